Source: an optimization exercise on an open RTL-to-GDS flow (aim: small area, a short achievable clock period and few clock cycles per item). Production flows keep margins and buffers that such runs may drop. At most, simulation tests tie the RTL to the original design; equivalence was not proved. Runs are listed by start time; runs that overlapped did not see each other's results, and the first one shown may already differ from the original design. The series may have gaps, and a smaller design here may also do less where the tests do not look. The RTL of run 3 was laid out without a check of its function.

### design/flow/run.sh
#!/bin/bash
# synth_recipe.tcl (not shown) runs the flow's synth.tcl, then flattens the netlist and writes it again
# the make line also repeats each setting of config.mk as NAME=value (left out here)
make -C /OpenROAD-flow-scripts/flow DESIGN_CONFIG=/design/flow/config.mk WORK_HOME=/design/flow/orfs CLKGATE_MAP_FILE= SYNTH_SCRIPT=/design/flow/synth_recipe.tcl finish
### design/flow/constraint.sdc
create_clock -name core_clock -period 11.0 [get_ports {clk_i}]
set_input_delay 2.2000 -clock core_clock [delete_from_list [all_inputs] [get_ports {clk_i}]]
set_output_delay 2.2000 -clock core_clock [all_outputs]
set_load 0.01 [all_outputs]
### design/flow/design.v
`timescale 1ns / 1ps
package rfa_pkg;
  localparam int OperandWidth = 32;
  localparam int ValueWidth   = 64;
  localparam int QueueDepth   = 2;
  typedef enum logic [1:0] {
    ActAdd = 2'd0,
    ActSub = 2'd1,
    ActMul = 2'd2,
    ActDiv = 2'd3
  } action_e;
  typedef struct packed {
    logic [1:0]         action;
    logic signed [31:0] num_a;
    logic signed [31:0] den_a;
    logic signed [31:0] num_b;
    logic signed [31:0] den_b;
  } in_t;
  typedef struct packed {
    logic               status;
    logic signed [63:0] result_num;
    logic signed [63:0] result_den;
  } out_t;
  typedef struct packed {
    logic                  err;
    logic [ValueWidth-1:0] x;
    logic [ValueWidth-1:0] y;
  } job_t;
  typedef struct packed {
    logic                  busy;
    logic                  done;
    logic [ValueWidth-1:0] quo;
    logic [ValueWidth-1:0] rem;
  } div_rsp_t;
  function automatic logic [ValueWidth-1:0] mag(input logic [ValueWidth-1:0] v);
    mag = v[ValueWidth-1] ? (~v + 1'b1) : v;
  endfunction
  function automatic logic [ValueWidth-1:0] negate_if(input logic neg,
                                                      input logic [ValueWidth-1:0] v);
    negate_if = neg ? (~v + 1'b1) : v;
  endfunction
endpackage
`timescale 1ns / 1ps
module rfa_div (
  input  logic                           clk_i,
  input  logic                           rst_ni,
  input  logic                           start_i,
  input  logic [rfa_pkg::ValueWidth-1:0] dividend_i,
  input  logic [rfa_pkg::ValueWidth-1:0] divisor_i,
  output rfa_pkg::div_rsp_t              rsp_o
);
  localparam int CntW = $clog2(rfa_pkg::ValueWidth);
  logic busy_q, done_q;
  logic [CntW-1:0] cnt_q;
  logic [rfa_pkg::ValueWidth-1:0] rem_q, quo_q, dsr_q;
  logic [rfa_pkg::ValueWidth:0] shifted, trial;
  always_comb begin
    shifted = {rem_q, quo_q[rfa_pkg::ValueWidth-1]};
    trial   = shifted - {1'b0, dsr_q};
  end
  always_ff @(posedge clk_i or negedge rst_ni) begin
    if (!rst_ni) begin
      busy_q <= 1'b0;
      done_q <= 1'b0;
      cnt_q  <= '0;
    end else begin
      done_q <= 1'b0;
      if (busy_q) begin
        cnt_q <= cnt_q + 1'b1;
        if (cnt_q == CntW'(rfa_pkg::ValueWidth - 1)) begin
          busy_q <= 1'b0;
          done_q <= 1'b1;
        end
      end else if (start_i) begin
        busy_q <= 1'b1;
        cnt_q  <= '0;
      end
    end
  end
  always_ff @(posedge clk_i) begin
    if (busy_q) begin
      rem_q <= trial[rfa_pkg::ValueWidth] ? shifted[rfa_pkg::ValueWidth-1:0] : trial[rfa_pkg::ValueWidth-1:0];
      quo_q <= {quo_q[rfa_pkg::ValueWidth-2:0], ~trial[rfa_pkg::ValueWidth]};
    end else if (start_i) begin
      rem_q <= '0;
      quo_q <= dividend_i;
      dsr_q <= divisor_i;
    end
  end
  assign rsp_o.busy = busy_q;
  assign rsp_o.done = done_q;
  assign rsp_o.quo  = quo_q;
  assign rsp_o.rem  = rem_q;
endmodule
`timescale 1ns / 1ps
module rfa_queue (
  input  logic          clk_i,
  input  logic          rst_ni,
  input  logic          wr_valid_i,
  output logic          wr_ready_o,
  input  rfa_pkg::job_t wr_i,
  output logic          rd_valid_o,
  input  logic          rd_ready_i,
  output rfa_pkg::job_t rd_o
);
  localparam int PtrW = (rfa_pkg::QueueDepth > 1) ? $clog2(rfa_pkg::QueueDepth) : 1;
  localparam int CntW = $clog2(rfa_pkg::QueueDepth + 1);
  logic [2*rfa_pkg::ValueWidth:0] mem_q [0:rfa_pkg::QueueDepth-1];
  logic [PtrW-1:0] wp_q, rp_q;
  logic [CntW-1:0] cnt_q;
  logic push, pop;
  assign wr_ready_o = (cnt_q != CntW'(rfa_pkg::QueueDepth));
  assign rd_valid_o = (cnt_q != '0);
  assign push = wr_valid_i && wr_ready_o;
  assign pop  = rd_valid_o && rd_ready_i;
  assign rd_o = mem_q[rp_q];
  always_ff @(posedge clk_i or negedge rst_ni) begin
    if (!rst_ni) begin
      wp_q  <= '0;
      rp_q  <= '0;
      cnt_q <= '0;
    end else begin
      if (push) wp_q <= (wp_q == PtrW'(rfa_pkg::QueueDepth - 1)) ? '0 : wp_q + 1'b1;
      if (pop)  rp_q <= (rp_q == PtrW'(rfa_pkg::QueueDepth - 1)) ? '0 : rp_q + 1'b1;
      cnt_q <= cnt_q + CntW'(push) - CntW'(pop);
    end
  end
  always_ff @(posedge clk_i) begin
    if (push) mem_q[wp_q] <= wr_i;
  end
endmodule
`timescale 1ns / 1ps
module rfa_front #(
  parameter int OPERAND_WIDTH = rfa_pkg::OperandWidth
) (
  input  logic          clk_i,
  input  logic          rst_ni,
  input  logic          in_valid_i,
  output logic          in_ready_o,
  input  rfa_pkg::in_t  in_i,
  output logic          job_valid_o,
  input  logic          job_ready_i,
  output rfa_pkg::job_t job_o
);
  localparam int PW = 2 * OPERAND_WIDTH;
  typedef enum logic [2:0] {
    FIdle = 3'b001,
    FMul  = 3'b010,
    FPush = 3'b100
  } fstate_e;
  fstate_e state_q, state_d;
  logic [1:0] step_q, step_d;
  logic signed [OPERAND_WIDTH-1:0] a_q, b_q, c_q, d_q;
  rfa_pkg::action_e act_q;
  logic err_q;
  logic signed [PW-1:0] p0_q, p1_q, p2_q;
  logic signed [OPERAND_WIDTH-1:0] m_l, m_r;
  logic signed [PW-1:0] prod;
  logic [rfa_pkg::ValueWidth-1:0] e0, e1, e2;
  logic bad;
  assign in_ready_o = (state_q == FIdle);
  always_comb begin
    bad = (in_i.den_a[OPERAND_WIDTH-1:0] == '0) || (in_i.den_b[OPERAND_WIDTH-1:0] == '0) ||
          ((rfa_pkg::action_e'(in_i.action) == rfa_pkg::ActDiv) && (in_i.num_b[OPERAND_WIDTH-1:0] == '0));
  end
  always_comb begin
    unique case (step_q)
      2'd0: begin
        m_l = a_q;
        m_r = (act_q == rfa_pkg::ActMul) ? c_q : d_q;
      end
      2'd1: begin
        m_l = c_q;
        m_r = b_q;
      end
      default: begin
        m_l = b_q;
        m_r = (act_q == rfa_pkg::ActDiv) ? c_q : d_q;
      end
    endcase
    prod = m_l * m_r;
  end
  always_comb begin
    state_d = state_q;
    step_d  = step_q;
    unique case (state_q)
      FIdle: begin
        if (in_valid_i) begin
          state_d = bad ? FPush : FMul;
          step_d  = 2'd0;
        end
      end
      FMul: begin
        step_d = step_q + 2'd1;
        if (step_q == 2'd2) state_d = FPush;
      end
      FPush: begin
        if (job_ready_i) state_d = FIdle;
      end
      default: state_d = FIdle;
    endcase
  end
  always_ff @(posedge clk_i or negedge rst_ni) begin
    if (!rst_ni) begin
      state_q <= FIdle;
      step_q  <= 2'd0;
    end else begin
      state_q <= state_d;
      step_q  <= step_d;
    end
  end
  always_ff @(posedge clk_i) begin
    if (in_ready_o && in_valid_i) begin
      a_q   <= in_i.num_a[OPERAND_WIDTH-1:0];
      b_q   <= in_i.den_a[OPERAND_WIDTH-1:0];
      c_q   <= in_i.num_b[OPERAND_WIDTH-1:0];
      d_q   <= in_i.den_b[OPERAND_WIDTH-1:0];
      act_q <= rfa_pkg::action_e'(in_i.action);
      err_q <= bad;
    end
    if (state_q == FMul) begin
      unique case (step_q)
        2'd0:    p0_q <= prod;
        2'd1:    p1_q <= prod;
        default: p2_q <= prod;
      endcase
    end
  end
  always_comb begin
    e0 = rfa_pkg::ValueWidth'(p0_q);
    e1 = rfa_pkg::ValueWidth'(p1_q);
    e2 = rfa_pkg::ValueWidth'(p2_q);
    job_o.err = err_q;
    job_o.y   = err_q ? '0 : e2;
    unique case (act_q)
      rfa_pkg::ActAdd:  job_o.x = e0 + e1;
      rfa_pkg::ActSub:  job_o.x = e0 - e1;
      default: job_o.x = e0;
    endcase
    if (err_q) job_o.x = '0;
  end
  assign job_valid_o = (state_q == FPush);
endmodule
`timescale 1ns / 1ps
module rfa_back (
  input  logic          clk_i,
  input  logic          rst_ni,
  input  logic          job_valid_i,
  output logic          job_ready_o,
  input  rfa_pkg::job_t job_i,
  output logic          out_valid_o,
  input  logic          out_ready_i,
  output rfa_pkg::out_t out_o
);
  typedef enum logic [4:0] {
    BIdle = 5'b00001,
    BGcd  = 5'b00010,
    BRem  = 5'b00100,
    BDivX = 5'b01000,
    BDivY = 5'b10000
  } bstate_e;
  bstate_e state_q, state_d;
  logic [rfa_pkg::ValueWidth-1:0] x_q, y_q, ox_q, oy_q, rnum_q;
  logic out_valid_q;
  rfa_pkg::out_t out_q;
  logic start;
  logic [rfa_pkg::ValueWidth-1:0] dvd, dsr;
  rfa_pkg::div_rsp_t rsp;
  rfa_div u_div (
    .clk_i      (clk_i),
    .rst_ni     (rst_ni),
    .start_i    (start),
    .dividend_i (dvd),
    .divisor_i  (dsr),
    .rsp_o      (rsp)
  );
  assign job_ready_o = (state_q == BIdle) && !out_valid_q;
  assign out_valid_o = out_valid_q;
  assign out_o       = out_q;
  always_comb begin
    state_d = state_q;
    start   = 1'b0;
    dvd     = rfa_pkg::mag(x_q);
    dsr     = rfa_pkg::mag(y_q);
    unique case (state_q)
      BIdle: begin
        if (job_valid_i && job_ready_o && !job_i.err) state_d = BGcd;
      end
      BGcd: begin
        start = 1'b1;
        if (y_q == '0) begin
          dvd     = rfa_pkg::mag(ox_q);
          dsr     = rfa_pkg::mag(x_q);
          state_d = BDivX;
        end else begin
          state_d = BRem;
        end
      end
      BRem: begin
        if (rsp.done) state_d = BGcd;
      end
      BDivX: begin
        dvd = rfa_pkg::mag(oy_q);
        dsr = rfa_pkg::mag(x_q);
        if (rsp.done) begin
          start   = 1'b1;
          state_d = BDivY;
        end
      end
      BDivY: begin
        if (rsp.done) state_d = BIdle;
      end
      default: state_d = BIdle;
    endcase
  end
  always_ff @(posedge clk_i or negedge rst_ni) begin
    if (!rst_ni) begin
      state_q     <= BIdle;
      out_valid_q <= 1'b0;
    end else begin
      state_q <= state_d;
      if (out_valid_q && out_ready_i) begin
        out_valid_q <= 1'b0;
      end else if ((state_q == BIdle) && job_valid_i && job_ready_o && job_i.err) begin
        out_valid_q <= 1'b1;
      end else if ((state_q == BDivY) && rsp.done) begin
        out_valid_q <= 1'b1;
      end
    end
  end
  always_ff @(posedge clk_i) begin
    unique case (state_q)
      BIdle: begin
        if (job_valid_i && job_ready_o) begin
          x_q  <= job_i.x;
          y_q  <= job_i.y;
          ox_q <= job_i.x;
          oy_q <= job_i.y;
          if (job_i.err) begin
            out_q.status     <= 1'b1;
            out_q.result_num <= '0;
            out_q.result_den <= '0;
          end
        end
      end
      BRem: begin
        if (rsp.done) begin
          y_q <= rfa_pkg::negate_if(x_q[rfa_pkg::ValueWidth-1], rsp.rem);
          x_q <= y_q;
        end
      end
      BDivX: begin
        if (rsp.done) rnum_q <= rfa_pkg::negate_if(ox_q[rfa_pkg::ValueWidth-1] ^ x_q[rfa_pkg::ValueWidth-1], rsp.quo);
      end
      BDivY: begin
        if (rsp.done) begin
          out_q.status     <= 1'b0;
          out_q.result_num <= rnum_q;
          out_q.result_den <= rfa_pkg::negate_if(oy_q[rfa_pkg::ValueWidth-1] ^ x_q[rfa_pkg::ValueWidth-1], rsp.quo);
        end
      end
      default: begin
      end
    endcase
  end
endmodule
`timescale 1ns / 1ps
module rational_fraction_alu (
  input  logic        clk_i,
  input  logic        rst_ni,
  input  logic        in_valid_i,
  output logic        in_ready_o,
  input  logic [1:0]  in_action_i,
  input  logic [31:0] in_num_a_i,
  input  logic [31:0] in_den_a_i,
  input  logic [31:0] in_num_b_i,
  input  logic [31:0] in_den_b_i,
  output logic        out_valid_o,
  input  logic        out_ready_i,
  output logic        out_status_o,
  output logic [63:0] out_num_o,
  output logic [63:0] out_den_o
);
  localparam int OPERAND_WIDTH = rfa_pkg::OperandWidth;
  rfa_pkg::in_t  in_i;
  rfa_pkg::out_t out_o;
  assign in_i.action = in_action_i;
  assign in_i.num_a  = in_num_a_i;
  assign in_i.den_a  = in_den_a_i;
  assign in_i.num_b  = in_num_b_i;
  assign in_i.den_b  = in_den_b_i;
  assign out_status_o = out_o.status;
  assign out_num_o    = out_o.result_num;
  assign out_den_o    = out_o.result_den;
  logic f_valid, f_ready, q_valid, q_ready;
  rfa_pkg::job_t f_job, q_job;
  rfa_front #(.OPERAND_WIDTH(OPERAND_WIDTH)) u_front (
    .clk_i       (clk_i),
    .rst_ni      (rst_ni),
    .in_valid_i  (in_valid_i),
    .in_ready_o  (in_ready_o),
    .in_i        (in_i),
    .job_valid_o (f_valid),
    .job_ready_i (f_ready),
    .job_o       (f_job)
  );
  rfa_queue u_queue (
    .clk_i      (clk_i),
    .rst_ni     (rst_ni),
    .wr_valid_i (f_valid),
    .wr_ready_o (f_ready),
    .wr_i       (f_job),
    .rd_valid_o (q_valid),
    .rd_ready_i (q_ready),
    .rd_o       (q_job)
  );
  rfa_back u_back (
    .clk_i       (clk_i),
    .rst_ni      (rst_ni),
    .job_valid_i (q_valid),
    .job_ready_o (q_ready),
    .job_i       (q_job),
    .out_valid_o (out_valid_o),
    .out_ready_i (out_ready_i),
    .out_o       (out_o)
  );
endmodule
### design/flow/config.mk
export PLATFORM = sky130hd
export DESIGN_NAME = rational_fraction_alu
export DESIGN_NICKNAME = rational_fraction_alu
export VERILOG_FILES = /design/flow/design.v
export SDC_FILE = /design/flow/constraint.sdc
export NUM_CORES = 4
export LEC_CHECK = 0
export CAP_MARGIN = 20
export CORE_MARGIN = 2
export CORE_UTILIZATION = 40
export SLEW_MARGIN = 20
==> out/results.ini, run 1 <==
[run_status]
status=finished clean

[yosys]
synthesis.area_mm2=0.101
syn_avg_cell_area_um2=10.5
synth_async_sr_flop_share_pct=1.85
yosysTopAreaCell=edfxtp_1
synth_ff_type=edfxtp_1
synth_top_area_share_pct=36.5
netlist_instances=9564
ys_top_cells_by_area=edfxtp_1 36%, fa_1 22%, inv_1 4.3%, ha_1 4.0%, nand2_1 3.7%
synth_warnings=4
synth_seq_cells=1245
synth.distinct_cells=80
seq_area_frac_synth_pct=37.1
synth_edf_count=1222

[place]
dp_hpwl_um=242000
gp_congestion=0.951
postPlaceCellArea_mm2=0.108
pre_cts_slack_ns=0.285
portBuffers=264

[global_route]
grt_max_degree=88
grt_pass1_wl_um=459000
gr-usage-met1_pct=32.0
grtUsageTotal_pct=23.5
grt.busiest_layer=met2
gr-total-overflow=0
grt_pass1_vias=73800
use_met2_pct=38.2
antenna_found_initial=4
met3_usage_pct=3.24

[routing]
firstDrtPassIters=6
postRouteAntennaNets=0
drc=0
viasPerCell=5.43
via_count=71700
wl_per_cell_um=23.0
routed_wl_um=303000
first_iter_violations=6223

[setup_path]
cpMaxStageDelayCell=fa_1
crit_type=reg2reg
crit_top_cell=fa_1
critPathArrivalTime_ns=11.02
cp_max_fo=46
start_kind=register
end_kind=register
cp.required_ns=11.54
critPathMaxStageDelay_ns=0.58

[final_layout]
multi_input_area_mm2=0.0577
syn2layout_area_growth_pct=12.1
final_area_mm2=0.113
seq_area_mm2=0.0373
largest_register_ffs=258
reg_top3=u_queue.mem_q x258, u_back.out_q x129
fin_util_pct=45.0
drive_gt1_share_pct=8.32
top_register=u_queue.mem_q
mostFrequentLayoutCells=1222 x edfxtp_1, 1158 x inv_1, 1083 x fa_1
fin_nets=11300
num-fill-cells=23300
layout_commonest_cell=edfxtp_1

[clock_tree]
root_buffer=clkbuf_16
numCtsBuffers=139
clkTransAtPathRegs_ns=0.06
clk_path_buf_depth=3
h-tree-depth=4
clock-sinks=1245
postCtsHoldBufs=0
cts-resized-gates=0
clock_latency_ns=0.81
cts_setup_buffers=0
cts_tree=built

[timing]
layout_worst_path_cycle_share_pct=95.2
finalClockSkew_ns=0.0797
worst_slew_pin_slew_ns=1.14
relSlewSlack_pct=24.2
finalHoldViolations=0
finalWorstSetupSlack_ns=0.523
final_max_slew_viol_count=0
max_freq_mhz=95.5
setup_viol=0
finalCriticalPeriod_ns=10.48
fin_tns_setup_ns=0
rsz0062_at_grt=no

[die]
coreArea_mm2=0.251
rows=184
die_width_um=505
die-area_mm2=0.255
io_pins=265
start_util_pct=40.1
die_h_um=505

[run]
maxCapViolations=0

[min_path]
min_path_type=reg2reg

## cells by family after synthesis
logic type / share of synthesized area (%)
adders and majority gates: 25.6
AOI/OAI and AO/OA: 9.57
buffers and inverters: 6.06
muxes: 3.52
xor gates and xnor gates: 5.72
and+or+nand+nor: 12.4
DFF: 37.1
## metrics by stage
stage,hold WS (ns),instances
2_1_floorplan,0.451,9564
3_3_place_gp,0.486,12900
3_5_place_dp,0.503,12900
4_1_cts,0.517,13200
5_1_grt,0.529,13200
6_report,0.510,13200
## layout make-up
cell class	count	area share, %
antenna	2	0.00444
multi-input combinational	6698	51.2
inverter	1164	3.88
clock buffer	166	3.18
clock inverter	90	1.11
sequential	1245	33.1
timing repair buffer	489	3.86
tap	3348	3.72
## worst max-delay path, delay by kind of cell (launching register included)
family / cells / cell delay [ns]
AO/OA/AOI/OAI: 6 / 1.39
XOR/XNOR: 1 / 0.30
adder cells (fa/ha/maj): 10 / 4.76
buffers and inverters: 7 / 1.59
flip-flops: 1 / 0.40
AND/OR/NAND/NOR: 6 / 1.74
## synthesized netlist by cell type (all sizes together) (9+ instances only)
cell	number
nand4	45
inv	1163
edfxtp	1222
a221oi	15
a21o	115
nor4	71
nor3	87
nand2b	71
a21oi	518
xnor2	408
a211oi	58
o21bai	26
fa	1084
nor3b	13
o31ai	122
o41ai	52
or2	30
nor2b	127
nand3b	11
o21ai	371
or3	108
dfrtp	21
nor2	906
buf	37
xor2	249
o221a	22
and3	30
o221ai	26
and2	115
or4	69
mux2	253
o211ai	10
o31a	9
nand3	73
clkbuf	421
a31oi	29
mux2i	69
nand2	992
ha	325
o22ai	46
o21a	58
## worst paths after layout
kind                                               to  cells past startpoint  slack (ns)          startpoint
max in group asynchronous          u_front.state_q[0]                      2        8.87              rst_ni
worst min register to register     u_back.out_valid_q                      1        0.51  u_back.out_valid_q
worst min-delay path               u_back.out_valid_q                      1        0.51  u_back.out_valid_q
worst max-delay path                 u_front.p0_q[60]                     30        0.52   u_front.step_q[0]
min in group asynchronous       u_back.u_div.cnt_q[4]                      2        1.78              rst_ni
worst max register to register       u_front.p0_q[60]                     30        0.52   u_front.step_q[0]
## routing by layer
metal	vias to the layer above	share of wire, %
li1	32500	-
met1	36100	43
met2	2589	46
met3	488	6.2
met4	2	4.0
met5	-	0.0043
Testbench counts, summed over its fixed seeds: cycles 2,054,178, items 1,200.
Power of run 1 is left out: the tool's default activity adds up to more than one toggle a clock period on the data nets, which glitch-free logic cannot reach.
==> run 2: changes to the inputs <==
==> design/flow/design.v (replaced) <==
`timescale 1ns / 1ps
package rfa_pkg;
  localparam int OperandWidth = 32;
  localparam int ValueWidth   = 64;
  localparam int QueueDepth   = 2;
  typedef enum logic [1:0] {
    ActAdd = 2'd0,
    ActSub = 2'd1,
    ActMul = 2'd2,
    ActDiv = 2'd3
  } action_e;
  typedef struct packed {
    logic [1:0]         action;
    logic signed [31:0] num_a;
    logic signed [31:0] den_a;
    logic signed [31:0] num_b;
    logic signed [31:0] den_b;
  } in_t;
  typedef struct packed {
    logic               status;
    logic signed [63:0] result_num;
    logic signed [63:0] result_den;
  } out_t;
  typedef struct packed {
    logic                  err;
    logic [ValueWidth-1:0] x;
    logic [ValueWidth-1:0] y;
  } job_t;
  typedef struct packed {
    logic                  busy;
    logic                  done;
    logic [ValueWidth-1:0] quo;
    logic [ValueWidth-1:0] rem;
  } div_rsp_t;
  function automatic logic [ValueWidth-1:0] mag(input logic [ValueWidth-1:0] v);
    mag = v[ValueWidth-1] ? (~v + 1'b1) : v;
  endfunction
  function automatic logic [ValueWidth-1:0] negate_if(input logic neg,
                                                      input logic [ValueWidth-1:0] v);
    negate_if = neg ? (~v + 1'b1) : v;
  endfunction
endpackage
`timescale 1ns / 1ps
module rational_fraction_alu (
  input  logic        clk_i,
  input  logic        rst_ni,
  input  logic        in_valid_i,
  output logic        in_ready_o,
  input  logic [1:0]  in_action_i,
  input  logic [31:0] in_num_a_i,
  input  logic [31:0] in_den_a_i,
  input  logic [31:0] in_num_b_i,
  input  logic [31:0] in_den_b_i,
  output logic        out_valid_o,
  input  logic        out_ready_i,
  output logic        out_status_o,
  output logic [63:0] out_num_o,
  output logic [63:0] out_den_o
);
  typedef enum logic [2:0] {
    SIdle = 3'd0,
    SMul  = 3'd1,
    SComb = 3'd2,
    SGcd  = 3'd3,
    SFin  = 3'd4,
    SOut  = 3'd5
  } state_e;
  state_e state_q, state_d;
  logic in_ready_q, in_ready_d;
  logic out_valid_q, out_valid_d;
  logic [63:0] g_q, h_q, a_q, b_q, c_q, d_q;
  logic [63:0] g_d, h_d, a_d, b_d, c_d, d_d;
  logic [5:0]  cnt_q, cnt_d;
  logic [1:0]  act_q, act_d;
  logic        sx_q, sx_d, sy_q, sy_d;
  logic        sub_q, sub_d;        
  logic        par_q, par_d;        
  logic        st1_q, st1_d;        
  logic        eq_q, eq_d;          
  logic        status_q, status_d;
  logic [63:0] op_g, op_p, op_q;
  logic        sb_g, sb_p, sb_q;
  logic [64:0] sum_g, sum_p, sum_q;
  logic        ge;                
  logic        can_shift;         
  logic        h_zero;
  function automatic logic [64:0] addsub(input logic [63:0] x, input logic [63:0] y,
                                         input logic sb);
    logic [65:0] t;
    t = {1'b0, x, 1'b1} + {1'b0, y ^ {64{sb}}, sb};
    addsub = t[65:1];
  endfunction
  assign sum_g = addsub(g_q, op_g, sb_g);
  assign sum_p = addsub(a_q, op_p, sb_p);
  assign sum_q = addsub(c_q, op_q, sb_q);
  assign ge        = sum_g[64];
  assign can_shift = !h_q[63] && ({h_q[62:0], 1'b0} <= g_q);
  assign h_zero    = (h_q == 64'd0);
  logic first, bit_p, bit_g, bit_q, is_addsub;
  assign first     = (cnt_q == 6'd31);
  assign is_addsub = !act_q[1];
  assign bit_p = (act_q == 2'd2) ? d_q[63] : d_q[31];    
  assign bit_g = (act_q == 2'd3) ? d_q[63] : d_q[31];    
  assign bit_q = d_q[63] & is_addsub;                    
  logic neg_num, neg_den, type_x;
  assign type_x  = par_q & !eq_q;
  assign neg_num = !type_x & (sx_q ^ sy_q);
  assign neg_den =  type_x & (sx_q ^ sy_q);
  always_comb begin
    op_g = h_q;
    sb_g = 1'b1;
    op_p = b_q;
    sb_p = 1'b0;
    op_q = d_q;
    sb_q = 1'b0;
    unique case (state_q)
      SMul: begin
        op_g = bit_g ? h_q : 64'd0;
        sb_g = first ^ sy_q;
        op_p = bit_p ? b_q : 64'd0;
        sb_p = first;
        op_q = bit_q ? h_q : 64'd0;
        sb_q = first ^ (act_q == 2'd0);
      end
      SComb: begin
        op_p = c_q;
        sb_p = 1'b1;
        op_q = a_q;
        sb_q = 1'b1;
      end
      SFin: begin
        sb_p = neg_num;
        sb_q = neg_den;
      end
      default: begin
      end
    endcase
  end
  logic bad;
  assign bad = (in_den_a_i == 32'd0) || (in_den_b_i == 32'd0) ||
               ((in_action_i == 2'd3) && (in_num_b_i == 32'd0));
  always_comb begin
    state_d     = state_q;
    in_ready_d  = in_ready_q;
    out_valid_d = out_valid_q;
    g_d = g_q; h_d = h_q; a_d = a_q; b_d = b_q; c_d = c_q; d_d = d_q;
    cnt_d = cnt_q;
    act_d = act_q;
    sx_d = sx_q; sy_d = sy_q;
    sub_d = sub_q; par_d = par_q; st1_d = st1_q; eq_d = eq_q;
    status_d = status_q;
    unique case (state_q)
      SIdle: begin
        if (in_valid_i) begin
          in_ready_d = 1'b0;
          a_d = 64'd0;
          c_d = 64'd0;
          g_d = 64'd0;
          b_d = {in_num_a_i[31], in_num_a_i, 31'd0};
          h_d = {in_den_a_i[31], in_den_a_i, 31'd0};
          d_d = {in_num_b_i, in_den_b_i};
          act_d = in_action_i;
          sy_d  = in_den_a_i[31] ^ ((in_action_i == 2'd3) ? in_num_b_i[31] : in_den_b_i[31]);
          cnt_d = 6'd31;
          status_d = bad;
          if (bad) begin
            out_valid_d = 1'b1;
            state_d = SOut;
          end else begin
            state_d = SMul;
          end
        end
      end
      SMul: begin
        g_d = sum_g[63:0];
        a_d = sum_p[63:0];
        c_d = sum_q[63:0];
        b_d = {b_q[63], b_q[63:1]};
        h_d = {h_q[63], h_q[63:1]};
        d_d = {d_q[62:0], 1'b0};
        cnt_d = cnt_q - 6'd1;
        if (cnt_q == 6'd0) state_d = SComb;
      end
      SComb: begin
        h_d  = sum_p[63] ? sum_q[63:0] : sum_p[63:0];
        sx_d = sum_p[63];
        a_d = 64'd1;
        b_d = 64'd0;
        c_d = 64'd0;
        d_d = 64'd1;
        cnt_d = 6'd0;
        sub_d = 1'b0;
        par_d = 1'b0;
        st1_d = 1'b1;
        eq_d  = 1'b0;
        state_d = SGcd;
      end
      SGcd: begin
        if (h_zero) begin
          a_d = 64'd0;
          c_d = 64'd0;
          state_d = SFin;
        end else if (!sub_q && can_shift) begin
          h_d = {h_q[62:0], 1'b0};
          b_d = {b_q[62:0], 1'b0};
          d_d = {d_q[62:0], 1'b0};
          cnt_d = cnt_q + 6'd1;
        end else begin
          if (cnt_q == 6'd0) begin
            g_d = h_q;
            h_d = ge ? sum_g[63:0] : g_q;
            a_d = b_q;
            b_d = ge ? sum_p[63:0] : a_q;
            c_d = d_q;
            d_d = ge ? sum_q[63:0] : c_q;
            sub_d = 1'b0;
            par_d = !par_q;
            st1_d = 1'b0;
            eq_d  = st1_q && !sub_q && ge;
          end else begin
            if (ge) begin
              g_d = sum_g[63:0];
              a_d = sum_p[63:0];
              c_d = sum_q[63:0];
            end
            h_d = {1'b0, h_q[63:1]};
            b_d = {1'b0, b_q[63:1]};
            d_d = {1'b0, d_q[63:1]};
            cnt_d = cnt_q - 6'd1;
            sub_d = 1'b1;
          end
        end
      end
      SFin: begin
        a_d = sum_p[63:0];
        c_d = sum_q[63:0];
        out_valid_d = 1'b1;
        state_d = SOut;
      end
      SOut: begin
        if (out_ready_i) begin
          out_valid_d = 1'b0;
          in_ready_d  = 1'b1;
          state_d     = SIdle;
        end
      end
      default: begin
        state_d = SIdle;
      end
    endcase
  end
  always_ff @(posedge clk_i or negedge rst_ni) begin
    if (!rst_ni) begin
      state_q     <= SIdle;
      in_ready_q  <= 1'b1;
      out_valid_q <= 1'b0;
    end else begin
      state_q     <= state_d;
      in_ready_q  <= in_ready_d;
      out_valid_q <= out_valid_d;
    end
  end
  always_ff @(posedge clk_i) begin
    g_q <= g_d; h_q <= h_d; a_q <= a_d; b_q <= b_d; c_q <= c_d; d_q <= d_d;
    cnt_q <= cnt_d;
    act_q <= act_d;
    sx_q <= sx_d; sy_q <= sy_d;
    sub_q <= sub_d; par_q <= par_d; st1_q <= st1_d; eq_q <= eq_d;
    status_q <= status_d;
  end
  assign in_ready_o   = in_ready_q;
  assign out_valid_o  = out_valid_q;
  assign out_status_o = status_q;
  assign out_num_o    = a_q;
  assign out_den_o    = c_q;
endmodule
==> run 2 against run 1 <==
Net effect: core utilization rose by 0.34 points; final area fell by 57%; wire length fell by 31%; setup slack improved by 1.9 ns; register-to-register slack improved by 1.9 ns; area after synthesis fell by 57%; still clean on timing, DRC and antenna; non-clock buffer count fell by 150; final cell count fell by 48%; sequential share of layout area fell by 8.1 points; first-iteration DRC count rose by 6.4%.
==> out/results.ini, run 2 <==
[run_status]
status=finished clean

[clock_tree]
postCtsHoldBufs=0
clock_latency_ns=0.68
cts-resized-gates=0
clkTransAtPathRegs_ns=0.07
root_buffer=clkbuf_16
cts_tree=built
clock-sinks=404
numCtsBuffers=52
cts_setup_buffers=0
h-tree-depth=2
clk_path_buf_depth=3

[routing]
routed_wl_um=210000
viasPerCell=6.79
first_iter_violations=6621
wl_per_cell_um=30.3
via_count=47000
firstDrtPassIters=9
postRouteAntennaNets=0
drc=0

[final_layout]
fin_nets=5894
drive_gt1_share_pct=4.16
multi_input_area_mm2=0.0291
syn2layout_area_growth_pct=12.3
seq_area_mm2=0.0121
mostFrequentLayoutCells=701 x a21oi_1, 644 x o21ai_0, 535 x nand2_1
num-fill-cells=10800
layout_commonest_cell=a21oi_1
final_area_mm2=0.0486

[global_route]
grt.busiest_layer=met2
grtUsageTotal_pct=36.2
antenna_found_initial=3
use_met2_pct=56.9
gr-total-overflow=0
grt_pass1_wl_um=302000
met3_usage_pct=6.93
grt_pass1_vias=43500
grt_max_degree=163
gr-usage-met1_pct=45.4

[place]
postPlaceCellArea_mm2=0.0469
dp_hpwl_um=152000
portBuffers=264
gp_congestion=1.02

[yosys]
synth_warnings=1
yosysTopAreaCell=edfxtp_1
netlist_instances=5520
ys_top_cells_by_area=edfxtp_1 28%, a21oi_1 8.1%, ha_1 7.9%, o21ai_0 7.5%, xnor2_1 6.3%
synth_seq_cells=404
synth_ff_type=edfxtp_1
synth.distinct_cells=91
synth_compound_area_share_pct=33.2
synth_top_area_share_pct=27.7
synth_edf_count=399
synth_xor_area_share_pct=7.91
synth_comb_area_leader=compound AO/OA/AOI/OAI gates
seq_area_frac_synth_pct=28.0
synthAdderAreaFrac_pct=7.90
synth_most_common_cell=a21oi_1
syn_avg_cell_area_um2=7.84
synthesis.area_mm2=0.0433
synthSimpleGateAreaFrac_pct=15.7
synth_async_sr_flop_share_pct=1.24
synthTopCellsByCount=704 x a21oi_1, 644 x o21ai_0, 537 x nand2_1, 460 x nor2_1, 399 x edfxtp_1
muxShareOfSynthArea_pct=2.20

[timing]
worst_slew_pin_slew_ns=1.30
finalClockSkew_ns=0.0444
fin_tns_setup_ns=0
layout_worst_path_cycle_share_pct=77.9
finalCriticalPeriod_ns=8.57
rsz0062_at_grt=no
final_max_slew_viol_count=0
setup_viol=0
max_freq_mhz=117
relSlewSlack_pct=13.3
finalHoldViolations=0

[setup_path]
critPathLaunch=state_q[2]
critPathMaxStageDelay_ns=0.99
path_cells=or3b_4 > o31ai_1 > or2_4 > buf_4 > xnor2_1 > ha_1 > a21o_1 > a31o_2 > a221oi_1 > o21ai_0 > a311oi_1 > a21oi_1 > nor3_4 > inv_2 > nand2_1 > nor2_1 > a2111oi_0 > a21oi_1
cp_num_cells=18
crit_top_cell=a21oi_1
cpMaxStageDelayCell=o31ai_1
start_kind=register
crit_buf_inv=2
cp.required_ns=11.40
worstReg2RegStart=state_q[2]
critPathArrivalTime_ns=8.96
cp_top_family=compound AO/OA/AOI/OAI gates
end_kind=register
worst-r2r-cell-count=18
crit_type=reg2reg
cp_max_fo=49

[die]
rows=120
die_width_um=333
start_util_pct=40.3
io_pins=265
die_h_um=333
die-area_mm2=0.111
coreArea_mm2=0.107

[min_path]
worstHoldPathCells=1
min_from=par_q
min_path_type=reg2reg

[run]
maxCapViolations=0

run 2: cell types whose count changed after synthesis, sizes merged, moves of 279 or more:
| cell | change |
|---|---|
| fa | -1084 |
| edfxtp | -823 |
| o21ai | +279 |
| nor2 | -446 |
| nand2 | -455 |
| inv | -1012 |
run 2: path summary, 6_finish.rpt:
check / to / slack [ns]
min in group asynchronous: out_valid_q / 1.84
max in group asynchronous: in_ready_q / 8.83
setup reg to reg: h_q[58] / 2.43
hold reg to reg: par_q / 0.59
setup / recovery: h_q[58] / 2.43
hold / removal: par_q / 0.59
run 2: routing by layer:
metal | vias up | part of all wire (%)
met1 | 22500 | 38
met2 | 3116 | 44
met3 | 661 | 10
met4 | 0 | 7.8
met5 | - | 0
li1 | 20800 | -
run 2: worst reg2reg max path: cells and delay by family (launching register included):
kind / cells / cell delay, ns
DFF: 1 / 0.70
xor gates and xnor gates: 1 / 0.18
and+or+nand+nor: 5 / 2.33
adders and majority gates: 1 / 0.43
AOI/OAI and AO/OA: 9 / 3.56
buffers and inverters: 2 / 1.11
run 2: final cells by class:
| cell class | count | share of cell area, % |
|---|---|---|
| well taps | 1403 | 3.61 |
| diodes | 1 | 0.00515 |
| inverters | 152 | 1.19 |
| flip-flops and latches | 404 | 24.9 |
| clock buffers | 67 | 2.90 |
| repair buffers | 339 | 6.86 |
| multi-input cells | 4538 | 60.0 |
| clock inverters | 25 | 0.495 |
run 2: stage by stage:
stage	std cells	hold WS [ns]	util, %	worst slack (ns)
floorplan	5520	0.531	-	2.53
global placement	6836	0.543	43.7	2.70
detailed placement	6836	0.575	43.8	2.71
CTS	6928	0.583	45.3	2.71
global route	6928	0.592	45.3	2.43
finish	6929	0.589	45.3	2.43
run 2: cell families after synthesis:
group           after synthesis
simple gates               1498
flops                       404
fa+ha+maj                   273
xor+xnor                    389
mux                          93
buf+inv                     578
compound gates             2285
Testbench counts for the RTL of run 2, summed over its fixed seeds: cycles 167,805, items 1,200.
Power of run 2 is left out for the same reason.
==> run 3: changes to the inputs <==
==> design/flow/design.v (replaced) <==
`timescale 1ns / 1ps
package rfa_pkg;
  localparam int OperandWidth = 32;
  localparam int ValueWidth   = 64;
  localparam int QueueDepth   = 2;
  typedef enum logic [1:0] {
    ActAdd = 2'd0,
    ActSub = 2'd1,
    ActMul = 2'd2,
    ActDiv = 2'd3
  } action_e;
  typedef struct packed {
    logic [1:0]         action;
    logic signed [31:0] num_a;
    logic signed [31:0] den_a;
    logic signed [31:0] num_b;
    logic signed [31:0] den_b;
  } in_t;
  typedef struct packed {
    logic               status;
    logic signed [63:0] result_num;
    logic signed [63:0] result_den;
  } out_t;
  typedef struct packed {
    logic                  err;
    logic [ValueWidth-1:0] x;
    logic [ValueWidth-1:0] y;
  } job_t;
  typedef struct packed {
    logic                  busy;
    logic                  done;
    logic [ValueWidth-1:0] quo;
    logic [ValueWidth-1:0] rem;
  } div_rsp_t;
  function automatic logic [ValueWidth-1:0] mag(input logic [ValueWidth-1:0] v);
    mag = v[ValueWidth-1] ? (~v + 1'b1) : v;
  endfunction
  function automatic logic [ValueWidth-1:0] negate_if(input logic neg,
                                                      input logic [ValueWidth-1:0] v);
    negate_if = neg ? (~v + 1'b1) : v;
  endfunction
endpackage
`timescale 1ns / 1ps
module rational_fraction_alu (
  input  logic        clk_i,
  input  logic        rst_ni,
  input  logic        in_valid_i,
  output logic        in_ready_o,
  input  logic [1:0]  in_action_i,
  input  logic [31:0] in_num_a_i,
  input  logic [31:0] in_den_a_i,
  input  logic [31:0] in_num_b_i,
  input  logic [31:0] in_den_b_i,
  output logic        out_valid_o,
  input  logic        out_ready_i,
  output logic        out_status_o,
  output logic [63:0] out_num_o,
  output logic [63:0] out_den_o
);
  logic st_idle_q, st_out_q, st_wait_q, st_mul_q, st_comb_q, st_gcd_q, st_fin_q;
  logic st_idle_d, st_out_d, st_wait_d, st_mul_d, st_comb_d, st_gcd_d, st_fin_d;
  logic in_ready_q, out_valid_q;
  logic [63:0] g_q, h_q, a_q, b_q, c_q, d_q;
  logic [63:0] g_d, h_d, a_d, b_d, c_d, d_d;
  logic [5:0]  cnt_q, cnt_d;
  logic        act_mul_q, act_div_q, act_add_q, act_as_q;
  logic        sx_q, sx_d, sy_q;
  logic        sub_q, sub_d;        
  logic        par_q, par_d;        
  logic        st1_q, st1_d;        
  logic        eq_q, eq_d;          
  logic        err_q;               
  logic        status_q, status_d;
  logic [63:0] op_g, op_p, op_q;
  logic        sb_g, sb_p, sb_q;
  logic [64:0] sum_g, sum_p, sum_q;
  logic        ge;                
  logic        can_shift;         
  logic        h_zero;
  function automatic logic [64:0] addsub(input logic [63:0] x, input logic [63:0] y,
                                         input logic sb);
    logic [65:0] t;
    t = {1'b0, x, 1'b1} + {1'b0, y ^ {64{sb}}, sb};
    addsub = t[65:1];
  endfunction
  function automatic logic [63:0] booth_op(input logic [63:0] m, input logic [2:0] t);
    logic one, two;
    one = t[1] ^ t[0];
    two = (t[2] & !t[1] & !t[0]) | (!t[2] & t[1] & t[0]);
    booth_op = ({64{one}} & m) | ({64{two}} & {m[62:0], 1'b0});
  endfunction
  function automatic logic booth_neg(input logic [2:0] t);
    booth_neg = t[2] & !(t[1] & t[0]);
  endfunction
  assign sum_g = addsub(g_q, op_g, sb_g);
  assign sum_p = addsub(a_q, op_p, sb_p);
  assign sum_q = addsub(c_q, op_q, sb_q);
  assign ge        = sum_g[64];
  assign can_shift = !h_q[63] && ({h_q[62:0], 1'b0} <= g_q);
  assign h_zero    = (h_q == 64'd0);
  logic       last_mul;
  logic [2:0] tc, td, t_p, t_g, t_q;
  assign last_mul = (cnt_q[3:0] == 4'd0);
  assign tc  = {d_q[63], d_q[62], d_q[61] & !last_mul};
  assign td  = {d_q[31], d_q[30], d_q[29]};
  assign t_p = act_mul_q ? tc : td;                     
  assign t_g = act_div_q ? tc : td;                     
  assign t_q = act_as_q  ? tc : 3'b000;                 
  logic neg_num, neg_den, type_x;
  assign type_x  = par_q & !eq_q;
  assign neg_num = !type_x & (sx_q ^ sy_q);
  assign neg_den =  type_x & (sx_q ^ sy_q);
  always_comb begin
    if (st_mul_q) begin
      op_g = booth_op(h_q, t_g);
      sb_g = booth_neg(t_g) ^ sy_q;
      op_p = booth_op(b_q, t_p);
      sb_p = booth_neg(t_p);
      op_q = booth_op(h_q, t_q);
      sb_q = booth_neg(t_q) ^ act_add_q;
    end else begin
      op_g = h_q;
      sb_g = 1'b1;
      op_p = st_comb_q ? c_q : b_q;
      sb_p = st_comb_q | (st_fin_q & neg_num);
      op_q = st_comb_q ? a_q : d_q;
      sb_q = st_comb_q | (st_fin_q & neg_den);
    end
  end
  logic bad, accept, take, zero_ac, to_mul, to_err;
  assign bad = (in_den_a_i == 32'd0) || (in_den_b_i == 32'd0) ||
               ((in_action_i == 2'd3) && (in_num_b_i == 32'd0));
  assign accept = in_ready_q & in_valid_i;
  assign take   = out_valid_q & out_ready_i;
  assign to_mul = (st_idle_q & in_valid_i & !bad) | (st_out_q & take & in_valid_i & !bad) |
                  (st_wait_q & take & !err_q);
  assign to_err = (st_idle_q & in_valid_i & bad) | (st_out_q & take & in_valid_i & bad) |
                  (st_wait_q & take & err_q);
  assign zero_ac = to_mul | to_err | (st_gcd_q & h_zero);
  always_comb begin
    st_idle_d = (st_idle_q & !in_valid_i) | (st_out_q & take & !in_valid_i);
    st_wait_d = (st_out_q & !take & in_valid_i) | (st_wait_q & !take);
    st_out_d  = to_err | (st_out_q & !take & !in_valid_i) | st_fin_q;
    st_mul_d  = to_mul | (st_mul_q & !last_mul);
    st_comb_d = st_mul_q & last_mul;
    st_gcd_d  = st_comb_q | (st_gcd_q & !h_zero);
    st_fin_d  = st_gcd_q & h_zero;
  end
  logic sub_last;         
  logic do_shift;
  assign do_shift = !h_zero && !sub_q && can_shift;
  assign sub_last = (cnt_q == 6'd0);
  always_comb begin
    g_d = g_q; h_d = h_q; a_d = a_q; b_d = b_q; c_d = c_q; d_d = d_q;
    cnt_d = cnt_q;
    sx_d = sx_q;
    sub_d = sub_q; par_d = par_q; st1_d = st1_q; eq_d = eq_q;
    if (in_ready_q) begin
      g_d = 64'd0;
      b_d = {{2{in_num_a_i[31]}}, in_num_a_i, 30'd0};
      h_d = {{2{in_den_a_i[31]}}, in_den_a_i, 30'd0};
      d_d = {in_num_b_i, in_den_b_i};
      cnt_d = 6'd15;
    end
    if (st_mul_q) begin
      g_d = sum_g[63:0];
      a_d = sum_p[63:0];
      c_d = sum_q[63:0];
      b_d = {{2{b_q[63]}}, b_q[63:2]};
      h_d = {{2{h_q[63]}}, h_q[63:2]};
      d_d = {d_q[61:0], 2'b00};
      cnt_d = cnt_q - 6'd1;
    end
    if (st_comb_q) begin
      h_d  = sum_p[63] ? sum_q[63:0] : sum_p[63:0];
      sx_d = sum_p[63];
      a_d = 64'd1;
      b_d = 64'd0;
      c_d = 64'd0;
      d_d = 64'd1;
      cnt_d = 6'd0;
      sub_d = 1'b0;
      par_d = 1'b0;
      st1_d = 1'b1;
      eq_d  = 1'b0;
    end
    if (st_gcd_q && !h_zero) begin
      if (do_shift) begin
        h_d = {h_q[62:0], 1'b0};
        b_d = {b_q[62:0], 1'b0};
        d_d = {d_q[62:0], 1'b0};
        cnt_d = cnt_q + 6'd1;
      end else if (sub_last) begin
        g_d = h_q;
        h_d = ge ? sum_g[63:0] : g_q;
        a_d = b_q;
        b_d = ge ? sum_p[63:0] : a_q;
        c_d = d_q;
        d_d = ge ? sum_q[63:0] : c_q;
        sub_d = 1'b0;
        par_d = !par_q;
        st1_d = 1'b0;
        eq_d  = st1_q && !sub_q && ge;
      end else begin
        if (ge) begin
          g_d = sum_g[63:0];
          a_d = sum_p[63:0];
          c_d = sum_q[63:0];
        end
        h_d = {1'b0, h_q[63:1]};
        b_d = {1'b0, b_q[63:1]};
        d_d = {1'b0, d_q[63:1]};
        cnt_d = cnt_q - 6'd1;
        sub_d = 1'b1;
      end
    end
    if (st_fin_q) begin
      a_d = sum_p[63:0];
      c_d = sum_q[63:0];
    end
    if (zero_ac) begin
      a_d = 64'd0;
      c_d = 64'd0;
    end
  end
  always_comb begin
    status_d = status_q;
    if (to_err) status_d = 1'b1;
    if (st_fin_q) status_d = 1'b0;
  end
  always_ff @(posedge clk_i or negedge rst_ni) begin
    if (!rst_ni) begin
      st_idle_q   <= 1'b1;
      st_out_q    <= 1'b0;
      st_wait_q   <= 1'b0;
      st_mul_q    <= 1'b0;
      st_comb_q   <= 1'b0;
      st_gcd_q    <= 1'b0;
      st_fin_q    <= 1'b0;
      in_ready_q  <= 1'b1;
      out_valid_q <= 1'b0;
    end else begin
      st_idle_q   <= st_idle_d;
      st_out_q    <= st_out_d;
      st_wait_q   <= st_wait_d;
      st_mul_q    <= st_mul_d;
      st_comb_q   <= st_comb_d;
      st_gcd_q    <= st_gcd_d;
      st_fin_q    <= st_fin_d;
      in_ready_q  <= st_idle_d | st_out_d;
      out_valid_q <= st_out_d | st_wait_d;
    end
  end
  always_ff @(posedge clk_i) begin
    g_q <= g_d; h_q <= h_d; a_q <= a_d; b_q <= b_d; c_q <= c_d; d_q <= d_d;
    cnt_q <= cnt_d;
    sx_q <= sx_d;
    sub_q <= sub_d; par_q <= par_d; st1_q <= st1_d; eq_q <= eq_d;
    status_q <= status_d;
    if (accept) begin
      act_mul_q <= (in_action_i == 2'd2);
      act_div_q <= (in_action_i == 2'd3);
      act_add_q <= (in_action_i == 2'd0);
      act_as_q  <= !in_action_i[1];
      sy_q      <= in_den_a_i[31] ^ ((in_action_i == 2'd3) ? in_num_b_i[31] : in_den_b_i[31]);
      err_q     <= bad;
    end
  end
  assign in_ready_o   = in_ready_q;
  assign out_valid_o  = out_valid_q;
  assign out_status_o = status_q;
  assign out_num_o    = a_q;
  assign out_den_o    = c_q;
endmodule
--- a/design/flow/config.mk
+++ b/design/flow/config.mk
@@ -5,7 +5,9 @@
 export SDC_FILE = /design/flow/constraint.sdc
 export NUM_CORES = 4
 export LEC_CHECK = 0
+export ABC_CLOCK_PERIOD_IN_PS = 4000
 export CAP_MARGIN = 20
 export CORE_MARGIN = 2
 export CORE_UTILIZATION = 40
+export SETUP_SLACK_MARGIN = 5
 export SLEW_MARGIN = 20
==> run 3 against run 2 <==
Net effect: wire length is 28% higher; highest routed layer is now met5; global-route usage is 3.8 points higher; setup slack better by 2.3 ns; die area is 11% higher; area after synthesis is 12% higher; final cell count is 19% higher; non-clock buffer count is 365 higher; core utilization is 5.6 points higher; critical endpoint is now h_q[59]; final area is 26% higher; critical path depth is 4 lower.
==> out/results.ini, run 3 <==
[clock_tree]
clkTransAtPathRegs_ns=0.06
postCtsHoldBufs=0
root_buffer=clkbuf_16
h-tree-depth=2
cts_tree=built
clock_latency_ns=0.67
clock-sinks=411
clk_path_buf_depth=3
numCtsBuffers=51

[setup_path]
critPathArrivalTime_ns=6.73
cp_max_fo=41
worst-r2r-cell-count=14
crit_buf_inv=2
critPathMaxStageDelay_ns=0.69
cpMaxStageDelayCell=edfxtp_1
cp_top_family=simple AND/OR/NAND/NOR gates
path_cells=nor4_4 > nand4_1 > nor4_2 > nor3_1 > and3_1 > o2111ai_2 > nand3_4 > nor2_4 > buf_4 > buf_4 > nand2_1 > a211oi_1 > a2111oi_4 > nand2_1
crit_type=reg2reg
cp.required_ns=11.51
start_kind=register
cp_num_cells=14
end_kind=register

[timing]
layout_worst_path_cycle_share_pct=56.5
finalHoldViolations=0
max_freq_mhz=161
setup_viol=0
relSlewSlack_pct=16.6
rsz0062_at_grt=yes
hold_ws_ns=0.466
finalClockSkew_ns=0.0350
fin_tns_setup_ns=0
final_max_slew_viol_count=0
finalCriticalPeriod_ns=6.22
worst_slew_pin_slew_ns=1.24

[global_route]
antenna_found_initial=6
grt_pass1_wl_um=367000
gr-total-overflow=0
grt_pass1_vias=51700
grt_max_degree=136
grtUsageTotal_pct=40.0

[yosys]
seq_area_frac_synth_pct=21.3
synth_top_area_share_pct=12.4
synth_seq_cells=411
ys_top_cells_by_area=edfxtp_1 12%, dfxtp_1 8.4%, a21oi_1 7.8%, ha_1 7.0%, o21ai_0 5.8%
synth_most_common_cell=a21oi_1
synth_ff_type=dfxtp_1
synth.distinct_cells=113
yosysTopAreaCell=edfxtp_1
synth_edf_count=199
synthTopCellsByCount=752 x a21oi_1, 600 x nand2_1, 557 x o21ai_0, 510 x nor2_1, 483 x clkbuf_1
synthesis.area_mm2=0.0483
synth_warnings=1
syn_avg_cell_area_um2=7.47
synth_async_sr_flop_share_pct=2.19
netlist_instances=6460

[routing]
drc=0
routed_wl_um=269000
wl_per_cell_um=32.6
firstDrtPassIters=10
via_count=58200
first_iter_violations=10000
viasPerCell=7.06
postRouteAntennaNets=0

[final_layout]
seq_area_mm2=0.0103
mostFrequentLayoutCells=693 x a21oi_1, 568 x nand2_1, 488 x o21ai_0
drive_gt1_share_pct=16.8
num-fill-cells=11400
multi_input_area_mm2=0.0384
fin_nets=6999
syn2layout_area_growth_pct=26.2
layout_commonest_cell=a21oi_1

[run_status]
status=finished clean

[place]
dp_hpwl_um=174000
portBuffers=264
gp_congestion=1.04

[die]
start_util_pct=40.3
rows=127
die_width_um=351
io_pins=265
coreArea_mm2=0.120
die_h_um=351
die-area_mm2=0.124

[min_path]
min_path_type=reg2reg
worstHoldPathCells=2

[run]
maxCapViolations=0

==> run 3: cell types whose count changed in the layout (fill, tap and decap cells not counted), moves of 50 or more <==
cell,previous run,this run
edfxtp_1,399,199
xor2_1,76,191
dfxtp_1,0,201
ha_1,273,190
buf_4,65,275
a221oi_1,29,111
mux2i_1,76,238
xnor2_1,312,151
and3_1,79,24
buf_12,10,61
ha_2,0,50
a22oi_1,68,185
o21ai_1,6,72
o21ai_0,644,488
==> run 3: layout make-up <==
type / count / area share [%]
clock buffers: 77 / 2.34
multi-input cells: 5286 / 63.0
well taps: 1612 / 3.31
diodes: 2 / 0.00821
clock inverters: 19 / 0.267
repair buffers: 704 / 13.3
flip-flops and latches: 411 / 16.9
inverters: 141 / 0.893
==> run 3: worst reg2reg max path, stage by stage, from the launching register on <==
cell and delay (ns):
edfxtp_1 0.69, nor4_4 0.65, nand4_1 0.28, nor4_2 0.44, nor3_1 0.18, and3_1 0.26, o2111ai_2 0.26, nand3_4 0.62
nor2_4 0.25, buf_4 0.55, buf_4 0.66, nand2_1 0.57, a211oi_1 0.54, a2111oi_4 0.05, nand2_1 0.09
==> run 3: stage by stage <==
| step | instance area [um^2] | instances | worst slack [ns] | util [%] |
|---|---|---|---|---|
| after detailed placement | 51600 | 7811 | 3.12 | 43.1 |
| after global placement | 51600 | 7811 | 3.27 | 43.0 |
| after floorplan | 48400 | 6460 | 4.97 | - |
| after global routing | 60900 | 8250 | 4.76 | 50.9 |
| after CTS | 57000 | 8080 | 5.00 | 47.6 |
| final | 61000 | 8252 | 4.78 | 50.9 |
==> run 3: cells by family (layout without fill, tap and decap cells) <==
logic type / after synthesis / after routing / synth area share (%)
xor+xnor: 396 / 396 / 7.30
compound gates: 2624 / 2625 / 35.8
fa+ha+maj: 270 / 270 / 7.00
flops: 411 / 411 / 21.3
mux: 325 / 325 / 6.90
simple gates: 1663 / 1670 / 15.5
buf+inv: 771 / 941 / 6.27
other cells: 0 / 2 / 0
==> run 3: timing repair <==
action | in CTS | in global routing
cloned | 35 | 28
gates resized for setup | 380 | 446
setup buffers | 138 | 142
endpoints found under the setup margin | 386 | 361
pin swaps | 96 | 162
==> run 3: metal layers <==
layer  share of wire [%]  vias up  global-route usage (%)  wire, um
li1                    -    24700                       -         -
met1                  38    27700                    54.2    101000
met2                  40     4893                    56.3    107000
met3                  15      930                    11.7     40400
met4                 7.4        6                    22.1     19900
met5               0.014        -                       0        39
==> run 3: path summary, 6_finish.rpt <==
kind	start	to	slack, ns
setup / recovery	h_q[52]	h_q[59]	4.78
hold / removal	sub_q	sub_q	0.47
setup reg to reg	h_q[52]	h_q[59]	4.78
hold reg to reg	sub_q	sub_q	0.47
max in group asynchronous	rst_ni	st_comb_q	8.74
min in group asynchronous	rst_ni	st_mul_q	1.87
Power of run 3 is not shown: the default activity estimate is doubtful for this run.
==> run 4: changes to the inputs <==
==> design/flow/design.v (replaced) <==
`timescale 1ns / 1ps
package rfa_pkg;
  localparam int OperandWidth = 32;
  localparam int ValueWidth   = 64;
  localparam int QueueDepth   = 2;
  typedef enum logic [1:0] {
    ActAdd = 2'd0,
    ActSub = 2'd1,
    ActMul = 2'd2,
    ActDiv = 2'd3
  } action_e;
  typedef struct packed {
    logic [1:0]         action;
    logic signed [31:0] num_a;
    logic signed [31:0] den_a;
    logic signed [31:0] num_b;
    logic signed [31:0] den_b;
  } in_t;
  typedef struct packed {
    logic               status;
    logic signed [63:0] result_num;
    logic signed [63:0] result_den;
  } out_t;
  typedef struct packed {
    logic                  err;
    logic [ValueWidth-1:0] x;
    logic [ValueWidth-1:0] y;
  } job_t;
  typedef struct packed {
    logic                  busy;
    logic                  done;
    logic [ValueWidth-1:0] quo;
    logic [ValueWidth-1:0] rem;
  } div_rsp_t;
  function automatic logic [ValueWidth-1:0] mag(input logic [ValueWidth-1:0] v);
    mag = v[ValueWidth-1] ? (~v + 1'b1) : v;
  endfunction
  function automatic logic [ValueWidth-1:0] negate_if(input logic neg,
                                                      input logic [ValueWidth-1:0] v);
    negate_if = neg ? (~v + 1'b1) : v;
  endfunction
endpackage
`timescale 1ns / 1ps
module rfa_add #(
  parameter int W = 64
) (
  input  logic [W-1:0] a_i,
  input  logic [W-1:0] b_i,
  input  logic         cin_i,
  output logic [W-1:0] s_o,
  output logic         co_o
);
  localparam int L = $clog2(W);
  logic [L:0][W-1:0] g, p;
  logic [W-1:0] p0;
  assign p0 = a_i ^ b_i;
  assign g[0] = (a_i & b_i) | {{(W-1){1'b0}}, p0[0] & cin_i};
  assign p[0] = p0;
  for (genvar l = 0; l < L; l++) begin : g_lvl
    for (genvar i = 0; i < W; i++) begin : g_bit
      if ((i % (2 << l)) >= (1 << l)) begin : g_node
        localparam int J = i - (i % (2 << l)) + (1 << l) - 1;
        assign g[l+1][i] = g[l][i] | (p[l][i] & g[l][J]);
        assign p[l+1][i] = p[l][i] & p[l][J];
      end else begin : g_pass
        assign g[l+1][i] = g[l][i];
        assign p[l+1][i] = p[l][i];
      end
    end
  end
  assign s_o  = p0 ^ {g[L][W-2:0], cin_i};
  assign co_o = g[L][W-1];
endmodule
`timescale 1ns / 1ps
module rational_fraction_alu (
  input  logic        clk_i,
  input  logic        rst_ni,
  input  logic        in_valid_i,
  output logic        in_ready_o,
  input  logic [1:0]  in_action_i,
  input  logic [31:0] in_num_a_i,
  input  logic [31:0] in_den_a_i,
  input  logic [31:0] in_num_b_i,
  input  logic [31:0] in_den_b_i,
  output logic        out_valid_o,
  input  logic        out_ready_i,
  output logic        out_status_o,
  output logic [63:0] out_num_o,
  output logic [63:0] out_den_o
);
  logic st_idle_q, st_out_q, st_wait_q, st_mul_q, st_comb_q, st_gcd_q, st_fin_q;
  logic st_idle_d, st_out_d, st_wait_d, st_mul_d, st_comb_d, st_gcd_d, st_fin_d;
  logic in_ready_q, out_valid_q;
  logic [63:0] g_q, h_q, a_q, b_q, c_q, d_q;
  logic [63:0] g_d, h_d, a_d, b_d, c_d, d_d;
  logic [5:0]  cnt_q, cnt_d;
  logic        cz_q;                
  logic        act_mul_q, act_div_q, act_add_q, act_as_q;
  logic        sx_q, sx_d, sy_q;
  logic        sub_q, sub_d;        
  logic        par_q, par_d;        
  logic        st1_q, st1_d;        
  logic        eq_q, eq_d;          
  logic        err_q;               
  logic        status_q, status_d;
  logic pa_sh1_q, pa_sh2_q, pa_sub_q, pa_swap_q, pa_ge_q;
  logic one_g_q, two_g_q, one_p_q, two_p_q, one_q_q, two_q_q;
  logic neg_g_q, neg_p_q, neg_q_q;
  logic [63:0] op_g, op_p, op_q;
  logic        sb_g, sb_p, sb_q;
  logic [63:0] sum_g, sum_p, sum_q;
  logic        ge;                
  logic        can1, can2;        
  logic        h_zero;
  logic neg_num, neg_den, type_x;
  assign type_x  = par_q & !eq_q;
  assign neg_num = !type_x & (sx_q ^ sy_q);
  assign neg_den =  type_x & (sx_q ^ sy_q);
  assign op_g = ({64{one_g_q}} & h_q) | ({64{two_g_q}} & {h_q[62:0], 1'b0});
  assign op_p = ({64{one_p_q}} & b_q) | ({64{two_p_q}} & {b_q[62:0], 1'b0}) |
                ({64{st_comb_q}} & c_q);
  assign op_q = ({64{one_q_q}} & h_q) | ({64{two_q_q}} & {h_q[62:0], 1'b0}) |
                ({64{st_comb_q}} & a_q) | ({64{st_gcd_q | st_fin_q}} & d_q);
  assign sb_g = !st_mul_q | neg_g_q;
  assign sb_p = (st_mul_q & neg_p_q) | st_comb_q | (st_fin_q & neg_num);
  assign sb_q = (st_mul_q & neg_q_q) | st_comb_q | (st_fin_q & neg_den);
  logic co_p, co_q;
  rfa_add u_add_g (.a_i(g_q), .b_i(op_g ^ {64{sb_g}}), .cin_i(sb_g), .s_o(sum_g), .co_o(ge));
  rfa_add u_add_p (.a_i(a_q), .b_i(op_p ^ {64{sb_p}}), .cin_i(sb_p), .s_o(sum_p), .co_o(co_p));
  rfa_add u_add_q (.a_i(c_q), .b_i(op_q ^ {64{sb_q}}), .cin_i(sb_q), .s_o(sum_q), .co_o(co_q));
  logic [63:0] cmp1_s, cmp2_s;
  logic        cmp1_c, cmp2_c;
  rfa_add u_cmp1 (.a_i(g_q), .b_i(~{h_q[62:0], 1'b0}), .cin_i(1'b1), .s_o(cmp1_s), .co_o(cmp1_c));
  rfa_add u_cmp2 (.a_i(g_q), .b_i(~{h_q[61:0], 2'b0}), .cin_i(1'b1), .s_o(cmp2_s), .co_o(cmp2_c));
  assign can1   = !h_q[63] && cmp1_c;
  assign can2   = !h_q[63] && !h_q[62] && cmp2_c;
  assign h_zero = (h_q == 64'd0);
  logic bad, accept, take, zero_ac, to_mul, to_err;
  assign bad = (in_den_a_i == 32'd0) || (in_den_b_i == 32'd0) ||
               ((in_action_i == 2'd3) && (in_num_b_i == 32'd0));
  assign accept = in_ready_q & in_valid_i;
  assign take   = out_valid_q & out_ready_i;
  assign to_mul = (st_idle_q & in_valid_i & !bad) | (st_out_q & take & in_valid_i & !bad) |
                  (st_wait_q & take & !err_q);
  assign to_err = (st_idle_q & in_valid_i & bad) | (st_out_q & take & in_valid_i & bad) |
                  (st_wait_q & take & err_q);
  assign zero_ac = to_mul | to_err | (st_gcd_q & h_zero);
  always_comb begin
    st_idle_d = (st_idle_q & !in_valid_i) | (st_out_q & take & !in_valid_i);
    st_wait_d = (st_out_q & !take & in_valid_i) | (st_wait_q & !take);
    st_out_d  = to_err | (st_out_q & !take & !in_valid_i) | st_fin_q;
    st_mul_d  = to_mul | (st_mul_q & !cz_q);
    st_comb_d = st_mul_q & cz_q;
    st_gcd_d  = st_comb_q | (st_gcd_q & !h_zero);
    st_fin_d  = st_gcd_q & h_zero;
  end
  logic dec_sh2, dec_sh1, dec_swap, dec_sub;
  assign dec_sh2  = st_gcd_q & !h_zero & !sub_q & can2;
  assign dec_sh1  = st_gcd_q & !h_zero & !sub_q & !can2 & can1;
  assign dec_swap = st_gcd_q & !h_zero & (sub_q | !can1) & cz_q;
  assign dec_sub  = st_gcd_q & !h_zero & (sub_q | !can1) & !cz_q;
  always_comb begin
    g_d = g_q;
    h_d = h_q;
    cnt_d = cnt_q;
    sx_d = sx_q;
    sub_d = sub_q; par_d = par_q; st1_d = st1_q; eq_d = eq_q;
    if (in_ready_q) begin
      g_d = 64'd0;
      h_d = {{2{in_den_a_i[31]}}, in_den_a_i, 30'd0};
      cnt_d = 6'd15;
    end
    if (st_mul_q) begin
      g_d = sum_g;
      h_d = {{2{h_q[63]}}, h_q[63:2]};
      cnt_d = cnt_q - 6'd1;
    end
    if (st_comb_q) begin
      h_d  = sum_p[63] ? sum_q : sum_p;
      sx_d = sum_p[63];
      cnt_d = 6'd0;
      sub_d = 1'b0;
      par_d = 1'b0;
      st1_d = 1'b1;
      eq_d  = 1'b0;
    end
    if (dec_sh2) begin
      h_d = {h_q[61:0], 2'b00};
      cnt_d = cnt_q + 6'd2;
    end
    if (dec_sh1) begin
      h_d = {h_q[62:0], 1'b0};
      cnt_d = cnt_q + 6'd1;
    end
    if (dec_sub) begin
      if (ge) g_d = sum_g;
      h_d = {1'b0, h_q[63:1]};
      cnt_d = cnt_q - 6'd1;
      sub_d = 1'b1;
    end
    if (dec_swap) begin
      g_d = h_q;
      h_d = ge ? sum_g : g_q;
      sub_d = 1'b0;
      par_d = !par_q;
      st1_d = 1'b0;
      eq_d  = st1_q && !sub_q && ge;
    end
  end
  always_comb begin
    a_d = a_q; b_d = b_q; c_d = c_q; d_d = d_q;
    if (in_ready_q) begin
      b_d = {{2{in_num_a_i[31]}}, in_num_a_i, 30'd0};
      d_d = {in_num_b_i, in_den_b_i};
    end
    if (st_mul_q) begin
      a_d = sum_p;
      c_d = sum_q;
      b_d = {{2{b_q[63]}}, b_q[63:2]};
      d_d = {d_q[61:0], 2'b00};
    end
    if (st_comb_q) begin
      a_d = 64'd1;
      b_d = 64'd0;
      c_d = 64'd0;
      d_d = 64'd1;
    end
    if (pa_sh2_q) begin
      b_d = {b_q[61:0], 2'b00};
      d_d = {d_q[61:0], 2'b00};
    end
    if (pa_sh1_q) begin
      b_d = {b_q[62:0], 1'b0};
      d_d = {d_q[62:0], 1'b0};
    end
    if (pa_sub_q) begin
      if (pa_ge_q) begin
        a_d = sum_p;
        c_d = sum_q;
      end
      b_d = {1'b0, b_q[63:1]};
      d_d = {1'b0, d_q[63:1]};
    end
    if (pa_swap_q) begin
      a_d = b_q;
      b_d = pa_ge_q ? sum_p : a_q;
      c_d = d_q;
      d_d = pa_ge_q ? sum_q : c_q;
    end
    if (st_fin_q) begin
      a_d = sum_p;
      c_d = sum_q;
    end
    if (zero_ac) begin
      a_d = 64'd0;
      c_d = 64'd0;
    end
  end
  logic [2:0] tc_n, td_n, tp_n, tg_n, tq_n;
  logic       n_mul, n_div, n_add, n_as, n_sy;
  always_comb begin
    if (in_ready_q) begin
      tc_n  = in_num_b_i[31:29];
      td_n  = in_den_b_i[31:29];
      n_mul = (in_action_i == 2'd2);
      n_div = (in_action_i == 2'd3);
      n_add = (in_action_i == 2'd0);
      n_as  = !in_action_i[1];
      n_sy  = in_den_a_i[31] ^ ((in_action_i == 2'd3) ? in_num_b_i[31] : in_den_b_i[31]);
    end else begin
      if (st_mul_q) begin
        tc_n = {d_q[61], d_q[60], d_q[59] & (cnt_q != 6'd1)};
        td_n = d_q[29:27];
      end else begin
        tc_n = d_q[63:61];
        td_n = d_q[31:29];
      end
      n_mul = act_mul_q;
      n_div = act_div_q;
      n_add = act_add_q;
      n_as  = act_as_q;
      n_sy  = sy_q;
    end
    tp_n = n_mul ? tc_n : td_n;                    
    tg_n = n_div ? tc_n : td_n;                    
    tq_n = n_as  ? tc_n : 3'b000;                  
  end
  function automatic logic [2:0] booth(input logic [2:0] t);
    booth = {t[1] ^ t[0], (t[2] & !t[1] & !t[0]) | (!t[2] & t[1] & t[0]), t[2] & !(t[1] & t[0])};
  endfunction
  logic [2:0] bp, bg, bq;
  assign bp = booth(tp_n);
  assign bg = booth(tg_n);
  assign bq = booth(tq_n);
  always_ff @(posedge clk_i) begin
    one_p_q <= st_mul_d ? bp[2] : (st_gcd_d | st_fin_d);
    two_p_q <= st_mul_d & bp[1];
    neg_p_q <= bp[0];
    one_g_q <= st_mul_d ? bg[2] : 1'b1;
    two_g_q <= st_mul_d & bg[1];
    neg_g_q <= bg[0] ^ n_sy;
    one_q_q <= st_mul_d & bq[2];
    two_q_q <= st_mul_d & bq[1];
    neg_q_q <= bq[0] ^ n_add;
  end
  always_comb begin
    status_d = status_q;
    if (to_err) status_d = 1'b1;
    if (st_fin_q) status_d = 1'b0;
  end
  always_ff @(posedge clk_i or negedge rst_ni) begin
    if (!rst_ni) begin
      st_idle_q   <= 1'b1;
      st_out_q    <= 1'b0;
      st_wait_q   <= 1'b0;
      st_mul_q    <= 1'b0;
      st_comb_q   <= 1'b0;
      st_gcd_q    <= 1'b0;
      st_fin_q    <= 1'b0;
      in_ready_q  <= 1'b1;
      out_valid_q <= 1'b0;
      pa_sh1_q    <= 1'b0;
      pa_sh2_q    <= 1'b0;
      pa_sub_q    <= 1'b0;
      pa_swap_q   <= 1'b0;
    end else begin
      st_idle_q   <= st_idle_d;
      st_out_q    <= st_out_d;
      st_wait_q   <= st_wait_d;
      st_mul_q    <= st_mul_d;
      st_comb_q   <= st_comb_d;
      st_gcd_q    <= st_gcd_d;
      st_fin_q    <= st_fin_d;
      in_ready_q  <= st_idle_d | st_out_d;
      out_valid_q <= st_out_d | st_wait_d;
      pa_sh1_q    <= dec_sh1;
      pa_sh2_q    <= dec_sh2;
      pa_sub_q    <= dec_sub;
      pa_swap_q   <= dec_swap;
    end
  end
  always_ff @(posedge clk_i) begin
    g_q <= g_d; h_q <= h_d; a_q <= a_d; b_q <= b_d; c_q <= c_d; d_q <= d_d;
    cnt_q <= cnt_d;
    cz_q  <= (cnt_d == 6'd0);
    sx_q <= sx_d;
    sub_q <= sub_d; par_q <= par_d; st1_q <= st1_d; eq_q <= eq_d;
    status_q <= status_d;
    pa_ge_q <= ge;
    act_mul_q <= n_mul;
    act_div_q <= n_div;
    act_add_q <= n_add;
    act_as_q  <= n_as;
    sy_q      <= n_sy;
    if (accept) err_q <= bad;
  end
  assign in_ready_o   = in_ready_q;
  assign out_valid_o  = out_valid_q;
  assign out_status_o = status_q;
  assign out_num_o    = a_q;
  assign out_den_o    = c_q;
endmodule
--- a/design/flow/config.mk
+++ b/design/flow/config.mk
@@ -5,7 +5,6 @@
 export SDC_FILE = /design/flow/constraint.sdc
 export NUM_CORES = 4
 export LEC_CHECK = 0
-export ABC_CLOCK_PERIOD_IN_PS = 4000
 export CAP_MARGIN = 20
 export CORE_MARGIN = 2
 export CORE_UTILIZATION = 40
==> run 4 against run 3 <==
Net effect: final cell count is 16% lower; die area is 9.7% lower; register-to-register slack better by 0.20 ns; critical path depth is 4 higher; first-iteration DRC count is 27% lower; worst hold slack worse by 0.0012 ns; synthesized cell count is 15% lower; largest cell class unchanged.
==> out/results.ini, run 4 <==
[final_layout]
mostFrequentLayoutCells=513 x nor2_1, 483 x a21oi_1, 422 x nand2_1
drive_gt1_share_pct=6.26
fin_nets=5919
multi_input_area_mm2=0.0305
syn2layout_area_growth_pct=13.7
layout_commonest_cell=nor2_1
seq_area_mm2=0.0106
num-fill-cells=10800

[setup_path]
critPathArrivalTime_ns=6.45
end_kind=register
cp_max_fo=26
cp.required_ns=11.43
worstReg2RegStart=st_mul_q
path_cells=clkbuf_8 > a21oi_4 > o21a_4 > o21ai_0 > fa_1 > a211oi_1 > o211ai_1 > a211oi_2 > buf_4 > o211ai_1 > buf_4 > a31oi_2 > o21ai_0 > a21oi_1 > xnor2_1 > mux2_2 > a2111oi_1 > o2bb2ai_1
crit_type=reg2reg
critPathLaunch=st_mul_q
critPathMaxStageDelay_ns=0.64
cpMaxStageDelayCell=dfrtp_4
start_kind=register

[routing]
drc=0
firstDrtPassIters=14
viasPerCell=6.87
routed_wl_um=202000
via_count=47500
postRouteAntennaNets=0
first_iter_violations=7320
wl_per_cell_um=29.2

[yosys]
synth_top_area_share_pct=13.5
synth_edf_count=196
synth.distinct_cells=91
syn_avg_cell_area_um2=7.89
synthesis.area_mm2=0.0436
netlist_instances=5519
yosysTopAreaCell=edfxtp_1
synth_most_common_cell=nor2_1
synth_async_sr_flop_share_pct=3.05
synth_seq_cells=426
seq_area_frac_synth_pct=24.2
synth_warnings=1
ys_top_cells_by_area=edfxtp_1 14%, dfxtp_1 10%, ha_1 9.1%, a211oi_1 6.1%, a21oi_1 5.6%
synth_ff_type=dfxtp_1
synthTopCellsByCount=521 x nor2_1, 489 x a21oi_1, 426 x nand2_1, 413 x clkbuf_1, 355 x a211oi_1

[clock_tree]
clkTransAtPathRegs_ns=0.07
clk_path_buf_depth=3
postCtsHoldBufs=0
cts_tree=built
clock_latency_ns=0.71
numCtsBuffers=56
root_buffer=clkbuf_16
h-tree-depth=2
clock-sinks=426

[die]
coreArea_mm2=0.108
die_h_um=334
start_util_pct=40.2
rows=121
io_pins=265
die_width_um=334
die-area_mm2=0.112

[global_route]
grt_pass1_vias=43200
antenna_found_initial=7
grt_pass1_wl_um=294000
gr-total-overflow=0
grt_max_degree=94
grtUsageTotal_pct=34.4

[timing]
finalHoldViolations=0
fin_tns_setup_ns=0
relSlewSlack_pct=19.3
layout_worst_path_cycle_share_pct=54.7
finalCriticalPeriod_ns=6.02
final_max_slew_viol_count=0
setup_viol=0
rsz0062_at_grt=yes
finalClockSkew_ns=0.0487
max_freq_mhz=166
finalWorstSetupSlack_ns=4.98
worst_slew_pin_slew_ns=1.21

[place]
dp_hpwl_um=138000
portBuffers=264
gp_congestion=0.996
pre_cts_slack_ns=3.76

[min_path]
min_path_type=reg2reg
min_from=st1_q

[run]
maxCapViolations=0

[run_status]
status=finished clean

-- run 4: through the flow --
step / area (um^2) / std cells / utilization (%) / hold slack, ns
floorplan: 43600 / 5519 / - / 0.432
global placement: 47000 / 6783 / 43.3 / 0.446
detailed placement: 47000 / 6784 / 43.3 / 0.452
CTS: 49200 / 6900 / 45.4 / 0.465
global route: 49500 / 6913 / 45.7 / 0.487
finish: 49500 / 6915 / 45.7 / 0.465
-- run 4: metal layers --
layer | part of all wire (%) | global-route usage (%) | wire [um] | up-vias
met1 | 40 | 47.2 | 80900 | 22900
li1 | - | - | - | 20900
met3 | 14 | 10.1 | 27700 | 493
met4 | 4.3 | 13.2 | 8640 | 10
met5 | 0.030 | 0 | 60 | -
met2 | 42 | 50.4 | 84700 | 3235
-- run 4: kinds of logic after synthesis --
kind of cell    after synthesis  share of synthesized area, %
buf+inv                     753                          6.55
simple gates               1350                          13.8
xor+xnor                    355                          7.14
fa+ha+maj                   335                          9.93
compound gates             2126                          34.3
flops                       426                          24.2
mux                         174                          4.07
-- run 4: final timing paths --
check	end	slack, ns	cells past startpoint
worst max-delay path	h_q[45]	4.98	18
worst min-delay path	st1_q	0.47	2
worst max register to register	h_q[45]	4.98	18
worst min register to register	st1_q	0.47	2
max in group asynchronous	pa_sh2_q	8.38	1
min in group asynchronous	st_gcd_q	1.99	1
-- run 4: area by class of cell --
type / instances / share of cell area [%]
Inverter: 251 / 1.92
Clock inverter: 31 / 0.702
Multi-Input combinational cell: 4342 / 61.7
Timing Repair Buffer: 373 / 7.42
Clock buffer: 75 / 3.28
Tap cell: 1414 / 3.57
Antenna cell: 3 / 0.0152
Sequential cell: 426 / 21.4
-- run 4: critical path, delay by kind of cell, from the launching register on --
family,cells,cell delay [ns]
XOR/XNOR,1,0.33
multiplexers,1,0.41
adder cells (fa/ha/maj),1,0.52
buffers and inverters,3,0.73
flip-flops,1,0.64
AO/OA/AOI/OAI,12,3.09
-- run 4: repair_timing --
item	in CTS	in global routing
setup buffers	8	9
pin swaps	2	2
endpoints found under the setup margin	188	125
cloned	2	2
gates resized for setup	28	49
Testbench counts for the RTL of run 4, summed over its fixed seeds: cycles 129,275, items 1,200.
Power of run 4 is left out: the tool's default activity adds up to more than one toggle a clock period on the data nets, which glitch-free logic cannot reach.
==> run 5: changes to the inputs <==
==> design/flow/flow/run.sh (new file) <==
#!/bin/bash
# Standard layout, with repair_timing aiming further below the clock period.
set -euo pipefail
bash standard.sh SETUP_SLACK_MARGIN=7.5 finish > standard_make.log 2>&1
==> design/flow/standard.sh (new file) <==
#!/bin/bash
# synth_recipe.tcl (not shown) runs the flow's synth.tcl, then flattens the netlist and writes it again
# the make line also repeats each setting of config.mk as NAME=value (left out here)
make -C /OpenROAD-flow-scripts/flow DESIGN_CONFIG=/design/flow/config.mk WORK_HOME=/design/flow/orfs CLKGATE_MAP_FILE= SYNTH_SCRIPT=/design/flow/synth_recipe.tcl "${@:-finish}"
--- a/design/flow/config.mk
+++ b/design/flow/config.mk
@@ -8,5 +8,4 @@
 export CAP_MARGIN = 20
 export CORE_MARGIN = 2
 export CORE_UTILIZATION = 40
-export SETUP_SLACK_MARGIN = 5
 export SLEW_MARGIN = 20
removed: design/flow/run.sh
==> run 5 against run 4 <==
Net effect: core utilization is 12 points higher; clock skew is 0.016 ns lower; final area is 27% higher; count of clock-buffer cells in the layout is 9 higher; setup slack better by 0.70 ns; final cell count is 9.7% higher; critical endpoint is now h_q[27]; sequential share of layout area is 3.8 points lower; still clean on timing, DRC and antenna; critical path type unchanged; worst hold slack better by 0.049 ns.
==> out/results.ini, run 5 <==
[run_status]
status=finished clean

[setup_path]
cp_max_fo=7
path_cells=buf_12 > buf_16 > clkinv_8 > nand2_4 > a31oi_4 > buf_12 > buf_16 > buf_4 > xor2_1 > ha_1 > and4_4 > and3_4 > a31oi_4 > a21oi_4 > o211ai_1 > buf_4 > a211oi_4 > a211o_4 > buf_12 > buf_16 > mux2_4 > a221oi_4 > nor3_2 > a221o_1
end_kind=register
critPathMaxStageDelay_ns=0.49
cp.required_ns=11.43
crit_buf_inv=9
cpMaxStageDelayCell=dfrtp_4
start_kind=register
critPathArrivalTime_ns=5.75
cp_top_family=compound AO/OA/AOI/OAI gates
crit_type=reg2reg

[clock_tree]
clkTransAtPathRegs_ns=0.06
clock_latency_ns=0.70
h-tree-depth=2
cts_tree=built
root_buffer=clkbuf_16
clk_path_buf_depth=3
numCtsBuffers=56
clock-sinks=426

[routing]
drc=0
wl_per_cell_um=31.6
viasPerCell=7.03
firstDrtPassIters=13
routed_wl_um=240000
first_iter_violations=9549
postRouteAntennaNets=0
via_count=53400

[global_route]
use_met2_pct=56.5
grtUsageTotal_pct=39.9
grt_max_degree=180
met3_usage_pct=13.9
grt_pass1_wl_um=335000
grt.busiest_layer=met2
antenna_found_initial=13
gr-usage-met1_pct=51.8
gr-total-overflow=0
grt_pass1_vias=48700

[final_layout]
fin_nets=6592
drive_gt1_share_pct=31.7
syn2layout_area_growth_pct=44.2
mostFrequentLayoutCells=467 x nor2_1, 453 x buf_4, 415 x a21oi_1
layout_commonest_cell=nor2_1

[timing]
fin_tns_setup_ns=0
finalClockSkew_ns=0.0327
hold_ws_ns=0.514
rsz0062_at_grt=yes
setup_viol=0
layout_worst_path_cycle_share_pct=48.4
relSlewSlack_pct=19.2
final_max_slew_viol_count=0
worst_slew_pin_slew_ns=1.21
finalHoldViolations=0
finalCriticalPeriod_ns=5.32
max_freq_mhz=188

[min_path]
min_path_type=reg2reg

[yosys]
netlist_instances=5519
synth_async_sr_flop_share_pct=3.05
synth_most_common_cell=nor2_1
yosysTopAreaCell=edfxtp_1
ys_top_cells_by_area=edfxtp_1 14%, dfxtp_1 10%, ha_1 9.1%, a211oi_1 6.1%, a21oi_1 5.6%
seq_area_frac_synth_pct=24.2
synthTopCellsByCount=521 x nor2_1, 489 x a21oi_1, 426 x nand2_1, 413 x clkbuf_1, 355 x a211oi_1
synth_ff_type=dfxtp_1
synth.distinct_cells=91
synth_warnings=1
synth_top_area_share_pct=13.5
synth_edf_count=196
syn_avg_cell_area_um2=7.89
synthesis.area_mm2=0.0436
synth_seq_cells=426

[place]
gp_congestion=0.988
portBuffers=264
dp_hpwl_um=137000

[die]
rows=121
die_width_um=334
coreArea_mm2=0.108
die-area_mm2=0.112
start_util_pct=40.2
io_pins=265
die_h_um=334

[run]
maxCapViolations=0

==> run 5: cell types whose count changed in the layout (fill, tap and decap cells not counted), sizes merged, moves of 9 or more <==
cell | previous run | this run
buf | 104 | 878
bufbuf | 0 | 12
clkbuf | 80 | 94
clkdlybuf4s15 | 0 | 18
clkdlybuf4s50 | 264 | 59
dlygate4sd2 | 0 | 45
nand2 | 426 | 435
==> run 5: timing repair <==
action / in CTS / in global routing
cloned: 46 / 5
setup buffers: 481 / 182
endpoints found under the setup margin: 664 / 481
hold buffers: 0 / 0
gates resized for setup: 1772 / 468
endpoints found under the hold margin: 0 / 0
pin swaps: 259 / 335
==> run 5: layout make-up <==
cell class | count | area (um^2)
Timing Repair Buffer | 1030 | 10700
Inverter | 251 | 1060
Antenna cell | 5 | 12.5
Clock inverter | 20 | 224
Tap cell | 1414 | 1770
Fill cell | 9197 | 45600
Clock buffer | 84 | 1680
Sequential cell | 426 | 11100
Timing Repair inverter | 1 | 11.3
Multi-Input combinational cell | 4357 | 36200
==> run 5: path summary, 6_finish.rpt <==
| kind | startpoint | endpoint | depth (start not counted) | slack, ns |
|---|---|---|---|---|
| max in group asynchronous | rst_ni | st_comb_q | 1 | 8.31 |
| max reg2reg | st_comb_q | h_q[27] | 24 | 5.68 |
| min reg2reg | g_q[1] | g_q[1] | 1 | 0.51 |
| min | g_q[1] | g_q[1] | 1 | 0.51 |
| min in group asynchronous | rst_ni | st_fin_q | 1 | 2.03 |
| max | st_comb_q | h_q[27] | 24 | 5.68 |
==> run 5: logic make-up (layout without fill, tap and decap cells) <==
group                    count (synthesis)  after routing  share of synthesized area [%]
AO/OA/AOI/OAI                         2126           2127                           34.3
XOR/XNOR                               355            355                           7.14
adder cells (fa/ha/maj)                335            335                           9.93
buffers and inverters                  753           1386                           6.55
flip-flops                             426            426                           24.2
multiplexers                           174            174                           4.07
other                                    0              5                              0
AND/OR/NAND/NOR                       1350           1366                           13.8
==> run 5: metal layers <==
| layer | vias to the layer above | routed length, um |
|---|---|---|
| li1 | 22200 | - |
| met1 | 25500 | 86300 |
| met2 | 4491 | 96600 |
| met3 | 1152 | 37900 |
| met4 | 20 | 18400 |
| met5 | - | 395 |
==> run 5: per-stage QoR <==
| stage | utilization, % | std cells | worst slack, ns | instance area (um^2) |
|---|---|---|---|---|
| after floorplan | - | 5519 | 4.87 | 44900 |
| after global placement | 44.0 | 6764 | 4.02 | 47700 |
| after detailed placement | 44.0 | 6764 | 3.92 | 47700 |
| after CTS | 54.4 | 7395 | 5.96 | 59000 |
| after global routing | 57.9 | 7584 | 5.73 | 62800 |
| final | 57.9 | 7588 | 5.68 | 62800 |
Power of run 5 is left out for the same reason.
==> run 6: changes to the inputs <==
--- a/design/flow/design.v
+++ b/design/flow/design.v
@@ -88,8 +88,8 @@
   output logic [63:0] out_num_o,
   output logic [63:0] out_den_o
 );
-  logic st_idle_q, st_out_q, st_wait_q, st_mul_q, st_comb_q, st_gcd_q, st_fin_q;
-  logic st_idle_d, st_out_d, st_wait_d, st_mul_d, st_comb_d, st_gcd_d, st_fin_d;
+  logic st_idle_q, st_out_q, st_wait_q, st_mul_q, st_comb_q, st_abs_q, st_gcd_q, st_fin_q;
+  logic st_idle_d, st_out_d, st_wait_d, st_mul_d, st_comb_d, st_abs_d, st_gcd_d, st_fin_d;
   logic in_ready_q, out_valid_q;
   logic [63:0] g_q, h_q, a_q, b_q, c_q, d_q;
   logic [63:0] g_d, h_d, a_d, b_d, c_d, d_d;
@@ -105,7 +105,8 @@
   logic        status_q, status_d;
   logic pa_sh1_q, pa_sh2_q, pa_sub_q, pa_swap_q, pa_ge_q;
   logic one_g_q, two_g_q, one_p_q, two_p_q, one_q_q, two_q_q;
-  logic neg_g_q, neg_p_q, neg_q_q;
+  logic neg_g_q, neg_p_q, neg_q_q;        
+  logic selc_p_q, sela_q_q, seld_q_q;
   logic [63:0] op_g, op_p, op_q;
   logic        sb_g, sb_p, sb_q;
   logic [63:0] sum_g, sum_p, sum_q;
@@ -118,12 +119,12 @@
   assign neg_den =  type_x & (sx_q ^ sy_q);
   assign op_g = ({64{one_g_q}} & h_q) | ({64{two_g_q}} & {h_q[62:0], 1'b0});
   assign op_p = ({64{one_p_q}} & b_q) | ({64{two_p_q}} & {b_q[62:0], 1'b0}) |
-                ({64{st_comb_q}} & c_q);
+                ({64{selc_p_q}} & c_q);
   assign op_q = ({64{one_q_q}} & h_q) | ({64{two_q_q}} & {h_q[62:0], 1'b0}) |
-                ({64{st_comb_q}} & a_q) | ({64{st_gcd_q | st_fin_q}} & d_q);
-  assign sb_g = !st_mul_q | neg_g_q;
-  assign sb_p = (st_mul_q & neg_p_q) | st_comb_q | (st_fin_q & neg_num);
-  assign sb_q = (st_mul_q & neg_q_q) | st_comb_q | (st_fin_q & neg_den);
+                ({64{sela_q_q}} & a_q) | ({64{seld_q_q}} & d_q);
+  assign sb_g = neg_g_q;
+  assign sb_p = neg_p_q;
+  assign sb_q = neg_q_q;
   logic co_p, co_q;
   rfa_add u_add_g (.a_i(g_q), .b_i(op_g ^ {64{sb_g}}), .cin_i(sb_g), .s_o(sum_g), .co_o(ge));
   rfa_add u_add_p (.a_i(a_q), .b_i(op_p ^ {64{sb_p}}), .cin_i(sb_p), .s_o(sum_p), .co_o(co_p));
@@ -151,7 +152,8 @@
     st_out_d  = to_err | (st_out_q & !take & !in_valid_i) | st_fin_q;
     st_mul_d  = to_mul | (st_mul_q & !cz_q);
     st_comb_d = st_mul_q & cz_q;
-    st_gcd_d  = st_comb_q | (st_gcd_q & !h_zero);
+    st_abs_d  = st_comb_q;
+    st_gcd_d  = st_abs_q | (st_gcd_q & !h_zero);
     st_fin_d  = st_gcd_q & h_zero;
   end
   logic dec_sh2, dec_sh1, dec_swap, dec_sub;
@@ -176,8 +178,10 @@
       cnt_d = cnt_q - 6'd1;
     end
     if (st_comb_q) begin
-      h_d  = sum_p[63] ? sum_q : sum_p;
       sx_d = sum_p[63];
+    end
+    if (st_abs_q) begin
+      h_d  = sx_q ? c_q : a_q;
       cnt_d = 6'd0;
       sub_d = 1'b0;
       par_d = 1'b0;
@@ -220,6 +224,10 @@
       d_d = {d_q[61:0], 2'b00};
     end
     if (st_comb_q) begin
+      a_d = sum_p;
+      c_d = sum_q;
+    end
+    if (st_abs_q) begin
       a_d = 64'd1;
       b_d = 64'd0;
       c_d = 64'd0;
@@ -295,13 +303,16 @@
   always_ff @(posedge clk_i) begin
     one_p_q <= st_mul_d ? bp[2] : (st_gcd_d | st_fin_d);
     two_p_q <= st_mul_d & bp[1];
-    neg_p_q <= bp[0];
+    neg_p_q <= st_mul_d ? bp[0] : (st_comb_d | (st_fin_d & neg_num));
     one_g_q <= st_mul_d ? bg[2] : 1'b1;
     two_g_q <= st_mul_d & bg[1];
-    neg_g_q <= bg[0] ^ n_sy;
+    neg_g_q <= st_mul_d ? (bg[0] ^ n_sy) : 1'b1;
     one_q_q <= st_mul_d & bq[2];
     two_q_q <= st_mul_d & bq[1];
-    neg_q_q <= bq[0] ^ n_add;
+    neg_q_q <= st_mul_d ? (bq[0] ^ n_add) : (st_comb_d | (st_fin_d & neg_den));
+    selc_p_q <= st_comb_d;
+    sela_q_q <= st_comb_d;
+    seld_q_q <= st_gcd_d | st_fin_d;
   end
   always_comb begin
     status_d = status_q;
@@ -315,6 +326,7 @@
       st_wait_q   <= 1'b0;
       st_mul_q    <= 1'b0;
       st_comb_q   <= 1'b0;
+      st_abs_q    <= 1'b0;
       st_gcd_q    <= 1'b0;
       st_fin_q    <= 1'b0;
       in_ready_q  <= 1'b1;
@@ -329,6 +341,7 @@
       st_wait_q   <= st_wait_d;
       st_mul_q    <= st_mul_d;
       st_comb_q   <= st_comb_d;
+      st_abs_q    <= st_abs_d;
       st_gcd_q    <= st_gcd_d;
       st_fin_q    <= st_fin_d;
       in_ready_q  <= st_idle_d | st_out_d;
==> design/flow/run.sh (new file) <==
#!/bin/bash
# synth_recipe.tcl (not shown) runs the flow's synth.tcl, then flattens the netlist and writes it again
# the make line also repeats each setting of config.mk as NAME=value (left out here)
make -C /OpenROAD-flow-scripts/flow DESIGN_CONFIG=/design/flow/config.mk WORK_HOME=/design/flow/orfs CLKGATE_MAP_FILE= SYNTH_SCRIPT=/design/flow/synth_recipe.tcl finish
--- a/design/flow/config.mk
+++ b/design/flow/config.mk
@@ -8,4 +8,5 @@
 export CAP_MARGIN = 20
 export CORE_MARGIN = 2
 export CORE_UTILIZATION = 40
+export SETUP_SLACK_MARGIN = 5
 export SLEW_MARGIN = 20
removed: design/flow/flow/run.sh
removed: design/flow/standard.sh
==> run 6 against run 5 <==
Net effect: still clean on timing, DRC and antenna; sequential share of layout area grew 3.5 points; critical path depth decreased by 9; area after synthesis is 3.9% higher; first-iteration DRC count is 31% lower; die area increased by 3.8%; maximum frequency fell by 9.2%; synthesized cell count up 2.9%; critical endpoint is now d_q[63].
==> out/results.ini, run 6 <==
[run_status]
status=finished clean

[timing]
rsz0062_at_grt=no
finalWorstSetupSlack_ns=5.14
final_max_slew_viol_count=0
finalClockSkew_ns=0.0481
fin_tns_setup_ns=0
layout_worst_path_cycle_share_pct=53.3
max_freq_mhz=171
worst_slew_pin_slew_ns=1.23
setup_viol=0
hold_ws_ns=0.485
finalCriticalPeriod_ns=5.86
finalHoldViolations=0
relSlewSlack_pct=17.3

[setup_path]
critPathArrivalTime_ns=6.28
crit_type=reg2reg
cp.required_ns=11.43
end_kind=register
critPathLaunch=sela_q_q
cp_max_fo=54
cpMaxStageDelayCell=dfxtp_4
path_cells=buf_4 > a22o_1 > a221oi_1 > xnor2_1 > ha_1 > and3_1 > nand3_1 > nor4bb_1 > o21ai_0 > a21o_1 > a2111oi_2 > o41a_1 > and4_1 > nor3_1 > a221o_1
critPathMaxStageDelay_ns=0.80
start_kind=register
worstReg2RegStart=sela_q_q

[final_layout]
final_area_mm2=0.0506
fin_nets=6023
syn2layout_area_growth_pct=11.7
mostFrequentLayoutCells=541 x a21oi_1, 539 x nor2_1, 347 x a211oi_1
layout_commonest_cell=a21oi_1
drive_gt1_share_pct=6.60

[yosys]
synthesis.area_mm2=0.0452
synth_top_area_share_pct=13.0
synth_async_sr_flop_share_pct=3.26
synth_ff_type=dfxtp_1
synth_most_common_cell=nor2_1
synthTopCellsByCount=548 x nor2_1, 541 x a21oi_1, 446 x clkbuf_1, 347 x a211oi_1, 328 x nand2_1
ys_top_cells_by_area=edfxtp_1 13%, dfxtp_1 9.7%, ha_1 8.8%, a21oi_1 6.0%, a211oi_1 5.8%
yosysTopAreaCell=edfxtp_1
synth_edf_count=196
synth_seq_cells=429
synth.distinct_cells=102
syn_avg_cell_area_um2=7.97
synth_warnings=1
netlist_instances=5677
seq_area_frac_synth_pct=23.5

[min_path]
min_path_type=reg2reg
min_from=st1_q

[die]
io_pins=265
die-area_mm2=0.116
die_h_um=340
start_util_pct=40.3
die_width_um=340
coreArea_mm2=0.112
rows=123

[clock_tree]
root_buffer=clkbuf_16
h-tree-depth=2
clk_path_buf_depth=3
cts_tree=built
numCtsBuffers=56
clock_latency_ns=0.69
clock-sinks=429
postCtsHoldBufs=0
clkTransAtPathRegs_ns=0.06

[routing]
first_iter_violations=6633
postRouteAntennaNets=0
wl_per_cell_um=28.3
via_count=48300
firstDrtPassIters=9
routed_wl_um=201000
drc=0
viasPerCell=6.80

[place]
dp_hpwl_um=138000
postPlaceCellArea_mm2=0.0485
pre_cts_slack_ns=4.79
portBuffers=264
gp_congestion=0.998

[global_route]
grt_max_degree=185
gr-total-overflow=0
grtUsageTotal_pct=33.0
grt_pass1_vias=44500
antenna_found_initial=3
grt_pass1_wl_um=297000

[run]
maxCapViolations=0

## run 6: per-stage QoR
step,std cells,util [%]
floorplan,5677,-
global placement,6986,43.2
detailed placement,6988,43.2
CTS,7095,44.9
global route,7103,45.0
finish,7105,45.0
## run 6: worst paths after layout
path | to | slack (ns) | cells past startpoint
min in group asynchronous | st_comb_q | 2.04 | 1
setup / recovery | d_q[63] | 5.14 | 15
setup reg to reg | d_q[63] | 5.14 | 15
max in group asynchronous | st_fin_q | 8.28 | 1
hold / removal | st1_q | 0.48 | 2
hold reg to reg | st1_q | 0.48 | 2
## run 6: repair_timing
action	CTS	global route
setup buffers	1	6
pin swaps	0	2
endpoints found under the setup margin	16	89
cloned	0	1
resized for setup	1	5
## run 6: cell families after synthesis
group / after synthesis / synth area share, %
xor+xnor: 349 / 6.76
compound gates: 2178 / 33.9
mux: 254 / 5.79
fa+ha+maj: 335 / 9.56
simple gates: 1363 / 13.8
buf+inv: 769 / 6.64
flops: 429 / 23.5
## run 6: layer usage
metal	up-vias	track usage, %	wire length [um]
met1	23500	45.4	82500
met4	2	13.6	9420
met3	465	7.53	23800
met5	-	0	13
li1	21400	-	-
met2	2988	49.6	85400
## run 6: final cells by class
type / instances / area, um^2
Tap cell: 1500 / 1880
Sequential cell: 429 / 10700
Multi-Input combinational cell: 4480 / 31700
Antenna cell: 3 / 7.51
Inverter: 211 / 797
Clock inverter: 17 / 206
Timing Repair Buffer: 376 / 3550
Fill cell: 11300 / 61800
Clock buffer: 89 / 1720
## run 6: critical path, delay by kind of cell, from the launching register on
family	cells	cell delay, ns
buffers and inverters	1	0.73
DFF	1	0.80
AOI/OAI and AO/OA	7	2.14
and+or+nand+nor	5	1.28
xor gates and xnor gates	1	0.20
adders and majority gates	1	0.43
Testbench counts for the RTL of run 6, summed over its fixed seeds: cycles 130,475, items 1,200.
Power of run 6 is not shown: the default activity estimate is doubtful for this run.
==> run 7: changes to the inputs <==
==> design/flow/flow/run.sh (new file) <==
#!/bin/bash
# Standard layout, with repair_timing aiming further below the clock period.
set -euo pipefail
bash standard.sh SETUP_SLACK_MARGIN=6.5 finish > standard_make.log 2>&1
==> design/flow/standard.sh (new file) <==
#!/bin/bash
# synth_recipe.tcl (not shown) runs the flow's synth.tcl, then flattens the netlist and writes it again
# the make line also repeats each setting of config.mk as NAME=value (left out here)
make -C /OpenROAD-flow-scripts/flow DESIGN_CONFIG=/design/flow/config.mk WORK_HOME=/design/flow/orfs CLKGATE_MAP_FILE= SYNTH_SCRIPT=/design/flow/synth_recipe.tcl "${@:-finish}"
--- a/design/flow/config.mk
+++ b/design/flow/config.mk
@@ -8,5 +8,4 @@
 export CAP_MARGIN = 20
 export CORE_MARGIN = 2
 export CORE_UTILIZATION = 40
-export SETUP_SLACK_MARGIN = 5
 export SLEW_MARGIN = 20
removed: design/flow/run.sh
==> run 7 against run 6 <==
Net effect: worst hold slack better by 0.00093 ns; final cell count up 2.0%; clock skew rose by 0.0013 ns; flip-flop and latch count unchanged; largest cell class unchanged; highest routed layer unchanged.
==> out/results.ini, run 7 <==
[timing]
final_max_slew_viol_count=0
finalCriticalPeriod_ns=4.58
finalHoldViolations=0
relSlewSlack_pct=26.4
fin_tns_setup_ns=0
rsz0062_at_grt=yes
worst_slew_pin_slew_ns=1.10
max_freq_mhz=218
layout_worst_path_cycle_share_pct=41.6
finalClockSkew_ns=0.0493
setup_viol=0

[yosys]
yosysTopAreaCell=edfxtp_1
ys_top_cells_by_area=edfxtp_1 13%, dfxtp_1 9.7%, ha_1 8.8%, a21oi_1 6.0%, a211oi_1 5.8%
synthesis.area_mm2=0.0452
synth_top_area_share_pct=13.0
syn_avg_cell_area_um2=7.97
synth_seq_cells=429
synth.distinct_cells=102
netlist_instances=5677
synth_edf_count=196
synthTopCellsByCount=548 x nor2_1, 541 x a21oi_1, 446 x clkbuf_1, 347 x a211oi_1, 328 x nand2_1
synth_warnings=1
synth_ff_type=dfxtp_1
seq_area_frac_synth_pct=23.5
synth_most_common_cell=nor2_1
synth_async_sr_flop_share_pct=3.26

[final_layout]
layout_commonest_cell=nor2_1
fin_nets=6167
syn2layout_area_growth_pct=17.0
fin_util_pct=47.1
drive_gt1_share_pct=10.6
mostFrequentLayoutCells=538 x nor2_1, 537 x a21oi_1, 344 x a211oi_1

[clock_tree]
clkTransAtPathRegs_ns=0.07
h-tree-depth=2
numCtsBuffers=56
clock-sinks=429
clk_path_buf_depth=3
root_buffer=clkbuf_16
cts_tree=built
clock_latency_ns=0.69

[run_status]
status=finished clean

[global_route]
grt_pass1_wl_um=305000
grtUsageTotal_pct=34.1
grt_pass1_vias=45500
gr-total-overflow=0
grt_max_degree=185
antenna_found_initial=5

[routing]
via_count=49400
viasPerCell=6.82
routed_wl_um=210000
drc=0
drt-met1-wl_um=83500
highest_layer=met5
first_iter_violations=7403
postRouteAntennaNets=0
route.met2.wl_um=88500
firstDrtPassIters=8
met3_length_um=26900
wl_per_cell_um=29.0

[run]
maxCapViolations=0

[setup_path]
cp_max_fo=27
end_kind=register
start_kind=register
critPathLaunch=sela_q_q
cp.required_ns=11.43
critPathArrivalTime_ns=5.01
crit_type=reg2reg
worstReg2RegStart=sela_q_q

[die]
die_h_um=340
io_pins=265
die-area_mm2=0.116
rows=123
coreArea_mm2=0.112
start_util_pct=40.3
die_width_um=340

[place]
dp_hpwl_um=138000
gp_congestion=0.998
portBuffers=264

[min_path]
min_path_type=reg2reg
min_from=st1_q

==> run 7: cell counts after synthesis <==
Identical to the previous run, type by type.
==> run 7: layout make-up <==
type                    instances  area (um^2)
fillers                     11000        59400
multi-input cells            4481        32500
clock inverters                17          206
well taps                    1500         1880
flip-flops and latches        429        10700
inverters                     211          816
repair inverters                1         8.76
clock buffers                  89         1720
diodes                          3         7.51
repair buffers                518         5120
==> run 7: kinds of logic (layout without fill, tap and decap cells) <==
kind of cell,after synthesis,in the layout,synth area share (%)
xor+xnor,349,349,6.76
flops,429,429,23.5
other cells,0,3,0
mux,254,254,5.79
simple gates,1363,1364,13.8
compound gates,2178,2179,33.9
fa+ha+maj,335,335,9.56
buf+inv,769,836,6.64
==> run 7: what timing repair did <==
| action | 4_1_cts | 5_1_grt |
|---|---|---|
| setup endpoints to repair | 365 | 200 |
| gates resized for setup | 123 | 89 |
| pin swaps | 32 | 22 |
| cloned | 5 | 5 |
| setup buffers | 98 | 44 |
| endpoints found under the hold margin | 0 | 0 |
| hold buffers | 0 | 0 |
==> run 7: per-stage QoR <==
step	hold slack [ns]	area [um^2]	std cells	setup slack, ns
2_1_floorplan	0.432	45300	5677	4.96
3_3_place_gp	0.444	48500	6986	4.87
3_5_place_dp	0.466	48500	6988	4.79
4_1_cts	0.481	52000	7197	6.50
5_1_grt	0.521	52900	7246	6.35
6_report	0.486	53000	7249	6.42
==> run 7: critical path: stages, from the launching register on <==
cell,delay (ns)
dfxtp_4,0.39
buf_12,0.15
buf_16,0.18
a22o_1,0.30
a221oi_2,0.27
xnor2_1,0.14
ha_1,0.32
and3_1,0.22
nand3_4,0.12
nor4bb_4,0.38
o21ai_1,0.13
a21o_1,0.28
a2111oi_4,0.45
o41a_1,0.32
and4_1,0.25
nor3_1,0.08
a221o_1,0.36
==> run 7: worst paths after layout <==
kind,to,slack (ns),cells after the start
worst max-delay path,d_q[63],6.42,16
worst min-delay path,st1_q,0.49,2
worst max register to register,d_q[63],6.42,16
worst min register to register,st1_q,0.49,2
max in group asynchronous,st_fin_q,8.26,1
min in group asynchronous,st_comb_q,2.04,1
==> run 7: routing by layer <==
| metal | GRT usage (%) | vias up |
|---|---|---|
| met2 | 51.0 | 3388 |
| met1 | 46.4 | 23800 |
| met5 | 0 | - |
| met4 | 15.2 | 8 |
| met3 | 8.39 | 575 |
| li1 | - | 21700 |
Power of run 7 is not shown: the default activity estimate is doubtful for this run.
==> run 8: changes to the inputs <==
==> design/flow/flow/run.sh (replaced) <==
#!/bin/bash
# Standard layout; repair_timing aims further below the clock period and works only on the worst paths.
set -euo pipefail
bash standard.sh SETUP_SLACK_MARGIN=7 TNS_END_PERCENT=0 finish > standard_make.log 2>&1
==> run 8 against run 7 <==
Net effect: clock skew barely moved; first-iteration DRC count fell by 1.1%; area after synthesis did not move; largest cell class unchanged; global-route usage rose by 0.47 points; worst hold slack got worse by 0.0021 ns; via count fell by 0.25%; die area did not move; still clean; setup slack improved by 0.0012 ns; final cell count fell by 0.21%; sequential share of layout area rose by 0.080 points.
==> out/results.ini, run 8 <==
[run_status]
status=finished clean

[timing]
finalWorstSetupSlack_ns=6.42
final_max_slew_viol_count=0
hold_ws_ns=0.484
finalClockSkew_ns=0.0489
rsz0062_at_grt=yes
finalHoldViolations=0
fin_tns_setup_ns=0
finalCriticalPeriod_ns=4.58
worst_slew_pin_slew_ns=1.10
layout_worst_path_cycle_share_pct=41.6
setup_viol=0
relSlewSlack_pct=26.6
max_freq_mhz=218

[setup_path]
crit_buf_inv=3
critPathMaxStageDelay_ns=0.53
crit_type=reg2reg
cpMaxStageDelayCell=dfxtp_4
cp_top_family=compound AO/OA/AOI/OAI gates
worstReg2RegStart=sela_q_q
critPathLaunch=sela_q_q
timing.rr.end=d_q[54]
worst-r2r-cell-count=17
cp_max_fo=27
end_kind=register
cp_num_cells=17
r2r_slack_ns=6.42
start_kind=register
path_cells=buf_16 > a22o_1 > a221oi_2 > xnor2_1 > ha_1 > a21o_1 > a2111oi_4 > nor4bb_4 > o21ai_0 > a21o_1 > buf_4 > buf_4 > nand2_1 > a311o_1 > a21oi_2 > xor2_1 > a21oi_1
cp.required_ns=11.41
endpoint=d_q[54]
critPathArrivalTime_ns=4.99

[die]
coreArea_mm2=0.112
rows=123
die_width_um=340
die_h_um=340
io_pins=265
start_util_pct=40.3
die-area_mm2=0.116

[place]
pre_cts_slack_ns=4.79
dp_hpwl_um=138000
post-place-cells=6988
portBuffers=264
gp_congestion=0.998

[yosys]
yosysTopAreaCell=edfxtp_1
ys_top_cells_by_area=edfxtp_1 13%, dfxtp_1 9.7%, ha_1 8.8%, a21oi_1 6.0%, a211oi_1 5.8%
synthesis.area_mm2=0.0452
synth.distinct_cells=102
synth_most_common_cell=nor2_1
synth_ff_type=dfxtp_1
netlist_instances=5677
seq_area_frac_synth_pct=23.5
syn_avg_cell_area_um2=7.97
synthTopCellsByCount=548 x nor2_1, 541 x a21oi_1, 446 x clkbuf_1, 347 x a211oi_1, 328 x nand2_1
synth_edf_count=196
synth_seq_cells=429
synth_async_sr_flop_share_pct=3.26
synth_top_area_share_pct=13.0
synth_warnings=1

[final_layout]
syn2layout_area_growth_pct=16.5
drive_gt1_share_pct=10.1
fin_nets=6152
num-fill-cells=11100
mostFrequentLayoutCells=538 x nor2_1, 538 x a21oi_1, 344 x a211oi_1
finalNonFillerCells=7234

[min_path]
min_path_type=reg2reg

[global_route]
gr-total-overflow=0
antenna_found_initial=6
grt_max_degree=185
grtUsageTotal_pct=34.6
grt_pass1_vias=45900
grt_pass1_wl_um=309000

[clock_tree]
clkTransAtPathRegs_ns=0.06
clock-sinks=429
clk_path_buf_depth=3
clock_latency_ns=0.69
h-tree-depth=2
cts_tree=built
root_buffer=clkbuf_16
numCtsBuffers=56

[routing]
viasPerCell=6.81
postRouteAntennaNets=0
wl_per_cell_um=29.1
via_count=49300
drc=0
first_iter_violations=7322
routed_wl_um=210000
firstDrtPassIters=9

[run]
maxCapViolations=0

## run 8: cell families after synthesis
| logic type | synth area share [%] |
|---|---|
| AOI/OAI and AO/OA | 33.9 |
| xor gates and xnor gates | 6.76 |
| adders and majority gates | 9.56 |
| buffers and inverters | 6.64 |
| DFF | 23.5 |
| muxes | 5.79 |
| and+or+nand+nor | 13.8 |
## run 8: per-layer routing
layer | GRT usage [%] | share of wire [%] | vias to the layer above
li1 | - | - | 21700
met1 | 46.5 | 39 | 23800
met2 | 51.5 | 42 | 3313
met3 | 9.23 | 13 | 522
met4 | 15.9 | 5.2 | 6
met5 | 0 | 0.020 | -
## run 8: worst min-delay path by stage
| stage | depth (start not counted) | startpoint | slack, ns | end |
|---|---|---|---|---|
| final | 2 | st1_q | 0.48 | st1_q |
| after global routing | 2 | act_add_q | 0.52 | act_add_q |
| after CTS | 2 | st1_q | 0.48 | st1_q |
| after detailed placement | 2 | st1_q | 0.47 | st1_q |
| after global placement | 2 | st1_q | 0.44 | st1_q |
| after floorplan | 2 | st1_q | 0.43 | st1_q |
## run 8: cell type report
class	instances	area (um^2)	area share (%)
Tap cell	1500	1880	3.56
Clock buffer	89	1720	3.26
Sequential cell	429	10700	20.3
Multi-Input combinational cell	4481	32400	61.4
Antenna cell	3	7.51	0.0142
Timing Repair inverter	1	8.76	0.0166
Inverter	211	813	1.54
Timing Repair Buffer	503	5040	9.56
Clock inverter	17	206	0.392
## run 8: through the flow
stage          util, %  cell area [um^2]
2_1_floorplan        -             45300
3_3_place_gp      43.2             48500
3_5_place_dp      43.2             48500
4_1_cts           46.8             52600
5_1_grt           46.9             52700
6_report          46.9             52700
## run 8: tightest hold or removal path: cells and delay by family (launching register included)
| family | cells | cell delay, ns |
|---|---|---|
| and+or+nand+nor | 2 | 0.13 |
| DFF | 1 | 0.33 |
## run 8: what timing repair did
item,in CTS,in global routing
pin swaps,51,4
cloned,11,0
setup buffers,122,4
resized for setup,155,15
endpoints found under the setup margin,631,594
hold buffers,0,0
Power of run 8 is not shown: the default activity estimate is doubtful for this run.
==> run 9: changes to the inputs <==
==> design/flow/flow/run.sh (replaced) <==
#!/bin/bash
# Standard layout; Yosys/ABC buffers removed before repair, repair_timing aims further below the
# clock period and works only on the worst paths.
set -euo pipefail
bash standard.sh SETUP_SLACK_MARGIN=7 TNS_END_PERCENT=0 REMOVE_ABC_BUFFERS=1 finish > standard_make.log 2>&1
==> run 9 against run 8 <==
Net effect: global-route usage fell by 0.42 points; critical path depth fell by 7; count of clock-buffer cells in the layout fell by 15; final area fell by 0.46%; highest routed layer unchanged.
==> out/results.ini, run 9 <==
[yosys]
netlist_instances=5677
synth.distinct_cells=102
synth_xor_area_share_pct=6.76
synth_most_common_cell=nor2_1
muxShareOfSynthArea_pct=5.79
synth_top_area_share_pct=13.0
synth_ff_type=dfxtp_1
synthesis.area_mm2=0.0452
seq_area_frac_synth_pct=23.5
synthAdderAreaFrac_pct=9.56
yosysTopAreaCell=edfxtp_1
synth_comb_area_leader=compound AO/OA/AOI/OAI gates
synth_warnings=1
synth_edf_count=196
synth_compound_area_share_pct=33.9
synthTopCellsByCount=548 x nor2_1, 541 x a21oi_1, 446 x clkbuf_1, 347 x a211oi_1, 328 x nand2_1
synthSimpleGateAreaFrac_pct=13.8
syn_avg_cell_area_um2=7.97
synth_async_sr_flop_share_pct=3.26
ys_top_cells_by_area=edfxtp_1 13%, dfxtp_1 9.7%, ha_1 8.8%, a21oi_1 6.0%, a211oi_1 5.8%
synth_seq_cells=429

[die]
start_util_pct=40.3
io_pins=265
die_h_um=340
die-area_mm2=0.116
die_width_um=340
rows=123
coreArea_mm2=0.112

[clock_tree]
clk_path_buf_depth=3
postCtsHoldBufs=0
clock_latency_ns=0.70
cts_tree=built
root_buffer=clkbuf_16
clock-sinks=429
clkTransAtPathRegs_ns=0.07
numCtsBuffers=55
h-tree-depth=2

[final_layout]
fin_util_pct=46.7
mostFrequentLayoutCells=541 x nor2_1, 539 x a21oi_1, 344 x a211oi_1
layout_commonest_cell=nor2_1
drive_gt1_share_pct=9.85
fin_nets=6167
syn2layout_area_growth_pct=16.0
num-fill-cells=11000

[routing]
drc=0
firstDrtPassIters=8
routed_wl_um=208000
wl_per_cell_um=28.7
first_iter_violations=6655
met3_length_um=26000
highest_layer=met5
drt-met1-wl_um=82200
viasPerCell=6.78
via_count=49100
route.met2.wl_um=87000
postRouteAntennaNets=0

[global_route]
grt_max_degree=186
grt_pass1_wl_um=304000
gr-total-overflow=0
grtUsageTotal_pct=34.2
antenna_found_initial=6
grt_pass1_vias=45600

[timing]
finalCriticalPeriod_ns=4.60
relSlewSlack_pct=19.5
max_freq_mhz=217
final_max_slew_viol_count=0
setup_viol=0
hold_ws_ns=0.505
fin_tns_setup_ns=0
finalClockSkew_ns=0.0341
layout_worst_path_cycle_share_pct=41.8
finalHoldViolations=0
rsz0062_at_grt=yes
worst_slew_pin_slew_ns=1.20
finalWorstSetupSlack_ns=6.40

[min_path]
min_path_type=reg2reg

[setup_path]
start_kind=primary input
critPathArrivalTime_ns=5.17
crit_type=in2reg
cp_max_fo=5
cp_top_family=simple AND/OR/NAND/NOR gates
end_kind=register
crit_buf_inv=3
critPathMaxStageDelay_ns=0.61
path_cells=clkdlybuf4s50_1 > nor4_2 > buf_4 > nand4_1 > nor3_4 > a41oi_2 > inv_1 > o22ai_1 > a21o_2 > mux2_2
cp.required_ns=11.57
cpMaxStageDelayCell=clkdlybuf4s50_1

[place]
pre_cts_slack_ns=4.84
dp_hpwl_um=136000
gp_congestion=0.961
portBuffers=264

[run_status]
status=finished clean

[run]
maxCapViolations=0

[run 9: cell counts after synthesis]
Identical to the previous run, type by type.
[run 9: area by class of cell]
cell class / count / area, um^2 / area share [%]
timing repair inverter: 2 / 20.0 / 0.0381
antenna: 2 / 5.00 / 0.00954
multi-input combinational: 4482 / 32200 / 61.3
clock buffer: 74 / 1560 / 2.97
tap: 1500 / 1880 / 3.58
inverter: 211 / 812 / 1.55
timing repair buffer: 517 / 5030 / 9.59
clock inverter: 30 / 300 / 0.572
sequential: 429 / 10700 / 20.4
[run 9: kinds of logic (layout without fill, tap and decap cells)]
logic type / count (synthesis) / count (layout)
buffers and inverters: 769 / 834
flip-flops: 429 / 429
AO/OA/AOI/OAI: 2178 / 2180
adder cells (fa/ha/maj): 335 / 335
other: 0 / 2
XOR/XNOR: 349 / 349
AND/OR/NAND/NOR: 1363 / 1364
multiplexers: 254 / 254
[run 9: what timing repair did]
item / 4_1_cts / 5_1_grt
gates cloned: 8 / 0
pin swaps: 30 / 6
setup buffers: 143 / 17
gates resized for setup: 131 / 14
setup endpoints to repair: 591 / 537
[run 9: worst min-delay path, cell delays in order (launching register included)]
cell     delay [ns]
dfxtp_1        0.32
nor2_1         0.10
nor2_1         0.04
[run 9: worst paths after layout]
path                            cells past startpoint         to  slack, ns          start
worst max-delay path                               10    one_p_q       6.40  in_num_b_i[0]
worst min-delay path                                2   status_q       0.50       status_q
worst max register to register                     11    h_q[10]       6.44        h_q[45]
worst min register to register                      2   status_q       0.50       status_q
max in group asynchronous                           1  pa_swap_q       8.09         rst_ni
min in group asynchronous                           1   st_gcd_q       2.12         rst_ni
[run 9: layer usage]
metal / global-route usage, % / up-vias
li1: - / 21700
met1: 46.1 / 23500
met2: 50.1 / 3293
met3: 7.74 / 614
met4: 19.1 / 2
met5: 0 / -
[run 9: stage by stage]
step / std cells / instance area (um^2)
2_1_floorplan: 5119 / 43000
3_3_place_gp: 6972 / 48400
3_5_place_dp: 6973 / 48400
4_1_cts: 7228 / 52300
5_1_grt: 7246 / 52500
6_report: 7247 / 52500
Power of run 9 is not shown: the default activity estimate is doubtful for this run.
==> run 10: changes to the inputs <==
--- a/design/flow/design.v
+++ b/design/flow/design.v
@@ -106,7 +106,7 @@
   logic pa_sh1_q, pa_sh2_q, pa_sub_q, pa_swap_q, pa_ge_q;
   logic one_g_q, two_g_q, one_p_q, two_p_q, one_q_q, two_q_q;
   logic neg_g_q, neg_p_q, neg_q_q;        
-  logic selc_p_q, sela_q_q, seld_q_q;
+  logic selc_p_q, seld_q_q;
   logic [63:0] op_g, op_p, op_q;
   logic        sb_g, sb_p, sb_q;
   logic [63:0] sum_g, sum_p, sum_q;
@@ -121,7 +121,7 @@
   assign op_p = ({64{one_p_q}} & b_q) | ({64{two_p_q}} & {b_q[62:0], 1'b0}) |
                 ({64{selc_p_q}} & c_q);
   assign op_q = ({64{one_q_q}} & h_q) | ({64{two_q_q}} & {h_q[62:0], 1'b0}) |
-                ({64{sela_q_q}} & a_q) | ({64{seld_q_q}} & d_q);
+                ({64{seld_q_q}} & d_q);
   assign sb_g = neg_g_q;
   assign sb_p = neg_p_q;
   assign sb_q = neg_q_q;
@@ -178,10 +178,11 @@
       cnt_d = cnt_q - 6'd1;
     end
     if (st_comb_q) begin
+      h_d  = sum_p;
       sx_d = sum_p[63];
     end
     if (st_abs_q) begin
-      h_d  = sx_q ? c_q : a_q;
+      if (sx_q) h_d = sum_q;
       cnt_d = 6'd0;
       sub_d = 1'b0;
       par_d = 1'b0;
@@ -224,8 +225,7 @@
       d_d = {d_q[61:0], 2'b00};
     end
     if (st_comb_q) begin
-      a_d = sum_p;
-      c_d = sum_q;
+      c_d = 64'd0;
     end
     if (st_abs_q) begin
       a_d = 64'd1;
@@ -307,11 +307,10 @@
     one_g_q <= st_mul_d ? bg[2] : 1'b1;
     two_g_q <= st_mul_d & bg[1];
     neg_g_q <= st_mul_d ? (bg[0] ^ n_sy) : 1'b1;
-    one_q_q <= st_mul_d & bq[2];
+    one_q_q <= st_mul_d ? bq[2] : st_abs_d;
     two_q_q <= st_mul_d & bq[1];
-    neg_q_q <= st_mul_d ? (bq[0] ^ n_add) : (st_comb_d | (st_fin_d & neg_den));
+    neg_q_q <= st_mul_d ? (bq[0] ^ n_add) : (st_abs_d | (st_fin_d & neg_den));
     selc_p_q <= st_comb_d;
-    sela_q_q <= st_comb_d;
     seld_q_q <= st_gcd_d | st_fin_d;
   end
   always_comb begin
==> design/flow/flow/run.sh (replaced) <==
#!/bin/bash
# Standard layout with three changes: ports buffered with buf_4 cells, repair_timing aiming
# further below the clock period, and repair_timing working only on the worst paths.
set -euo pipefail
bash standard.sh SETUP_SLACK_MARGIN=7 TNS_END_PERCENT=0 \
  "BUFFER_PORTS_ARGS=-buffer_cell sky130_fd_sc_hd__buf_4" finish > standard_make.log 2>&1
==> run 10 against run 9 <==
Net effect: area after synthesis fell by 4.9%; flip-flop and latch count did not move; worst hold slack got worse by 0.041 ns; final area fell by 5.0%; first-iteration DRC count rose by 23%; highest routed layer unchanged; critical endpoint is now g_q[14]; maximum frequency fell by 3.6%; register-to-register slack got worse by 0.21 ns; die area fell by 4.9%; core utilization fell by 0.076 points; critical path depth rose by 4.
==> out/results.ini, run 10 <==
[run_status]
status=finished clean

[clock_tree]
clock-sinks=429
postCtsHoldBufs=0
cts_tree=built
numCtsBuffers=57
clkTransAtPathRegs_ns=0.06
root_buffer=clkbuf_16
clk_path_buf_depth=3
h-tree-depth=2
clock_latency_ns=0.71

[final_layout]
num-fill-cells=10600
multi_input_area_mm2=0.0313
mostFrequentLayoutCells=660 x a21oi_1, 459 x nor2_1, 403 x buf_4
layout_commonest_cell=a21oi_1
seq_area_mm2=0.0101
syn2layout_area_growth_pct=15.9
drive_gt1_share_pct=15.6
fin_nets=5915

[die]
die-area_mm2=0.110
rows=120
die_h_um=332
start_util_pct=40.2
die_width_um=332
coreArea_mm2=0.107
io_pins=265

[setup_path]
critPathLaunch=h_q[39]
worstReg2RegStart=h_q[39]
path_cells=inv_1 > ha_1 > a21oi_1 > o21ai_0 > a221oi_1 > o221ai_1 > a2111oi_4 > or2_4 > nand2_2 > buf_12 > inv_8 > buf_12 > nor3_1 > a221o_1
worst-r2r-cell-count=14
cp.required_ns=11.59
critPathArrivalTime_ns=5.36
end_kind=register
cpMaxStageDelayCell=dfxtp_1
critPathMaxStageDelay_ns=0.66
cp_max_fo=74
crit_top_cell=buf_12
timing.rr.end=g_q[14]
r2r_slack_ns=6.23
start_kind=register
crit_type=reg2reg

[yosys]
synth_edf_count=132
synth_xor_area_share_pct=7.41
synth_comb_area_leader=compound AO/OA/AOI/OAI gates
ys_top_cells_by_area=dfxtp_1 13%, ha_1 9.2%, edfxtp_1 9.2%, a21oi_1 7.8%, xnor2_1 5.9%
yosysTopAreaCell=dfxtp_1
synth_ff_type=dfxtp_1
seq_area_frac_synth_pct=23.2
synthesis.area_mm2=0.0430
synthSimpleGateAreaFrac_pct=13.1
synth_warnings=1
synth_async_sr_flop_share_pct=3.26
synthAdderAreaFrac_pct=10.1
synth_compound_area_share_pct=34.7
synth_most_common_cell=a21oi_1
synth_seq_cells=429
synthTopCellsByCount=671 x a21oi_1, 468 x nor2_1, 402 x clkbuf_1, 317 x ha_1, 303 x nand2_1
netlist_instances=5444
synth.distinct_cells=102
synth_top_area_share_pct=13.2
syn_avg_cell_area_um2=7.90
muxShareOfSynthArea_pct=5.16

[timing]
finalCriticalPeriod_ns=4.77
setup_viol=0
worst_slew_pin_slew_ns=1.33
relSlewSlack_pct=10.7
finalClockSkew_ns=0.0321
finalHoldViolations=0
layout_worst_path_cycle_share_pct=43.4
fin_tns_setup_ns=0
rsz0062_at_grt=yes
final_max_slew_viol_count=0
max_freq_mhz=210

[min_path]
min_path_type=reg2reg
worstHoldPathCells=2
min_from=st1_q
min_to=st1_q

[global_route]
grt_max_degree=162
grtUsageTotal_pct=40.5
grt_pass1_vias=43900
gr-total-overflow=0
grt_pass1_wl_um=330000
antenna_found_initial=17

[routing]
routed_wl_um=234000
first_iter_violations=8164
drc=0
via_count=49100
firstDrtPassIters=10
wl_per_cell_um=33.8
viasPerCell=7.11
postRouteAntennaNets=0

[run]
maxCapViolations=0

[place]
portBuffers=264
dp_hpwl_um=165000
gp_congestion=1.04

==> run 10: changes by cell type in the layout (fill, tap and decap cells not counted), moves of 34 or more <==
cell,delta
a22oi_1,+63
a21oi_1,+121
mux2i_1,-34
nor3_1,+44
nor2_1,-82
dfxtp_2,+40
a222oi_1,+65
a211oi_1,-97
a221oi_1,-43
a22o_1,-56
clkdlybuf4s50_1,-258
edfxtp_1,-64
buf_4,+194
==> run 10: repair_timing <==
item                       in CTS  in global routing
gates resized for setup       259                 27
pin swaps                      34                 20
setup buffers                  48                  9
cloned                         13                  1
setup endpoints to repair     361                362
==> run 10: cells by family (layout without fill, tap and decap cells) <==
family	after synthesis	in the layout
other	0	9
buffers and inverters	701	749
AO/OA/AOI/OAI	2171	2172
AND/OR/NAND/NOR	1226	1228
flip-flops	429	429
multiplexers	218	218
XOR/XNOR	364	364
adder cells (fa/ha/maj)	335	335
==> run 10: through the flow <==
stage	setup WS (ns)	hold WS, ns	cell area (um^2)	std cells	utilization, %
floorplan	5.55	0.381	43000	5444	-
global route	6.22	0.515	49800	6898	46.6
finish	6.23	0.464	49900	6907	46.6
CTS	6.51	0.465	49600	6888	46.4
detailed placement	4.52	0.451	45800	6719	42.9
global placement	4.35	0.446	45800	6718	42.8
==> run 10: worst max path at each step <==
stage / end / slack (ns) / cells past startpoint
detailed placement: g_q[36] / 4.52 / 17
CTS: b_q[63] / 6.51 / 18
finish: g_q[14] / 6.23 / 14
global placement: g_q[50] / 4.35 / 17
floorplan: b_q[0] / 5.55 / 5
global route: h_q[50] / 6.22 / 17
==> run 10: area by class of cell <==
cell class / count / area share (%)
timing repair buffer: 448 / 8.03
multi-input combinational: 4317 / 62.9
antenna: 9 / 0.0452
clock inverter: 22 / 0.409
sequential: 429 / 20.3
inverter: 193 / 1.50
tap: 1403 / 3.52
clock buffer: 86 / 3.32
==> run 10: layer usage <==
metal	up-vias	share of wire (%)	GRT usage [%]
li1	20900	-	-
met1	23500	39	54.0
met2	3894	40	56.1
met3	750	13	11.3
met4	12	8.1	27.5
met5	-	0.035	0
==> run 10: worst max-delay path, delay by kind of cell (launching register included) <==
family                     cells  cell delay [ns]
AOI/OAI and AO/OA              6             1.88
adders and majority gates      1             0.25
buffers and inverters          4             1.18
DFF                            1             0.66
and+or+nand+nor                3             0.57
Testbench counts for the RTL of run 10, summed over its fixed seeds: cycles 130,475, items 1,200.
Power of run 10 is not shown: the default activity estimate is doubtful for this run.
==> run 11: changes to the inputs <==
--- a/design/flow/design.v
+++ b/design/flow/design.v
@@ -157,10 +157,10 @@
     st_fin_d  = st_gcd_q & h_zero;
   end
   logic dec_sh2, dec_sh1, dec_swap, dec_sub;
-  assign dec_sh2  = st_gcd_q & !h_zero & !sub_q & can2;
-  assign dec_sh1  = st_gcd_q & !h_zero & !sub_q & !can2 & can1;
-  assign dec_swap = st_gcd_q & !h_zero & (sub_q | !can1) & cz_q;
-  assign dec_sub  = st_gcd_q & !h_zero & (sub_q | !can1) & !cz_q;
+  assign dec_sh2  = st_gcd_q & !sub_q & can2;
+  assign dec_sh1  = st_gcd_q & !sub_q & !can2 & can1;
+  assign dec_swap = st_gcd_q & (sub_q | !can1) & cz_q;
+  assign dec_sub  = st_gcd_q & (sub_q | !can1) & !cz_q;
   always_comb begin
     g_d = g_q;
     h_d = h_q;
@@ -345,10 +345,10 @@
       st_fin_q    <= st_fin_d;
       in_ready_q  <= st_idle_d | st_out_d;
       out_valid_q <= st_out_d | st_wait_d;
-      pa_sh1_q    <= dec_sh1;
-      pa_sh2_q    <= dec_sh2;
-      pa_sub_q    <= dec_sub;
-      pa_swap_q   <= dec_swap;
+      pa_sh1_q    <= dec_sh1 & !h_zero;
+      pa_sh2_q    <= dec_sh2 & !h_zero;
+      pa_sub_q    <= dec_sub & !h_zero;
+      pa_swap_q   <= dec_swap & !h_zero;
     end
   end
   always_ff @(posedge clk_i) begin
==> run 11 against run 10 <==
Net effect: still clean; global-route usage fell by 1.0 points; die area fell by 0.66%; area after synthesis fell by 0.67%; final cell count rose by 1.2%; register-to-register slack improved by 0.13 ns; largest cell class unchanged.
==> out/results.ini, run 11 <==
[clock_tree]
clk_path_buf_depth=3
root_buffer=clkbuf_16
cts_tree=built
clkTransAtPathRegs_ns=0.06
numCtsBuffers=55
clock-sinks=429
h-tree-depth=2
postCtsHoldBufs=0
clock_latency_ns=0.70

[die]
coreArea_mm2=0.106
rows=119
die_h_um=331
io_pins=265
die_width_um=331
start_util_pct=40.5
die-area_mm2=0.109

[yosys]
synth_seq_cells=429
synthTopCellsByCount=688 x a21oi_1, 601 x nor2_1, 405 x clkbuf_1, 353 x nand2_1, 317 x ha_1
netlist_instances=5511
synth_warnings=1
syn_avg_cell_area_um2=7.75
seq_area_frac_synth_pct=23.4
ys_top_cells_by_area=dfxtp_1 13%, ha_1 9.3%, edfxtp_1 9.3%, a21oi_1 8.1%, xnor2_1 6.0%
synthesis.area_mm2=0.0427
synth.distinct_cells=101
synth_top_area_share_pct=13.3
synth_edf_count=132
synth_async_sr_flop_share_pct=3.26
synth_most_common_cell=a21oi_1
yosysTopAreaCell=dfxtp_1
synth_ff_type=dfxtp_1

[setup_path]
cp.required_ns=11.59
cp_top_family=simple AND/OR/NAND/NOR gates
start_kind=register
crit_type=reg2reg
critPathArrivalTime_ns=5.24
path_cells=buf_6 > nor4_1 > nand4_1 > nor4_2 > buf_4 > nand2_1 > and3_1 > buf_4 > nand2_1 > o21ai_4 > a21oi_1 > a21oi_1 > a21o_1
end_kind=register
critPathMaxStageDelay_ns=0.78
cpMaxStageDelayCell=nor4_1
crit_buf_inv=3
cp_max_fo=32

[timing]
fin_tns_setup_ns=0
hold_ws_ns=0.479
finalClockSkew_ns=0.0414
relSlewSlack_pct=22.1
finalCriticalPeriod_ns=4.65
final_max_slew_viol_count=0
max_freq_mhz=215
layout_worst_path_cycle_share_pct=42.2
rsz0062_at_grt=yes
finalHoldViolations=0
finalWorstSetupSlack_ns=6.35
setup_viol=0
worst_slew_pin_slew_ns=1.17

[routing]
drc=0
routed_wl_um=223000
wl_per_cell_um=31.9
first_iter_violations=7657
postRouteAntennaNets=0
via_count=48600
firstDrtPassIters=15
viasPerCell=6.96

[final_layout]
layout_commonest_cell=a21oi_1
fin_nets=6014
mostFrequentLayoutCells=677 x a21oi_1, 589 x nor2_1, 419 x buf_4
syn2layout_area_growth_pct=17.8
final_area_mm2=0.0503
drive_gt1_share_pct=15.3

[global_route]
antenna_found_initial=6
gr-total-overflow=0
grt_max_degree=225
grtUsageTotal_pct=39.4
grt_pass1_vias=45000
grt_pass1_wl_um=319000

[min_path]
min_path_type=reg2reg

[place]
portBuffers=264
pre_cts_slack_ns=4.40
postPlaceCellArea_mm2=0.0454
dp_hpwl_um=151000
gp_congestion=1.01

[run]
maxCapViolations=0

[run_status]
status=finished clean

==> run 11: cell count changes in the layout (fill, tap and decap cells not counted), moves of 30 or more <==
cell | previous run | this run
nor3_1 | 116 | 67
nand2_1 | 298 | 348
nand3_1 | 53 | 83
nor2_1 | 459 | 589
mux2i_1 | 187 | 219
o221a_2 | 50 | 4
a211oi_1 | 247 | 177
a221o_1 | 51 | 19
inv_1 | 185 | 149
==> run 11: timing repair <==
| item | CTS | global route |
|---|---|---|
| setup buffers | 96 | 6 |
| resized for setup | 294 | 27 |
| cloned | 21 | 0 |
| pin swaps | 99 | 26 |
| endpoints found under the setup margin | 388 | 365 |
==> run 11: layout make-up <==
type | instances | area, um^2
Timing Repair inverter | 1 | 8.76
Clock inverter | 8 | 80.1
Inverter | 154 | 592
Clock buffer | 94 | 1750
Timing Repair Buffer | 473 | 4380
Fill cell | 10300 | 55300
Antenna cell | 8 | 20.0
Tap cell | 1391 | 1740
Sequential cell | 429 | 10100
Multi-Input combinational cell | 4431 | 31700
==> run 11: per-layer routing <==
| metal | vias to the layer above | track usage [%] | wire length [um] |
|---|---|---|---|
| met1 | 23300 | 48.1 | 80900 |
| li1 | 21000 | - | - |
| met5 | - | 0 | 20 |
| met3 | 835 | 11.0 | 26900 |
| met2 | 3467 | 57.4 | 92600 |
| met4 | 2 | 33.1 | 22800 |
==> run 11: cell families (layout without fill, tap and decap cells) <==
| kind of cell | Yosys count | count (layout) | share of synthesized area (%) |
|---|---|---|---|
| adders and majority gates | 335 | 335 | 10.1 |
| and+or+nand+nor | 1365 | 1369 | 14.1 |
| AOI/OAI and AO/OA | 2127 | 2128 | 33.5 |
| muxes | 237 | 237 | 5.61 |
| buffers and inverters | 656 | 730 | 5.87 |
| DFF | 429 | 429 | 23.4 |
| xor gates and xnor gates | 362 | 362 | 7.42 |
| other | 0 | 8 | 0 |
==> run 11: final timing paths <==
| kind | from | to | slack, ns | cells past startpoint |
|---|---|---|---|---|
| setup / recovery | h_q[5] | c_q[60] | 6.35 | 13 |
| hold / removal | st1_q | st1_q | 0.48 | 2 |
| setup reg to reg | h_q[5] | c_q[60] | 6.35 | 13 |
| hold reg to reg | st1_q | st1_q | 0.48 | 2 |
| max in group asynchronous | rst_ni | st_idle_q | 9.34 | 1 |
| min in group asynchronous | rst_ni | st_fin_q | 1.38 | 1 |
==> run 11: tightest hold or removal path, delay by kind of cell, from the launching register on <==
family	cells	cell delay [ns]
and+or+nand+nor	2	0.12
DFF	1	0.33
==> run 11: per-stage QoR <==
stage / util [%] / std cells
6_report: 47.7 / 6989
5_1_grt: 47.6 / 6981
4_1_cts: 47.4 / 6975
3_5_place_dp: 43.0 / 6756
3_3_place_gp: 43.0 / 6756
2_1_floorplan: - / 5511
Testbench counts for the RTL of run 11, summed over its fixed seeds: cycles 130,475, items 1,200.
Power of run 11 is not shown: the default activity estimate is doubtful for this run.
==> run 12: changes to the inputs <==
==> design/flow/flow/run.sh (replaced) <==
#!/bin/bash
# Standard layout with these changes: ports buffered with buf_2 cells, a clock tree of clkbuf_8
# cells with clusters of up to 20 sinks, repair_timing aiming further below the clock period and
# working only on the worst paths.
set -euo pipefail
bash standard.sh SETUP_SLACK_MARGIN=7 TNS_END_PERCENT=0 \
  "BUFFER_PORTS_ARGS=-buffer_cell sky130_fd_sc_hd__buf_2" \
  CTS_BUF_LIST=sky130_fd_sc_hd__clkbuf_8 CTS_CLUSTER_SIZE=20 finish > standard_make.log 2>&1
==> run 12 against run 11 <==
Net effect: wire length down 2.1%; final area down 2.1%; clock skew up 0.016 ns; via count down 0.43%; maximum frequency up 1.2%; critical endpoint unchanged.
==> out/results.ini, run 12 <==
[timing]
finalCriticalPeriod_ns=4.59
relSlewSlack_pct=19.6
finalClockSkew_ns=0.0575
setup_viol=0
final_max_slew_viol_count=0
fin_tns_setup_ns=0
layout_worst_path_cycle_share_pct=41.7
worst_slew_pin_slew_ns=1.19
finalHoldViolations=0
rsz0062_at_grt=yes
max_freq_mhz=218

[place]
portBuffers=264
dp_hpwl_um=151000
gp_congestion=1.02

[run]
maxCapViolations=0

[routing]
wl_per_cell_um=31.1
routed_wl_um=218000
first_iter_violations=7631
postRouteAntennaNets=0
via_count=48400
firstDrtPassIters=13
drc=0
viasPerCell=6.89

[die]
rows=119
io_pins=265
die_width_um=331
die-area_mm2=0.109
die_h_um=331
coreArea_mm2=0.106
start_util_pct=40.5

[setup_path]
start_kind=register
cpMaxStageDelayCell=nor4_1
cp.required_ns=11.65
r2r_slack_ns=6.41
path_cells=nor4_1 > nand4_1 > nor4_1 > buf_4 > nand2_1 > and3_1 > buf_4 > nand2_1 > o21ai_2 > a21oi_1 > a21oi_1 > a21o_1
crit_type=reg2reg
end_kind=register
critPathMaxStageDelay_ns=1.01
critPathArrivalTime_ns=5.24
cp_max_fo=32

[yosys]
synth_warnings=1
seq_area_frac_synth_pct=23.4
syn_avg_cell_area_um2=7.75
synth_async_sr_flop_share_pct=3.26
ys_top_cells_by_area=dfxtp_1 13%, ha_1 9.3%, edfxtp_1 9.3%, a21oi_1 8.1%, xnor2_1 6.0%
yosysTopAreaCell=dfxtp_1
synth_top_area_share_pct=13.3
synth_edf_count=132
synth_seq_cells=429
synth_ff_type=dfxtp_1
synth_most_common_cell=a21oi_1
synthTopCellsByCount=688 x a21oi_1, 601 x nor2_1, 405 x clkbuf_1, 353 x nand2_1, 317 x ha_1
synth.distinct_cells=101
synthesis.area_mm2=0.0427
netlist_instances=5511

[run_status]
status=finished clean

[min_path]
min_path_type=reg2reg

[clock_tree]
clk_path_buf_depth=3
clkTransAtPathRegs_ns=0.07
root_buffer=clkbuf_8
numCtsBuffers=87
h-tree-depth=3
clock-sinks=429
clock_latency_ns=0.76
cts_tree=built

[global_route]
grtUsageTotal_pct=38.4
grt_pass1_vias=44400
grt_pass1_wl_um=312000
grt_max_degree=180
antenna_found_initial=7
gr-total-overflow=0

[final_layout]
fin_nets=6024
syn2layout_area_growth_pct=15.2
drive_gt1_share_pct=15.6
layout_commonest_cell=a21oi_1
mostFrequentLayoutCells=677 x a21oi_1, 594 x nor2_1, 350 x nand2_1
fin_util_pct=46.6

-- run 12: cell counts after synthesis --
No cell type changed its count.
-- run 12: final timing paths --
check / startpoint / endpoint / cells after the start
hold reg to reg: st1_q / st1_q / 2
min in group asynchronous: rst_ni / pa_swap_q / 1
max in group asynchronous: rst_ni / pa_sh1_q / 1
hold / removal: st1_q / st1_q / 2
setup / recovery: h_q[13] / c_q[60] / 12
setup reg to reg: h_q[13] / c_q[60] / 12
-- run 12: worst max-delay path: cells and delay by family (launching register included) --
kind,cells,cell delay (ns)
flops,1,0.48
compound gates,4,0.75
buf+inv,2,0.56
simple gates,6,2.64
-- run 12: what timing repair did --
action | in CTS | in global routing
hold buffers | 0 | 0
gates resized for setup | 260 | 63
setup buffers | 59 | 29
pin swaps | 66 | 61
endpoints found under the setup margin | 452 | 436
gates cloned | 15 | 3
hold endpoints to repair | 0 | 0
-- run 12: metrics by stage --
| stage | hold slack (ns) | std cells | setup WS (ns) | area (um^2) |
|---|---|---|---|---|
| floorplan | 0.432 | 5511 | 6.61 | 42700 |
| global placement | 0.444 | 6751 | 4.89 | 44700 |
| detailed placement | 0.455 | 6751 | 4.79 | 44700 |
| CTS | 0.468 | 6984 | 6.64 | 48600 |
| global route | 0.507 | 7017 | 6.41 | 49200 |
| finish | 0.463 | 7020 | 6.41 | 49200 |
-- run 12: final cells by class --
cell class / instances / area (um^2)
diodes: 4 / 10.0
clock buffers: 101 / 1390
clock inverters: 58 / 342
fillers: 10500 / 56300
inverters: 154 / 592
multi-input cells: 4430 / 31600
flip-flops and latches: 429 / 10100
well taps: 1391 / 1740
repair buffers: 453 / 3450
-- run 12: routing by layer --
metal / global-route usage, % / vias up / routed length, um
met5: 0 / - / 263
met2: 55.9 / 3302 / 90600
met3: 10.1 / 860 / 25600
met1: 47.3 / 23200 / 80000
li1: - / 21000 / -
met4: 32.1 / 16 / 22000
-- run 12: cells by family (layout without fill, tap and decap cells) --
family / count (synthesis) / in the layout / synth area share, %
buffers and inverters: 656 / 766 / 5.87
AND/OR/NAND/NOR: 1365 / 1368 / 14.1
flip-flops: 429 / 429 / 23.4
XOR/XNOR: 362 / 362 / 7.42
multiplexers: 237 / 237 / 5.61
AO/OA/AOI/OAI: 2127 / 2128 / 33.5
other: 0 / 4 / 0
adder cells (fa/ha/maj): 335 / 335 / 10.1
Power of run 12 is not shown: the default activity estimate is doubtful for this run.
==> run 13: changes to the inputs <==
--- a/design/flow/design.v
+++ b/design/flow/design.v
@@ -198,8 +198,7 @@
       cnt_d = cnt_q + 6'd1;
     end
     if (dec_sub) begin
-      if (ge) g_d = sum_g;
-      h_d = {1'b0, h_q[63:1]};
+      g_d = ge ? {sum_g[62:0], 1'b0} : {g_q[62:0], 1'b0};
       cnt_d = cnt_q - 6'd1;
       sub_d = 1'b1;
     end
==> run 13 against run 12 <==
Net effect: final area increased by 1.2%; wire length decreased by 8.5%; maximum frequency increased by 3.8%; non-clock buffer count increased by 8; die area increased by 1.3%.
==> out/results.ini, run 13 <==
[setup_path]
path_cells=buf_12 > a222oi_1 > xnor2_1 > ha_2 > and4_1 > o21ai_0 > o21bai_4 > buf_4 > a21o_1 > fa_1 > a211oi_1 > a211oi_1 > a211oi_1 > a211oi_1 > a21oi_1
cpMaxStageDelayCell=fa_1
cp_max_fo=30
end_kind=register
critPathMaxStageDelay_ns=0.71
worstReg2RegStart=two_p_q
cp_top_family=compound AO/OA/AOI/OAI gates
crit_buf_inv=2
critPathArrivalTime_ns=5.05
start_kind=register
crit_top_cell=a211oi_1
critPathLaunch=two_p_q
crit_type=reg2reg
cp.required_ns=11.63

[clock_tree]
clock_latency_ns=0.78
clock-sinks=429
clk_path_buf_depth=3
clkTransAtPathRegs_ns=0.06
h-tree-depth=3
root_buffer=clkbuf_8
cts_tree=built
numCtsBuffers=89

[yosys]
synth_async_sr_flop_share_pct=3.26
synth_top_area_share_pct=13.6
synth_warnings=1
netlist_instances=5479
synth_edf_count=196
synth_ff_type=dfxtp_1
synthTopCellsByCount=644 x a21oi_1, 590 x nor2_1, 409 x clkbuf_1, 374 x o21ai_0, 317 x ha_1
ys_top_cells_by_area=edfxtp_1 14%, dfxtp_1 10%, ha_1 9.2%, a21oi_1 7.4%, xnor2_1 5.7%
syn_avg_cell_area_um2=7.90
seq_area_frac_synth_pct=24.5
synth_most_common_cell=a21oi_1
synthesis.area_mm2=0.0433
yosysTopAreaCell=edfxtp_1
synth.distinct_cells=90
synth_seq_cells=429

[die]
die_width_um=333
coreArea_mm2=0.107
die-area_mm2=0.111
io_pins=265
rows=120
die_h_um=333
start_util_pct=40.4

[run]
maxCapViolations=0

[final_layout]
final_area_mm2=0.0498
fin_nets=6006
layout_commonest_cell=a21oi_1
mostFrequentLayoutCells=624 x a21oi_1, 580 x nor2_1, 353 x o21ai_0
seq_area_mm2=0.0108
drive_gt1_share_pct=15.9
multi_input_area_mm2=0.0317
syn2layout_area_growth_pct=15.0
num-fill-cells=10700

[place]
postPlaceCellArea_mm2=0.0453
dp_hpwl_um=137000
pre_cts_slack_ns=5.13
portBuffers=264
gp_congestion=0.966

[timing]
finalCriticalPeriod_ns=4.42
rsz0062_at_grt=yes
worst_slew_pin_slew_ns=1.24
layout_worst_path_cycle_share_pct=40.2
finalClockSkew_ns=0.0654
fin_tns_setup_ns=0
finalWorstSetupSlack_ns=6.58
setup_viol=0
final_max_slew_viol_count=0
finalHoldViolations=0
max_freq_mhz=226
relSlewSlack_pct=16.8

[routing]
firstDrtPassIters=12
postRouteAntennaNets=0
first_iter_violations=7594
via_count=47800
viasPerCell=6.82
drc=0
routed_wl_um=200000
wl_per_cell_um=28.5

[global_route]
grt_pass1_wl_um=291000
grt_max_degree=112
grtUsageTotal_pct=34.2
grt_pass1_vias=43300
antenna_found_initial=11
gr-total-overflow=0

[min_path]
min_from=st1_q
min_path_type=reg2reg

[run_status]
status=finished clean

-- run 13: cell count changes in the layout (fill, tap and decap cells not counted), moves of 17 or more --
| cell | delta |
|---|---|
| edfxtp_1 | +64 |
| a221oi_1 | -58 |
| dfxtp_1 | -58 |
| a21oi_1 | -53 |
| o21ai_0 | +50 |
| nand2_1 | -46 |
| o211a_1 | +46 |
| a211oi_1 | +32 |
| a311oi_1 | -20 |
| dfxtp_2 | -17 |
| xnor2_2 | -17 |
-- run 13: kinds of logic after synthesis --
| family | count (synthesis) | share of synthesized area, % |
|---|---|---|
| compound gates | 2147 | 33.1 |
| mux | 261 | 6.10 |
| simple gates | 1316 | 13.5 |
| fa+ha+maj | 335 | 9.99 |
| xor+xnor | 355 | 7.18 |
| flops | 429 | 24.5 |
| buf+inv | 636 | 5.59 |
-- run 13: worst min-delay path: cells and delay by family (launching register included) --
family           cells  cell delay [ns]
flip-flops           1             0.33
AND/OR/NAND/NOR      2             0.12
-- run 13: timing repair --
item	4_1_cts	5_1_grt
gates resized for setup	287	76
hold buffers	0	0
endpoints found under the setup margin	473	407
setup buffers	70	29
pin swaps	75	76
cloned	9	1
-- run 13: worst paths after layout --
kind,endpoint,slack (ns),cells past startpoint
max,h_q[16],6.58,15
min,st1_q,0.48,2
max reg2reg,h_q[16],6.58,15
min reg2reg,st1_q,0.48,2
max in group asynchronous,st_idle_q,9.22,1
min in group asynchronous,st_abs_q,1.39,1
-- run 13: per-layer routing --
metal	vias up	routed length [um]	GRT usage, %
met5	-	56	0
met4	8	10700	16.2
met3	580	27100	8.98
met2	3383	81800	49.1
met1	22900	80200	47.3
li1	20900	-	-
-- run 13: stage by stage --
step,util [%],hold WS (ns),cells
final,46.5,0.480,7017
after global routing,46.5,0.497,7016
after CTS,45.9,0.473,6984
after floorplan,-,0.381,5479
after detailed placement,42.3,0.459,6740
after global placement,42.3,0.447,6739
-- run 13: layout make-up --
cell class                      instances  share of cell area, %
Multi-Input combinational cell       4414                   63.5
Sequential cell                       429                   21.6
Timing Repair Buffer                  461                   6.82
Tap cell                             1403                   3.52
Clock buffer                          102                   2.82
Inverter                              142                   1.12
Clock inverter                         63                  0.560
Antenna cell                            3                 0.0151
Testbench counts for the RTL of run 13, summed over its fixed seeds: cycles 130,475, items 1,200.
Power of run 13 is not shown: the default activity estimate is doubtful for this run.

==> separate check: timing with driven ports <==
In the flow no input, the clock included, has a driving cell. The finished layouts below were timed again as built, in two steps. Step 1: set_driving_cell puts a clkbuf_16 on clk_i and a buf_2 on each other input, an assumption about the parent block. Step 2 also shifts input and output timing later by t, the mid clock arrival at the registers, as if the neighbouring blocks saw the same clock. Slacks: no drivers / after step 1 / after step 2; pairs: no drivers / after step 1.
| run | t, ns | setup WS [ns] | hold WS [ns] |
|---|---|---|---|
| run 1 | 0.861 | 0.523 / 0.523 / 0.523 | 0.510 / 0.510 / 0.510 |
| run 2 | 0.735 | 2.435 / 2.435 / 2.435 | 0.589 / 0.589 / 0.589 |
| run 3 | 0.720 | 4.783 / 4.783 / 4.783 | 0.466 / 0.466 / 0.466 |
| run 4 | 0.764 | 4.983 / 4.983 / 4.867 | 0.465 / 0.465 / 0.465 |
| run 5 | 0.756 | 5.679 / 5.679 / 5.679 | 0.514 / 0.514 / 0.514 |
| run 6 | 0.735 | 5.142 / 5.142 / 4.997 | 0.485 / 0.485 / 0.485 |
| run 7 | 0.736 | 6.419 / 6.419 / 5.864 | 0.486 / 0.486 / 0.486 |
| run 8 | 0.738 | 6.420 / 6.420 / 5.823 | 0.484 / 0.484 / 0.484 |
| run 9 | 0.750 | 6.399 / 6.439 / 5.698 | 0.505 / 0.505 / 0.505 |
| run 10 | 0.772 | 6.227 / 6.227 / 5.836 | 0.464 / 0.464 / 0.464 |
| run 11 | 0.752 | 6.354 / 6.354 / 5.743 | 0.479 / 0.479 / 0.479 |
| run 12 | 0.802 | 6.409 / 6.409 / 5.736 | 0.463 / 0.463 / 0.463 |
| run 13 | 0.825 | 6.576 / 6.576 / 5.844 | 0.480 / 0.480 / 0.480 |
After both steps every run listed still meets setup and hold. The setup slack of run 13, which loses most, moves by 0.000 ns with the drivers and by -0.732 ns with both steps.
